This is an optimization exercise on Yosys and OpenROAD, whose aim is small area, a short achievable clock period and few clock cycles per item, not a production implementation. The RTL was checked by simulation tests, not by an equivalence proof against the original design. Order is by start time. A run may have started before the one above it ended, and the first run may already hold edits. The series may have gaps, and a smaller design here may also do less where the tests do not look. Power and IR drop assume default switching activity.

[design/flow/config.mk]
export PLATFORM = sky130hd
export DESIGN_NAME = alu_mdu
export DESIGN_NICKNAME = alu_mdu
export VERILOG_FILES = /design/flow/design.v
export SDC_FILE = /design/flow/constraint.sdc
export NUM_CORES = 4
export LEC_CHECK = 0
export CAP_MARGIN = 30
export CORE_MARGIN = 2
export CORE_UTILIZATION = 40
export SETUP_SLACK_MARGIN = 0.5
export SLEW_MARGIN = 20
[design/flow/constraint.sdc]
create_clock -name core_clock -period 10.0 [get_ports {clk}]
set_input_delay 2.0000 -clock core_clock [delete_from_list [all_inputs] [get_ports {clk}]]
set_output_delay 2.0000 -clock core_clock [all_outputs]
set_load 0.01 [all_outputs]
[design/flow/design.v]
module alu_mdu #(
  parameter int unsigned WIDTH = 32,
  parameter int unsigned SHW   = 5
) (
  input  logic             clk,
  input  logic             rst_n,
  input  logic [WIDTH-1:0] busA,
  input  logic [WIDTH-1:0] busB,
  input  logic [4:0]       ALUctr,
  input  logic [SHW-1:0]   shamt,
  input  logic             start,
  output logic [WIDTH-1:0] Result,
  output logic             Zero,
  output logic             busy,
  output logic             done,
  output logic [WIDTH-1:0] hi,
  output logic [WIDTH-1:0] lo
);
  localparam logic [4:0] OpAdd   = 5'b00000;
  localparam logic [4:0] OpSub   = 5'b00001;
  localparam logic [4:0] OpSlt   = 5'b00010;
  localparam logic [4:0] OpAnd   = 5'b00011;
  localparam logic [4:0] OpNor   = 5'b00100;
  localparam logic [4:0] OpOr    = 5'b00101;
  localparam logic [4:0] OpXor   = 5'b00110;
  localparam logic [4:0] OpSll   = 5'b00111;
  localparam logic [4:0] OpSrl   = 5'b01000;
  localparam logic [4:0] OpSltu  = 5'b01001;
  localparam logic [4:0] OpSllv  = 5'b01100;
  localparam logic [4:0] OpSra   = 5'b01101;
  localparam logic [4:0] OpSrav  = 5'b01110;
  localparam logic [4:0] OpSrlv  = 5'b01111;
  localparam logic [4:0] OpLui   = 5'b10000;
  localparam logic [4:0] OpMult  = 5'b10001;
  localparam logic [4:0] OpMultu = 5'b10010;
  localparam logic [4:0] OpDiv   = 5'b10011;
  localparam logic [4:0] OpDivu  = 5'b10100;
  localparam logic [4:0] OpMfhi  = 5'b10101;
  localparam logic [4:0] OpMflo  = 5'b10110;
  localparam logic [4:0] OpMthi  = 5'b10111;
  localparam logic [4:0] OpMtlo  = 5'b11000;
  localparam logic [SHW-1:0] LastCnt = SHW'(WIDTH - 1);
  typedef enum logic [1:0] {StIdle, StMul, StDiv, StDone} state_e;
  state_e               state_q;
  logic                 busy_q, done_q;
  logic [SHW-1:0]       cnt_q;
  logic [WIDTH-1:0]     opnd_q, dvd_q, hi_q, lo_q;
  logic [2*WIDTH-1:0]   work_q;
  logic                 neg_q, neg_rem_q;
  logic                 is_mul, is_div, signed_op, a_neg, b_neg;
  logic [WIDTH-1:0]     a_abs, b_abs;
  logic [WIDTH:0]       mul_sum, r_shift, diff;
  logic [2*WIDTH-1:0]   mul_next, div_next, prod_fix;
  logic [WIDTH-1:0]     quot_fix, rem_fix;
  assign is_mul    = (ALUctr == OpMult) || (ALUctr == OpMultu);
  assign is_div    = (ALUctr == OpDiv) || (ALUctr == OpDivu);
  assign signed_op = (ALUctr == OpMult) || (ALUctr == OpDiv);
  assign a_neg     = signed_op & busA[WIDTH-1];
  assign b_neg     = signed_op & busB[WIDTH-1];
  assign a_abs     = a_neg ? -busA : busA;
  assign b_abs     = b_neg ? -busB : busB;
  always_comb begin
    mul_sum  = {1'b0, work_q[2*WIDTH-1:WIDTH]} + (work_q[0] ? {1'b0, opnd_q} : '0);
    mul_next = {mul_sum, work_q[WIDTH-1:1]};
    r_shift  = {work_q[2*WIDTH-1:WIDTH], work_q[WIDTH-1]};
    diff     = r_shift - {1'b0, opnd_q};
    div_next = diff[WIDTH] ? {r_shift[WIDTH-1:0], work_q[WIDTH-2:0], 1'b0}
                           : {diff[WIDTH-1:0], work_q[WIDTH-2:0], 1'b1};
    prod_fix = neg_q ? -mul_next : mul_next;
    quot_fix = neg_q ? -div_next[WIDTH-1:0] : div_next[WIDTH-1:0];
    rem_fix  = neg_rem_q ? -div_next[2*WIDTH-1:WIDTH] : div_next[2*WIDTH-1:WIDTH];
  end
  always_ff @(posedge clk) begin
    if (!rst_n) begin
      state_q   <= StIdle;
      busy_q    <= 1'b0;
      done_q    <= 1'b0;
      cnt_q     <= '0;
      opnd_q    <= '0;
      dvd_q     <= '0;
      work_q    <= '0;
      neg_q     <= 1'b0;
      neg_rem_q <= 1'b0;
      hi_q      <= '0;
      lo_q      <= '0;
    end else begin
      case (state_q)
        StIdle, StDone: begin
          state_q <= StIdle;
          busy_q  <= 1'b0;
          done_q  <= 1'b0;
          if (start && (is_mul || is_div)) begin
            state_q   <= is_mul ? StMul : StDiv;
            busy_q    <= 1'b1;
            cnt_q     <= '0;
            opnd_q    <= is_mul ? a_abs : b_abs;
            work_q    <= is_mul ? {{WIDTH{1'b0}}, b_abs} : {{WIDTH{1'b0}}, a_abs};
            dvd_q     <= busA;
            neg_q     <= a_neg ^ b_neg;
            neg_rem_q <= a_neg;
          end else if (start && ALUctr == OpMthi) begin
            hi_q <= busA;
          end else if (start && ALUctr == OpMtlo) begin
            lo_q <= busA;
          end
        end
        StMul: begin
          work_q <= mul_next;
          cnt_q  <= cnt_q + SHW'(1);
          if (cnt_q == LastCnt) begin
            {hi_q, lo_q} <= prod_fix;
            state_q      <= StDone;
            busy_q       <= 1'b0;
            done_q       <= 1'b1;
          end
        end
        StDiv: begin
          work_q <= div_next;
          cnt_q  <= cnt_q + SHW'(1);
          if (cnt_q == LastCnt) begin
            if (opnd_q == '0) begin
              hi_q <= dvd_q;
              lo_q <= '1;
            end else begin
              hi_q <= rem_fix;
              lo_q <= quot_fix;
            end
            state_q <= StDone;
            busy_q  <= 1'b0;
            done_q  <= 1'b1;
          end
        end
        default: begin
          state_q <= StIdle;
          busy_q  <= 1'b0;
          done_q  <= 1'b0;
        end
      endcase
    end
  end
  always_comb begin
    Result = '0;
    case (ALUctr)
      OpAdd:  Result = busA + busB;
      OpSub:  Result = busA - busB;
      OpAnd:  Result = busA & busB;
      OpNor:  Result = ~(busA | busB);
      OpOr:   Result = busA | busB;
      OpXor:  Result = busA ^ busB;
      OpSlt:  Result = {{(WIDTH-1){1'b0}}, $signed(busA) < $signed(busB)};
      OpSltu: Result = {{(WIDTH-1){1'b0}}, busA < busB};
      OpSll:  Result = busB << shamt;
      OpSrl:  Result = busB >> shamt;
      OpSra:  Result = $signed(busB) >>> shamt;
      OpSllv: Result = busB << busA[SHW-1:0];
      OpSrlv: Result = busB >> busA[SHW-1:0];
      OpSrav: Result = $signed(busB) >>> busA[SHW-1:0];
      OpLui:  Result = busB << (WIDTH / 2);
      OpMfhi: Result = hi_q;
      OpMflo: Result = lo_q;
      default: Result = '0;
    endcase
  end
  assign Zero = (Result == '0);
  assign busy = busy_q;
  assign done = done_q;
  assign hi   = hi_q;
  assign lo   = lo_q;
endmodule
[design/flow/run.sh]
#!/bin/bash
# synth_recipe.tcl (not shown) runs the flow's synth.tcl, then flattens the netlist and writes it again
# the make line also repeats each setting of config.mk as NAME=value (left out here)
make -C /OpenROAD-flow-scripts/flow DESIGN_CONFIG=/design/flow/config.mk WORK_HOME=/design/flow/orfs CLKGATE_MAP_FILE= SYNTH_SCRIPT=/design/flow/synth_recipe.tcl finish
==> results.cfg, run 1 <==
[logic_synthesis]
seq_area_frac_synth_pct = 13.1
yosys-top-cells-area = dfxtp_1 13%, ha_1 6.8%, nand2_1 6.8%
syn_nets = 4900
synth_seq_cells = 203
synth.distinct_cells = 100
synth_flop_cell = dfxtp_1
synth_top_area_share_pct = 13.1
synth_area_sq_um = 31100
syn_inst = 4649
synth_edf_count = 0
yosys_warnings = 1
postSynth.asyncResetShare_pct = 0
synth_top_area_cell = dfxtp_1
synth.avg_cell_area_sq_um = 6.69

[route]
drt_pass1_iterations = 8
wirelength_mm = 199
drt-initial-drc-count = 7566
remaining_drc_errors = 0
drtAntennaViolNets = 0
wl_per_cell_um = 33.0
vias_per_cell = 6.97
vias = 42100

[critical_path]
crit_type = primary input to output pin
crit_slowest_cell = clkdlybuf4s50_1
crit_family = simple AND/OR/NAND/NOR gates
crit_path_end_kind = output pin
crit_fanout = 10
cp.required_ns = 8.00
crit_chain = clkdlybuf4s50_1 -> inv_1 -> ha_1 -> a222oi_1 -> nand3_1 -> a311o_1 -> a211oi_2 -> buf_4 -> nand3_1 -> a311o_1 -> nor4_1 -> nand4_1 -> or3_1 -> nor4b_2 -> buf_2
r2r_cells = 24
crit_path_max_incr_delay_ns = 1.01
arrival_ns = 7.55
worst-path-buf-inv = 4
path_depth = 15
worstSetupStartpointType = primary input

[grt]
grt_max_degree = 93
first_global_vias = 37200
track_usage_pct = 47.0
grt_first_pass_wirelength_mm = 278
overflow = 0
antenna_found_initial = 22

[power]
ir_drop_mv = 0.125
p_total_mw = 3.67
power.internal_mw = 2.02
p_leak_nw = 15.1
p_switching_mw = 1.65
switching_share_pct = 44.9
p_comb_share_pct = 50.5
pwr-share-seq_pct = 23.5
power.share.clock_pct = 26.0
power_density_nw_per_um2 = 96.7

[clock_network]
clockBufferDepth = 3
clockRootBuffer = clkbuf_16
cts_hold_buf = 0
cts_tree = built
path_clk_slew_ns = 0.06
cts_made_buffers = 25
cts_htree_levels = 1
clk_latency_ns = 0.58
cts.sinks = 203

[die]
core.rowCount = 102
die_y_um = 283
io_pins = 176
die-area_sq_um = 80000
die_w_um = 283
coreArea_sq_um = 77200
initial_utilization_pct = 40.3

[final_layout]
syn_to_final_growth_pct = 21.9
nNetsFinal = 5222
final_common_cell = nand2_1
final_cell_mix = 564 x nand2_1, 481 x buf_4, 404 x nor2_1
final_util_pct = 49.2
drive_gt1_share_pct = 14.2
final_area_sq_um = 38000

[placed_design]
routabilityCongestion = 1.16
portBuffers = 175
dp_hpwl_mm = 160
place_area_sq_um = 36500

[sta]
rsz0062_at_grt = no
max_slew.worst_pin.slew_ns = 1.06
fin_skew_ns = 0.0357
period_needed_ns = 9.55
slew_violations = 0
slew_headroom_pct = 28.8
hold_viol = 0
setup_viol = 0
finalCritPeriodShare_pct = 95.5
fmaxAchievable_ghz = 0.105

[status]
status = no timing/DRC/antenna violations

[min_path]
min_path_cells = 2
hold_class = flip-flop to flip-flop

[job]
cap_viol_max_count = 0
## cells by family after synthesis
kind of cell             count (synthesis)  synth area share, %
XOR/XNOR                               255                 7.18
adder cells (fa/ha/maj)                174                 7.09
AND/OR/NAND/NOR                       1610                 24.4
AO/OA/AOI/OAI                         1759                 38.2
multiplexers                            84                 3.00
buffers and inverters                  564                 7.10
flip-flops                             203                 13.1
## layer usage
| metal | up-vias | wire length, um | track usage [%] |
|---|---|---|---|
| met5 | - | 166 | 0 |
| met2 | 3386 | 75200 | 62.7 |
| li1 | 18000 | - | - |
| met4 | 26 | 11400 | 22.0 |
| met3 | 549 | 31500 | 17.8 |
| met1 | 20100 | 81000 | 65.3 |
## flip-flops by register name (all words and copies together), names as in the netlist
| register | cells |
|---|---|
| dvd_q | 32 |
| work_q | 64 |
| neg_rem_q | 1 |
| lo_q | 32 |
| state_q | 2 |
| opnd_q | 32 |
| neg_q | 1 |
| busy_q | 1 |
| done_q | 1 |
| cnt_q | 5 |
| hi_q | 32 |
## path summary, 6_finish.rpt
| kind | slack, ns | endpoint | from |
|---|---|---|---|
| worst min-delay path | 0.45 | dvd_q[13]$_SDFFE_PN0P_ | dvd_q[13]$_SDFFE_PN0P_ |
| worst max register to register | 3.08 | hi_q[22]$_SDFFE_PN0P_ | work_q[31]$_SDFFE_PN0P_ |
| worst max-delay path | 0.45 | Zero | busB[29] |
| worst min register to register | 0.45 | dvd_q[13]$_SDFFE_PN0P_ | dvd_q[13]$_SDFFE_PN0P_ |
## timing repair
action                                  CTS  global route
resized for setup                        32            85
setup buffers                             4            13
pin swaps                                 6            20
endpoints found under the setup margin    1             3
## cell usage after synthesis, types with 61 or more instances
cell type	number
nor2_1	405
clkbuf_1	319
a211oi_1	145
xnor2_1	194
a21oi_1	396
nor3_1	113
nand2b_1	94
a221oi_1	97
nand3_1	109
nand2_1	564
o211ai_1	109
mux2i_1	65
inv_1	164
ha_1	170
a22oi_1	141
dfxtp_1	203
o21ai_0	310
xor2_1	61
## power groups by stage
stage                     Combinational, mW  Sequential [mW]  Clock (mW)
after floorplan                       0.924            0.855           0
after global placement                 1.72            0.876           0
after detailed placement               1.72            0.876           0
after CTS                              1.73            0.858       0.949
after global routing                   1.91            0.861       0.987
final                                  1.85            0.862       0.955
## worst reg2reg max path: stages (launching register included)
cell and delay (ns):
dfxtp_1 0.61, inv_1 0.10, ha_1 0.23, fa_1 0.41, nand2b_1 0.19, a21oi_1 0.42, o21ai_0 0.43, a21oi_1 0.28
o21ai_0 0.27, and2_2 0.29, inv_1 0.05, buf_4 0.41, nor2_1 0.09, a21oi_1 0.27, ha_1 0.32, nand3_1 0.13
a21oi_1 0.16, a41oi_1 0.06, buf_4 0.21, or3b_2 0.51, o31ai_1 0.34, xnor2_1 0.13, o21ai_0 0.62, nand3_1 0.16
a21oi_1 0.17
## metrics by stage
stage          instances  hold WS [ns]  setup WS, ns  TNS [ns]
2_1_floorplan       4649         0.433          1.33         0
3_5_place_dp        5964         0.445        -0.435    -0.435
5_1_grt             6030         0.469         0.499         0
3_3_place_gp        5959         0.440        -0.526    -0.526
4_1_cts             6014         0.452         0.522         0
6_report            6037         0.454         0.449         0
## layout make-up
class	count	area (sq um)
timing repair buffer	688	5860
antenna	7	17.5
multi-input combinational	3882	25200
inverter	171	658
tap	1040	1300
clock buffer	33	706
clock inverter	13	131
fill	8014	39300
sequential	203	4070
Testbench counts, summed over its fixed seeds: cycles 10,560, ops 320.
==> run 2, diff against run 1 <==
==> design/flow/design.v (replaced) <==
module alu_mdu #(
  parameter int unsigned WIDTH = 32,
  parameter int unsigned SHW   = 5
) (
  input  logic             clk,
  input  logic             rst_n,
  input  logic [WIDTH-1:0] busA,
  input  logic [WIDTH-1:0] busB,
  input  logic [4:0]       ALUctr,
  input  logic [SHW-1:0]   shamt,
  input  logic             start,
  output logic [WIDTH-1:0] Result,
  output logic             Zero,
  output logic             busy,
  output logic             done,
  output logic [WIDTH-1:0] hi,
  output logic [WIDTH-1:0] lo
);
  localparam logic [4:0] OpAdd   = 5'b00000;
  localparam logic [4:0] OpSub   = 5'b00001;
  localparam logic [4:0] OpSlt   = 5'b00010;
  localparam logic [4:0] OpAnd   = 5'b00011;
  localparam logic [4:0] OpNor   = 5'b00100;
  localparam logic [4:0] OpOr    = 5'b00101;
  localparam logic [4:0] OpXor   = 5'b00110;
  localparam logic [4:0] OpSll   = 5'b00111;
  localparam logic [4:0] OpSrl   = 5'b01000;
  localparam logic [4:0] OpSltu  = 5'b01001;
  localparam logic [4:0] OpSllv  = 5'b01100;
  localparam logic [4:0] OpSra   = 5'b01101;
  localparam logic [4:0] OpSrav  = 5'b01110;
  localparam logic [4:0] OpSrlv  = 5'b01111;
  localparam logic [4:0] OpLui   = 5'b10000;
  localparam logic [4:0] OpMult  = 5'b10001;
  localparam logic [4:0] OpMultu = 5'b10010;
  localparam logic [4:0] OpDiv   = 5'b10011;
  localparam logic [4:0] OpDivu  = 5'b10100;
  localparam logic [4:0] OpMfhi  = 5'b10101;
  localparam logic [4:0] OpMflo  = 5'b10110;
  localparam logic [4:0] OpMthi  = 5'b10111;
  localparam logic [4:0] OpMtlo  = 5'b11000;
  logic [31:0] hi_q, lo_q;
  logic        sub;
  logic [31:0] bb, gen, prop, kill, carry;
  logic        cout, slt, sltu;
  assign sub  = ~ALUctr[2] & (ALUctr[0] ^ ALUctr[1]);
  assign bb   = busB ^ {32{sub}};
  assign gen  = busA & bb;
  assign prop = busA ^ bb;
  assign kill = ~(busA | bb);
  logic [31:0] pg [6];
  logic [31:0] pp [6];
  always_comb begin
    pg[0] = gen;
    pp[0] = prop;
    pg[0][0] = gen[0] | (prop[0] & sub);
    for (int l = 0; l < 5; l++) begin
      pg[l+1] = pg[l];
      pp[l+1] = pp[l];
      for (int k = 0; k < 32; k++) begin
        if ((k >> l) % 2 == 1) begin
          pg[l+1][k] = pg[l][k] | (pp[l][k] & pg[l][((k >> l) << l) - 1]);
          pp[l+1][k] = pp[l][k] & pp[l][((k >> l) << l) - 1];
        end
      end
    end
    carry = {pg[5][30:0], sub};
    cout  = pg[5][31];
  end
  assign slt  = (busA[31] ^ busB[31]) ? busA[31] : (prop[31] ^ carry[31]);
  assign sltu = ~cout;
  logic        sh_left, sh_arith, sh_var, is_lui;
  logic [4:0]  amt;
  logic [31:0] sh_in, sh_out, sh_rev;
  logic [32:0] sh_wide;
  always_comb begin
    is_lui   = (ALUctr == OpLui);
    sh_left  = (ALUctr == OpSll) || (ALUctr == OpSllv) || is_lui;
    sh_arith = (ALUctr == OpSra) || (ALUctr == OpSrav);
    sh_var   = (ALUctr == OpSllv) || (ALUctr == OpSrav) || (ALUctr == OpSrlv);
    amt      = is_lui ? 5'd16 : (sh_var ? busA[4:0] : shamt);
    for (int i = 0; i < 32; i++) sh_in[i] = sh_left ? busB[31-i] : busB[i];
    sh_wide  = $signed({sh_arith & busB[31], sh_in}) >>> amt;
    sh_out   = sh_wide[31:0];
    for (int i = 0; i < 32; i++) sh_rev[i] = sh_out[31-i];
  end
  logic t_g, t_p, t_k, t_c, s_slt, s_sltu, s_shr, s_shl, s_hi, s_lo, z_add;
  logic [31:0] xo;
  always_comb begin
    t_g = (ALUctr == OpAnd) || (ALUctr == OpOr);
    t_p = (ALUctr == OpAdd) || (ALUctr == OpSub) || (ALUctr == OpOr) || (ALUctr == OpXor);
    t_k = (ALUctr == OpNor);
    t_c = (ALUctr == OpAdd) || (ALUctr == OpSub);
    s_slt  = (ALUctr == OpSlt);
    s_sltu = (ALUctr == OpSltu);
    s_shl  = sh_left;
    s_shr  = (ALUctr == OpSrl) || (ALUctr == OpSrlv) || sh_arith;
    s_hi   = (ALUctr == OpMfhi);
    s_lo   = (ALUctr == OpMflo);
    xo     = ((gen & {32{t_g}}) | (prop & {32{t_p}}) | (kill & {32{t_k}}))
           | (sh_out & {32{s_shr}}) | (sh_rev & {32{s_shl}})
           | (hi_q & {32{s_hi}}) | (lo_q & {32{s_lo}});
    Result = (xo ^ (carry & {32{t_c}})) | {31'b0, (slt & s_slt) | (sltu & s_sltu)};
    z_add  = &(prop ~^ {busA[30:0] | bb[30:0], sub});
    Zero   = t_c    ? z_add :
             s_slt  ? ~slt :
             s_sltu ? ~sltu : ~|xo;
  end
  logic        busy_q, done_q;
  logic        st_mul, st_dnorm, st_div, st_fix;   
  logic [32:0] d_q;         
  logic        bprev_q;     
  logic        sgn_q;       
  logic        negq_q, negr_q;
  logic [1:0]  mcnt_q;      
  logic        m5_q;        
  logic [3:0]  dcnt_q;      
  logic accept, acc_mul, acc_div, acc_signed;
  assign accept     = start & ~busy_q;
  assign acc_mul    = accept & ((ALUctr == OpMult) | (ALUctr == OpMultu));
  assign acc_div    = accept & ((ALUctr == OpDiv) | (ALUctr == OpDivu));
  assign acc_signed = (ALUctr == OpMult) | (ALUctr == OpDiv);
  logic [8:0]  bx;
  logic [40:0] msum;
  logic [35:0] ppr [4];
  logic [3:0]  pneg;
  logic        mlast;         
  always_comb begin
    bx = m5_q ? {8'b0, bprev_q} : {lo_q[7:0], bprev_q};
    for (int i = 0; i < 4; i++) begin
      logic one, two;
      one     = bx[2*i] ^ bx[2*i+1];
      two     = (bx[2*i+2] & ~bx[2*i+1] & ~bx[2*i]) | (~bx[2*i+2] & bx[2*i+1] & bx[2*i]);
      pneg[i] = bx[2*i+2] & ~(bx[2*i+1] & bx[2*i]);
      for (int j = 0; j < 34; j++)
        ppr[i][j] = ((one & d_q[j < 33 ? j : 32]) | (two & (j > 0 ? d_q[j-1] : 1'b0))) ^ pneg[i];
      ppr[i][35:34] = {2{ppr[i][33]}};
    end
    msum = {{9{hi_q[31]}}, hi_q}
         + {{5{ppr[0][35]}}, ppr[0]}
         + {{3{ppr[1][35]}}, ppr[1], 2'b0}
         + {{1{ppr[2][35]}}, ppr[2], 4'b0}
         + {ppr[3][34:0], 6'b0}
         + {34'b0, pneg[3], 1'b0, pneg[2], 1'b0, pneg[1], 1'b0, pneg[0]};
    mlast = m5_q || (mcnt_q == 2'd3 && !(~sgn_q & lo_q[7]));
  end
  function automatic logic [5:0] lzc32(input logic [31:0] x);
    lzc32 = 6'd32;
    for (int i = 0; i < 32; i++) if (x[i]) lzc32 = 6'd31 - i[5:0];
  endfunction
  logic [31:0] hi_neg, lo_neg, a_abs, b_abs;
  logic [32:0] d_sh;
  logic [5:0]  lza, lzb;
  logic [6:0]  sdiff;
  logic [4:0]  sodd;
  logic [33:0] t1, t2;
  logic [31:0] r1, r2;
  logic        q1, q2;
  always_comb begin
    hi_neg = -hi_q;
    lo_neg = -lo_q;
    a_abs  = (sgn_q & hi_q[31]) ? hi_neg : hi_q;
    b_abs  = (sgn_q & lo_q[31]) ? lo_neg : lo_q;
    lza    = lzc32(a_abs);
    lzb    = lzc32(b_abs);
    sdiff  = {1'b0, lzb} - {1'b0, lza};
    sodd   = sdiff[4:0] | 5'd1;    
    d_sh   = {1'b0, b_abs} << sodd;
    t1     = {2'b0, hi_q} - {1'b0, d_q};
    q1     = ~t1[33];
    r1     = q1 ? t1[31:0] : hi_q;
    t2     = {2'b0, r1} - {2'b0, d_q[32:1]};
    q2     = ~t2[33];
    r2     = q2 ? t2[31:0] : r1;
  end
  always_ff @(posedge clk) begin
    if (!rst_n) begin
      busy_q   <= 1'b0;
      done_q   <= 1'b0;
      st_mul   <= 1'b0;
      st_dnorm <= 1'b0;
      st_div   <= 1'b0;
      st_fix   <= 1'b0;
      hi_q     <= '0;
      lo_q     <= '0;
    end else begin
      done_q <= 1'b0;
      if (!busy_q) begin
        if (acc_mul) begin
          busy_q <= 1'b1;
          st_mul <= 1'b1;
          hi_q   <= '0;
          lo_q   <= busB;
        end else if (acc_div) begin
          busy_q   <= 1'b1;
          st_dnorm <= 1'b1;
          hi_q     <= busA;
          lo_q     <= busB;
        end else if (start && ALUctr == OpMthi) begin
          hi_q <= busA;
        end else if (start && ALUctr == OpMtlo) begin
          lo_q <= busA;
        end
      end
      if (st_mul) begin
        if (m5_q) begin
          hi_q <= msum[31:0];
        end else begin
          hi_q <= msum[39:8];
          lo_q <= {msum[7:0], lo_q[31:8]};
        end
        if (mlast) begin
          st_mul <= 1'b0;
          busy_q <= 1'b0;
          done_q <= 1'b1;
        end
      end
      if (st_dnorm) begin
        st_dnorm <= 1'b0;
        if (lo_q == '0) begin
          lo_q   <= '1;
          busy_q <= 1'b0;
          done_q <= 1'b1;
        end else if (sdiff[6]) begin
          lo_q   <= '0;
          busy_q <= 1'b0;
          done_q <= 1'b1;
        end else begin
          hi_q   <= a_abs;
          lo_q   <= '0;
          st_div <= 1'b1;
        end
      end
      if (st_div) begin
        hi_q <= r2;
        lo_q <= {lo_q[29:0], q1, q2};
        if (dcnt_q == '0) begin
          st_div <= 1'b0;
          if (negq_q | negr_q) begin
            st_fix <= 1'b1;
          end else begin
            busy_q <= 1'b0;
            done_q <= 1'b1;
          end
        end
      end
      if (st_fix) begin
        if (negr_q) hi_q <= hi_neg;
        if (negq_q) lo_q <= lo_neg;
        st_fix <= 1'b0;
        busy_q <= 1'b0;
        done_q <= 1'b1;
      end
    end
  end
  always_ff @(posedge clk) begin
    if (!busy_q) begin
      d_q     <= {acc_signed & busA[31], busA};
      sgn_q   <= acc_signed;
      bprev_q <= 1'b0;
      mcnt_q  <= '0;
      m5_q    <= 1'b0;
    end
    if (st_mul) begin
      bprev_q <= lo_q[7];
      mcnt_q  <= mcnt_q + 2'd1;
      m5_q    <= (mcnt_q == 2'd3);
    end
    if (st_dnorm) begin
      d_q    <= d_sh;
      dcnt_q <= sodd[4:1];
      negr_q <= sgn_q & hi_q[31];
      negq_q <= sgn_q & (hi_q[31] ^ lo_q[31]);
    end
    if (st_div) begin
      d_q    <= d_q >> 2;
      dcnt_q <= dcnt_q - 4'd1;
    end
  end
  assign busy = busy_q;
  assign done = done_q;
  assign hi   = hi_q;
  assign lo   = lo_q;
endmodule
==> run 2 against run 1 <==
Effect of this change: clock-buffer cell count fell by 15; synthesized area down 0.21%; sequential share of layout area is 3.1 points lower; largest power group unchanged; die area decreased by 0.20%; critical path type unchanged; cell count decreased by 10%; still clean on timing, DRC and antenna; worst setup slack better by 0.16 ns; worst hold slack gained 0.12 ns; register-to-register slack got worse by 1.5 ns; wire length down 15%; sequential power is 26% lower.
==> results.cfg, run 2 <==
[final_layout]
top_regs = d_q (33), hi_q (32), lo_q (32)
seq_area_sq_um = 2710
syn_to_final_growth_pct = 13.8
drive_gt1_share_pct = 9.94
final_area_sq_um = 35400
final_util_pct = 45.8
nNetsFinal = 4764
fillers = 8035
final_common_cell = nand2_1
final_cell_mix = 395 x nand2_1, 328 x xnor2_1, 317 x inv_1
largest_register_ffs = 33
multi_input_area_sq_um = 26100
fin_cells = 5413
regMostFlops = d_q

[power]
power.share.clock_pct = 9.9
pwr-share-seq_pct = 9.6
p_leak_nw = 14.7
switching_share_pct = 58.3
p_comb_share_pct = 80.5
p_switching_mw = 3.85
power_density_nw_per_um2 = 187
ir_drop_mv = 0.262
power.internal_mw = 2.75

[critical_path]
cp.required_ns = 8.00
r2r_end = hi_q[15]$_SDFF_PN0_
r2r-start = d_q[19]$_DFFE_PP_
crit_type = primary input to output pin
crit_fanout = 17
arrival_ns = 7.39
r2r_setup_slack_ns = 1.56
r2r_cells = 24
worstSetupStartpointType = primary input
crit_path_end_kind = output pin

[grt]
first_global_vias = 34100
grt_first_pass_wirelength_mm = 243
grt_max_degree = 71
track_usage_pct = 41.8
antenna_found_initial = 15
overflow = 0

[logic_synthesis]
synth_edf_count = 42
seq_area_frac_synth_pct = 8.70
synth.avg_cell_area_sq_um = 7.19
yosys_warnings = 4
syn_nets = 4732
synth_compound_area_share_pct = 30.8
syn_inst = 4322
synth_area_sq_um = 31100
synth-simple-area-share_pct = 18.6
synth_adder_area_share_pct = 16.0
postSynth.asyncResetShare_pct = 0
synthMuxAreaShare_pct = 5.21
synth_flop_cell = dfxtp_1
synth_seq_cells = 114
synth_top_area_cell = xnor2_1
yosys-top-cells-area = xnor2_1 9.3%, ha_1 9.1%, fa_1 7.0%
synthTopCellsByCount = 395 x nand2_1, 329 x xnor2_1, 321 x nor2_1
synth_top_area_share_pct = 9.28
yosysMostFrequentCell = nand2_1
synth.distinct_cells = 100
synth_xor_area_share_pct = 12.2
synth_comb_area_leader = compound AO/OA/AOI/OAI gates

[route]
drt-initial-drc-count = 4874
drtAntennaViolNets = 0
vias = 36000
drt_pass1_iterations = 11
wl_per_cell_um = 31.4
vias_per_cell = 6.66
remaining_drc_errors = 0
wirelength_mm = 170

[sta]
setup_tns_ns = 0
slew_violations = 0
hold_viol = 0
max_slew.worst_pin.slew_ns = 1.22
fin_skew_ns = 0.0351
whs_ns = 0.571
setup_viol = 0
finalCritPeriodShare_pct = 93.9
rsz0062_at_grt = no
period_needed_ns = 9.39
slew_headroom_pct = 17.8
fmaxAchievable_ghz = 0.106

[min_path]
holdPathEnd = mcnt_q[0]$_SDFFCE_PN0P_
hold_class = flip-flop to flip-flop
hp-start = mcnt_q[0]$_SDFFCE_PN0P_
min_path_cells = 1

[die]
die_w_um = 283
initial_utilization_pct = 40.2
coreArea_sq_um = 77200
die-area_sq_um = 79900
core.rowCount = 102
io_pins = 176
die_y_um = 283

[clock_network]
path_clk_slew_ns = 0.06
cts_tree = built
cts_htree_levels = 4
clk_latency_ns = 0.51
clockRootBuffer = clkbuf_16
cts.sinks = 114
cts_made_buffers = 17
clockBufferDepth = 2

[placed_design]
dp_cells = 5359
dp_hpwl_mm = 133
place_area_sq_um = 34400
portBuffers = 175
routabilityCongestion = 1.11

[job]
cap_viol_max_count = 0

[status]
status = no timing/DRC/antenna violations
run 2: cell types whose count changed in the layout (fill, tap and decap cells not counted), sizes merged, moves of 69 or more:
cell and delta:
buf -311, nand2 -172, inv +159, xnor2 +135
dfxtp -131, a21oi -113, fa +104, a211oi -88
nor2 -86, o211ai -78, nand2b -69
run 2: metrics by stage:
| step | setup WS, ns | power (mW) |
|---|---|---|
| floorplan | 1.78 | 4.08 |
| global placement | 0.242 | 5.67 |
| finish | 0.605 | 6.60 |
| CTS | 0.520 | 6.41 |
| detailed placement | 0.281 | 5.71 |
| global route | 0.500 | 6.98 |
run 2: power groups by stage:
stage | logic (mW) | registers (mW) | clock network [mW]
floorplan | 3.51 | 0.570 | 0
global placement | 5.03 | 0.639 | 0
detailed placement | 5.07 | 0.638 | 0
CTS | 5.12 | 0.629 | 0.655
global route | 5.68 | 0.636 | 0.671
finish | 5.31 | 0.634 | 0.654
run 2: layout make-up:
| cell class | instances | share of cell area (%) |
|---|---|---|
| antenna | 6 | 0.0425 |
| sequential | 114 | 7.66 |
| clock inverter | 14 | 0.403 |
| inverter | 322 | 3.42 |
| multi-input combinational | 3518 | 73.9 |
| timing repair buffer | 381 | 9.67 |
| tap | 1040 | 3.68 |
| clock buffer | 18 | 1.24 |
run 2: routing by layer:
layer / GRT usage [%] / vias up / part of all wire (%)
li1: - / 15700 / -
met1: 50.4 / 17300 / 38
met2: 64.4 / 2353 / 43
met3: 10.4 / 604 / 10
met4: 30.8 / 8 / 8.7
met5: 0 / - / 0.029
run 2: what timing repair did:
action                     in CTS  in global routing
setup endpoints to repair       2                  7
setup buffers                   6                  5
resized for setup              13                 41
gates cloned                    1                  1
pin swaps                       3                  6
hold buffers                    0                  0
run 2: cell families after synthesis:
kind of cell | count (synthesis)
adder cells (fa/ha/maj) | 333
flip-flops | 114
XOR/XNOR | 431
buffers and inverters | 691
multiplexers | 147
AO/OA/AOI/OAI | 1397
AND/OR/NAND/NOR | 1209
run 2: worst max-delay path, cell delays in order:
cell,delay (ns)
clkdlybuf4s50_1,0.58
inv_1,0.13
ha_4,0.23
nor2b_1,0.16
and2_1,0.19
buf_4,0.22
a21oi_2,0.56
mux2i_1,0.31
o32ai_1,0.14
o21ai_0,0.46
a21oi_1,0.14
o31ai_1,0.42
nand4_1,0.24
nor4_2,0.35
nand4_1,0.16
buf_4,0.18
o21ai_2,0.22
buf_4,0.15
clkdlybuf4s50_1,0.53
run 2: worst max path at each step:
stage	endpoint	cells after the start	startpoint
floorplan	Result[30]	20	ALUctr[2]
global placement	Zero	19	ALUctr[0]
detailed placement	Zero	18	ALUctr[0]
CTS	Result[30]	19	ALUctr[0]
global route	Result[30]	19	ALUctr[0]
finish	Zero	19	ALUctr[0]
Testbench counts for the RTL of run 2, summed over its fixed seeds: cycles 1,670, ops 320.
==> run 3, diff against run 2 <==
--- a/design/flow/config.mk
+++ b/design/flow/config.mk
@@ -7,2 +7,3 @@
 export LEC_CHECK = 0
+export ABC_AREA = 1
 export CAP_MARGIN = 30
==> run 3 against run 2 <==
Effect of this change: critical endpoint unchanged; die area decreased by 8.6%; non-clock buffer count shrank 113; synthesized area is 8.7% lower; fmax up 2.8%; wire length fell by 22%; sequential cell count unchanged; critical path depth rose by 6; clock power grew 2%; combinational power up about 20%; sequential power up 2%; still clean; cell count up 1.7%; register-to-register slack about the same.
==> results.cfg, run 3 <==
[critical_path]
crit_type = primary input to output pin
crit_slowest_cell = clkdlybuf4s50_1
arrival_ns = 7.14
crit_fanout = 37
crit_path_frequent_cell = o21ai_0
cp.required_ns = 8.00
crit_path_end_kind = output pin
crit_path_max_incr_delay_ns = 0.55
worstSetupStartpointType = primary input

[route]
vias_per_cell = 5.98
drt-initial-drc-count = 3717
wl_per_cell_um = 24.0
wirelength_mm = 132
vias = 32900
drtAntennaViolNets = 0
drt_pass1_iterations = 6
remaining_drc_errors = 0

[sta]
rsz0062_at_grt = yes
setup_slack_ns = 0.863
fin_skew_ns = 0.0136
max_slew.worst_pin.slew_ns = 1.02
slew_violations = 0
period_needed_ns = 9.14
slew_headroom_pct = 32.2
fmaxAchievable_ghz = 0.109
whs_ns = 0.567
setup_viol = 0
setup_tns_ns = 0
finalCritPeriodShare_pct = 91.4
hold_viol = 0

[placed_design]
dp_hpwl_mm = 105
pre_cts_ws_ns = 0.772
routabilityCongestion = 1.05
portBuffers = 175
place_area_sq_um = 31100
dp_cells = 5466

[clock_network]
cts_tree = built
cts_made_buffers = 17
clk_latency_ns = 0.47
cts_htree_levels = 4
cts_hold_buf = 0
path_clk_slew_ns = 0.06
clockBufferDepth = 2
clockRootBuffer = clkbuf_16
cts.sinks = 114

[logic_synthesis]
syn_inst = 4498
synth_seq_cells = 114
synth.avg_cell_area_sq_um = 6.30
synth_top_area_share_pct = 11.7
yosys_warnings = 4
yosysMostFrequentCell = nand2_1
yosys-top-cells-area = nand2_1 12%, ha_1 9.9%, xor2_1 8.3%
synth_edf_count = 42
synth_top_area_cell = nand2_1
seq_area_frac_synth_pct = 9.53
synth_flop_cell = dfxtp_1
synth.distinct_cells = 70
syn_nets = 4908
postSynth.asyncResetShare_pct = 0
synthTopCellsByCount = 883 x nand2_1, 598 x inv_1, 386 x o21ai_0
synth_area_sq_um = 28400

[final_layout]
fillers = 7574
fin_cells = 5503
drive_gt1_share_pct = 5.44
final_util_pct = 45.4
final_common_cell = nand2_1
final_area_sq_um = 31800
regMostFlops = d_q
top_regs = d_q (33), hi_q (32), lo_q (32)
final_cell_mix = 882 x nand2_1, 597 x inv_1, 385 x o21ai_0
largest_register_ffs = 33
syn_to_final_growth_pct = 12.2
nNetsFinal = 4959

[die]
coreArea_sq_um = 70100
io_pins = 176
core.rowCount = 97
initial_utilization_pct = 40.4
die_w_um = 270
die_y_um = 270
die-area_sq_um = 73000

[power]
p_total_mw = 7.70
power_density_nw_per_um2 = 242
p_leak_nw = 15.4
ir_drop_mv = 0.278

[grt]
track_usage_pct = 34.8
overflow = 0
grt_first_pass_wirelength_mm = 195
antenna_found_initial = 2
first_global_vias = 30700
grt_max_degree = 81

[job]
cap_viol_max_count = 0

[status]
status = no timing/DRC/antenna violations

[min_path]
hold_class = flip-flop to flip-flop
[run 3: where the power goes]
part	switching, mW	internal [mW]	total [mW]	leakage [nW]
clock	0.273	0.393	0.666	0.292
sequential	0.0996	0.545	0.644	1.03
combinational	4.35	2.04	6.39	14.1
[run 3: logic make-up (layout without fill, tap and decap cells)]
| group | after synthesis | in the layout | synth area share (%) |
|---|---|---|---|
| fa+ha+maj | 333 | 333 | 17.6 |
| compound gates | 1244 | 1244 | 26.4 |
| xor+xnor | 351 | 351 | 10.8 |
| buf+inv | 893 | 957 | 12.1 |
| other cells | 0 | 1 | 0 |
| mux | 14 | 14 | 0.494 |
| simple gates | 1549 | 1549 | 23.1 |
| flops | 114 | 114 | 9.53 |
[run 3: worst paths after layout]
path                                 from                 endpoint  slack, ns  depth (start not counted)
setup / recovery                ALUctr[0]                     Zero       0.86                         25
hold / removal    mcnt_q[0]$_SDFFCE_PN0P_  mcnt_q[0]$_SDFFCE_PN0P_       0.57                          1
setup reg to reg       lo_q[1]$_SDFF_PN0_      hi_q[30]$_SDFF_PN0_       1.56                         34
hold reg to reg   mcnt_q[0]$_SDFFCE_PN0P_  mcnt_q[0]$_SDFFCE_PN0P_       0.57                          1
[run 3: layout make-up]
| type | count | area (sq um) | area share (%) |
|---|---|---|---|
| Antenna cell | 1 | 2.50 | 0.00787 |
| Clock buffer | 17 | 425 | 1.34 |
| Clock inverter | 15 | 180 | 0.566 |
| Inverter | 656 | 2470 | 7.75 |
| Multi-Input combinational cell | 3491 | 22300 | 70.2 |
| Sequential cell | 114 | 2700 | 8.50 |
| Tap cell | 940 | 1180 | 3.70 |
| Timing Repair Buffer | 268 | 2530 | 7.96 |
| Timing Repair inverter | 1 | 5.00 | 0.0157 |
[run 3: repair_timing]
action | 4_1_cts | 5_1_grt
endpoints found under the setup margin | 0 | 6
resized for setup | 0 | 7
setup buffers | 0 | 1
[run 3: worst max-delay path, delay by kind of cell]
family | cells | cell delay (ns)
buf+inv | 7 | 1.86
simple gates | 9 | 1.54
compound gates | 7 | 1.23
fa+ha+maj | 1 | 0.28
mux | 1 | 0.22
[run 3: metal layers]
layer / share of wire [%] / wire, um / track usage [%]
met2: 44 / 57700 / 54.4
met1: 41 / 54100 / 45.1
met4: 5.9 / 7750 / 18.8
met5: 0 / 0 / 0
met3: 9.4 / 12400 / 6.76
==> run 4, diff against run 3 <==
--- a/design/flow/config.mk
+++ b/design/flow/config.mk
@@ -11,3 +11,3 @@
 export CORE_UTILIZATION = 40
-export SETUP_SLACK_MARGIN = 0.5
+export SETUP_SLACK_MARGIN = 3.0
 export SLEW_MARGIN = 20
==> run 4 against run 3 <==
Effect of this change: die area unchanged; cell count up 2.7%; via count up 3.9%; fmax rose by 15%; power increased by 5.2%; worst hold slack improved by 0.0062 ns; sequential share of layout area shrank 0.65 points; worst setup slack better by 1.2 ns; utilization increased by 4.3 points; clock-buffer cell count is the same; synthesized cell count stayed put; wire length is 6.3% higher; critical endpoint is now Result[0]; highest routed layer is now met5.
==> results.cfg, run 4 <==
[status]
status = no timing/DRC/antenna violations

[critical_path]
r2r_cells = 27
crit_end = Result[0]
crit_path_max_incr_delay_ns = 0.41
crit_start = ALUctr[1]
crit_slowest_cell = or3_1
r2r_end = d_q[10]$_DFFE_PP_
r2r-start = lo_q[1]$_SDFF_PN0_
cp.required_ns = 8.00
arrival_ns = 5.97
crit_path_end_kind = output pin
r2r_setup_slack_ns = 3.19
crit_type = primary input to output pin
worstSetupStartpointType = primary input
crit_fanout = 4

[grt]
globalRouteMet2Util_pct = 57.8
first_global_vias = 31800
overflow = 0
grt_max_degree = 69
met3_usage_pct = 7.01
track_usage_pct = 36.5
antenna_found_initial = 6
use_met1_pct = 46.9
gr-max-usage-layer = met2
grt_first_pass_wirelength_mm = 203

[final_layout]
largest_register_ffs = 33
multi_input_area_sq_um = 23900
final_util_pct = 49.6
fillers = 7382
syn_to_final_growth_pct = 22.8
regMostFlops = d_q
top_regs = d_q (33), hi_q (32), lo_q (32)
final_common_cell = nand2_1
final_cell_mix = 852 x nand2_1, 575 x inv_1, 289 x a21oi_1
nNetsFinal = 5106
seq_area_sq_um = 2730
drive_gt1_share_pct = 15.7

[power]
ir_drop_mv = 0.249
p_leak_nw = 16.7
power_density_nw_per_um2 = 232

[min_path]
min_path_cells = 1
hold_class = flip-flop to flip-flop

[clock_network]
cts.sinks = 114
cts_made_buffers = 17
cts_hold_buf = 0
clockBufferDepth = 2
cts_htree_levels = 4
path_clk_slew_ns = 0.06
cts_tree = built
clk_latency_ns = 0.46
clockRootBuffer = clkbuf_16

[route]
drt_pass1_iterations = 8
vias_per_cell = 6.05
drt-initial-drc-count = 3786
vias = 34200
wl_per_cell_um = 24.8
remaining_drc_errors = 0
drtAntennaViolNets = 0
wirelength_mm = 140

[logic_synthesis]
synth_flop_cell = dfxtp_1
seq_area_frac_synth_pct = 9.53
yosys_warnings = 4
synth.avg_cell_area_sq_um = 6.30
synth_top_area_share_pct = 11.7
syn_inst = 4498
syn_nets = 4908
yosys-top-cells-area = nand2_1 12%, ha_1 9.9%, xor2_1 8.3%
synth.distinct_cells = 70
synth_edf_count = 42
synth_seq_cells = 114
synth_top_area_cell = nand2_1
synthTopCellsByCount = 883 x nand2_1, 598 x inv_1, 386 x o21ai_0
synth_area_sq_um = 28400
postSynth.asyncResetShare_pct = 0
yosysMostFrequentCell = nand2_1

[sta]
setup_viol = 0
finalCritPeriodShare_pct = 79.7
setup_slack_ns = 2.03
setup_tns_ns = 0
whs_ns = 0.573
slew_headroom_pct = 35.7
max_slew.worst_pin.slew_ns = 0.955
period_needed_ns = 7.97
slew_violations = 0
hold_viol = 0
rsz0062_at_grt = yes
fmaxAchievable_ghz = 0.125
fin_skew_ns = 0.0143

[die]
die_y_um = 270
die-area_sq_um = 73000
io_pins = 176
die_w_um = 270
initial_utilization_pct = 40.4
core.rowCount = 97
coreArea_sq_um = 70100

[placed_design]
portBuffers = 175
pre_cts_ws_ns = 0.753
routabilityCongestion = 1.07
dp_hpwl_mm = 106

[job]
cap_viol_max_count = 0
## run 4: cell counts after synthesis
No cell type changed its count.
## run 4: worst min path at each step
stage	startpoint	end	slack, ns
finish	mcnt_q[0]$_SDFFCE_PN0P_	mcnt_q[0]$_SDFFCE_PN0P_	0.57
global route	mcnt_q[0]$_SDFFCE_PN0P_	mcnt_q[0]$_SDFFCE_PN0P_	0.59
CTS	mcnt_q[0]$_SDFFCE_PN0P_	mcnt_q[0]$_SDFFCE_PN0P_	0.57
detailed placement	d_q[31]$_SDFFE_PP0P_	d_q[31]$_SDFFE_PP0P_	0.56
global placement	mcnt_q[0]$_SDFFCE_PN0P_	mcnt_q[0]$_SDFFCE_PN0P_	0.56
floorplan	st_fix$_SDFF_PP0_	done_q$_SDFF_PN0_	0.48
## run 4: cells by family (layout without fill, tap and decap cells)
family          count (synthesis)  count (layout)  share of synthesized area, %
compound gates               1244            1244                          26.4
xor+xnor                      351             351                          10.8
fa+ha+maj                     333             333                          17.6
buf+inv                       893            1101                          12.1
flops                         114             114                          9.53
mux                            14              14                         0.494
other cells                     0               2                             0
simple gates                 1549            1552                          23.1
## run 4: through the flow
step                instances  instance area (sq um)  power, mW
finish                   5651                  34800       8.10
global route             5649                  34800       8.74
CTS                      5568                  33000       7.68
detailed placement       5460                  31200       6.83
global placement         5458                  31200       6.84
floorplan                4498                  28500       5.09
## run 4: report_power, final
part | leakage, nW | internal [mW] | switching (mW)
clock network | 0.303 | 0.400 | 0.280
registers | 1.03 | 0.546 | 0.109
logic | 15.3 | 2.22 | 4.54
total | 16.7 | 3.16 | 4.93
## run 4: metal layers
metal,vias up,part of all wire [%]
met1,16200,40
li1,15600,-
met4,6,6.3
met2,1905,44
met5,-,0.034
met3,433,9.9
## run 4: worst max-delay path: cells and delay by family
| kind | cells | cell delay, ns |
|---|---|---|
| adders and majority gates | 2 | 0.50 |
| xor gates and xnor gates | 1 | 0.24 |
| and+or+nand+nor | 19 | 2.01 |
| buffers and inverters | 5 | 0.39 |
| AOI/OAI and AO/OA | 5 | 0.83 |
## run 4: timing repair
action / CTS / global route
cloned: 11 / 5
setup buffers: 65 / 76
pin swaps: 68 / 100
resized for setup: 379 / 319
setup endpoints to repair: 66 / 97
## run 4: area by class of cell
class / instances / share of cell area (%)
clock buffer: 17 / 1.22
sequential: 114 / 7.85
timing repair inverter: 7 / 0.137
multi-input combinational: 3494 / 68.7
antenna: 2 / 0.0144
clock inverter: 15 / 0.571
inverter: 656 / 7.44
tap: 940 / 3.38
timing repair buffer: 406 / 10.7
==> run 5, diff against run 4 <==
--- a/design/flow/design.v
+++ b/design/flow/design.v
@@ -116,2 +116,3 @@
   logic        m5_q;        
+  logic [1:0]  mr_q;        
   logic [3:0]  dcnt_q;      
@@ -144,3 +145,3 @@
          + {34'b0, pneg[3], 1'b0, pneg[2], 1'b0, pneg[1], 1'b0, pneg[0]};
-    mlast = m5_q || (mcnt_q == 2'd3 && !(~sgn_q & lo_q[7]));
+    mlast = m5_q || mr_q[0] || (mcnt_q == 2'd3 && !(~sgn_q & lo_q[7]));
   end
@@ -207,2 +208,4 @@
           hi_q <= msum[31:0];
+        end else if (mr_q[0]) begin
+          {hi_q, lo_q} <= {{15{msum[40]}}, msum, lo_q[31:24]};
         end else begin
@@ -262,2 +265,3 @@
       m5_q    <= 1'b0;
+      mr_q    <= {busB[31:15] == {17{acc_signed & busB[31]}}, 1'b0};
     end
@@ -267,2 +271,3 @@
       m5_q    <= (mcnt_q == 2'd3);
+      mr_q    <= {1'b0, mr_q[1]};
     end
==> run 5 against run 4 <==
Effect of this change: still clean; synthesized area rose by 2.0%; sequential cell count rose by 2; register-to-register slack improved by 0.03 ns; first-iteration DRC count rose by 18%; sequential power rose by 0.8%; non-clock buffer count rose by 99; via count rose by 7.0%; worst setup slack got worse by 0.038 ns; critical path type unchanged; critical endpoint is now Result[5]; largest power group unchanged.
==> results.cfg, run 5 <==
[route]
drtAntennaViolNets = 0
wirelength_mm = 168
vias = 36600
wl_per_cell_um = 28.5
drt_pass1_iterations = 6
vias_per_cell = 6.20
remaining_drc_errors = 0
drt-initial-drc-count = 4461

[critical_path]
crit_slowest_cell = dlygate4sd2_1
r2r-start = lo_q[1]$_SDFF_PN0_
r2r_setup_slack_ns = 3.22
cp.required_ns = 8.00
crit_fanout = 4
r2r_end = hi_q[12]$_SDFF_PN0_
crit_path_end_kind = output pin
crit_end = Result[5]
worst-path-buf-inv = 16
worstSetupStartpointType = primary input
crit_path_max_incr_delay_ns = 0.53
arrival_ns = 6.01
crit_type = primary input to output pin
r2r_cells = 30
crit_chain = dlygate4sd2_1 -> inv_1 -> ha_1 -> a21o_1 -> nand2_1 -> nand2_1 -> nand2_1 -> nand2_2 -> buf_4 -> buf_4 -> buf_4 -> buf_4 -> buf_4 -> buf_4 -> buf_4 -> buf_4 -> buf_4 -> buf_4 -> buf_4 -> buf_4 -> buf_4 -> nand2_1 -> xnor2_1 -> dlygate4sd2_1
path_depth = 24
crit_start = busA[2]
crit_path_frequent_cell = buf_4
crit_family = buffers and inverters

[die]
coreArea_sq_um = 71500
initial_utilization_pct = 40.5
die-area_sq_um = 74500
core.rowCount = 98
die_w_um = 273
die_y_um = 273
io_pins = 176

[logic_synthesis]
yosys_warnings = 4
synthTopCellsByCount = 964 x nand2_1, 662 x inv_1, 424 x o21ai_0
postSynth.asyncResetShare_pct = 0
seq_area_frac_synth_pct = 9.52
synth-simple-area-share_pct = 23.4
synth_seq_cells = 116
synth_top_area_cell = nand2_1
synthMuxAreaShare_pct = 0.450
synth_comb_area_leader = compound AO/OA/AOI/OAI gates
yosys-top-cells-area = nand2_1 13%, ha_1 9.8%, inv_1 8.6%
synth_compound_area_share_pct = 26.6
synth.avg_cell_area_sq_um = 6.24
synth_flop_cell = dfxtp_1
syn_nets = 5049
synth_top_area_share_pct = 12.5
syn_inst = 4636
synth.distinct_cells = 71
synth_adder_area_share_pct = 17.4
yosysMostFrequentCell = nand2_1
synth_area_sq_um = 28900
synth_edf_count = 43
synth_xor_area_share_pct = 10.2

[final_layout]
largest_register_ffs = 33
fillers = 7507
regMostFlops = d_q
final_common_cell = nand2_1
final_cell_mix = 916 x nand2_1, 628 x inv_1, 316 x o21ai_0
drive_gt1_share_pct = 16.5
syn_to_final_growth_pct = 25.8
nNetsFinal = 5346
final_area_sq_um = 36400
top_regs = d_q (33), hi_q (32), lo_q (32)

[clock_network]
path_clk_slew_ns = 0.06
clk_latency_ns = 0.50
clockBufferDepth = 2
cts_made_buffers = 17
cts_tree = built
clockRootBuffer = clkbuf_16
cts_htree_levels = 4
cts.sinks = 116

[placed_design]
place_area_sq_um = 32000
routabilityCongestion = 1.07
dp_hpwl_mm = 130
portBuffers = 175

[min_path]
min_path_cells = 1
hold_class = flip-flop to flip-flop

[grt]
grt_max_degree = 58
track_usage_pct = 43.5
grt_first_pass_wirelength_mm = 236
overflow = 0
first_global_vias = 33900
antenna_found_initial = 7

[sta]
slew_violations = 0
rsz0062_at_grt = yes
setup_tns_ns = 0
setup_viol = 0
hold_viol = 0
finalCritPeriodShare_pct = 80.1
max_slew.worst_pin.slew_ns = 1.07
fin_skew_ns = 0.0199
slew_headroom_pct = 28.6
period_needed_ns = 8.01
fmaxAchievable_ghz = 0.125

[power]
ir_drop_mv = 0.396
p_leak_nw = 17.8
power_density_nw_per_um2 = 243

[status]
status = no timing/DRC/antenna violations

[job]
cap_viol_max_count = 0
-- run 5: changes by cell type in the layout (fill, tap and decap cells not counted), sizes merged, moves of 10 or more --
| cell | previous run | this run |
|---|---|---|
| a221oi | 65 | 49 |
| o22ai | 177 | 187 |
| o21ai | 417 | 457 |
| nand2 | 895 | 975 |
| a21oi | 318 | 281 |
| o221ai | 37 | 53 |
| nand3 | 199 | 189 |
| xnor2 | 81 | 64 |
| nor2 | 315 | 291 |
| inv | 630 | 676 |
| clkinv | 20 | 36 |
| or2 | 30 | 17 |
| buf | 265 | 357 |
-- run 5: power by group --
group | switching (mW) | internal, mW
registers | 0.106 | 0.554
clock network | 0.294 | 0.367
logic | 5.10 | 2.43
-- run 5: worst min-delay path by stage --
stage	from	slack (ns)	endpoint
after global routing	mcnt_q[0]$_SDFFCE_PN0P_	0.61	mcnt_q[0]$_SDFFCE_PN0P_
after CTS	mcnt_q[0]$_SDFFCE_PN0P_	0.57	mcnt_q[0]$_SDFFCE_PN0P_
after detailed placement	mcnt_q[0]$_SDFFCE_PN0P_	0.56	mcnt_q[0]$_SDFFCE_PN0P_
after global placement	mcnt_q[0]$_SDFFCE_PN0P_	0.56	mcnt_q[0]$_SDFFCE_PN0P_
after floorplan	st_dnorm$_SDFF_PP0_	0.46	negq_q$_DFFE_PP_
final	mcnt_q[0]$_SDFFCE_PN0P_	0.58	mcnt_q[0]$_SDFFCE_PN0P_
-- run 5: timing repair --
| item | 4_1_cts | 5_1_grt |
|---|---|---|
| resized for setup | 469 | 280 |
| hold buffers | 0 | 0 |
| endpoints found under the setup margin | 66 | 67 |
| gates cloned | 8 | 3 |
| pin swaps | 95 | 108 |
| setup buffers | 128 | 77 |
-- run 5: worst register-to-register path: cells and delay by family (launching register included) --
kind	cells	cell delay, ns
compound gates	6	2.00
fa+ha+maj	2	0.66
simple gates	14	2.30
xor+xnor	1	0.18
flops	1	0.37
buf+inv	7	1.14
-- run 5: cells by family (layout without fill, tap and decap cells) --
kind of cell,after synthesis,in the layout
fa+ha+maj,336,336
mux,13,13
simple gates,1607,1608
compound gates,1281,1281
xor+xnor,335,335
flops,116,116
buf+inv,948,1257
other cells,0,4
-- run 5: stage by stage --
stage	utilization [%]	hold slack (ns)	power (mW)	instances	setup slack [ns]
final	50.9	0.580	8.85	5900	1.99
after floorplan	-	0.463	5.21	4636	2.29
after global placement	44.8	0.562	7.26	5643	0.694
after CTS	48.6	0.567	8.21	5814	2.17
after global routing	50.9	0.614	9.43	5896	1.84
after detailed placement	44.8	0.558	7.25	5646	0.698
-- run 5: cell type report --
type	count	area (sq um)	area share (%)
well taps	950	1190	3.27
flip-flops and latches	116	2780	7.64
inverters	715	2840	7.80
clock inverters	15	155	0.426
clock buffers	17	425	1.17
repair buffers	505	4550	12.5
multi-input cells	3573	24400	67.1
diodes	4	10.0	0.0275
repair inverters	5	37.5	0.103
-- run 5: metal layers --
metal / up-vias / track usage (%) / wire, um
li1: 16300 / - / -
met1: 17200 / 54.5 / 63800
met2: 2476 / 65.9 / 71000
met3: 613 / 8.99 / 17700
met4: 4 / 32.4 / 15400
met5: - / 0 / 23
Testbench counts for the RTL of run 5, summed over its fixed seeds: cycles 1,580, ops 320.
==> run 6, diff against run 5 <==
--- a/design/flow/design.v
+++ b/design/flow/design.v
@@ -42,31 +42,31 @@
   logic [31:0] hi_q, lo_q;
-  logic        sub;
-  logic [31:0] bb, gen, prop, kill, carry;
-  logic        cout, slt, sltu;
-  assign sub  = ~ALUctr[2] & (ALUctr[0] ^ ALUctr[1]);
-  assign bb   = busB ^ {32{sub}};
-  assign gen  = busA & bb;
-  assign prop = busA ^ bb;
-  assign kill = ~(busA | bb);
-  logic [31:0] pg [6];
-  logic [31:0] pp [6];
-  always_comb begin
-    pg[0] = gen;
-    pp[0] = prop;
-    pg[0][0] = gen[0] | (prop[0] & sub);
-    for (int l = 0; l < 5; l++) begin
-      pg[l+1] = pg[l];
-      pp[l+1] = pp[l];
-      for (int k = 0; k < 32; k++) begin
+  function automatic logic [32:0] carries(input logic [31:0] g, input logic [31:0] p, input logic cin);
+    logic [31:0] gg, pp;
+    gg = g; pp = p;
+    gg[0] = g[0] | (p[0] & cin);
+    for (int l = 0; l < 5; l++)
+      for (int k = 31; k >= 0; k--)
         if ((k >> l) % 2 == 1) begin
-          pg[l+1][k] = pg[l][k] | (pp[l][k] & pg[l][((k >> l) << l) - 1]);
-          pp[l+1][k] = pp[l][k] & pp[l][((k >> l) << l) - 1];
-        end
-      end
-    end
-    carry = {pg[5][30:0], sub};
-    cout  = pg[5][31];
-  end
-  assign slt  = (busA[31] ^ busB[31]) ? busA[31] : (prop[31] ^ carry[31]);
-  assign sltu = ~cout;
+          gg[k] = gg[k] | (pp[k] & gg[((k >> l) << l) - 1]);
+          pp[k] = pp[k] & pp[((k >> l) << l) - 1];
+        end
+    carries = {gg, cin};    
+  endfunction
+  logic [31:0] gen, prop, kill, gsub, psub;
+  logic [32:0] cadd, csub;
+  logic [31:0] sum_add, sum_sub;
+  logic        slt, sltu;
+  always_comb begin
+    gen     = busA & busB;
+    prop    = busA ^ busB;
+    kill    = ~(busA | busB);
+    gsub    = busA & ~busB;
+    psub    = ~prop;
+    cadd    = carries(gen, prop, 1'b0);
+    csub    = carries(gsub, psub, 1'b1);
+    sum_add = prop ^ cadd[31:0];
+    sum_sub = psub ^ csub[31:0];
+  end
+  assign slt  = (busA[31] ^ busB[31]) ? busA[31] : sum_sub[31];
+  assign sltu = ~csub[32];
   logic        sh_left, sh_arith, sh_var, is_lui;
@@ -86,9 +86,12 @@
   end
-  logic t_g, t_p, t_k, t_c, s_slt, s_sltu, s_shr, s_shl, s_hi, s_lo, z_add;
+  logic t_add, t_sub, t_and, t_or, t_xor, t_nor, s_slt, s_sltu, s_shr, s_shl, s_hi, s_lo;
   logic [31:0] xo;
-  always_comb begin
-    t_g = (ALUctr == OpAnd) || (ALUctr == OpOr);
-    t_p = (ALUctr == OpAdd) || (ALUctr == OpSub) || (ALUctr == OpOr) || (ALUctr == OpXor);
-    t_k = (ALUctr == OpNor);
-    t_c = (ALUctr == OpAdd) || (ALUctr == OpSub);
+  logic        z_add, z_sub;
+  always_comb begin
+    t_add  = (ALUctr == OpAdd);
+    t_sub  = (ALUctr == OpSub);
+    t_and  = (ALUctr == OpAnd);
+    t_or   = (ALUctr == OpOr);
+    t_xor  = (ALUctr == OpXor);
+    t_nor  = (ALUctr == OpNor);
     s_slt  = (ALUctr == OpSlt);
@@ -99,8 +102,11 @@
     s_lo   = (ALUctr == OpMflo);
-    xo     = ((gen & {32{t_g}}) | (prop & {32{t_p}}) | (kill & {32{t_k}}))
+    xo     = (gen & {32{t_and | t_or}}) | (prop & {32{t_or | t_xor}}) | (kill & {32{t_nor}})
            | (sh_out & {32{s_shr}}) | (sh_rev & {32{s_shl}})
            | (hi_q & {32{s_hi}}) | (lo_q & {32{s_lo}});
-    Result = (xo ^ (carry & {32{t_c}})) | {31'b0, (slt & s_slt) | (sltu & s_sltu)};
-    z_add  = &(prop ~^ {busA[30:0] | bb[30:0], sub});
-    Zero   = t_c    ? z_add :
+    Result = xo | (sum_add & {32{t_add}}) | (sum_sub & {32{t_sub}})
+           | {31'b0, (slt & s_slt) | (sltu & s_sltu)};
+    z_add  = &(prop ~^ {~kill[30:0], 1'b0});
+    z_sub  = &psub;    
+    Zero   = t_add  ? z_add :
+             t_sub  ? z_sub :
              s_slt  ? ~slt :
==> run 6 against run 5 <==
Effect of this change: still clean; combinational power is 3% higher; global-route usage is 2.2 points higher; design area is 10% higher; sequential power hardly changed; clock skew is 0.0024 ns lower; first-iteration DRC count is 25% higher; die area is 3.4% higher; non-clock buffer count is 171 higher; critical path type unchanged.
==> results.cfg, run 6 <==
[critical_path]
r2r-start = d_q[8]$_DFFE_PP_
crit_path_frequent_cell = buf_4
r2r_setup_slack_ns = 2.75
crit_path_end_kind = output pin
crit_slowest_cell = fa_2
crit_fanout = 3
crit_path_max_incr_delay_ns = 0.33
r2r_end = hi_q[23]$_SDFF_PN0_
arrival_ns = 5.96
worst-path-buf-inv = 17
cp.required_ns = 8.00
crit_family = buffers and inverters
crit_type = primary input to output pin
r2r_cells = 51
worstSetupStartpointType = primary input

[sta]
setup_tns_ns = 0
fmaxAchievable_ghz = 0.126
slew_headroom_pct = 27.0
hold_viol = 0
period_needed_ns = 7.96
rsz0062_at_grt = yes
whs_ns = 0.533
slew_violations = 0
max_slew.worst_pin.slew_ns = 1.09
fin_skew_ns = 0.0175
setup_viol = 0
finalCritPeriodShare_pct = 79.6

[logic_synthesis]
yosys_warnings = 2
synth_top_area_cell = nand2_1
synthTopCellsByCount = 1,013 x nand2_1, 644 x inv_1, 425 x o21ai_0
yosysMostFrequentCell = nand2_1
synth_top_area_share_pct = 12.7
synth_flop_cell = dfxtp_1
syn_inst = 4806
yosys-top-cells-area = nand2_1 13%, ha_1 11%, fa_1 8.1%
synth.distinct_cells = 68
synth_area_sq_um = 29900
postSynth.asyncResetShare_pct = 0
seq_area_frac_synth_pct = 9.20
syn_nets = 5257
synth_seq_cells = 116
synth.avg_cell_area_sq_um = 6.23
synth_edf_count = 43

[clock_network]
cts.sinks = 116
cts_tree = built
clk_latency_ns = 0.50
clockRootBuffer = clkbuf_16
cts_made_buffers = 17
cts_hold_buf = 0
path_clk_slew_ns = 0.07
cts_htree_levels = 4
clockBufferDepth = 2

[power]
power_density_nw_per_um2 = 224
p_leak_nw = 19.4
ir_drop_mv = 0.373

[grt]
grt_max_degree = 64
antenna_found_initial = 12
overflow = 0
grt_first_pass_wirelength_mm = 256
track_usage_pct = 45.8
first_global_vias = 35600

[min_path]
min_path_cells = 2
hp-start = mr_q[1]$_SDFFE_PP0N_
hold_class = flip-flop to flip-flop
holdPathEnd = mr_q[0]$_SDFFCE_PN0P_

[route]
drt-initial-drc-count = 5584
wirelength_mm = 186
vias_per_cell = 6.36
vias = 39800
drtAntennaViolNets = 0
remaining_drc_errors = 0
drt_pass1_iterations = 9
wl_per_cell_um = 29.8

[die]
die-area_sq_um = 77000
die_w_um = 278
die_y_um = 278
core.rowCount = 100
coreArea_sq_um = 74300
initial_utilization_pct = 40.3
io_pins = 176

[final_layout]
syn_to_final_growth_pct = 34.1
drive_gt1_share_pct = 23.1
final_cell_mix = 928 x nand2_1, 578 x inv_1, 399 x buf_4
largest_register_ffs = 33
fillers = 7520
top_regs = d_q (33), hi_q (32), lo_q (32)
nNetsFinal = 5717
regMostFlops = d_q
final_common_cell = nand2_1

[placed_design]
routabilityCongestion = 1.11
dp_hpwl_mm = 140
portBuffers = 175

[status]
status = no timing/DRC/antenna violations

[job]
cap_viol_max_count = 0
-- run 6: cell count changes in the layout (fill, tap and decap cells not counted), sizes merged, moves of 40 or more --
cell,previous run,this run
nand3,189,234
buf,357,528
xor2,271,217
a21oi,281,321
nand2,975,1026
clkdlybuf4s50,129,85
-- run 6: how the worst max path moves through the flow --
stage          cells after the start       from    endpoint  slack (ns)
6_report                          32    busB[0]  Result[11]        2.04
5_1_grt                           32    busB[0]  Result[11]        1.91
4_1_cts                           37    busA[2]  Result[28]        2.09
3_5_place_dp                      23  ALUctr[4]        Zero        0.56
3_3_place_gp                      36    busB[2]  Result[28]        0.53
2_1_floorplan                     34    busB[2]  Result[28]        2.89
-- run 6: routing by layer --
layer / part of all wire [%] / GRT usage, % / vias to the layer above
met2: 40 / 65.8 / 2960
met1: 37 / 58.0 / 18700
met5: 0.046 / 0.0625 / -
met3: 13 / 13.2 / 843
li1: - / - / 17300
met4: 9.8 / 33.7 / 8
-- run 6: cell families (layout without fill, tap and decap cells) --
kind of cell               Yosys count  count (layout)  share of synthesized area [%]
DFF                                116             116                           9.20
muxes                               16              16                          0.535
buffers and inverters              955            1422                           12.2
other                                0               7                              0
AOI/OAI and AO/OA                 1348            1352                           26.8
and+or+nand+nor                   1725            1727                           24.6
adders and majority gates          374             374                           18.7
xor gates and xnor gates           272             272                           7.96
-- run 6: worst reg2reg max path: cells and delay by family (launching register included) --
kind                       cells  cell delay, ns
buffers and inverters         11            1.30
AOI/OAI and AO/OA             16            2.86
and+or+nand+nor               21            1.68
adders and majority gates      3            0.84
DFF                            1            0.53
-- run 6: cell type report --
| class | instances | area, sq um | share of cell area, % |
|---|---|---|---|
| multi-input cells | 3741 | 26400 | 65.7 |
| repair inverters | 4 | 27.5 | 0.0686 |
| diodes | 7 | 17.5 | 0.0436 |
| clock buffers | 18 | 439 | 1.09 |
| inverters | 710 | 2880 | 7.18 |
| flip-flops and latches | 116 | 2780 | 6.91 |
| clock inverters | 14 | 105 | 0.262 |
| well taps | 969 | 1210 | 3.02 |
| repair buffers | 676 | 6320 | 15.7 |
-- run 6: per-stage QoR --
step	setup WS (ns)	power (mW)	util, %	instance area [sq um]	instances
3_3_place_gp	0.532	7.26	44.6	33200	5850
2_1_floorplan	2.89	5.15	-	30000	4806
4_1_cts	2.09	8.24	50.2	37300	6087
6_report	2.04	9.01	54.0	40200	6255
3_5_place_dp	0.563	7.27	44.7	33200	5852
5_1_grt	1.91	9.50	54.0	40100	6248
-- run 6: what timing repair did --
item | in CTS | in global routing
setup buffers | 188 | 144
endpoints found under the hold margin | 0 | 0
setup endpoints to repair | 72 | 96
cloned | 15 | 10
resized for setup | 760 | 446
pin swaps | 146 | 209
-- run 6: where the power goes --
part | internal [mW] | switching (mW) | total [mW] | leakage [nW]
clock network | 0.324 | 0.295 | 0.619 | 0.257
logic | 2.44 | 5.28 | 7.73 | 18.1
registers | 0.550 | 0.112 | 0.662 | 1.06
Testbench counts for the RTL of run 6, summed over its fixed seeds: cycles 1,580, ops 320.
==> run 7, diff against run 6 <==
==> design/flow/design.v: back to that of run 5 <==
--- a/design/flow/config.mk
+++ b/design/flow/config.mk
@@ -11,3 +11,4 @@
 export CORE_UTILIZATION = 40
-export SETUP_SLACK_MARGIN = 3.0
+export SETUP_SLACK_MARGIN = 2.0
 export SLEW_MARGIN = 20
+export TNS_END_PERCENT = 0
==> run 7 against run 6 <==
Effect of this change: global-route usage decreased by 3.5 points; sequential cell count unchanged; first-iteration DRC count fell by 18%; highest routed layer unchanged; largest power group unchanged; via count decreased by 10%; power fell by 6.5%; non-clock buffer count is 297 lower.
==> results.cfg, run 7 <==
[grt]
grt_first_pass_wirelength_mm = 230
overflow = 0
track_usage_pct = 42.2
grt_max_degree = 47
antenna_found_initial = 10
first_global_vias = 32900

[final_layout]
final_util_pct = 47.1
final_common_cell = nand2_1
largest_register_ffs = 33
top_regs = d_q (33), hi_q (32), lo_q (32)
nNetsFinal = 5217
syn_to_final_growth_pct = 16.4
drive_gt1_share_pct = 9.05
final_cell_mix = 953 x nand2_1, 646 x inv_1, 374 x o21ai_0
regMostFlops = d_q

[clock_network]
clockBufferDepth = 2
clk_latency_ns = 0.48
cts_hold_buf = 0
cts_tree = built
path_clk_slew_ns = 0.06
clockRootBuffer = clkbuf_16
cts_htree_levels = 4
cts_made_buffers = 17
cts.sinks = 116

[power]
ir_drop_mv = 0.382
switching_share_pct = 62.8
p_leak_nw = 16.8
p_switching_mw = 5.28
p_comb_share_pct = 84.2
power.share.clock_pct = 7.9
pwr-share-seq_pct = 7.9
power.internal_mw = 3.13
power_density_nw_per_um2 = 250

[placed_design]
routabilityCongestion = 1.08
dp_hpwl_mm = 129
portBuffers = 175

[sta]
finalCritPeriodShare_pct = 80.5
hold_viol = 0
period_needed_ns = 8.05
setup_tns_ns = 0
slew_violations = 0
fin_skew_ns = 0.0159
setup_viol = 0
rsz0062_at_grt = yes
max_slew.worst_pin.slew_ns = 0.997
fmaxAchievable_ghz = 0.124
slew_headroom_pct = 33.1

[critical_path]
crit_path_end_kind = output pin
crit_chain = dlygate4sd2_1 -> inv_1 -> nor3_2 -> nand2_1 -> o21a_2 -> nand2_4 -> buf_4 -> o21ai_0 -> o21ai_1 -> buf_4 -> nand2_1 -> o21ai_0 -> o21ai_0 -> mux2i_1 -> buf_4 -> nand2_1 -> nand2_1 -> o211ai_1 -> xor2_1 -> clkdlybuf4s50_1
r2r-start = lo_q[3]$_SDFF_PN0_
crit_start = ALUctr[2]
r2r_end = hi_q[13]$_SDFF_PN0_
crit_slowest_cell = clkdlybuf4s50_1
crit_path_max_incr_delay_ns = 0.60
arrival_ns = 6.05
crit_type = primary input to output pin
crit_end = Result[14]
cp.required_ns = 8.00
crit_fanout = 8
worstSetupStartpointType = primary input
r2r_cells = 35
crit_path_frequent_cell = nand2_1
r2r_setup_slack_ns = 2.14

[route]
wl_per_cell_um = 28.2
wirelength_mm = 162
drtAntennaViolNets = 0
vias_per_cell = 6.18
drt_pass1_iterations = 6
drt-initial-drc-count = 4556
remaining_drc_errors = 0
vias = 35700

[logic_synthesis]
syn_nets = 5049
synth_seq_cells = 116
synth.avg_cell_area_sq_um = 6.24
synth.distinct_cells = 71
synth_top_area_cell = nand2_1
seq_area_frac_synth_pct = 9.52
synth_top_area_share_pct = 12.5
yosysMostFrequentCell = nand2_1
synthTopCellsByCount = 964 x nand2_1, 662 x inv_1, 424 x o21ai_0
postSynth.asyncResetShare_pct = 0
yosys-top-cells-area = nand2_1 13%, ha_1 9.8%, inv_1 8.6%
yosys_warnings = 4
synth_area_sq_um = 28900
synth_edf_count = 43
synth_flop_cell = dfxtp_1
syn_inst = 4636

[status]
status = no timing/DRC/antenna violations

[job]
cap_viol_max_count = 0

[die]
die_y_um = 273
coreArea_sq_um = 71500
core.rowCount = 98
io_pins = 176
die-area_sq_um = 74500
initial_utilization_pct = 40.5
die_w_um = 273

[min_path]
min_path_cells = 1
hold_class = flip-flop to flip-flop
==> run 7: cell types whose count changed after synthesis, moves of 9 or more <==
cell / before / now
xor2_1: 217 / 270
nand2_1: 1013 / 964
a21oi_1: 319 / 280
nand3_1: 221 / 183
ha_1: 253 / 226
o22ai_1: 211 / 187
inv_1: 644 / 662
o221ai_1: 39 / 53
nor3_1: 60 / 47
o21ai_1: 46 / 33
o21ai_2: 12 / 0
a31oi_1: 44 / 33
fa_1: 121 / 110
xnor2_1: 55 / 64
==> run 7: layout make-up <==
| class | count | area (sq um) |
|---|---|---|
| antenna | 4 | 10.0 |
| tap | 950 | 1190 |
| sequential | 116 | 2770 |
| inverter | 715 | 2740 |
| timing repair buffer | 379 | 3310 |
| fill | 7748 | 37800 |
| timing repair inverter | 1 | 7.51 |
| multi-input combinational | 3574 | 23000 |
| clock inverter | 10 | 120 |
| clock buffer | 22 | 489 |
==> run 7: cells by family after synthesis <==
logic type,synth area share [%]
flops,9.52
compound gates,26.6
simple gates,23.4
buf+inv,12.5
fa+ha+maj,17.4
mux,0.450
xor+xnor,10.2
==> run 7: worst min path at each step <==
| stage | from | end | slack, ns |
|---|---|---|---|
| finish | mcnt_q[0]$_SDFFCE_PN0P_ | mcnt_q[0]$_SDFFCE_PN0P_ | 0.58 |
| global placement | mcnt_q[0]$_SDFFCE_PN0P_ | mcnt_q[0]$_SDFFCE_PN0P_ | 0.56 |
| global route | mcnt_q[0]$_SDFFCE_PN0P_ | mcnt_q[0]$_SDFFCE_PN0P_ | 0.60 |
| CTS | mcnt_q[0]$_SDFFCE_PN0P_ | mcnt_q[0]$_SDFFCE_PN0P_ | 0.58 |
| floorplan | st_dnorm$_SDFF_PP0_ | negq_q$_DFFE_PP_ | 0.46 |
| detailed placement | mcnt_q[0]$_SDFFCE_PN0P_ | mcnt_q[0]$_SDFFCE_PN0P_ | 0.57 |
==> run 7: through the flow <==
step / setup slack [ns] / hold WS, ns / power, mW / instances / instance area (sq um)
5_1_grt: 1.76 / 0.604 / 9.01 / 5768 / 33700
3_3_place_gp: 0.367 / 0.561 / 7.28 / 5655 / 32000
2_1_floorplan: 2.04 / 0.463 / 5.20 / 4636 / 28900
3_5_place_dp: 0.309 / 0.569 / 7.29 / 5656 / 32000
6_report: 1.95 / 0.577 / 8.42 / 5771 / 33700
4_1_cts: 1.78 / 0.577 / 8.06 / 5740 / 33200
==> run 7: per-layer routing <==
metal | up-vias | GRT usage [%] | routed length (um)
li1 | 16000 | - | -
met4 | 6 | 29.4 | 13500
met2 | 2328 | 63.9 | 68600
met1 | 16800 | 53.8 | 63600
met3 | 526 | 8.58 | 16700
met5 | - | 0 | 36
==> run 7: worst max-delay path, delay by kind of cell <==
| kind | cells | cell delay (ns) |
|---|---|---|
| simple gates | 6 | 0.45 |
| xor+xnor | 1 | 0.32 |
| mux | 1 | 0.18 |
| buf+inv | 6 | 1.52 |
| compound gates | 6 | 1.58 |
==> run 7: repair_timing <==
item                                    4_1_cts  5_1_grt
pin swaps                                    33       29
resized for setup                           124      110
cloned                                        2        1
setup buffers                                50       25
endpoints found under the setup margin       66       66
==> run 7: power groups by stage <==
stage | sequential (mW) | combinational (mW) | clock, mW
CTS | 0.654 | 6.74 | 0.666
finish | 0.663 | 7.09 | 0.667
floorplan | 0.620 | 4.58 | 0
detailed placement | 0.663 | 6.62 | 0
global placement | 0.664 | 6.62 | 0
global route | 0.663 | 7.66 | 0.684
Testbench counts for the RTL of run 7, summed over its fixed seeds: cycles 1,580, ops 320.
==> run 8, diff against run 7 <==
--- a/design/flow/config.mk
+++ b/design/flow/config.mk
@@ -11,3 +11,3 @@
 export CORE_UTILIZATION = 40
-export SETUP_SLACK_MARGIN = 2.0
+export SETUP_SLACK_MARGIN = 1.2
 export SLEW_MARGIN = 20
==> run 8 against run 7 <==
Effect of this change: synthesized area unchanged; design area decreased by 2.0%; worst hold slack improved by 0.015 ns; utilization decreased by 0.94 points; clock-buffer cell count decreased by 4; sequential power decreased by 2%; critical endpoint is now Result[21]; highest routed layer unchanged.
==> results.cfg, run 8 <==
[route]
drtAntennaViolNets = 0
wirelength_mm = 163
remaining_drc_errors = 0
wl_per_cell_um = 28.5
drt_pass1_iterations = 6
vias_per_cell = 6.20
vias = 35500
drt-initial-drc-count = 4577

[power]
p_leak_nw = 16.5
ir_drop_mv = 0.284
power.share.clock_pct = 8.2
power.internal_mw = 3.10
p_comb_share_pct = 84.0
pwr-share-seq_pct = 7.8
switching_share_pct = 62.8
power_density_nw_per_um2 = 253
p_switching_mw = 5.24

[die]
coreArea_sq_um = 71500
die-area_sq_um = 74500
core.rowCount = 98
io_pins = 176
initial_utilization_pct = 40.5
die_y_um = 273
die_w_um = 273

[clock_network]
cts_hold_buf = 0
cts_htree_levels = 4
clockRootBuffer = clkbuf_16
clockBufferDepth = 2
cts.sinks = 116
clk_latency_ns = 0.48
cts_tree = built
cts_made_buffers = 17
path_clk_slew_ns = 0.06

[grt]
first_global_vias = 32800
antenna_found_initial = 8
grt_first_pass_wirelength_mm = 230
grt_max_degree = 49
track_usage_pct = 42.5
overflow = 0

[min_path]
min_path_cells = 1
hold_class = flip-flop to flip-flop

[logic_synthesis]
synth_seq_cells = 116
synth_area_sq_um = 28900
synthTopCellsByCount = 964 x nand2_1, 662 x inv_1, 424 x o21ai_0
postSynth.asyncResetShare_pct = 0
synth_edf_count = 43
synth_flop_cell = dfxtp_1
synth.avg_cell_area_sq_um = 6.24
syn_inst = 4636
synth_top_area_cell = nand2_1
yosysMostFrequentCell = nand2_1
synth.distinct_cells = 71
seq_area_frac_synth_pct = 9.52
synth_top_area_share_pct = 12.5
syn_nets = 5049
yosys-top-cells-area = nand2_1 13%, ha_1 9.8%, inv_1 8.6%
yosys_warnings = 4

[sta]
hold_viol = 0
max_slew.worst_pin.slew_ns = 0.994
fin_skew_ns = 0.0233
rsz0062_at_grt = yes
finalCritPeriodShare_pct = 88.9
slew_violations = 0
period_needed_ns = 8.89
fmaxAchievable_ghz = 0.113
whs_ns = 0.592
slew_headroom_pct = 33.2
setup_viol = 0
setup_tns_ns = 0

[final_layout]
nNetsFinal = 5167
regMostFlops = d_q
top_regs = d_q (33), hi_q (32), lo_q (32)
syn_to_final_growth_pct = 14.1
fillers = 7679
drive_gt1_share_pct = 6.25
largest_register_ffs = 33
final_common_cell = nand2_1
final_cell_mix = 959 x nand2_1, 658 x inv_1, 410 x o21ai_0

[critical_path]
cp.required_ns = 8.00
worstSetupStartpointType = primary input
crit_type = primary input to output pin
crit_path_end_kind = output pin
arrival_ns = 6.89
crit_path_max_incr_delay_ns = 0.56
crit_path_frequent_cell = nand2_1
crit_fanout = 4
crit_slowest_cell = clkdlybuf4s50_1
r2r_cells = 49

[placed_design]
routabilityCongestion = 1.08
portBuffers = 175
dp_hpwl_mm = 131

[job]
cap_viol_max_count = 0

[status]
status = no timing/DRC/antenna violations
-- run 8: cell counts after synthesis --
No cell type changed its count.
-- run 8: final cells by class --
type	count	area [sq um]	share of cell area [%]
multi-input cells	3573	22700	68.9
clock inverters	14	184	0.557
flip-flops and latches	116	2750	8.35
diodes	6	15.0	0.0455
repair buffers	328	2970	8.99
repair inverters	3	20.0	0.0607
well taps	950	1190	3.60
inverters	715	2700	8.17
clock buffers	18	429	1.30
-- run 8: cells by family (layout without fill, tap and decap cells) --
kind of cell	Yosys count	in the layout	synth area share [%]
muxes	13	13	0.450
adders and majority gates	336	336	17.4
AOI/OAI and AO/OA	1281	1282	26.6
buffers and inverters	948	1078	12.5
xor gates and xnor gates	335	335	10.2
and+or+nand+nor	1607	1607	23.4
DFF	116	116	9.52
other	0	6	0
-- run 8: worst max-delay path, delay by kind of cell --
kind | cells | cell delay, ns
AO/OA/AOI/OAI | 9 | 1.46
buffers and inverters | 7 | 1.53
XOR/XNOR | 2 | 0.33
adder cells (fa/ha/maj) | 2 | 0.61
AND/OR/NAND/NOR | 11 | 0.93
-- run 8: worst paths after layout --
check                          startpoint                 endpoint  slack [ns]
hold / removal    mcnt_q[0]$_SDFFCE_PN0P_  mcnt_q[0]$_SDFFCE_PN0P_        0.59
setup reg to reg        d_q[13]$_DFFE_PP_      hi_q[29]$_SDFF_PN0_        1.35
setup / recovery                ALUctr[0]               Result[21]        1.11
hold reg to reg   mcnt_q[0]$_SDFFCE_PN0P_  mcnt_q[0]$_SDFFCE_PN0P_        0.59
-- run 8: through the flow --
stage	instances	area [sq um]	power, mW	util (%)	setup slack (ns)
after floorplan	4636	28900	5.20	-	1.62
after global placement	5658	32000	7.31	44.8	0.449
after detailed placement	5661	32100	7.31	44.8	0.424
after CTS	5710	32900	8.05	46.0	1.04
after global routing	5718	33000	8.93	46.1	0.821
final	5723	33000	8.35	46.2	1.11
-- run 8: routing by layer --
layer / track usage (%) / up-vias / wire [um]
met1: 53.6 / 16700 / 63800
met2: 64.9 / 2329 / 69800
li1: - / 15900 / -
met3: 9.46 / 481 / 17100
met4: 28.2 / 6 / 12600
met5: 0 / - / 45
-- run 8: power groups by stage --
stage                     clock network (mW)  registers (mW)  logic, mW
after floorplan                            0           0.620       4.58
after global placement                     0           0.655       6.66
after detailed placement                   0           0.654       6.65
after CTS                              0.680           0.644       6.72
after global routing                   0.699           0.650       7.58
final                                  0.681           0.651       7.01
-- run 8: timing repair --
| item | in CTS | in global routing |
|---|---|---|
| setup buffers | 13 | 4 |
| gates resized for setup | 32 | 20 |
| pin swaps | 8 | 7 |
| setup endpoints to repair | 23 | 54 |
| gates cloned | 4 | 1 |
==> run 9, diff against run 8 <==
--- a/design/flow/config.mk
+++ b/design/flow/config.mk
@@ -8,7 +8,7 @@
 export ABC_AREA = 1
-export CAP_MARGIN = 30
+export CAP_MARGIN = 10
 export CORE_MARGIN = 2
-export CORE_UTILIZATION = 40
-export SETUP_SLACK_MARGIN = 1.2
-export SLEW_MARGIN = 20
+export CORE_UTILIZATION = 60
+export SETUP_SLACK_MARGIN = 2.0
+export SLEW_MARGIN = 10
 export TNS_END_PERCENT = 0
==> run 9 against run 8 <==
Effect of this change: combinational power up 3.3%; worst setup slack better by 0.66 ns; global-route usage up 17 points; clock-buffer cell count up 2; sequential cell count unchanged; sequential power up 3.4%; critical path depth up 1; critical endpoint is now Result[15].
==> results.cfg, run 9 <==
[route]
wirelength_mm = 155
drt-initial-drc-count = 7736
wl_per_cell_um = 28.7
drtAntennaViolNets = 0
vias_per_cell = 7.09
drt_pass1_iterations = 14
remaining_drc_errors = 0
vias = 38300

[critical_path]
r2r_cells = 32
crit_fanout = 6
crit_path_frequent_cell = buf_4
crit_family = buffers and inverters
worstSetupStartpointType = primary input
r2r_end = hi_q[5]$_SDFF_PN0_
crit_path_max_incr_delay_ns = 0.76
r2r-start = m5_q$_SDFFCE_PN0P_
arrival_ns = 6.23
cp.required_ns = 8.00
r2r_setup_slack_ns = 1.83
crit_type = primary input to output pin
crit_slowest_cell = clkdlybuf4s50_1
worst-path-buf-inv = 13
crit_path_end_kind = output pin

[die]
initial_utilization_pct = 60.7
die_w_um = 224
die_y_um = 224
die-area_sq_um = 50000
io_pins = 176
coreArea_sq_um = 47600
core.rowCount = 80

[job]
cap_viol_max_count = 0

[placed_design]
pre_cts_ws_ns = 0.457
dp_hpwl_mm = 117
routabilityCongestion = 1.13
dp_cells = 5293
portBuffers = 175

[clock_network]
cts_htree_levels = 4
cts_tree = built
cts_made_buffers = 17
clockRootBuffer = clkbuf_16
cts_hold_buf = 0
cts.sinks = 116
path_clk_slew_ns = 0.06
clockBufferDepth = 2
clk_latency_ns = 0.48

[logic_synthesis]
synth_top_area_share_pct = 12.5
synth.distinct_cells = 71
synth_area_sq_um = 28900
postSynth.asyncResetShare_pct = 0
synth_adder_area_share_pct = 17.4
synth.avg_cell_area_sq_um = 6.24
synthMuxAreaShare_pct = 0.450
synth_compound_area_share_pct = 26.6
yosys-top-cells-area = nand2_1 13%, ha_1 9.8%, inv_1 8.6%
synth_xor_area_share_pct = 10.2
yosysMostFrequentCell = nand2_1
yosys_warnings = 4
synthTopCellsByCount = 964 x nand2_1, 662 x inv_1, 424 x o21ai_0
syn_inst = 4636
synth-simple-area-share_pct = 23.4
synth_top_area_cell = nand2_1
synth_flop_cell = dfxtp_1
seq_area_frac_synth_pct = 9.52
synth_edf_count = 43
synth_comb_area_leader = compound AO/OA/AOI/OAI gates
syn_nets = 5049
synth_seq_cells = 116

[min_path]
hold_class = flip-flop to flip-flop
holdPathEnd = mcnt_q[0]$_SDFFCE_PN0P_
hp-start = mcnt_q[0]$_SDFFCE_PN0P_
min_path_cells = 1

[final_layout]
fillers = 4104
top_regs = d_q (33), hi_q (32), lo_q (32)
final_cell_mix = 952 x nand2_1, 648 x inv_1, 374 x o21ai_0
syn_to_final_growth_pct = 14.2
nNetsFinal = 5180
fin_cells = 5403
drive_gt1_share_pct = 8.20
regMostFlops = d_q
final_common_cell = nand2_1
largest_register_ffs = 33

[grt]
grt_max_degree = 46
track_usage_pct = 59.6
grt_first_pass_wirelength_mm = 221
first_global_vias = 34600
overflow = 0
antenna_found_initial = 13

[sta]
finalCritPeriodShare_pct = 82.3
rsz0062_at_grt = yes
setup_slack_ns = 1.77
hold_viol = 0
whs_ns = 0.578
fmaxAchievable_ghz = 0.122
slew_headroom_pct = 7.31
fin_skew_ns = 0.0157
setup_viol = 0
period_needed_ns = 8.23
setup_tns_ns = 0
max_slew.worst_pin.slew_ns = 1.38
slew_violations = 0

[power]
p_leak_nw = 16.6
ir_drop_mv = 0.392
power_density_nw_per_um2 = 259
p_total_mw = 8.55

[status]
status = no timing/DRC/antenna violations
[run 9: cell counts after synthesis]
No cell type changed its count.
[run 9: power by group]
| group | internal [mW] | switching, mW | total [mW] |
|---|---|---|---|
| Combinational | 2.18 | 5.07 | 7.24 |
| Clock | 0.372 | 0.265 | 0.637 |
| Sequential | 0.554 | 0.119 | 0.673 |
| Total | 3.10 | 5.45 | 8.55 |
[run 9: per-stage QoR]
step | util, % | cell area, sq um
2_1_floorplan | - | 28900
3_3_place_gp | 65.9 | 31400
3_5_place_dp | 65.9 | 31400
4_1_cts | 67.9 | 32400
5_1_grt | 69.3 | 33000
6_report | 69.3 | 33000
[run 9: worst max-delay path by stage]
stage	startpoint	to	slack, ns	depth (start not counted)
after floorplan	ALUctr[0]	Result[29]	2.04	33
after global placement	ALUctr[0]	Result[29]	0.63	33
after detailed placement	ALUctr[0]	Result[29]	0.46	33
after CTS	ALUctr[3]	Zero	1.81	27
after global routing	ALUctr[4]	Zero	1.49	26
final	busB[0]	Result[15]	1.77	32
[run 9: cell families (layout without fill, tap and decap cells)]
kind of cell	after synthesis	count (layout)
xor gates and xnor gates	335	335
adders and majority gates	336	336
buffers and inverters	948	1089
other	0	8
muxes	13	13
AOI/OAI and AO/OA	1281	1281
and+or+nand+nor	1607	1610
DFF	116	116
[run 9: final cells by class]
cell class              count  area, sq um  area share [%]
diodes                      8         20.0          0.0606
clock buffers              20          447            1.35
clock inverters            12          131           0.398
inverters                 715         2730            8.26
multi-input cells        3575        23100            69.9
flip-flops and latches    116         2760            8.37
well taps                 615          769            2.33
repair buffers            337         3060            9.26
repair inverters            5         35.0           0.106
[run 9: timing repair]
action                     4_1_cts  5_1_grt
gates resized for setup        111      114
pin swaps                       27       34
gates cloned                     5        4
setup buffers                   25       36
setup endpoints to repair       66       66
[run 9: routing by layer]
layer  vias up  global-route usage (%)  part of all wire (%)
met5         -                    1.27                 0.070
met4         8                    52.7                    12
met3      1365                    26.3                    17
met2      4030                    83.0                    38
met1     17000                    68.8                    32
li1      16000                       -                     -
==> run 10, diff against run 9 <==
--- a/design/flow/config.mk
+++ b/design/flow/config.mk
@@ -8,7 +8,7 @@
 export ABC_AREA = 1
-export CAP_MARGIN = 10
+export CAP_MARGIN = 30
 export CORE_MARGIN = 2
-export CORE_UTILIZATION = 60
-export SETUP_SLACK_MARGIN = 2.0
-export SLEW_MARGIN = 10
+export CORE_UTILIZATION = 40
+export SETUP_SLACK_MARGIN = 2.5
+export SLEW_MARGIN = 20
 export TNS_END_PERCENT = 0
==> run 10 against run 9 <==
Effect of this change: largest cell class unchanged; highest routed layer unchanged; largest power group unchanged; clock skew up 0.0051 ns; worst setup slack improved by 0.31 ns; critical path type unchanged; sequential power fell by 3%.
==> results.cfg, run 10 <==
[status]
status = no timing/DRC/antenna violations

[route]
remaining_drc_errors = 0
drtAntennaViolNets = 0
drt-initial-drc-count = 4533
vias = 35400
wirelength_mm = 161
drt_pass1_iterations = 6
wl_per_cell_um = 27.9
vias_per_cell = 6.16

[final_layout]
final_util_pct = 46.9
largest_register_ffs = 33
drive_gt1_share_pct = 8.63
multi_input_area_sq_um = 23100
fillers = 7754
top_regs = d_q (33), hi_q (32), lo_q (32)
nNetsFinal = 5196
syn_to_final_growth_pct = 16.0
seq_area_sq_um = 2760
final_cell_mix = 956 x nand2_1, 646 x inv_1, 373 x o21ai_0
final_common_cell = nand2_1
regMostFlops = d_q
fin_cells = 5750
final_area_sq_um = 33600

[grt]
grt_first_pass_wirelength_mm = 228
antenna_found_initial = 10
overflow = 0
met3_usage_pct = 11.0
grt_max_degree = 54
gr-max-usage-layer = met2
first_global_vias = 32800
use_met1_pct = 52.4
track_usage_pct = 42.0
globalRouteMet2Util_pct = 62.9

[sta]
setup_viol = 0
hold_viol = 0
fmaxAchievable_ghz = 0.126
period_needed_ns = 7.92
slew_violations = 0
slew_headroom_pct = 24.7
finalCritPeriodShare_pct = 79.2
setup_tns_ns = 0
whs_ns = 0.540
max_slew.worst_pin.slew_ns = 1.13
setup_slack_ns = 2.08
rsz0062_at_grt = yes
fin_skew_ns = 0.0208

[power]
ir_drop_mv = 0.260
p_leak_nw = 16.7
power.share.clock_pct = 7.6
p_comb_share_pct = 84.5
p_switching_mw = 5.18
pwr-share-seq_pct = 7.9
p_total_mw = 8.24
power_density_nw_per_um2 = 246
switching_share_pct = 62.9
power.internal_mw = 3.06

[die]
io_pins = 176
die_y_um = 273
core.rowCount = 98
coreArea_sq_um = 71500
die-area_sq_um = 74500
die_w_um = 273
initial_utilization_pct = 40.5

[critical_path]
crit_end = Zero
worst-path-buf-inv = 5
r2r-start = lo_q[5]$_SDFF_PN0_
r2r_end = hi_q[21]$_SDFF_PN0_
crit_start = busA[0]
path_depth = 22
arrival_ns = 5.92
crit_path_frequent_cell = nand2_1
crit_fanout = 5
crit_type = primary input to output pin
r2r_setup_slack_ns = 2.31
r2r_cells = 35
crit_chain = clkdlybuf4s50_1 -> inv_1 -> buf_4 -> nand2_1 -> nand2_4 -> clkinvlp_4 -> o21ai_0 -> o21ai_1 -> nand2_1 -> o21ai_0 -> nand2_1 -> o211ai_1 -> nand3_1 -> nand3_2 -> nor4_4 -> nand4_1 -> nor2_1 -> a21oi_1 -> o21ai_1 -> nand3_1 -> nand2_1 -> buf_2
worstSetupStartpointType = primary input
crit_path_max_incr_delay_ns = 0.49
crit_family = simple AND/OR/NAND/NOR gates
crit_path_end_kind = output pin
cp.required_ns = 8.00
crit_slowest_cell = clkdlybuf4s50_1

[clock_network]
clockRootBuffer = clkbuf_16
cts_made_buffers = 17
cts.sinks = 116
path_clk_slew_ns = 0.06
cts_hold_buf = 0
cts_tree = built
cts_htree_levels = 4
clk_latency_ns = 0.49
clockBufferDepth = 2

[logic_synthesis]
syn_nets = 5049
synth_top_area_share_pct = 12.5
synth_top_area_cell = nand2_1
syn_inst = 4636
synth_area_sq_um = 28900
yosys_warnings = 4
synth.distinct_cells = 71
synth_seq_cells = 116
postSynth.asyncResetShare_pct = 0
synthTopCellsByCount = 964 x nand2_1, 662 x inv_1, 424 x o21ai_0
synth_flop_cell = dfxtp_1
yosysMostFrequentCell = nand2_1
yosys-top-cells-area = nand2_1 13%, ha_1 9.8%, inv_1 8.6%
synth.avg_cell_area_sq_um = 6.24
synth_edf_count = 43
seq_area_frac_synth_pct = 9.52

[job]
cap_viol_max_count = 0

[placed_design]
dp_hpwl_mm = 127
pre_cts_ws_ns = 0.626
routabilityCongestion = 1.10
dp_cells = 5657
portBuffers = 175
place_area_sq_um = 32100

[min_path]
hold_class = flip-flop to flip-flop
[run 10: repair_timing]
item / in CTS / in global routing
setup buffers: 40 / 9
resized for setup: 160 / 66
pin swaps: 29 / 12
gates cloned: 6 / 0
setup endpoints to repair: 66 / 66
hold endpoints to repair: 0 / 0
[run 10: cells by family (layout without fill, tap and decap cells)]
logic type      count (synthesis)  after routing  share of synthesized area, %
compound gates               1281           1281                          26.6
flops                         116            116                          9.52
xor+xnor                      335            335                          10.2
simple gates                 1607           1609                          23.4
other cells                     0              4                             0
buf+inv                       948           1106                          12.5
mux                            13             13                         0.450
fa+ha+maj                     336            336                          17.4
[run 10: power groups by stage]
stage | sequential [mW] | clock, mW | combinational (mW)
after floorplan | 0.620 | 0 | 4.58
after global placement | 0.657 | 0 | 6.55
after detailed placement | 0.657 | 0 | 6.56
after CTS | 0.647 | 0.625 | 6.67
after global routing | 0.652 | 0.648 | 7.55
final | 0.653 | 0.627 | 6.96
[run 10: worst min-delay path by stage]
| stage | startpoint | to | slack, ns | cells past startpoint |
|---|---|---|---|---|
| finish | mr_q[1]$_SDFFE_PP0N_ | mr_q[0]$_SDFFCE_PN0P_ | 0.54 | 2 |
| global route | mr_q[1]$_SDFFE_PP0N_ | mr_q[0]$_SDFFCE_PN0P_ | 0.56 | 2 |
| CTS | mr_q[1]$_SDFFE_PP0N_ | mr_q[0]$_SDFFCE_PN0P_ | 0.54 | 2 |
| detailed placement | mr_q[1]$_SDFFE_PP0N_ | mr_q[0]$_SDFFCE_PN0P_ | 0.53 | 2 |
| global placement | mr_q[1]$_SDFFE_PP0N_ | mr_q[0]$_SDFFCE_PN0P_ | 0.52 | 2 |
| floorplan | st_dnorm$_SDFF_PP0_ | negq_q$_DFFE_PP_ | 0.46 | 0 |
[run 10: tightest hold or removal path: stages, from the launching register on]
cell and delay [ns]:
dfxtp_1 0.34, nand2_1 0.06, inv_1 0.04
[run 10: cell type report]
class / instances / area share, %
Clock buffer: 18 / 1.28
Timing Repair inverter: 4 / 0.0746
Sequential cell: 116 / 8.23
Timing Repair Buffer: 355 / 9.42
Clock inverter: 14 / 0.388
Tap cell: 950 / 3.54
Inverter: 715 / 8.21
Multi-Input combinational cell: 3574 / 68.8
Antenna cell: 4 / 0.0298
[run 10: layer usage]
| layer | vias to the layer above | routed length (um) |
|---|---|---|
| met3 | 532 | 17200 |
| met1 | 16600 | 62700 |
| met5 | - | 55 |
| met2 | 2259 | 67400 |
| li1 | 16000 | - |
| met4 | 8 | 13400 |
==> run 11, diff against run 10 <==
--- a/design/flow/design.v
+++ b/design/flow/design.v
@@ -42,31 +42,31 @@
   logic [31:0] hi_q, lo_q;
-  logic        sub;
-  logic [31:0] bb, gen, prop, kill, carry;
-  logic        cout, slt, sltu;
-  assign sub  = ~ALUctr[2] & (ALUctr[0] ^ ALUctr[1]);
-  assign bb   = busB ^ {32{sub}};
-  assign gen  = busA & bb;
-  assign prop = busA ^ bb;
-  assign kill = ~(busA | bb);
-  logic [31:0] pg [6];
-  logic [31:0] pp [6];
-  always_comb begin
-    pg[0] = gen;
-    pp[0] = prop;
-    pg[0][0] = gen[0] | (prop[0] & sub);
-    for (int l = 0; l < 5; l++) begin
-      pg[l+1] = pg[l];
-      pp[l+1] = pp[l];
-      for (int k = 0; k < 32; k++) begin
+  function automatic logic [32:0] carries(input logic [31:0] g, input logic [31:0] p, input logic cin);
+    logic [31:0] gg, pp;
+    gg = g; pp = p;
+    gg[0] = g[0] | (p[0] & cin);
+    for (int l = 0; l < 5; l++)
+      for (int k = 31; k >= 0; k--)
         if ((k >> l) % 2 == 1) begin
-          pg[l+1][k] = pg[l][k] | (pp[l][k] & pg[l][((k >> l) << l) - 1]);
-          pp[l+1][k] = pp[l][k] & pp[l][((k >> l) << l) - 1];
-        end
-      end
-    end
-    carry = {pg[5][30:0], sub};
-    cout  = pg[5][31];
-  end
-  assign slt  = (busA[31] ^ busB[31]) ? busA[31] : (prop[31] ^ carry[31]);
-  assign sltu = ~cout;
+          gg[k] = gg[k] | (pp[k] & gg[((k >> l) << l) - 1]);
+          pp[k] = pp[k] & pp[((k >> l) << l) - 1];
+        end
+    carries = {gg, cin};    
+  endfunction
+  logic [31:0] gen, prop, kill, gsub, psub;
+  logic [32:0] cadd, csub;
+  logic [31:0] sum_add, sum_sub;
+  logic        slt, sltu;
+  always_comb begin
+    gen     = busA & busB;
+    prop    = busA ^ busB;
+    kill    = ~(busA | busB);
+    gsub    = busA & ~busB;
+    psub    = ~prop;
+    cadd    = carries(gen, prop, 1'b0);
+    csub    = carries(gsub, psub, 1'b1);
+    sum_add = prop ^ cadd[31:0];
+    sum_sub = psub ^ csub[31:0];
+  end
+  assign slt  = (busA[31] ^ busB[31]) ? busA[31] : sum_sub[31];
+  assign sltu = ~csub[32];
   logic        sh_left, sh_arith, sh_var, is_lui;
@@ -86,9 +86,12 @@
   end
-  logic t_g, t_p, t_k, t_c, s_slt, s_sltu, s_shr, s_shl, s_hi, s_lo, z_add;
+  logic t_add, t_sub, t_and, t_or, t_xor, t_nor, s_slt, s_sltu, s_shr, s_shl, s_hi, s_lo;
   logic [31:0] xo;
-  always_comb begin
-    t_g = (ALUctr == OpAnd) || (ALUctr == OpOr);
-    t_p = (ALUctr == OpAdd) || (ALUctr == OpSub) || (ALUctr == OpOr) || (ALUctr == OpXor);
-    t_k = (ALUctr == OpNor);
-    t_c = (ALUctr == OpAdd) || (ALUctr == OpSub);
+  logic        z_add, z_sub;
+  always_comb begin
+    t_add  = (ALUctr == OpAdd);
+    t_sub  = (ALUctr == OpSub);
+    t_and  = (ALUctr == OpAnd);
+    t_or   = (ALUctr == OpOr);
+    t_xor  = (ALUctr == OpXor);
+    t_nor  = (ALUctr == OpNor);
     s_slt  = (ALUctr == OpSlt);
@@ -99,8 +102,11 @@
     s_lo   = (ALUctr == OpMflo);
-    xo     = ((gen & {32{t_g}}) | (prop & {32{t_p}}) | (kill & {32{t_k}}))
+    xo     = (gen & {32{t_and | t_or}}) | (prop & {32{t_or | t_xor}}) | (kill & {32{t_nor}})
            | (sh_out & {32{s_shr}}) | (sh_rev & {32{s_shl}})
            | (hi_q & {32{s_hi}}) | (lo_q & {32{s_lo}});
-    Result = (xo ^ (carry & {32{t_c}})) | {31'b0, (slt & s_slt) | (sltu & s_sltu)};
-    z_add  = &(prop ~^ {busA[30:0] | bb[30:0], sub});
-    Zero   = t_c    ? z_add :
+    Result = xo | (sum_add & {32{t_add}}) | (sum_sub & {32{t_sub}})
+           | {31'b0, (slt & s_slt) | (sltu & s_sltu)};
+    z_add  = &(prop ~^ {~kill[30:0], 1'b0});
+    z_sub  = &psub;    
+    Zero   = t_add  ? z_add :
+             t_sub  ? z_sub :
              s_slt  ? ~slt :
@@ -123,2 +129,6 @@
   assign acc_signed = (ALUctr == OpMult) | (ALUctr == OpDiv);
+  logic narrow_a, narrow_b, mswap;
+  assign narrow_a = (busA[31:15] == {17{acc_signed & busA[31]}});
+  assign narrow_b = (busB[31:15] == {17{acc_signed & busB[31]}});
+  assign mswap    = narrow_a & ~narrow_b;
   logic [8:0]  bx;
@@ -193,3 +203,3 @@
           hi_q   <= '0;
-          lo_q   <= busB;
+          lo_q   <= mswap ? busA : busB;
         end else if (acc_div) begin
@@ -260,3 +270,3 @@
     if (!busy_q) begin
-      d_q     <= {acc_signed & busA[31], busA};
+      d_q     <= mswap ? {acc_signed & busB[31], busB} : {acc_signed & busA[31], busA};
       sgn_q   <= acc_signed;
@@ -265,3 +275,3 @@
       m5_q    <= 1'b0;
-      mr_q    <= {busB[31:15] == {17{acc_signed & busB[31]}}, 1'b0};
+      mr_q    <= {narrow_a | narrow_b, 1'b0};
     end
==> run 11 against run 10 <==
Effect of this change: clock skew grew 0.0031 ns; worst setup slack lost 0.033 ns; largest power group unchanged; clock power increased by 5.7%; wire length rose by 17%; still clean; fmax fell by 0.42%.
==> results.cfg, run 11 <==
[final_layout]
final_cell_mix = 1,007 x nand2_1, 608 x inv_1, 463 x o21ai_0
top_regs = d_q (33), hi_q (32), lo_q (32)
largest_register_ffs = 33
syn_to_final_growth_pct = 19.7
regMostFlops = d_q
drive_gt1_share_pct = 13.0
final_area_sq_um = 37200
nNetsFinal = 5713
final_common_cell = nand2_1

[logic_synthesis]
synth.avg_cell_area_sq_um = 6.17
postSynth.asyncResetShare_pct = 0
synthTopCellsByCount = 1,022 x nand2_1, 652 x inv_1, 543 x o21ai_0
synth_area_sq_um = 31100
syn_nets = 5486
synth_top_area_cell = nand2_1
synth_seq_cells = 116
syn_inst = 5035
yosys_warnings = 2
yosysMostFrequentCell = nand2_1
synth_edf_count = 43
synth_top_area_share_pct = 12.3
synth_flop_cell = dfxtp_1
synth.distinct_cells = 70
yosys-top-cells-area = nand2_1 12%, ha_1 10%, o21ai_0 8.7%
seq_area_frac_synth_pct = 8.86

[grt]
overflow = 0
grt_max_degree = 64
track_usage_pct = 45.5
use_met1_pct = 61.5
globalRouteMet2Util_pct = 63.0
grt_first_pass_wirelength_mm = 259
antenna_found_initial = 12
first_global_vias = 35400
met3_usage_pct = 15.3
gr-max-usage-layer = met2

[critical_path]
r2r_cells = 30
crit_slowest_cell = clkdlybuf4s50_1
r2r_setup_slack_ns = 2.43
crit_fanout = 6
cp.required_ns = 8.00
r2r_end = hi_q[14]$_SDFF_PN0_
crit_family = buffers and inverters
crit_path_max_incr_delay_ns = 0.72
crit_type = primary input to output pin
worstSetupStartpointType = primary input
crit_chain = clkdlybuf4s50_1 -> buf_4 -> ha_1 -> inv_1 -> o211ai_1 -> a21oi_1 -> inv_1 -> nand2_1 -> nand2_1 -> inv_2 -> o21ai_1 -> inv_1 -> nor2_2 -> inv_2 -> nor2_4 -> nor2_2 -> nor2_1 -> nor2_2 -> fa_1 -> nand4_1 -> nand4_1 -> clkdlybuf4s15_1
path_depth = 22
arrival_ns = 5.95
r2r-start = m5_q$_SDFFCE_PN0P_
worst-path-buf-inv = 8
crit_path_end_kind = output pin

[route]
vias_per_cell = 6.31
drtAntennaViolNets = 0
wirelength_mm = 188
drt_pass1_iterations = 9
drt-initial-drc-count = 6245
wl_per_cell_um = 29.7
vias = 39900
remaining_drc_errors = 0

[die]
die-area_sq_um = 80000
die_w_um = 283
initial_utilization_pct = 40.3
die_y_um = 283
core.rowCount = 102
coreArea_sq_um = 77200
io_pins = 176

[placed_design]
routabilityCongestion = 1.10
dp_hpwl_mm = 146
portBuffers = 175
place_area_sq_um = 34700

[min_path]
min_path_cells = 2
holdPathEnd = lo_q[3]$_SDFF_PN0_
hp-start = lo_q[1]$_SDFF_PN0_
hold_class = flip-flop to flip-flop

[sta]
setup_tns_ns = 0
rsz0062_at_grt = yes
setup_viol = 0
max_slew.worst_pin.slew_ns = 1.11
finalCritPeriodShare_pct = 79.5
period_needed_ns = 7.95
slew_headroom_pct = 25.3
slew_violations = 0
whs_ns = 0.535
hold_viol = 0
fmaxAchievable_ghz = 0.126
fin_skew_ns = 0.0239

[job]
cap_viol_max_count = 0

[status]
status = no timing/DRC/antenna violations

[clock_network]
cts_hold_buf = 0
clk_latency_ns = 0.48
cts.sinks = 116
cts_tree = built
clockBufferDepth = 2
clockRootBuffer = clkbuf_16
cts_made_buffers = 17
path_clk_slew_ns = 0.08
cts_htree_levels = 4

[power]
ir_drop_mv = 0.486
power_density_nw_per_um2 = 223
p_leak_nw = 17.8
[run 11: cell count changes in the layout (fill, tap and decap cells not counted), moves of 24 or more]
cell / before / now
buf_4: 167 / 270
o21ai_0: 373 / 463
a21oi_1: 271 / 326
nand2_1: 956 / 1007
xor2_1: 268 / 222
o211ai_1: 74 / 119
inv_1: 646 / 608
nand3_1: 182 / 220
clkdlybuf4s50_1: 152 / 117
inv_2: 27 / 60
a32oi_1: 0 / 32
nor2_1: 269 / 301
a221oi_1: 46 / 22
[run 11: layer usage]
| layer | vias to the layer above | share of wire, % |
|---|---|---|
| li1 | 17700 | - |
| met1 | 18800 | 41 |
| met2 | 2843 | 39 |
| met3 | 572 | 14 |
| met4 | 6 | 6.6 |
| met5 | - | 0.040 |
[run 11: what timing repair did]
item                       in CTS  in global routing
cloned                          1                  3
hold endpoints to repair        0                  0
setup endpoints to repair      65                 78
setup buffers                  59                 43
gates resized for setup       347                152
pin swaps                      46                 67
[run 11: logic make-up (layout without fill, tap and decap cells)]
group / count (synthesis) / count (layout) / share of synthesized area, %
buf+inv: 984 / 1224 / 12.1
fa+ha+maj: 374 / 374 / 18.0
xor+xnor: 278 / 278 / 7.83
simple gates: 1763 / 1763 / 23.9
flops: 116 / 116 / 8.86
compound gates: 1510 / 1510 / 29.0
other cells: 0 / 8 / 0
mux: 10 / 10 / 0.322
[run 11: per-stage QoR]
step / power [mW] / cells / utilization (%) / setup slack, ns
6_report: 8.30 / 6323 / 48.2 / 2.05
5_1_grt: 8.87 / 6316 / 48.2 / 2.04
4_1_cts: 7.97 / 6263 / 47.1 / 2.14
3_5_place_dp: 7.19 / 6171 / 44.9 / 0.258
3_3_place_gp: 7.20 / 6168 / 44.8 / 0.321
2_1_floorplan: 5.17 / 5035 / - / 2.69
[run 11: tightest hold or removal path, delay by kind of cell (launching register included)]
kind	cells	cell delay, ns
simple gates	1	0.07
compound gates	1	0.07
flops	1	0.36
[run 11: cell type report]
class                           instances  area [sq um]
Timing Repair Buffer                  480          4270
Inverter                              710          2750
Fill cell                            8250         40000
Sequential cell                       116          2760
Clock buffer                           19           454
Timing Repair inverter                  2          10.0
Clock inverter                         13           123
Multi-Input combinational cell       3935         25500
Antenna cell                            8          20.0
Tap cell                             1040          1300
[run 11: power breakdown]
part / leakage, nW / switching, mW / internal, mW
logic: 16.4 / 4.84 / 2.17
registers: 1.05 / 0.0844 / 0.548
clock network: 0.280 / 0.303 / 0.359
total: 17.8 / 5.23 / 3.07
[run 11: how the worst max path moves through the flow]
stage          startpoint         end  slack (ns)
6_report         busA[14]   Result[0]        2.05
5_1_grt         ALUctr[0]        Zero        2.04
4_1_cts           busB[0]  Result[28]        2.14
3_5_place_dp      busB[2]  Result[28]        0.26
3_3_place_gp      busB[2]  Result[28]        0.32
2_1_floorplan     busA[0]  Result[28]        2.69
Testbench counts for the RTL of run 11, summed over its fixed seeds: cycles 1,516, ops 320.
==> run 12, diff against run 11 <==
--- a/design/flow/design.v
+++ b/design/flow/design.v
@@ -42,31 +42,31 @@
   logic [31:0] hi_q, lo_q;
-  function automatic logic [32:0] carries(input logic [31:0] g, input logic [31:0] p, input logic cin);
-    logic [31:0] gg, pp;
-    gg = g; pp = p;
-    gg[0] = g[0] | (p[0] & cin);
-    for (int l = 0; l < 5; l++)
-      for (int k = 31; k >= 0; k--)
+  logic        sub;
+  logic [31:0] bb, gen, prop, kill, carry;
+  logic        cout, slt, sltu;
+  assign sub  = ~ALUctr[2] & (ALUctr[0] ^ ALUctr[1]);
+  assign bb   = busB ^ {32{sub}};
+  assign gen  = busA & bb;
+  assign prop = busA ^ bb;
+  assign kill = ~(busA | bb);
+  logic [31:0] pg [6];
+  logic [31:0] pp [6];
+  always_comb begin
+    pg[0] = gen;
+    pp[0] = prop;
+    pg[0][0] = gen[0] | (prop[0] & sub);
+    for (int l = 0; l < 5; l++) begin
+      pg[l+1] = pg[l];
+      pp[l+1] = pp[l];
+      for (int k = 0; k < 32; k++) begin
         if ((k >> l) % 2 == 1) begin
-          gg[k] = gg[k] | (pp[k] & gg[((k >> l) << l) - 1]);
-          pp[k] = pp[k] & pp[((k >> l) << l) - 1];
-        end
-    carries = {gg, cin};    
-  endfunction
-  logic [31:0] gen, prop, kill, gsub, psub;
-  logic [32:0] cadd, csub;
-  logic [31:0] sum_add, sum_sub;
-  logic        slt, sltu;
-  always_comb begin
-    gen     = busA & busB;
-    prop    = busA ^ busB;
-    kill    = ~(busA | busB);
-    gsub    = busA & ~busB;
-    psub    = ~prop;
-    cadd    = carries(gen, prop, 1'b0);
-    csub    = carries(gsub, psub, 1'b1);
-    sum_add = prop ^ cadd[31:0];
-    sum_sub = psub ^ csub[31:0];
-  end
-  assign slt  = (busA[31] ^ busB[31]) ? busA[31] : sum_sub[31];
-  assign sltu = ~csub[32];
+          pg[l+1][k] = pg[l][k] | (pp[l][k] & pg[l][((k >> l) << l) - 1]);
+          pp[l+1][k] = pp[l][k] & pp[l][((k >> l) << l) - 1];
+        end
+      end
+    end
+    carry = {pg[5][30:0], sub};
+    cout  = pg[5][31];
+  end
+  assign slt  = (busA[31] ^ busB[31]) ? busA[31] : (prop[31] ^ carry[31]);
+  assign sltu = ~cout;
   logic        sh_left, sh_arith, sh_var, is_lui;
@@ -86,12 +86,9 @@
   end
-  logic t_add, t_sub, t_and, t_or, t_xor, t_nor, s_slt, s_sltu, s_shr, s_shl, s_hi, s_lo;
+  logic t_g, t_p, t_k, t_c, s_slt, s_sltu, s_shr, s_shl, s_hi, s_lo, z_add;
   logic [31:0] xo;
-  logic        z_add, z_sub;
-  always_comb begin
-    t_add  = (ALUctr == OpAdd);
-    t_sub  = (ALUctr == OpSub);
-    t_and  = (ALUctr == OpAnd);
-    t_or   = (ALUctr == OpOr);
-    t_xor  = (ALUctr == OpXor);
-    t_nor  = (ALUctr == OpNor);
+  always_comb begin
+    t_g = (ALUctr == OpAnd) || (ALUctr == OpOr);
+    t_p = (ALUctr == OpAdd) || (ALUctr == OpSub) || (ALUctr == OpOr) || (ALUctr == OpXor);
+    t_k = (ALUctr == OpNor);
+    t_c = (ALUctr == OpAdd) || (ALUctr == OpSub);
     s_slt  = (ALUctr == OpSlt);
@@ -102,11 +99,8 @@
     s_lo   = (ALUctr == OpMflo);
-    xo     = (gen & {32{t_and | t_or}}) | (prop & {32{t_or | t_xor}}) | (kill & {32{t_nor}})
+    xo     = ((gen & {32{t_g}}) | (prop & {32{t_p}}) | (kill & {32{t_k}}))
            | (sh_out & {32{s_shr}}) | (sh_rev & {32{s_shl}})
            | (hi_q & {32{s_hi}}) | (lo_q & {32{s_lo}});
-    Result = xo | (sum_add & {32{t_add}}) | (sum_sub & {32{t_sub}})
-           | {31'b0, (slt & s_slt) | (sltu & s_sltu)};
-    z_add  = &(prop ~^ {~kill[30:0], 1'b0});
-    z_sub  = &psub;    
-    Zero   = t_add  ? z_add :
-             t_sub  ? z_sub :
+    Result = (xo ^ (carry & {32{t_c}})) | {31'b0, (slt & s_slt) | (sltu & s_sltu)};
+    z_add  = &(prop ~^ {busA[30:0] | bb[30:0], sub});
+    Zero   = t_c    ? z_add :
              s_slt  ? ~slt :
==> run 12 against run 11 <==
Effect of this change: largest cell class unchanged; utilization is 1.1 points lower; highest routed layer unchanged; largest power group unchanged; sequential cell count did not move; register-to-register slack worse by 0.51 ns; worst hold slack worse by 0.022 ns; clock-buffer cell count decreased by 2; critical path depth up 2; die area down 3.8%.
==> results.cfg, run 12 <==
[status]
status = no timing/DRC/antenna violations

[placed_design]
pre_cts_ws_ns = 0.485
place_area_sq_um = 33000
routabilityCongestion = 1.06
dp_cells = 5816
dp_hpwl_mm = 133
portBuffers = 175

[final_layout]
fillers = 8000
final_common_cell = nand2_1
syn_to_final_growth_pct = 17.0
regMostFlops = d_q
nNetsFinal = 5353
multi_input_area_sq_um = 24400
seq_area_sq_um = 2760
top_regs = d_q (33), hi_q (32), lo_q (32)
drive_gt1_share_pct = 10.2
final_cell_mix = 985 x nand2_1, 594 x inv_1, 396 x o21ai_0
fin_cells = 5937
final_area_sq_um = 35000
final_util_pct = 47.1
largest_register_ffs = 33

[clock_network]
clk_latency_ns = 0.50
clockBufferDepth = 2
cts.sinks = 116
cts_made_buffers = 17
path_clk_slew_ns = 0.07
clockRootBuffer = clkbuf_16
cts_htree_levels = 4
cts_tree = built

[power]
power_density_nw_per_um2 = 236
ir_drop_mv = 0.409
p_total_mw = 8.25
p_leak_nw = 16.7

[die]
die_y_um = 277
core.rowCount = 100
die-area_sq_um = 77000
initial_utilization_pct = 40.3
coreArea_sq_um = 74200
die_w_um = 277
io_pins = 176

[logic_synthesis]
yosysMostFrequentCell = nand2_1
synth_area_sq_um = 29900
syn_inst = 4791
synth_seq_cells = 116
synth_top_area_share_pct = 12.5
synth_top_area_cell = nand2_1
postSynth.asyncResetShare_pct = 0
yosys-top-cells-area = nand2_1 13%, ha_1 9.5%, o21ai_0 8.0%
synth_edf_count = 43
synth.distinct_cells = 71
yosys_warnings = 4
seq_area_frac_synth_pct = 9.21
synth_flop_cell = dfxtp_1
synth.avg_cell_area_sq_um = 6.24
synthTopCellsByCount = 996 x nand2_1, 608 x inv_1, 477 x o21ai_0
syn_nets = 5204

[sta]
setup_tns_ns = 0
fmaxAchievable_ghz = 0.122
setup_slack_ns = 1.82
fin_skew_ns = 0.0159
rsz0062_at_grt = yes
max_slew.worst_pin.slew_ns = 1.19
setup_viol = 0
slew_headroom_pct = 20.4
finalCritPeriodShare_pct = 81.8
whs_ns = 0.514
hold_viol = 0
period_needed_ns = 8.18
slew_violations = 0

[route]
remaining_drc_errors = 0
wirelength_mm = 171
drt-initial-drc-count = 5561
vias_per_cell = 6.37
vias = 37800
wl_per_cell_um = 28.8
drtAntennaViolNets = 0
drt_pass1_iterations = 7

[job]
cap_viol_max_count = 0

[critical_path]
r2r_setup_slack_ns = 1.92
arrival_ns = 6.18
crit_type = primary input to output pin
cp.required_ns = 8.00
r2r_cells = 36
crit_path_end_kind = output pin
worstSetupStartpointType = primary input
crit_fanout = 5

[grt]
overflow = 0
track_usage_pct = 42.6
antenna_found_initial = 15
first_global_vias = 33700
grt_max_degree = 81
grt_first_pass_wirelength_mm = 240

[min_path]
min_path_cells = 2
hold_class = flip-flop to flip-flop
## run 12: cell count changes after synthesis, moves of 27 or more
cell     before  now
nor2_1      330  287
a21oi_1     340  302
o21ai_0     543  477
ha_1        253  226
nand3_1     226  195
inv_1       652  608
xor2_1      224  263
xnor2_1      54   83
## run 12: metal layers
| layer | track usage (%) | share of wire, % | wire, um |
|---|---|---|---|
| met5 | 0 | 0.077 | 132 |
| met4 | 23.1 | 6.4 | 11000 |
| met3 | 13.3 | 13 | 21800 |
| met2 | 60.4 | 40 | 69100 |
| met1 | 57.1 | 40 | 69000 |
## run 12: cell families after synthesis
group,synth area share [%]
XOR/XNOR,10.1
AO/OA/AOI/OAI,27.9
adder cells (fa/ha/maj),16.8
AND/OR/NAND/NOR,23.5
multiplexers,0.603
buffers and inverters,11.8
flip-flops,9.21
## run 12: area by class of cell
class | count | share of cell area, %
Inverter | 669 | 7.28
Antenna cell | 15 | 0.107
Timing Repair inverter | 1 | 0.0143
Sequential cell | 116 | 7.88
Tap cell | 969 | 3.47
Clock buffer | 17 | 1.22
Clock inverter | 15 | 0.462
Multi-Input combinational cell | 3756 | 69.7
Timing Repair Buffer | 379 | 9.87
## run 12: worst paths after layout
kind,endpoint,from
max,Result[23],busB[3]
min,mr_q[0]$_SDFFCE_PN0P_,mr_q[1]$_SDFFE_PP0N_
min reg2reg,mr_q[0]$_SDFFCE_PN0P_,mr_q[1]$_SDFFE_PP0N_
max reg2reg,hi_q[17]$_SDFF_PN0_,lo_q[4]$_SDFF_PN0_
## run 12: power breakdown
group / total, mW / internal, mW / switching (mW)
combinational: 6.93 / 2.11 / 4.83
sequential: 0.658 / 0.549 / 0.110
clock: 0.655 / 0.353 / 0.303
total: 8.25 / 3.01 / 5.24
## run 12: repair_timing
| item | CTS | global route |
|---|---|---|
| setup endpoints to repair | 67 | 80 |
| pin swaps | 40 | 56 |
| setup buffers | 34 | 29 |
| resized for setup | 174 | 120 |
| cloned | 5 | 3 |
| hold buffers | 0 | 0 |
## run 12: critical path: stages
cell	delay, ns
clkdlybuf4s50_1	0.65
inv_1	0.17
xor2_2	0.22
ha_1	0.35
a21o_1	0.16
a21o_1	0.14
nand2_1	0.05
nand2_1	0.10
a21o_1	0.15
nand2_1	0.06
nand2_2	0.09
nand2_2	0.05
nand2_2	0.07
nand2_2	0.06
a21oi_2	0.16
nand2_1	0.08
nand2_2	0.10
a21oi_4	0.08
buf_4	0.14
o21ai_1	0.22
nand2_2	0.15
o22ai_2	0.18
xor2_1	0.18
clkdlybuf4s50_1	0.55
Testbench counts for the RTL of run 12, summed over its fixed seeds: cycles 1,516, ops 320.
==> run 13, diff against run 12 <==
--- a/design/flow/design.v
+++ b/design/flow/design.v
@@ -123,6 +123,2 @@
   assign acc_signed = (ALUctr == OpMult) | (ALUctr == OpDiv);
-  logic narrow_a, narrow_b, mswap;
-  assign narrow_a = (busA[31:15] == {17{acc_signed & busA[31]}});
-  assign narrow_b = (busB[31:15] == {17{acc_signed & busB[31]}});
-  assign mswap    = narrow_a & ~narrow_b;
   logic [8:0]  bx;
@@ -197,3 +193,3 @@
           hi_q   <= '0;
-          lo_q   <= mswap ? busA : busB;
+          lo_q   <= busB;
         end else if (acc_div) begin
@@ -264,3 +260,3 @@
     if (!busy_q) begin
-      d_q     <= mswap ? {acc_signed & busB[31], busB} : {acc_signed & busA[31], busA};
+      d_q     <= {acc_signed & busA[31], busA};
       sgn_q   <= acc_signed;
@@ -269,3 +265,3 @@
       m5_q    <= 1'b0;
-      mr_q    <= {narrow_a | narrow_b, 1'b0};
+      mr_q    <= {busB[31:15] == {17{acc_signed & busB[31]}}, 1'b0};
     end
--- a/design/flow/config.mk
+++ b/design/flow/config.mk
@@ -11,3 +11,3 @@
 export CORE_UTILIZATION = 40
-export SETUP_SLACK_MARGIN = 2.5
+export SETUP_SLACK_MARGIN = 3.0
 export SLEW_MARGIN = 20
==> run 13 against run 12 <==
Effect of this change: clock skew rose by 0.0049 ns; design area fell by 4.0%; register-to-register slack improved by 0.39 ns; highest routed layer unchanged; non-clock buffer count fell by 24; cell count fell by 3.1%; via count fell by 6.3%; still clean; sequential power fell by 0.8%.
==> results.cfg, run 13 <==
[grt]
met3_usage_pct = 11.0
first_global_vias = 32800
grt_first_pass_wirelength_mm = 228
globalRouteMet2Util_pct = 62.9
use_met1_pct = 52.4
grt_max_degree = 54
track_usage_pct = 42.0
overflow = 0
gr-max-usage-layer = met2
antenna_found_initial = 10

[route]
drt-initial-drc-count = 4533
drt_pass1_iterations = 6
wl_per_cell_um = 27.9
remaining_drc_errors = 0
vias_per_cell = 6.16
drtAntennaViolNets = 0
wirelength_mm = 161
vias = 35400

[sta]
setup_slack_ns = 2.08
fin_skew_ns = 0.0208
rsz0062_at_grt = yes
finalCritPeriodShare_pct = 79.2
slew_violations = 0
whs_ns = 0.540
slew_headroom_pct = 24.7
fmaxAchievable_ghz = 0.126
setup_viol = 0
hold_viol = 0
setup_tns_ns = 0
max_slew.worst_pin.slew_ns = 1.13
period_needed_ns = 7.92

[clock_network]
path_clk_slew_ns = 0.06
cts.sinks = 116
cts_htree_levels = 4
cts_hold_buf = 0
clockRootBuffer = clkbuf_16
clk_latency_ns = 0.49
clockBufferDepth = 2
cts_tree = built
cts_made_buffers = 17

[final_layout]
syn_to_final_growth_pct = 16.0
largest_register_ffs = 33
final_cell_mix = 956 x nand2_1, 646 x inv_1, 373 x o21ai_0
seq_area_sq_um = 2760
fillers = 7754
top_regs = d_q (33), hi_q (32), lo_q (32)
regMostFlops = d_q
multi_input_area_sq_um = 23100
final_common_cell = nand2_1
nNetsFinal = 5196
drive_gt1_share_pct = 8.63
fin_cells = 5750

[die]
core.rowCount = 98
coreArea_sq_um = 71500
die_y_um = 273
io_pins = 176
die_w_um = 273
initial_utilization_pct = 40.5
die-area_sq_um = 74500

[critical_path]
crit_chain = clkdlybuf4s50_1 -> inv_1 -> buf_4 -> nand2_1 -> nand2_4 -> clkinvlp_4 -> o21ai_0 -> o21ai_1 -> nand2_1 -> o21ai_0 -> nand2_1 -> o211ai_1 -> nand3_1 -> nand3_2 -> nor4_4 -> nand4_1 -> nor2_1 -> a21oi_1 -> o21ai_1 -> nand3_1 -> nand2_1 -> buf_2
crit_path_end_kind = output pin
cp.required_ns = 8.00
crit_type = primary input to output pin
arrival_ns = 5.92
crit_path_max_incr_delay_ns = 0.49
crit_slowest_cell = clkdlybuf4s50_1
crit_fanout = 5
crit_path_frequent_cell = nand2_1
worstSetupStartpointType = primary input
r2r_setup_slack_ns = 2.31

[placed_design]
portBuffers = 175
dp_cells = 5657
dp_hpwl_mm = 127
pre_cts_ws_ns = 0.626
routabilityCongestion = 1.10

[logic_synthesis]
synth_area_sq_um = 28900
yosys-top-cells-area = nand2_1 13%, ha_1 9.8%, inv_1 8.6%
synth_flop_cell = dfxtp_1
syn_inst = 4636
synth.avg_cell_area_sq_um = 6.24
seq_area_frac_synth_pct = 9.52
synth_top_area_share_pct = 12.5
synth_seq_cells = 116
synth.distinct_cells = 71
yosys_warnings = 4
syn_nets = 5049
synthTopCellsByCount = 964 x nand2_1, 662 x inv_1, 424 x o21ai_0
yosysMostFrequentCell = nand2_1
synth_top_area_cell = nand2_1
synth_edf_count = 43
postSynth.asyncResetShare_pct = 0

[job]
cap_viol_max_count = 0

[status]
status = no timing/DRC/antenna violations

[power]
p_leak_nw = 16.7
ir_drop_mv = 0.260
power_density_nw_per_um2 = 246

[min_path]
hold_class = flip-flop to flip-flop
-- run 13: cell count changes after synthesis, moves of 22 or more --
cell	previous run	this run
nand2_1	996	964
o211ai_1	100	74
inv_1	608	662
o21ai_0	477	424
a21oi_1	302	280
a32oi_1	26	0
-- run 13: cell type report --
| cell class | instances | area share [%] |
|---|---|---|
| multi-input combinational | 3574 | 68.8 |
| timing repair buffer | 355 | 9.42 |
| sequential | 116 | 8.23 |
| inverter | 715 | 8.21 |
| tap | 950 | 3.54 |
| clock buffer | 18 | 1.28 |
| clock inverter | 14 | 0.388 |
| timing repair inverter | 4 | 0.0746 |
| antenna | 4 | 0.0298 |
-- run 13: worst paths after layout --
| path | to | cells past startpoint | from |
|---|---|---|---|
| hold / removal | mr_q[0]$_SDFFCE_PN0P_ | 2 | mr_q[1]$_SDFFE_PP0N_ |
| setup / recovery | Zero | 22 | busA[0] |
| setup reg to reg | hi_q[21]$_SDFF_PN0_ | 35 | lo_q[5]$_SDFF_PN0_ |
| hold reg to reg | mr_q[0]$_SDFFCE_PN0P_ | 2 | mr_q[1]$_SDFFE_PP0N_ |
-- run 13: worst max-delay path, delay by kind of cell --
kind | cells | cell delay (ns)
buffers and inverters | 5 | 1.20
AND/OR/NAND/NOR | 11 | 1.58
AO/OA/AOI/OAI | 6 | 1.11
-- run 13: where the power goes --
group | switching, mW | internal, mW
sequential | 0.0991 | 0.553
combinational | 4.80 | 2.16
clock | 0.284 | 0.343
total | 5.18 | 3.06
-- run 13: metal layers --
metal	up-vias	wire, um
li1	16000	-
met1	16600	62700
met2	2259	67400
met3	532	17200
met4	8	13400
met5	-	55
-- run 13: cells by family (layout without fill, tap and decap cells) --
kind of cell | count (synthesis) | count (layout) | share of synthesized area, %
AO/OA/AOI/OAI | 1281 | 1281 | 26.6
XOR/XNOR | 335 | 335 | 10.2
adder cells (fa/ha/maj) | 336 | 336 | 17.4
buffers and inverters | 948 | 1106 | 12.5
flip-flops | 116 | 116 | 9.52
multiplexers | 13 | 13 | 0.450
other | 0 | 4 | 0
AND/OR/NAND/NOR | 1607 | 1609 | 23.4
-- run 13: repair_timing --
item	in CTS	in global routing
resized for setup	160	66
setup buffers	40	9
pin swaps	29	12
cloned	6	0
endpoints found under the setup margin	66	68
-- run 13: per-stage QoR --
stage	utilization [%]	instance area (sq um)	power (mW)
after global placement	44.8	32000	7.20
after CTS	46.6	33300	7.94
final	46.9	33600	8.24
after floorplan	-	29000	5.20
after detailed placement	44.9	32100	7.22
after global routing	46.9	33500	8.85
Testbench counts for the RTL of run 13, summed over its fixed seeds: cycles 1,580, ops 320.
==> run 14, diff against run 13 <==
--- a/design/flow/config.mk
+++ b/design/flow/config.mk
@@ -11,3 +11,4 @@
 export CORE_UTILIZATION = 40
-export SETUP_SLACK_MARGIN = 3.0
+export PLACE_DENSITY = 0.8
+export SETUP_SLACK_MARGIN = 2.5
 export SLEW_MARGIN = 20
==> run 14 against run 13 <==
Effect of this change: critical path type unchanged; largest power group unchanged; register-to-register slack got worse by 0.19 ns; largest cell class unchanged; synthesized area did not move; worst setup slack got worse by 0.097 ns; non-clock buffer count fell by 2.
==> results.cfg, run 14 <==
[route]
vias = 36300
drt-initial-drc-count = 5719
wl_per_cell_um = 27.1
remaining_drc_errors = 0
vias_per_cell = 6.32
wirelength_mm = 156
drt_pass1_iterations = 8
drtAntennaViolNets = 0

[critical_path]
r2r_cells = 33
crit_path_end_kind = output pin
worstSetupStartpointType = primary input
crit_fanout = 5
crit_type = primary input to output pin
arrival_ns = 6.02
cp.required_ns = 8.00

[die]
coreArea_sq_um = 71500
core.rowCount = 98
die_y_um = 273
io_pins = 176
die-area_sq_um = 74500
die_w_um = 273
initial_utilization_pct = 40.5

[sta]
whs_ns = 0.588
max_slew.worst_pin.slew_ns = 1.09
fin_skew_ns = 0.0130
period_needed_ns = 8.02
setup_slack_ns = 1.98
setup_tns_ns = 0
fmaxAchievable_ghz = 0.125
rsz0062_at_grt = yes
slew_headroom_pct = 26.6
finalCritPeriodShare_pct = 80.2
slew_violations = 0
hold_viol = 0
setup_viol = 0

[grt]
grt_max_degree = 68
antenna_found_initial = 5
first_global_vias = 33300
grt_first_pass_wirelength_mm = 222
overflow = 0
track_usage_pct = 40.4

[logic_synthesis]
seq_area_frac_synth_pct = 9.52
syn_nets = 5049
synth_edf_count = 43
synth.avg_cell_area_sq_um = 6.24
synth_xor_area_share_pct = 10.2
synth_adder_area_share_pct = 17.4
synth_seq_cells = 116
synth-simple-area-share_pct = 23.4
synth_comb_area_leader = compound AO/OA/AOI/OAI gates
synth_area_sq_um = 28900
synthTopCellsByCount = 964 x nand2_1, 662 x inv_1, 424 x o21ai_0
yosysMostFrequentCell = nand2_1
synthMuxAreaShare_pct = 0.450
syn_inst = 4636
postSynth.asyncResetShare_pct = 0
synth_flop_cell = dfxtp_1
synth_compound_area_share_pct = 26.6
synth_top_area_cell = nand2_1
synth_top_area_share_pct = 12.5
synth.distinct_cells = 71
yosys-top-cells-area = nand2_1 13%, ha_1 9.8%, inv_1 8.6%
yosys_warnings = 4

[min_path]
hold_class = flip-flop to flip-flop
min_path_cells = 1

[placed_design]
place_area_sq_um = 31900
portBuffers = 175
routabilityCongestion = 1.10
pre_cts_ws_ns = 0.455
dp_hpwl_mm = 122

[final_layout]
final_area_sq_um = 33600
multi_input_area_sq_um = 23100
nNetsFinal = 5194
drive_gt1_share_pct = 8.53
syn_to_final_growth_pct = 16.0
largest_register_ffs = 33
top_regs = d_q (33), hi_q (32), lo_q (32)
fillers = 7532
regMostFlops = d_q
seq_area_sq_um = 2760
final_cell_mix = 956 x nand2_1, 649 x inv_1, 376 x o21ai_0
final_common_cell = nand2_1

[clock_network]
cts.sinks = 116
clockRootBuffer = clkbuf_16
path_clk_slew_ns = 0.07
cts_made_buffers = 17
clockBufferDepth = 2
cts_htree_levels = 4
cts_hold_buf = 0
clk_latency_ns = 0.49
cts_tree = built

[power]
p_total_mw = 8.44
ir_drop_mv = 0.290
p_leak_nw = 16.6
power_density_nw_per_um2 = 252

[status]
status = no timing/DRC/antenna violations

[job]
cap_viol_max_count = 0
run 14: layer usage:
| layer | vias to the layer above | GRT usage (%) | share of wire, % |
|---|---|---|---|
| met1 | 17000 | 51.2 | 38 |
| met2 | 2726 | 60.2 | 41 |
| met3 | 600 | 9.58 | 12 |
| met4 | 6 | 28.4 | 8.5 |
| met5 | - | 0 | 0.022 |
| li1 | 16000 | - | - |
run 14: logic make-up after synthesis:
kind of cell,after synthesis
AND/OR/NAND/NOR,1607
AO/OA/AOI/OAI,1281
buffers and inverters,948
adder cells (fa/ha/maj),336
XOR/XNOR,335
flip-flops,116
multiplexers,13
run 14: layout make-up:
| type | count | area share [%] |
|---|---|---|
| tap | 950 | 3.54 |
| clock buffer | 19 | 1.38 |
| timing repair inverter | 3 | 0.0671 |
| multi-input combinational | 3575 | 68.8 |
| antenna | 5 | 0.0373 |
| timing repair buffer | 353 | 9.28 |
| clock inverter | 13 | 0.403 |
| sequential | 116 | 8.24 |
| inverter | 715 | 8.20 |
run 14: repair_timing:
item	in CTS	in global routing
setup buffers	63	2
endpoints found under the setup margin	66	84
cloned	6	0
resized for setup	189	32
pin swaps	40	0
run 14: critical path, stage by stage:
cell and delay (ns):
clkdlybuf4s50_1 0.69, inv_1 0.60, o21ai_0 0.23, nand2_1 0.09, o21ai_0 0.11, o21ai_0 0.26
a21oi_1 0.13, o21ai_1 0.22, a21oi_1 0.14, inv_1 0.09, o21ai_0 0.10, a31oi_2 0.28
o211ai_1 0.18, nor4_1 0.19, nand3_1 0.12, nor2_1 0.10, a21oi_1 0.06, o21ai_1 0.12
nand3_1 0.08, nand2_1 0.08, buf_2 0.14
run 14: final timing paths:
check,startpoint,slack [ns],endpoint
worst max register to register,lo_q[3]$_SDFF_PN0_,2.12,hi_q[11]$_SDFF_PN0_
worst min register to register,mcnt_q[0]$_SDFFCE_PN0P_,0.59,mcnt_q[0]$_SDFFCE_PN0P_
worst min-delay path,mcnt_q[0]$_SDFFCE_PN0P_,0.59,mcnt_q[0]$_SDFFCE_PN0P_
worst max-delay path,busB[31],1.98,Zero
run 14: through the flow:
| stage | std cells | util [%] |
|---|---|---|
| 6_report | 5749 | 46.9 |
| 3_5_place_dp | 5639 | 44.7 |
| 5_1_grt | 5744 | 46.9 |
| 2_1_floorplan | 4636 | - |
| 4_1_cts | 5740 | 46.8 |
| 3_3_place_gp | 5637 | 44.7 |
run 14: power by group:
| group | switching (mW) | internal [mW] | leakage (nW) |
|---|---|---|---|
| Sequential | 0.117 | 0.553 | 1.05 |
| Clock | 0.288 | 0.370 | 0.291 |
| Combinational | 4.95 | 2.16 | 15.3 |
| Total | 5.36 | 3.09 | 16.6 |
==> run 15, diff against run 14 <==
--- a/design/flow/config.mk
+++ b/design/flow/config.mk
@@ -8,8 +8,7 @@
 export ABC_AREA = 1
-export CAP_MARGIN = 30
+export CAP_MARGIN = 10
 export CORE_MARGIN = 2
 export CORE_UTILIZATION = 40
-export PLACE_DENSITY = 0.8
 export SETUP_SLACK_MARGIN = 2.5
-export SLEW_MARGIN = 20
+export SLEW_MARGIN = 10
 export TNS_END_PERCENT = 0
==> run 15 against run 14 <==
Effect of this change: sequential share of layout area down 0.057 points; sequential power down 3%; synthesized cell count unchanged; clock skew up 0.0046 ns; non-clock buffer count up 16; critical endpoint is now Result[30].
==> results.cfg, run 15 <==
[sta]
max_slew.worst_pin.slew_ns = 1.20
period_needed_ns = 8.06
slew_headroom_pct = 19.1
fin_skew_ns = 0.0176
hold_viol = 0
finalCritPeriodShare_pct = 80.6
rsz0062_at_grt = yes
slew_violations = 0
fmaxAchievable_ghz = 0.124
setup_slack_ns = 1.94
setup_tns_ns = 0
setup_viol = 0

[critical_path]
worstSetupStartpointType = primary input
path_depth = 31
crit_type = primary input to output pin
r2r_end = hi_q[21]$_SDFF_PN0_
r2r_setup_slack_ns = 2.14
crit_path_end_kind = output pin
crit_start = busA[0]
crit_path_frequent_cell = nand2_1
cp.required_ns = 8.00
crit_path_max_incr_delay_ns = 0.57
r2r_cells = 33
arrival_ns = 6.06
crit_family = simple AND/OR/NAND/NOR gates
crit_end = Result[30]
crit_slowest_cell = clkdlybuf4s50_1
crit_fanout = 4
worst-path-buf-inv = 5
r2r-start = lo_q[6]$_SDFF_PN0_

[logic_synthesis]
yosys-top-cells-area = nand2_1 13%, ha_1 9.8%, inv_1 8.6%
synth_top_area_share_pct = 12.5
yosysMostFrequentCell = nand2_1
synth_flop_cell = dfxtp_1
synthTopCellsByCount = 964 x nand2_1, 662 x inv_1, 424 x o21ai_0
synth.avg_cell_area_sq_um = 6.24
synth_top_area_cell = nand2_1
synth_edf_count = 43
yosys_warnings = 4
postSynth.asyncResetShare_pct = 0
synth_seq_cells = 116
syn_inst = 4636
syn_nets = 5049
seq_area_frac_synth_pct = 9.52
synth.distinct_cells = 71
synth_area_sq_um = 28900

[grt]
use_met1_pct = 52.9
met3_usage_pct = 10.3
grt_max_degree = 54
globalRouteMet2Util_pct = 62.9
antenna_found_initial = 11
track_usage_pct = 42.0
overflow = 0
gr-max-usage-layer = met2
grt_first_pass_wirelength_mm = 228
first_global_vias = 32700

[clock_network]
cts_hold_buf = 0
clockRootBuffer = clkbuf_16
cts.sinks = 116
clockBufferDepth = 2
clk_latency_ns = 0.49
cts_made_buffers = 17
path_clk_slew_ns = 0.06
cts_htree_levels = 4
cts_tree = built

[route]
wirelength_mm = 161
drtAntennaViolNets = 0
drt_pass1_iterations = 6
vias_per_cell = 6.18
drt-initial-drc-count = 4641
remaining_drc_errors = 0
wl_per_cell_um = 28.0
vias = 35600

[power]
switching_share_pct = 62.6
p_comb_share_pct = 83.9
power.share.clock_pct = 8.3
power.internal_mw = 3.12
power_density_nw_per_um2 = 247
pwr-share-seq_pct = 7.8
ir_drop_mv = 0.266
p_leak_nw = 16.8
p_switching_mw = 5.22

[placed_design]
portBuffers = 175
dp_cells = 5652
dp_hpwl_mm = 127
place_area_sq_um = 32000
routabilityCongestion = 1.10
pre_cts_ws_ns = 0.588

[final_layout]
final_area_sq_um = 33800
top_regs = d_q (33), hi_q (32), lo_q (32)
fillers = 7736
syn_to_final_growth_pct = 16.7
fin_cells = 5765
largest_register_ffs = 33
drive_gt1_share_pct = 9.02
final_common_cell = nand2_1
regMostFlops = d_q
final_cell_mix = 954 x nand2_1, 641 x inv_1, 365 x o21ai_0
nNetsFinal = 5210

[die]
die_w_um = 273
initial_utilization_pct = 40.5
die-area_sq_um = 74500
core.rowCount = 98
coreArea_sq_um = 71500
die_y_um = 273
io_pins = 176

[job]
cap_viol_max_count = 0

[min_path]
hold_class = flip-flop to flip-flop
hp-start = mr_q[1]$_SDFFE_PP0N_

[status]
status = no timing/DRC/antenna violations
## run 15: cell counts after synthesis
Identical to the previous run, type by type.
## run 15: layout make-up
| type | count | area [sq um] | share of cell area (%) |
|---|---|---|---|
| antenna | 5 | 12.5 | 0.0371 |
| timing repair inverter | 4 | 27.5 | 0.0815 |
| multi-input combinational | 3574 | 23100 | 68.5 |
| inverter | 715 | 2760 | 8.17 |
| clock inverter | 14 | 193 | 0.571 |
| timing repair buffer | 369 | 3270 | 9.69 |
| clock buffer | 18 | 429 | 1.27 |
| tap | 950 | 1190 | 3.52 |
| sequential | 116 | 2760 | 8.18 |
## run 15: how the worst min path moves through the flow
stage | end | slack [ns] | cells past startpoint
2_1_floorplan | negq_q$_DFFE_PP_ | 0.46 | 0
3_3_place_gp | mr_q[0]$_SDFFCE_PN0P_ | 0.52 | 2
3_5_place_dp | mr_q[0]$_SDFFCE_PN0P_ | 0.52 | 2
4_1_cts | mr_q[0]$_SDFFCE_PN0P_ | 0.53 | 2
5_1_grt | mr_q[0]$_SDFFCE_PN0P_ | 0.58 | 2
6_report | mr_q[0]$_SDFFCE_PN0P_ | 0.54 | 2
## run 15: routing by layer
layer	up-vias	part of all wire, %
li1	16000	-
met1	16700	39
met2	2310	42
met3	546	11
met4	12	8.5
met5	-	0.049
## run 15: stage by stage
stage | util (%) | hold slack [ns] | power (mW)
after floorplan | - | 0.463 | 5.20
after global placement | 44.8 | 0.520 | 7.20
after detailed placement | 44.8 | 0.518 | 7.21
after CTS | 46.5 | 0.534 | 7.99
after global routing | 47.2 | 0.585 | 8.91
final | 47.2 | 0.538 | 8.33
## run 15: timing repair
| item | 4_1_cts | 5_1_grt |
|---|---|---|
| gates resized for setup | 168 | 86 |
| gates cloned | 6 | 1 |
| setup buffers | 33 | 36 |
| setup endpoints to repair | 66 | 66 |
| pin swaps | 34 | 35 |
## run 15: tightest hold or removal path, delay by kind of cell, from the launching register on
kind | cells | cell delay (ns)
flip-flops | 1 | 0.33
buffers and inverters | 1 | 0.05
AND/OR/NAND/NOR | 1 | 0.06
## run 15: power by group through the flow
stage	sequential, mW	combinational, mW	clock (mW)
floorplan	0.620	4.58	0
global placement	0.657	6.55	0
detailed placement	0.657	6.55	0
CTS	0.647	6.65	0.691
global route	0.652	7.56	0.703
finish	0.651	6.99	0.692
## run 15: cells by family (layout without fill, tap and decap cells)
group | Yosys count | after routing | synth area share, %
other cells | 0 | 5 | 0
xor+xnor | 335 | 335 | 10.2
mux | 13 | 13 | 0.450
flops | 116 | 116 | 9.52
buf+inv | 948 | 1120 | 12.5
fa+ha+maj | 336 | 336 | 17.4
simple gates | 1607 | 1609 | 23.4
compound gates | 1281 | 1281 | 26.6
==> run 16, diff against run 15 <==
--- a/design/flow/design.v
+++ b/design/flow/design.v
@@ -110,3 +110,3 @@
   logic        st_mul, st_dnorm, st_div, st_fix;   
-  logic [32:0] d_q;         
+  logic [33:0] d_q;         
   logic        bprev_q;     
@@ -123,2 +123,6 @@
   assign acc_signed = (ALUctr == OpMult) | (ALUctr == OpDiv);
+  logic narrow_a, narrow_b, mswap;
+  assign narrow_a = (busA[31:15] == {17{acc_signed & busA[31]}});
+  assign narrow_b = (busB[31:15] == {17{acc_signed & busB[31]}});
+  assign mswap    = narrow_a & ~narrow_b;
   logic [8:0]  bx;
@@ -152,9 +156,10 @@
   logic [31:0] hi_neg, lo_neg, a_abs, b_abs;
-  logic [32:0] d_sh;
+  logic [33:0] d_sh;
   logic [5:0]  lza, lzb;
   logic [6:0]  sdiff;
-  logic [4:0]  sodd;
-  logic [33:0] t1, t2;
-  logic [31:0] r1, r2;
-  logic        q1, q2;
+  logic [1:0]  pad;         
+  logic [4:0]  ncyc;
+  logic [34:0] t1, t2, t3;
+  logic [31:0] r1, r2, r3;
+  logic        q1, q2, q3;
   always_comb begin
@@ -167,10 +172,19 @@
     sdiff  = {1'b0, lzb} - {1'b0, lza};
-    sodd   = sdiff[4:0] | 5'd1;    
-    d_sh   = {1'b0, b_abs} << sodd;
-    t1     = {2'b0, hi_q} - {1'b0, d_q};
-    q1     = ~t1[33];
+    ncyc   = 5'd0;
+    pad    = 2'd2;
+    for (int i = 0; i < 32; i++)
+      if (sdiff[4:0] == i[4:0]) begin
+        ncyc = 5'(i / 3);
+        pad  = 2'(2 - i % 3);
+      end
+    d_sh   = ({2'b0, b_abs} << sdiff[4:0]) << pad;
+    t1     = {3'b0, hi_q} - {1'b0, d_q};
+    q1     = ~t1[34];
     r1     = q1 ? t1[31:0] : hi_q;
-    t2     = {2'b0, r1} - {2'b0, d_q[32:1]};
-    q2     = ~t2[33];
+    t2     = {3'b0, r1} - {2'b0, d_q[33:1]};
+    q2     = ~t2[34];
     r2     = q2 ? t2[31:0] : r1;
+    t3     = {3'b0, r2} - {3'b0, d_q[33:2]};
+    q3     = ~t3[34];
+    r3     = q3 ? t3[31:0] : r2;
   end
@@ -193,3 +207,3 @@
           hi_q   <= '0;
-          lo_q   <= busB;
+          lo_q   <= mswap ? busA : busB;
         end else if (acc_div) begin
@@ -237,4 +251,4 @@
       if (st_div) begin
-        hi_q <= r2;
-        lo_q <= {lo_q[29:0], q1, q2};
+        hi_q <= r3;
+        lo_q <= {lo_q[28:0], q1, q2, q3};
         if (dcnt_q == '0) begin
@@ -260,3 +274,3 @@
     if (!busy_q) begin
-      d_q     <= {acc_signed & busA[31], busA};
+      d_q     <= mswap ? {{2{acc_signed & busB[31]}}, busB} : {{2{acc_signed & busA[31]}}, busA};
       sgn_q   <= acc_signed;
@@ -265,3 +279,3 @@
       m5_q    <= 1'b0;
-      mr_q    <= {busB[31:15] == {17{acc_signed & busB[31]}}, 1'b0};
+      mr_q    <= {narrow_a | narrow_b, 1'b0};
     end
@@ -275,3 +289,3 @@
       d_q    <= d_sh;
-      dcnt_q <= sodd[4:1];
+      dcnt_q <= ncyc[3:0];
       negr_q <= sgn_q & hi_q[31];
@@ -280,3 +294,3 @@
     if (st_div) begin
-      d_q    <= d_q >> 2;
+      d_q    <= d_q >> 3;
       dcnt_q <= dcnt_q - 4'd1;
--- a/design/flow/config.mk
+++ b/design/flow/config.mk
@@ -8,3 +8,3 @@
 export ABC_AREA = 1
-export CAP_MARGIN = 10
+export CAP_MARGIN = 30
 export CORE_MARGIN = 2
@@ -12,3 +12,3 @@
 export SETUP_SLACK_MARGIN = 2.5
-export SLEW_MARGIN = 10
+export SLEW_MARGIN = 20
 export TNS_END_PERCENT = 0
==> run 16 against run 15 <==
Effect of this change: still clean on timing, DRC and antenna; fmax rose by 3.6%; sequential cell count up 1; clock skew about the same; die area increased by 20%; register-to-register slack better by 0.22 ns; design area grew 22%; sequential power rose by 4.0%; clock power is 1% higher; power up 93%; synthesized cell count grew 27%; largest cell class unchanged; highest routed layer unchanged.
==> results.cfg, run 16 <==
[clock_network]
clk_latency_ns = 0.51
cts_tree = built
cts_htree_levels = 4
path_clk_slew_ns = 0.06
cts_hold_buf = 0
clockBufferDepth = 2
clockRootBuffer = clkbuf_16
cts.sinks = 117
cts_made_buffers = 17

[critical_path]
crit_path_frequent_cell = buf_4
crit_path_max_incr_delay_ns = 0.62
crit_path_end_kind = output pin
worstSetupStartpointType = primary input
crit_chain = dlygate4sd2_1 -> inv_1 -> xor2_2 -> ha_1 -> a21oi_2 -> buf_4 -> buf_4 -> buf_4 -> buf_4 -> buf_4 -> buf_4 -> buf_4 -> buf_4 -> buf_4 -> nor2_2 -> xnor2_2 -> clkdlybuf4s50_1
crit_slowest_cell = clkdlybuf4s50_1
cp.required_ns = 8.00
r2r_setup_slack_ns = 2.36
crit_type = primary input to output pin
crit_fanout = 4
arrival_ns = 5.78

[route]
vias_per_cell = 6.24
drtAntennaViolNets = 0
vias = 45300
remaining_drc_errors = 0
wl_per_cell_um = 27.2
drt-initial-drc-count = 6861
drt_pass1_iterations = 9
wirelength_mm = 197

[placed_design]
place_area_sq_um = 38100
portBuffers = 175
dp_hpwl_mm = 153
dp_cells = 7084
pre_cts_ws_ns = 1.08
routabilityCongestion = 1.11

[logic_synthesis]
synth_top_area_share_pct = 14.8
synth_flop_cell = dfxtp_1
yosys_warnings = 4
synth.distinct_cells = 73
synth_top_area_cell = nand2_1
syn_inst = 5894
yosys-top-cells-area = nand2_1 15%, ha_1 9.3%, inv_1 7.9%
seq_area_frac_synth_pct = 7.95
synth_seq_cells = 117
synth_edf_count = 43
synth.avg_cell_area_sq_um = 5.91
postSynth.asyncResetShare_pct = 0
synthTopCellsByCount = 1,371 x nand2_1, 736 x inv_1, 478 x nand3_1
yosysMostFrequentCell = nand2_1
syn_nets = 6341
synth_area_sq_um = 34900

[power]
switching_share_pct = 66.1
p_switching_mw = 10.6
power_density_nw_per_um2 = 391
p_leak_nw = 20.1
power.share.clock_pct = 4.4
ir_drop_mv = 0.998
pwr-share-seq_pct = 4.2
p_comb_share_pct = 91.4
power.internal_mw = 5.44
p_total_mw = 16.1

[final_layout]
regMostFlops = d_q
drive_gt1_share_pct = 10.8
final_area_sq_um = 41100
fin_cells = 7256
final_util_pct = 47.4
final_common_cell = nand2_1
top_regs = d_q (34), hi_q (32), lo_q (32)
largest_register_ffs = 34
nNetsFinal = 6523
final_cell_mix = 1,353 x nand2_1, 715 x inv_1, 471 x nand3_1
syn_to_final_growth_pct = 17.8

[grt]
track_usage_pct = 41.9
overflow = 0
antenna_found_initial = 15
grt_max_degree = 65
grt_first_pass_wirelength_mm = 278
first_global_vias = 41100

[min_path]
hold_class = flip-flop to flip-flop

[sta]
whs_ns = 0.529
fin_skew_ns = 0.0173
finalCritPeriodShare_pct = 77.8
slew_violations = 0
setup_tns_ns = 0
fmaxAchievable_ghz = 0.128
slew_headroom_pct = 23.1
setup_viol = 0
period_needed_ns = 7.78
setup_slack_ns = 2.22
rsz0062_at_grt = yes
hold_viol = 0
max_slew.worst_pin.slew_ns = 1.15

[die]
die-area_sq_um = 89500
coreArea_sq_um = 86600
initial_utilization_pct = 40.2
io_pins = 176
die_y_um = 299
die_w_um = 299
core.rowCount = 108

[job]
cap_viol_max_count = 0

[status]
status = no timing/DRC/antenna violations
[run 16: cell types whose count changed in the layout (fill, tap and decap cells not counted), moves of 43 or more]
cell	before	now
o21ai_1	73	122
inv_1	641	715
nand2_1	954	1353
a21oi_1	271	338
nand3_1	182	471
nor2_1	272	402
o21ai_0	365	408
buf_4	184	244
[run 16: area by class of cell]
cell class / instances / area, sq um
antenna: 12 / 30.0
tap: 1155 / 1450
timing repair buffer: 451 / 4070
inverter: 800 / 3130
multi-input combinational: 4684 / 28900
timing repair inverter: 5 / 35.0
fill: 9376 / 45600
sequential: 117 / 2780
clock inverter: 11 / 135
clock buffer: 21 / 493
[run 16: path summary, 6_finish.rpt]
kind / startpoint / end / depth (start not counted)
setup reg to reg: lo_q[6]$_SDFF_PN0_ / hi_q[30]$_SDFF_PN0_ / 32
hold reg to reg: mr_q[1]$_SDFFE_PP0N_ / mr_q[0]$_SDFFCE_PN0P_ / 2
hold / removal: mr_q[1]$_SDFFE_PP0N_ / mr_q[0]$_SDFFCE_PN0P_ / 2
setup / recovery: busB[2] / Result[3] / 17
[run 16: repair_timing]
item                       4_1_cts  5_1_grt
setup endpoints to repair       98      102
resized for setup              230      195
setup buffers                   42       68
cloned                           5        9
pin swaps                       35       49
[run 16: power by group through the flow]
stage	clock network, mW	logic (mW)	registers [mW]
6_report	0.700	14.7	0.677
5_1_grt	0.716	15.7	0.677
4_1_cts	0.702	13.5	0.668
3_5_place_dp	0	13.2	0.673
3_3_place_gp	0	13.2	0.672
2_1_floorplan	0	9.23	0.662
[run 16: per-layer routing]
layer / GRT usage, % / up-vias / routed length, um / share of wire [%]
met3: 14.3 / 766 / 26600 / 13
met4: 26.3 / 18 / 15500 / 7.8
met1: 54.1 / 21200 / 76900 / 39
met2: 59.4 / 3107 / 78200 / 40
met5: 0.106 / - / 195 / 0.099
li1: - / 20200 / - / -
[run 16: logic make-up (layout without fill, tap and decap cells)]
family | Yosys count | in the layout | synth area share [%]
muxes | 6 | 6 | 0.172
AOI/OAI and AO/OA | 1480 | 1480 | 25.2
adders and majority gates | 370 | 370 | 15.7
DFF | 117 | 117 | 7.95
buffers and inverters | 1098 | 1288 | 12.3
and+or+nand+nor | 2470 | 2475 | 29.8
other | 0 | 12 | 0
xor gates and xnor gates | 353 | 353 | 8.93
[run 16: worst max-delay path, delay by kind of cell]
| family | cells | cell delay, ns |
|---|---|---|
| simple gates | 1 | 0.24 |
| compound gates | 1 | 0.09 |
| buf+inv | 12 | 2.58 |
| xor+xnor | 2 | 0.47 |
| fa+ha+maj | 1 | 0.40 |
Testbench counts for the RTL of run 16, summed over its fixed seeds: cycles 1,368, ops 320.
==> run 17, diff against run 16 <==
--- a/design/flow/design.v
+++ b/design/flow/design.v
@@ -123,6 +123,2 @@
   assign acc_signed = (ALUctr == OpMult) | (ALUctr == OpDiv);
-  logic narrow_a, narrow_b, mswap;
-  assign narrow_a = (busA[31:15] == {17{acc_signed & busA[31]}});
-  assign narrow_b = (busB[31:15] == {17{acc_signed & busB[31]}});
-  assign mswap    = narrow_a & ~narrow_b;
   logic [8:0]  bx;
@@ -207,3 +203,3 @@
           hi_q   <= '0;
-          lo_q   <= mswap ? busA : busB;
+          lo_q   <= busB;
         end else if (acc_div) begin
@@ -274,3 +270,3 @@
     if (!busy_q) begin
-      d_q     <= mswap ? {{2{acc_signed & busB[31]}}, busB} : {{2{acc_signed & busA[31]}}, busA};
+      d_q     <= {{2{acc_signed & busA[31]}}, busA};
       sgn_q   <= acc_signed;
@@ -279,3 +275,3 @@
       m5_q    <= 1'b0;
-      mr_q    <= {narrow_a | narrow_b, 1'b0};
+      mr_q    <= {busB[31:15] == {17{acc_signed & busB[31]}}, 1'b0};
     end
==> run 17 against run 16 <==
Effect of this change: clock power down 1%; worst setup slack better by 0.076 ns; synthesized cell count decreased by 4.4%; design area increased by 0.57%; clock-buffer cell count is 4 lower; utilization grew 1.9 points; wire length increased by 3.3%; still clean; clock skew down 0.0039 ns; sequential share of layout area fell by 0.051 points; via count down 3.5%.
==> results.cfg, run 17 <==
[sta]
setup_viol = 0
max_slew.worst_pin.slew_ns = 1.03
rsz0062_at_grt = yes
hold_viol = 0
slew_headroom_pct = 31.3
fin_skew_ns = 0.0134
fmaxAchievable_ghz = 0.130
period_needed_ns = 7.71
whs_ns = 0.507
finalCritPeriodShare_pct = 77.1
slew_violations = 0
setup_tns_ns = 0

[logic_synthesis]
syn_inst = 5633
synth.distinct_cells = 70
synth_seq_cells = 117
synth_flop_cell = dfxtp_1
syn_nets = 6080
synth_top_area_share_pct = 13.7
yosysMostFrequentCell = nand2_1
synth_area_sq_um = 33800
synth_edf_count = 43
synthTopCellsByCount = 1,237 x nand2_1, 751 x inv_1, 426 x nand3_1
yosys-top-cells-area = nand2_1 14%, ha_1 9.6%, inv_1 8.3%
synth.avg_cell_area_sq_um = 6.01
synth_top_area_cell = nand2_1
seq_area_frac_synth_pct = 8.20
yosys_warnings = 4
postSynth.asyncResetShare_pct = 0

[final_layout]
nNetsFinal = 6409
largest_register_ffs = 34
fillers = 8975
final_cell_mix = 1,221 x nand2_1, 732 x inv_1, 412 x nand3_1
syn_to_final_growth_pct = 22.1
regMostFlops = d_q
seq_area_sq_um = 2780
multi_input_area_sq_um = 28300
final_common_cell = nand2_1
drive_gt1_share_pct = 14.4
top_regs = d_q (34), hi_q (32), lo_q (32)

[grt]
grt_max_degree = 49
grt_first_pass_wirelength_mm = 284
track_usage_pct = 45.2
overflow = 0
first_global_vias = 40000
antenna_found_initial = 11

[power]
p_comb_share_pct = 90.4
power_density_nw_per_um2 = 342
ir_drop_mv = 0.506
p_switching_mw = 9.07
p_leak_nw = 20.5
switching_share_pct = 64.2
pwr-share-seq_pct = 4.7
power.internal_mw = 5.05
power.share.clock_pct = 4.9

[clock_network]
path_clk_slew_ns = 0.06
cts_made_buffers = 17
cts_tree = built
clockRootBuffer = clkbuf_16
cts.sinks = 117
clk_latency_ns = 0.51
cts_htree_levels = 4
cts_hold_buf = 0
clockBufferDepth = 2

[critical_path]
r2r_cells = 32
cp.required_ns = 8.00
worst-path-buf-inv = 7
crit_start = ALUctr[1]
crit_family = buffers and inverters
arrival_ns = 5.71
crit_type = primary input to output pin
crit_chain = clkdlybuf4s15_2 -> inv_1 -> ha_2 -> inv_2 -> nor2_4 -> buf_12 -> buf_12 -> xor2_1 -> ha_1 -> inv_1 -> o21ai_0 -> nor3_1 -> o21ai_0 -> nor2_2 -> xor2_1 -> clkdlybuf4s50_1
crit_slowest_cell = clkdlybuf4s50_1
r2r-start = lo_q[7]$_SDFF_PN0_
crit_fanout = 8
worstSetupStartpointType = primary input
path_depth = 16
crit_path_max_incr_delay_ns = 0.59
crit_path_end_kind = output pin

[route]
vias_per_cell = 6.15
remaining_drc_errors = 0
drt_pass1_iterations = 6
drtAntennaViolNets = 0
wl_per_cell_um = 28.7
drt-initial-drc-count = 5526
vias = 43700
wirelength_mm = 204

[placed_design]
portBuffers = 175
routabilityCongestion = 1.07
dp_hpwl_mm = 161

[die]
io_pins = 176
die-area_sq_um = 86900
initial_utilization_pct = 40.4
core.rowCount = 106
die_w_um = 295
coreArea_sq_um = 83700
die_y_um = 295

[job]
cap_viol_max_count = 0

[status]
status = no timing/DRC/antenna violations

[min_path]
min_path_cells = 2
hold_class = flip-flop to flip-flop
hp-start = mr_q[1]$_SDFFE_PP0N_
[run 17: changes by cell type after synthesis, sizes merged, moves of 22 or more]
| cell | before | now |
|---|---|---|
| nand2 | 1382 | 1243 |
| nor2 | 446 | 399 |
| a22oi | 12 | 34 |
| clkbuf | 215 | 167 |
| o21ai | 556 | 531 |
| a221oi | 41 | 17 |
| nor3 | 47 | 76 |
| nand3 | 480 | 437 |
| a32oi | 22 | 0 |
| o22ai | 159 | 197 |
[run 17: layer usage]
| metal | vias up | share of wire (%) | track usage, % |
|---|---|---|---|
| li1 | 19600 | - | - |
| met1 | 20600 | 38 | 56.5 |
| met2 | 2823 | 42 | 68.0 |
| met3 | 720 | 11 | 11.8 |
| met4 | 10 | 8.6 | 29.9 |
| met5 | - | 0.072 | 1.02 |
[run 17: timing repair]
| item | CTS | global route |
|---|---|---|
| gates resized for setup | 274 | 192 |
| setup buffers | 32 | 93 |
| endpoints found under the setup margin | 98 | 98 |
| gates cloned | 5 | 5 |
| pin swaps | 39 | 73 |
[run 17: final cells by class]
type                       instances  share of cell area [%]
multi-input combinational       4442                    68.6
timing repair buffer             562                    12.0
inverter                         819                    7.74
sequential                       117                    6.73
tap                             1134                    3.44
clock buffer                      17                    1.03
clock inverter                    15                   0.473
timing repair inverter             3                  0.0485
antenna                            5                  0.0303
[run 17: cell families after synthesis]
family,synth area share (%)
multiplexers,0.178
AO/OA/AOI/OAI,25.3
adder cells (fa/ha/maj),16.1
buffers and inverters,12.5
AND/OR/NAND/NOR,28.6
flip-flops,8.20
XOR/XNOR,9.04
[run 17: worst paths after layout]
check	slack (ns)	to
worst max-delay path	2.29	Result[8]
worst min-delay path	0.51	mr_q[1]$_SDFFE_PP0N_
worst max register to register	2.33	hi_q[8]$_SDFF_PN0_
worst min register to register	0.51	mr_q[1]$_SDFFE_PP0N_
[run 17: stage by stage]
step	setup WS (ns)	instance area [sq um]	utilization, %	total power, mW	cells
floorplan	2.65	33800	-	8.37	5633
global placement	0.829	37900	45.3	12.1	6940
detailed placement	0.812	38000	45.4	12.0	6942
CTS	2.34	39700	47.5	13.0	7011
global route	2.06	41300	49.3	15.1	7109
finish	2.29	41300	49.3	14.1	7114
[run 17: power by group through the flow]
stage / clock network, mW / registers, mW / logic [mW]
floorplan: 0 / 0.647 / 7.72
global placement: 0 / 0.657 / 11.4
detailed placement: 0 / 0.657 / 11.4
CTS: 0.692 / 0.650 / 11.7
global route: 0.707 / 0.664 / 13.8
finish: 0.693 / 0.663 / 12.8
[run 17: worst register-to-register path, delay by kind of cell (launching register included)]
family                   cells  cell delay (ns)
adder cells (fa/ha/maj)      4             1.66
AO/OA/AOI/OAI               12             3.06
buffers and inverters        7             0.89
flip-flops                   1             0.64
XOR/XNOR                     1             0.12
AND/OR/NAND/NOR              8             1.19
Testbench counts for the RTL of run 17, summed over its fixed seeds: cycles 1,432, ops 320.
==> run 18, diff against run 17 <==
--- a/design/flow/design.v
+++ b/design/flow/design.v
@@ -110,3 +110,3 @@
   logic        st_mul, st_dnorm, st_div, st_fix;   
-  logic [33:0] d_q;         
+  logic [32:0] d_q;         
   logic        bprev_q;     
@@ -152,10 +152,9 @@
   logic [31:0] hi_neg, lo_neg, a_abs, b_abs;
-  logic [33:0] d_sh;
+  logic [32:0] d_sh;
   logic [5:0]  lza, lzb;
   logic [6:0]  sdiff;
-  logic [1:0]  pad;         
-  logic [4:0]  ncyc;
-  logic [34:0] t1, t2, t3;
-  logic [31:0] r1, r2, r3;
-  logic        q1, q2, q3;
+  logic [4:0]  sodd;
+  logic [33:0] t1, t2;
+  logic [31:0] r1, r2;
+  logic        q1, q2;
   always_comb begin
@@ -168,19 +167,10 @@
     sdiff  = {1'b0, lzb} - {1'b0, lza};
-    ncyc   = 5'd0;
-    pad    = 2'd2;
-    for (int i = 0; i < 32; i++)
-      if (sdiff[4:0] == i[4:0]) begin
-        ncyc = 5'(i / 3);
-        pad  = 2'(2 - i % 3);
-      end
-    d_sh   = ({2'b0, b_abs} << sdiff[4:0]) << pad;
-    t1     = {3'b0, hi_q} - {1'b0, d_q};
-    q1     = ~t1[34];
+    sodd   = sdiff[4:0] | 5'd1;    
+    d_sh   = {1'b0, b_abs} << sodd;
+    t1     = {2'b0, hi_q} - {1'b0, d_q};
+    q1     = ~t1[33];
     r1     = q1 ? t1[31:0] : hi_q;
-    t2     = {3'b0, r1} - {2'b0, d_q[33:1]};
-    q2     = ~t2[34];
+    t2     = {2'b0, r1} - {2'b0, d_q[32:1]};
+    q2     = ~t2[33];
     r2     = q2 ? t2[31:0] : r1;
-    t3     = {3'b0, r2} - {3'b0, d_q[33:2]};
-    q3     = ~t3[34];
-    r3     = q3 ? t3[31:0] : r2;
   end
@@ -247,4 +237,4 @@
       if (st_div) begin
-        hi_q <= r3;
-        lo_q <= {lo_q[28:0], q1, q2, q3};
+        hi_q <= r2;
+        lo_q <= {lo_q[29:0], q1, q2};
         if (dcnt_q == '0) begin
@@ -270,3 +260,3 @@
     if (!busy_q) begin
-      d_q     <= {{2{acc_signed & busA[31]}}, busA};
+      d_q     <= {acc_signed & busA[31], busA};
       sgn_q   <= acc_signed;
@@ -285,3 +275,3 @@
       d_q    <= d_sh;
-      dcnt_q <= ncyc[3:0];
+      dcnt_q <= sodd[4:1];
       negr_q <= sgn_q & hi_q[31];
@@ -290,3 +280,3 @@
     if (st_div) begin
-      d_q    <= d_q >> 3;
+      d_q    <= d_q >> 2;
       dcnt_q <= dcnt_q - 4'd1;
--- a/design/flow/config.mk
+++ b/design/flow/config.mk
@@ -7,3 +7,2 @@
 export LEC_CHECK = 0
-export ABC_AREA = 1
 export CAP_MARGIN = 30
==> run 18 against run 17 <==
Effect of this change: combinational power decreased by 56%; worst setup slack got worse by 0.43 ns; worst hold slack worse by 0.011 ns; design area fell by 10%; critical endpoint is now Result[31]; register-to-register slack got worse by 0.38 ns; sequential power is 2% lower; first-iteration DRC count increased by 2.4%; cell count decreased by 23%; clock power down 5.2%; highest routed layer unchanged.
==> results.cfg, run 18 <==
[grt]
grt_first_pass_wirelength_mm = 254
first_global_vias = 34100
grt_max_degree = 63
overflow = 0
track_usage_pct = 44.4
antenna_found_initial = 19

[final_layout]
drive_gt1_share_pct = 13.3
final_area_sq_um = 37000
final_common_cell = nand2_1
seq_area_sq_um = 2760
largest_register_ffs = 33
syn_to_final_growth_pct = 18.9
multi_input_area_sq_um = 26900
top_regs = d_q (33), hi_q (32), lo_q (32)
fin_cells = 5462
final_cell_mix = 380 x nand2_1, 335 x inv_1, 307 x xnor2_1
regMostFlops = d_q
fillers = 7873
nNetsFinal = 4815

[critical_path]
arrival_ns = 6.14
worstSetupStartpointType = primary input
crit_type = primary input to output pin
cp.required_ns = 8.00
crit_fanout = 5
crit_path_end_kind = output pin

[logic_synthesis]
postSynth.asyncResetShare_pct = 0
synth_flop_cell = dfxtp_1
yosys_warnings = 4
yosysMostFrequentCell = nand2_1
synth.avg_cell_area_sq_um = 7.28
synth_top_area_cell = xnor2_1
seq_area_frac_synth_pct = 8.85
yosys-top-cells-area = xnor2_1 9.2%, ha_1 9.1%, fa_1 7.1%
synthTopCellsByCount = 383 x nand2_1, 346 x inv_1, 325 x xnor2_1
synth_area_sq_um = 31100
synth_seq_cells = 116
syn_inst = 4271
synth_top_area_share_pct = 9.15
synth_edf_count = 43
synth.distinct_cells = 105
syn_nets = 4684

[sta]
finalCritPeriodShare_pct = 81.4
fin_skew_ns = 0.0176
setup_viol = 0
rsz0062_at_grt = yes
slew_headroom_pct = 19.4
slew_violations = 0
setup_tns_ns = 0
period_needed_ns = 8.14
hold_viol = 0
whs_ns = 0.496
fmaxAchievable_ghz = 0.123
max_slew.worst_pin.slew_ns = 1.20

[power]
ir_drop_mv = 0.212
power_density_nw_per_um2 = 187
p_leak_nw = 15.7

[route]
drt-initial-drc-count = 5659
wl_per_cell_um = 32.9
drtAntennaViolNets = 0
wirelength_mm = 180
vias_per_cell = 6.75
drt_pass1_iterations = 7
remaining_drc_errors = 0
vias = 36900

[placed_design]
dp_cells = 5310
portBuffers = 175
place_area_sq_um = 34600
routabilityCongestion = 1.06
dp_hpwl_mm = 138

[clock_network]
cts_htree_levels = 4
cts.sinks = 116
path_clk_slew_ns = 0.06
clk_latency_ns = 0.49
clockBufferDepth = 2
cts_hold_buf = 0
clockRootBuffer = clkbuf_16
cts_made_buffers = 17
cts_tree = built

[die]
io_pins = 176
initial_utilization_pct = 40.3
coreArea_sq_um = 77200
core.rowCount = 102
die_w_um = 283
die_y_um = 283
die-area_sq_um = 80000

[job]
cap_viol_max_count = 0

[min_path]
hold_class = flip-flop to flip-flop

[status]
status = no timing/DRC/antenna violations
==> run 18: changes by cell type after synthesis, sizes merged, moves of 56 or more <==
cell / delta
nand2: -860
inv: -432
nand3: -340
o21ai: -293
xnor2: +244
a22oi: +209
o22ai: -173
xor2: -153
mux2i: +135
nor2: -125
clkbuf: +113
a21o: +63
o211ai: -57
a21oi: -56
==> run 18: worst paths after layout <==
path | start | to | slack, ns | cells past startpoint
worst max-delay path | busB[9] | Result[31] | 1.86 | 16
worst min-delay path | mr_q[1]$_SDFFE_PP0N_ | mr_q[1]$_SDFFE_PP0N_ | 0.50 | 2
worst max register to register | lo_q[7]$_SDFF_PN0_ | hi_q[0]$_SDFFE_PN0P_ | 1.95 | 23
worst min register to register | mr_q[1]$_SDFFE_PP0N_ | mr_q[1]$_SDFFE_PP0N_ | 0.50 | 2
==> run 18: final cells by class <==
type | instances | share of cell area, %
inverters | 352 | 3.67
clock inverters | 10 | 0.257
well taps | 1040 | 3.52
repair buffers | 459 | 11.1
diodes | 7 | 0.0473
flip-flops and latches | 116 | 7.46
clock buffers | 22 | 1.37
multi-input cells | 3456 | 72.6
==> run 18: cell families after synthesis <==
logic type / count (synthesis) / synth area share (%)
buffers and inverters: 702 / 8.74
DFF: 116 / 8.85
and+or+nand+nor: 1100 / 17.0
AOI/OAI and AO/OA: 1406 / 30.9
xor gates and xnor gates: 440 / 12.4
muxes: 170 / 5.84
adders and majority gates: 337 / 16.2
==> run 18: worst max-delay path: stages <==
cell and delay [ns]:
clkdlybuf4s50_1 0.84, xnor2_2 0.19, inv_1 0.10, ha_4 0.24, and4_1 0.22, a2111oi_4 0.32
o31ai_2 0.13, a311oi_4 0.33, or4b_4 0.21, nand3_2 0.10, a221oi_4 0.32, o2111a_2 0.31
buf_4 0.16, nor2_1 0.07, xnor2_2 0.33, clkdlybuf4s15_2 0.29
==> run 18: what timing repair did <==
| action | CTS | global route |
|---|---|---|
| pin swaps | 38 | 25 |
| resized for setup | 166 | 73 |
| setup endpoints to repair | 66 | 83 |
| setup buffers | 74 | 29 |
| gates cloned | 5 | 0 |
==> run 18: layer usage <==
metal,global-route usage (%),vias up,part of all wire [%]
li1,-,15800,-
met1,53.1,17600,37
met2,64.1,2696,41
met3,14.8,765,12
met4,37.6,18,11
met5,0,-,0.068
==> run 18: power by group <==
| group | leakage [nW] | internal, mW | switching (mW) |
|---|---|---|---|
| clock network | 0.301 | 0.384 | 0.273 |
| registers | 1.05 | 0.536 | 0.115 |
| logic | 14.4 | 1.95 | 3.66 |
==> run 18: through the flow <==
| step | total power, mW | setup slack (ns) | utilization (%) |
|---|---|---|---|
| 5_1_grt | 7.19 | 1.86 | 47.9 |
| 4_1_cts | 6.56 | 1.95 | 47.2 |
| 2_1_floorplan | 4.08 | 2.44 | - |
| 3_3_place_gp | 5.80 | 0.458 | 44.8 |
| 3_5_place_dp | 5.79 | 0.360 | 44.8 |
| 6_report | 6.92 | 1.86 | 47.9 |
Testbench counts for the RTL of run 18, summed over its fixed seeds: cycles 1,580, ops 320.

==> what the ideal ports hide <==
In the flow no input, the clock included, has a driving cell. The finished layouts below were timed again as built, in two steps.
Step 1 (the two cells are an assumption about what drives the block):
set clk [get_ports {clk}]
set_driving_cell -lib_cell sky130_fd_sc_hd__clkbuf_16 $clk
set_driving_cell -lib_cell sky130_fd_sc_hd__buf_2 [delete_from_list [all_inputs] $clk]
Step 2, shift: input delay + t, output delay - t, t = (earliest + latest rising clock arrival at the registers) / 2. This alone moves slack from input paths to output paths.
Slacks: ideal ports / drivers / drivers and shift; pairs: ideal ports / drivers.
run | shift t [ns] | slack for setup (ns) | worst setup path after step 2
run 1 | 0.625 | 0.449 / 0.418 / 0.418 | input to output
run 2 | 0.565 | 0.605 / 0.581 / 0.581 | input to output
run 3 | 0.524 | 0.863 / 0.839 / 0.839 | input to output
run 4 | 0.514 | 2.030 / 1.969 / 1.969 | input to output
run 5 | 0.558 | 1.992 / 1.965 / 1.965 | input to output
run 6 | 0.560 | 2.042 / 1.986 / 1.986 | input to output
run 7 | 0.533 | 1.951 / 1.933 / 1.933 | input to output
run 8 | 0.534 | 1.112 / 1.080 / 1.080 | input to output
run 9 | 0.536 | 1.770 / 1.746 / 1.746 | input to output
run 10 | 0.546 | 2.080 / 2.033 / 2.033 | input to output
run 11 | 0.543 | 2.046 / 1.982 / 1.982 | input to output
run 12 | 0.555 | 1.823 / 1.750 / 1.750 | input to output
run 13 | 0.546 | 2.080 / 2.033 / 2.033 | input to output
run 14 | 0.540 | 1.983 / 1.940 / 1.940 | input to output
run 15 | 0.548 | 1.936 / 1.873 / 1.873 | input to output
run 16 | 0.570 | 2.216 / 2.194 / 2.194 | input to output
run 17 | 0.569 | 2.293 / 2.252 / 2.252 | input to output
run 18 | 0.547 | 1.860 / 1.834 / 1.834 | input to output
After both steps setup and hold are still met in every run listed. The setup slack of run 12, which loses most, moves by -0.073 ns with the drivers and by -0.073 ns with both steps.
